Background: an optimization exercise with open tools, aiming at small area. Do not read the settings as production practice.
RTL that was checked went through simulation tests only; none was proved equivalent to the original.
The runs stand in the order in which they began. Some may have run side by side, so a run need not build on the results above it, and the first need not be the original design.
Not every run is shown, and edits may drop behaviour that the tests do not exercise.
Function not checked in run 10: the RTL went through the layout flow alone.
No activity file was given, so power comes from the tool's default toggle rates. The flow treats the clock pin as an ideal source, which a real chip does not have.

## flow/run.sh

```bash
#!/bin/bash
# synth_recipe.tcl (not shown) runs the flow's synth.tcl, then flattens the netlist and writes it again
# the make line also repeats each setting of config.mk as NAME=value (left out here)
make -C /OpenROAD-flow-scripts/flow DESIGN_CONFIG=/design/flow/config.mk WORK_HOME=/design/flow/orfs CLKGATE_MAP_FILE= SYNTH_SCRIPT=/design/flow/synth_recipe.tcl finish
```

## flow/config.mk

```make
export PLATFORM = sky130hd
export DESIGN_NAME = reg_bank
export DESIGN_NICKNAME = reg_bank
export VERILOG_FILES = /design/flow/design.v
export SDC_FILE = /design/flow/constraint.sdc
export NUM_CORES = 4
export LEC_CHECK = 0
export CAP_MARGIN = 20
export CORE_MARGIN = 2
export CORE_UTILIZATION = 40
export SLEW_MARGIN = 20
```

## flow/constraint.sdc

```tcl
create_clock -name core_clock -period 4.0 [get_ports {clk}]
set_input_delay 0.8000 -clock core_clock [delete_from_list [all_inputs] [get_ports {clk}]]
set_output_delay 0.8000 -clock core_clock [all_outputs]
set_load 0.01 [all_outputs]
```

## flow/design.v

```verilog
package reg_bank_pkg;
    localparam int REG_ZERO     = 0;
    localparam int REG_RA       = 31;
    localparam int SP_IDX_DEF   = 29;
    localparam int SP_RESET_DEF = 227;
    typedef enum logic [1:0] {
        DST_RT = 2'd0,
        DST_RD = 2'd1,
        DST_RA = 2'd2
    } dst_sel_e;
    function automatic logic [4:0] dst_index(input dst_sel_e sel,
                                             input logic [4:0] rt,
                                             input logic [4:0] rd);
        case (sel)
            DST_RT:  dst_index = rt;
            DST_RD:  dst_index = rd;
            DST_RA:  dst_index = 5'(REG_RA);
            default: dst_index = 5'(REG_ZERO);
        endcase
    endfunction
endpackage
module reg_bank_rdport
#(
    parameter int DATA_W = 32,
    parameter int ADDR_W = 5,
    localparam int NREG  = 1 << ADDR_W
) (
    input  logic                           clk,
    input  logic                           reset,
    input  logic [NREG-1:0][DATA_W-1:0]    regs,
    input  logic [ADDR_W-1:0]              rd_addr,
    input  logic                           reg_wr,
    input  logic [ADDR_W-1:0]              wr_addr,
    input  logic [DATA_W-1:0]              wr_data,
    output logic [DATA_W-1:0]              rd_data
);
    logic [DATA_W-1:0] rd_data_d, rd_data_q;
    logic              hit;
    logic unused_wr;
    assign unused_wr = ^{reg_wr, wr_addr, wr_data};
    assign hit       = 1'b0;
    always_comb begin
        rd_data_d = regs[rd_addr];
        if (hit) rd_data_d = wr_data;
    end
    always_ff @(posedge clk or negedge reset) begin
        if (!reset) rd_data_q <= '0;
        else        rd_data_q <= rd_data_d;
    end
    assign rd_data = rd_data_q;
endmodule
module reg_bank
#(
    parameter int DATA_W   = 32,
    parameter int ADDR_W   = 5,
    parameter int SP_IDX   = reg_bank_pkg::SP_IDX_DEF,
    parameter int SP_RESET = reg_bank_pkg::SP_RESET_DEF
) (
    input  logic              clk,
    input  logic              reset,
    input  logic              reg_wr,
    input  logic [ADDR_W-1:0] wr_addr,
    input  logic [DATA_W-1:0] wr_data,
    input  logic [ADDR_W-1:0] rd_addr_a,
    input  logic [ADDR_W-1:0] rd_addr_b,
    output logic [DATA_W-1:0] rd_data_a,
    output logic [DATA_W-1:0] rd_data_b
);
    localparam int NREG = 1 << ADDR_W;
    logic [NREG-1:0][DATA_W-1:0] regs_d, regs_q;
    always_comb begin
        regs_d = regs_q;
        if (reg_wr && (wr_addr != ADDR_W'(reg_bank_pkg::REG_ZERO))) regs_d[wr_addr] = wr_data;
        regs_d[reg_bank_pkg::REG_ZERO] = '0;
    end
    always_ff @(posedge clk or negedge reset) begin
        if (!reset) begin
            for (int i = 0; i < NREG; i++)
                regs_q[i] <= (i == SP_IDX && i != reg_bank_pkg::REG_ZERO) ? DATA_W'(SP_RESET) : '0;
        end else begin
            regs_q <= regs_d;
        end
    end
    reg_bank_rdport #(.DATA_W(DATA_W), .ADDR_W(ADDR_W)) u_rd_a (
        .clk     (clk),
        .reset   (reset),
        .regs    (regs_q),
        .rd_addr (rd_addr_a),
        .reg_wr  (reg_wr),
        .wr_addr (wr_addr),
        .wr_data (wr_data),
        .rd_data (rd_data_a)
    );
    reg_bank_rdport #(.DATA_W(DATA_W), .ADDR_W(ADDR_W)) u_rd_b (
        .clk     (clk),
        .reset   (reset),
        .regs    (regs_q),
        .rd_addr (rd_addr_b),
        .reg_wr  (reg_wr),
        .wr_addr (wr_addr),
        .wr_data (wr_data),
        .rd_data (rd_data_b)
    );
endmodule
```

==> results of run 1 <==
-- sequential cells by signal (all words and copies together), names as in the netlist --
register,cells
u_rd_a.rd_data_q,32
regs_q,992
u_rd_b.rd_data_q,32
-- worst max-delay path, delay by kind of cell --
kind,cells,cell delay (ns)
compound gates,1,0.34
fa+ha+maj,2,0.62
buf+inv,4,0.87
mux,1,0.36
simple gates,5,0.86
-- worst max path at each step --
stage / startpoint / end / slack, ns / cells past startpoint
floorplan: wr_addr[0] / regs_q[194] / 0.63 / 13
global placement: wr_addr[1] / regs_q[871] / 0.01 / 12
detailed placement: wr_addr[0] / regs_q[216] / 0.06 / 13
CTS: wr_addr[0] / regs_q[216] / 0.84 / 13
global route: wr_addr[0] / regs_q[206] / 0.70 / 13
finish: wr_addr[0] / regs_q[216] / 0.77 / 13
-- per-stage QoR --
stage / total power (µW) / utilization (%) / setup WS (ns)
global placement: 23300 / 43.8 / 0.0142
global route: 36000 / 46.7 / 0.704
finish: 34400 / 46.7 / 0.765
floorplan: 20800 / - / 0.628
detailed placement: 23500 / 43.8 / 0.0567
CTS: 34600 / 46.7 / 0.843
-- report_power, final --
group          internal [µW]  switching, µW  total (µW)
sequential             13500           1980       15500
clock                   6440           4570       11000
combinational           5080           2840        7920
-- layout by cell type, fill, tap and decap left out, types with 9 or more instances in the layout --
cell type	n
clkbuf_8	31
nor2_1	37
clkbuf_1	25
nand2_1	34
o21ai_0	64
o22ai_1	32
a22o_1	96
dfrtp_1	1051
buf_12	106
a22oi_1	32
clkbuf_16	115
clkdlybuf4s50_1	88
o31ai_1	32
mux2_2	994
mux2i_1	97
buf_2	15
nand2_4	13
mux2_1	94
clkinv_2	20
mux4_2	480
buf_4	106
bufinv_16	9
-- metal layers --
metal	vias to the layer above	wire length, µm
met4	4	4970
met3	265	9230
met5	-	27
met1	18370	73400
li1	13680	-
met2	1002	79300
-- logic make-up (layout without fill, tap and decap cells) --
logic type,Yosys count,count (layout),share of synthesized area (%)
other cells,0,1,0
compound gates,258,258,3.40
flops,1056,1056,48.3
xor+xnor,2,2,0.0320
mux,1665,1665,44.0
simple gates,127,127,1.10
buf+inv,387,538,3.11
fa+ha+maj,2,2,0.0458
-- final cells by class --
type / instances / area [µm²]
Timing Repair Buffer: 325 / 4020
Antenna cell: 1 / 2.50
Fill cell: 11626 / 72300
Sequential cell: 1056 / 26400
Multi-Input combinational cell: 2054 / 26700
Clock inverter: 39 / 503
Clock buffer: 171 / 3400
Inverter: 3 / 11.3
Tap cell: 1781 / 2230
==> key figures, run 1 <==
Clock network
  – # hold bufs at CTS: 0
  – CTS Sinks: approximately 1100
  – H-tree levels: 3
  – Clock latency (worst-skew pair): 0.75 ns
  – Num CTS Buffers: between 100 and 150
  – CTS max path bufs: 3
  – CTS tree: built
  – Setup bufs post-CTS: 0
  – CTS Root Cell: clkbuf_16
  – Worst-path clk slew: about 0.060 ns
  – Cts repair resizes: 0

Cells and area
  – Share of cells above drive strength 1: 53.3%
  – Final nets: 3607
  – Final instance area: ~63000 µm²
  – Area growth from synthesis to layout: 15.9%
  – Non-Filler Instances: 5430

Place
  – Placed cell area: between 50000 and 60000 µm²
  – Buffers added on ports: between 100 and 150
  – Placed cell count: around 5200
  – Routability cong.: between 0.7 and 0.8
  – Detailed placer's ending HPWL: 101000 µm

STA
  – Worst slew pin tran: about 1.1 ns
  – Final hold violations: 0
  – Final slew viol count: 0
  – Headroom to the max-slew limit: 28.0%
  – Setup TNS: 0 ns
  – Tmin final: around 3.2 ns
  – Final period utilization: slightly above 80%
  – Final setup vio count: 0
  – Fmax: just over 300 MHz
  – Fin Clk Skew: between 0.03 and 0.04 ns
  – Hold Slack: roughly 0.053 ns
  – RSZ-0062 raised after global routing: false

Setup path
  – CP max stage delay: roughly 0.5 ns
  – Critical Path Source Type: primary input
  – FF-to-FF path depth: 4
  – FF-to-FF setup slack: 2.10 ns
  – Crit-path cells: clkdlybuf4s50_1 > inv_1 > ha_1 > nand2b_1 > nor2_1 > ha_1 > buf_4 > nand3b_1 > a211o_1 > nor3_2 > and2_2 > buf_12 > mux2_2
  – Critical Path AT: between 3 and 4 ns
  – WS Path Type: in2reg
  – Crit path max fanout: 14
  – Req. time, crit path: 4.63 ns
  – Reg2reg start: regs_q[954]
  – Most used cell, CP: ha_1
  – Crit-path slowest cell: clkdlybuf4s50_1
  – Worst R2R End: u_rd_b.rd_data_q[26]
  – Setup crit end kind: flip-flop

Power
  – Power per standard cell area: between 500 and 600 nW/µm²
  – Maximum vdd ir drop: about 370 µV
  – Lkg Pwr: ~0.028 µW

Synthesis
  – Top-count cell post-synth: dfrtp_1
  – Area leader, netlist: dfrtp_1
  – Asr flop ratio synth: 100%
  – Synth top area share: roughly half
  – Most frequent cells after synthesis: 1051 x dfrtp_1, 994 x mux2_2, 480 x mux4_2
  – Syn nets: between 3000 and 4000
  – Synth Flop Type: dfrtp_1
  – Register bit total from synthesis: approximately 1100
  – Sequential element share of the synthesized area: between 40% and 50%
  – Synth top area cells: dfrtp_1 48%, mux2_2 20%, mux4_2 20%, mux2_1 1.9%, mux2i_1 1.8%
  – Mapped cell area: 54700 µm²
  – Synth Instances: ~3500
  – Netlist cell types: 39
  – Yosys warnings: 2
  – Syn Area/Cell: roughly 16 µm²
  – Number of flops mapped to enable cells by yosys: 0

Drt
  – Routed len/inst: roughly 31 µm
  – Initial DRC count: 2432
  – Remaining routing DRC violations: 0
  – Antenna-violating nets left: 0
  – Vias per std cell: ~6.1
  – Routed Wire Length: 167000 µm
  – Via count: between 30000 and 40000
  – DRT Pass-1 Iters: 5

Global routing
  – Met3 Use GR: between 4 and 5%
  – Global-route usage over all layers: ~24%
  – Largest net degree at the start of global routing: 105
  – Global Route met1 Usage: 34.2%
  – Initial antenna violation count: 4
  – Total grt overflow: 0
  – Grt met2 use: approximately two fifths
  – Global-route wire length before repair: around 250000 µm
  – Global route hottest layer: met2
  – Vias in the first global route: ~35000

Floorplanning
  – Core area: approximately 140000 µm²
  – # IOs: 114
  – Row count: around 140
  – Die Y: approximately 370 µm
  – Die ar.: between 100000 and 150000 µm²
  – Initial core utilization: between 40% and 50%
  – Width of the die: between 300 and 400 µm

Run status
  – Status: complete, no violations

Worst hold path
  – Hold Path Class: in2async

Run
  – Max_cap viols: 0
==> run 2: changes to the inputs <==
==> flow/design.v (replaced) <==
package reg_bank_pkg;
    localparam int REG_ZERO     = 0;
    localparam int REG_RA       = 31;
    localparam int SP_IDX_DEF   = 29;
    localparam int SP_RESET_DEF = 227;
    typedef enum logic [1:0] {
        DST_RT = 2'd0,
        DST_RD = 2'd1,
        DST_RA = 2'd2
    } dst_sel_e;
    function automatic logic [4:0] dst_index(input dst_sel_e sel,
                                             input logic [4:0] rt,
                                             input logic [4:0] rd);
        case (sel)
            DST_RT:  dst_index = rt;
            DST_RD:  dst_index = rd;
            DST_RA:  dst_index = 5'(REG_RA);
            default: dst_index = 5'(REG_ZERO);
        endcase
    endfunction
endpackage
module rb_aoi222 (input logic a1, a2, b1, b2, c1, c2, output logic y);
    assign y = ~((a1 & a2) | (b1 & b2) | (c1 & c2));
endmodule
module rb_aoi21 (input logic a1, a2, b1, output logic y);
    assign y = ~((a1 & a2) | b1);
endmodule
module rb_nand2 (input logic a, b, output logic y);
    assign y = ~(a & b);
endmodule
module rb_nand3 (input logic a, b, c, output logic y);
    assign y = ~(a & b & c);
endmodule
module rb_nand4 (input logic a, b, c, d, output logic y);
    assign y = ~(a & b & c & d);
endmodule
module rb_or3 (input logic a, b, c, output logic y);
    assign y = a | b | c;
endmodule
module rb_rdsel
#(
    parameter int ADDR_W = 5,
    parameter int SP_IDX = reg_bank_pkg::SP_IDX_DEF,
    localparam int NREG  = 1 << ADDR_W
) (
    input  logic [ADDR_W-1:0] addr,
    input  logic [NREG-1:1]   valid,
    output logic [NREG-1:1]   sel,
    output logic              sp_rst
);
    always_comb begin
        for (int i = 1; i < NREG; i++)
            sel[i] = (addr == ADDR_W'(i)) && valid[i];
        sp_rst = (addr == ADDR_W'(SP_IDX)) && !valid[SP_IDX];
    end
endmodule
module rb_rdbit
#(
    parameter bit SP_BIT = 1'b0
) (
    input  logic [31:1] sel,
    input  logic [31:1] r,
    input  logic        sp_rst,
    output logic        y
);
    logic [10:0] t;
    logic [2:0]  n;
    for (genvar g = 0; g < 10; g++) begin : g_aoi
        rb_aoi222 u (.a1(sel[3*g+1]), .a2(r[3*g+1]),
                     .b1(sel[3*g+2]), .b2(r[3*g+2]),
                     .c1(sel[3*g+3]), .c2(r[3*g+3]), .y(t[g]));
    end
    if (SP_BIT) begin : g_sp
        rb_aoi21 u (.a1(sel[31]), .a2(r[31]), .b1(sp_rst), .y(t[10]));
    end else begin : g_nsp
        rb_nand2 u (.a(sel[31]), .b(r[31]), .y(t[10]));
    end
    rb_nand4 u_n0 (.a(t[0]), .b(t[1]), .c(t[2]), .d(t[3]), .y(n[0]));
    rb_nand4 u_n1 (.a(t[4]), .b(t[5]), .c(t[6]), .d(t[7]), .y(n[1]));
    rb_nand3 u_n2 (.a(t[8]), .b(t[9]), .c(t[10]), .y(n[2]));
    rb_or3   u_o  (.a(n[0]), .b(n[1]), .c(n[2]), .y(y));
endmodule
module reg_bank_rdport
#(
    parameter int DATA_W   = 32,
    parameter int ADDR_W   = 5,
    parameter int SP_IDX   = reg_bank_pkg::SP_IDX_DEF,
    parameter int SP_RESET = reg_bank_pkg::SP_RESET_DEF,
    localparam int NREG    = 1 << ADDR_W
) (
    input  logic                           clk,
    input  logic                           reset,
    input  logic [NREG-1:1][DATA_W-1:0]    regs,
    input  logic [NREG-1:1]                valid,
    input  logic [ADDR_W-1:0]              rd_addr,
    output logic [DATA_W-1:0]              rd_data
);
    logic [ADDR_W-1:0] addr_q;
    logic [NREG-1:1]   sel;
    logic              sp_rst;
    always_ff @(posedge clk or negedge reset) begin
        if (!reset) addr_q <= '0;
        else        addr_q <= rd_addr;
    end
    rb_rdsel #(.ADDR_W(ADDR_W), .SP_IDX(SP_IDX)) u_sel (
        .addr   (addr_q),
        .valid  (valid),
        .sel    (sel),
        .sp_rst (sp_rst)
    );
    localparam logic [DATA_W-1:0] SP_VAL = DATA_W'(SP_RESET);
    for (genvar k = 0; k < DATA_W; k++) begin : g_bit
        logic [NREG-1:1] col;
        for (genvar i = 1; i < NREG; i++) begin : g_col
            assign col[i] = regs[i][k];
        end
        rb_rdbit #(.SP_BIT(SP_VAL[k])) u_bit (
            .sel    (sel),
            .r      (col),
            .sp_rst (sp_rst),
            .y      (rd_data[k])
        );
    end
endmodule
module reg_bank
#(
    parameter int DATA_W   = 32,
    parameter int ADDR_W   = 5,
    parameter int SP_IDX   = reg_bank_pkg::SP_IDX_DEF,
    parameter int SP_RESET = reg_bank_pkg::SP_RESET_DEF
) (
    input  logic              clk,
    input  logic              reset,
    input  logic              reg_wr,
    input  logic [ADDR_W-1:0] wr_addr,
    input  logic [DATA_W-1:0] wr_data,
    input  logic [ADDR_W-1:0] rd_addr_a,
    input  logic [ADDR_W-1:0] rd_addr_b,
    output logic [DATA_W-1:0] rd_data_a,
    output logic [DATA_W-1:0] rd_data_b
);
    localparam int NREG = 1 << ADDR_W;
    logic                        pend_we_q;
    logic [ADDR_W-1:0]           pend_addr_q;
    logic [DATA_W-1:0]           pend_data_q;
    logic [NREG-1:1][DATA_W-1:0] regs_q;
    logic [NREG-1:1]             valid_q;
    logic [NREG-1:1]             we;
    always_ff @(posedge clk or negedge reset) begin
        if (!reset) pend_we_q <= 1'b0;
        else        pend_we_q <= reg_wr && (wr_addr != ADDR_W'(reg_bank_pkg::REG_ZERO));
    end
    always_ff @(posedge clk) begin
        pend_addr_q <= wr_addr;
        pend_data_q <= wr_data;
    end
    always_comb begin
        for (int i = 1; i < NREG; i++)
            we[i] = pend_we_q && (pend_addr_q == ADDR_W'(i));
    end
    always_ff @(posedge clk) begin
        for (int i = 1; i < NREG; i++)
            if (we[i]) regs_q[i] <= pend_data_q;
    end
    always_ff @(posedge clk or negedge reset) begin
        if (!reset) valid_q <= '0;
        else        valid_q <= valid_q | we;
    end
    reg_bank_rdport #(.DATA_W(DATA_W), .ADDR_W(ADDR_W), .SP_IDX(SP_IDX), .SP_RESET(SP_RESET)) u_rd_a (
        .clk     (clk),
        .reset   (reset),
        .regs    (regs_q),
        .valid   (valid_q),
        .rd_addr (rd_addr_a),
        .rd_data (rd_data_a)
    );
    reg_bank_rdport #(.DATA_W(DATA_W), .ADDR_W(ADDR_W), .SP_IDX(SP_IDX), .SP_RESET(SP_RESET)) u_rd_b (
        .clk     (clk),
        .reset   (reset),
        .regs    (regs_q),
        .valid   (valid_q),
        .rd_addr (rd_addr_b),
        .rd_data (rd_data_b)
    );
endmodule
--- a/flow/config.mk
+++ b/flow/config.mk
@@ -9,3 +9,5 @@
 export CORE_MARGIN = 2
 export CORE_UTILIZATION = 40
 export SLEW_MARGIN = 20
+export SYNTH_HIERARCHICAL = 1
+export SYNTH_MINIMUM_KEEP_SIZE = 0
==> key figures, run 2 <==
Run status
  – Status: failed layout checks (was complete, no violations)
  – Violated Checks: negative setup slack

Cells and area
  – Commonest non-fill, non-tap cell in the layout: edfxtp_1 (was dfrtp_1)
  – Commonest non-fill, non-tap cells in the layout: 992 x edfxtp_1, 640 x a222oi_1, 173 x buf_4 (was 1051 x dfrtp_1, 994 x mux2_2, 480 x mux4_2)
  – Area of the multi-input gates: 10200 µm² (was 26700 µm²)
  – Top Registers: regs_q x992, pend_data_q x32, valid_q x31 (was regs_q x992, u_rd_a.rd_data_q x32, u_rd_b.rd_data_q x32)
  – Final instance area: 52200 µm² (was 63300 µm²)
  – Share of cells above drive strength 1: 26.7% (was 53.3%)
  – Core Util, Final: 51.3% (was 46.7%)
  – Fillcell total: 8141 (was 11626)
  – Final nets: 2806 (was 3607)
  – Area growth from synthesis to layout: 27.4% (was 15.9%)
  – Max reg flops: 992 (unchanged)
  – Most flops, register: regs_q (unchanged)
  – FF/Latch Area: 31600 µm² (was 26400 µm²)

Place
  – Placed cell area: 46400 µm² (was 59500 µm²)
  – Buffers added on ports: 113 (unchanged)
  – Routability cong.: 0.926 (was 0.795)
  – Detailed placer's ending HPWL: 97100 µm (was 101000 µm)

Drt
  – DRT Pass-1 Iters: 17 (was 5)
  – Routed len/inst: 39.7 µm (was 30.7 µm)
  – Remaining routing DRC violations: 0 (unchanged)
  – Initial DRC count: 9418 (was 2432)
  – Antenna-violating nets left: 0 (unchanged)
  – Via count: 31525 (was 33321)
  – Met3 WL: 25800 µm (was 9230 µm)
  – Metal1 wirelength: 58300 µm (was 73400 µm)
  – Top routing layer in use: met5 (unchanged)
  – Vias per std cell: 7.47 (was 6.14)
  – Met2 routed wirelength: 72600 µm (was 79300 µm)
  – Routed Wire Length: 168000 µm (was 167000 µm)

Clock network
  – Num CTS Buffers: 109 (was 115)
  – CTS tree: built (unchanged)
  – CTS max path bufs: 3 (unchanged)
  – H-tree levels: 3 (unchanged)
  – Worst-path clk slew: 0.06 ns (about the same)
  – # hold bufs at CTS: 0 (unchanged)
  – CTS Root Cell: clkbuf_16 (unchanged)
  – CTS Sinks: 1071 (was 1056)
  – Clock latency (worst-skew pair): 0.70 ns (was 0.75 ns)

Setup path
  – Worst R2R End: regs_q[629] (was u_rd_b.rd_data_q[26])
  – Reg2reg start: pend_we_q (was regs_q[954])
  – WS Path Type: reg2out (was in2reg)
  – Req. time, crit path: 3.20 ns (was 4.63 ns)
  – Crit-path cells: and3b_2 > and3_4 > buf_6 > a222oi_1 > nand4_1 > or3_4 > buf_6 (was clkdlybuf4s50_1 > inv_1 > ha_1 > nand2b_1 > nor2_1 > ha_1 > buf_4 > nand3b_1 > a211o_1 > nor3_2 > and2_2 > buf_12 > mux2_2)
  – FF-to-FF path depth: 3 (was 4)
  – Crit-path slowest cell: or3_4 (was clkdlybuf4s50_1)
  – Most used cell, CP: buf_6 (was ha_1)
  – Crit path max fanout: 8 (was 14)
  – CP max stage delay: 0.56 ns (was 0.49 ns)
  – FF-to-FF setup slack: 1.13 ns (was 2.10 ns)
  – Critical Path AT: 3.42 ns (was 3.87 ns)
  – Setup crit end kind: output pin (was flip-flop)
  – Critical Path Source Type: flip-flop (was primary input)

Floorplanning
  – # IOs: 114 (unchanged)
  – Width of the die: 324 µm (was 374 µm)
  – Row count: 117 (was 135)
  – Core area: 102000 µm² (was 136000 µm²)
  – Die ar.: 105000 µm² (was 140000 µm²)
  – Initial core utilization: 40.3% (about the same)
  – Die Y: 324 µm (was 374 µm)

Power
  – Lkg Pwr: 0.0170 µW (was 0.0277 µW)
  – Power per standard cell area: 469 nW/µm² (was 543 nW/µm²)
  – Maximum vdd ir drop: 386 µV (was 374 µV)

STA
  – Fin Clk Skew: 0.0260 ns (was 0.0313 ns)
  – Post-route worst setup slack: -0.223 ns (was 0.765 ns)
  – RSZ-0062 raised after global routing: true (was false)
  – Worst slew pin tran: 1.18 ns (was 1.08 ns)
  – Headroom to the max-slew limit: 21.0% (was 28.0%)
  – Tmin final: 4.22 ns (was 3.23 ns)
  – Final period utilization: 106% (was 80.9%)
  – Fmax: 237 MHz (was 309 MHz)
  – Final setup vio count: 42 (was 0)
  – Final slew viol count: 0 (unchanged)
  – Final hold violations: 0 (unchanged)

Synthesis
  – Synth top area cells: edfxtp_1 73%, a222oi_1 16%, dfrtp_1 2.6%, nand4_1 2.0%, dfxtp_1 1.8% (was dfrtp_1 48%, mux2_2 20%, mux4_2 20%, mux2_1 1.9%, mux2i_1 1.8%)
  – Top-count cell post-synth: edfxtp_1 (was dfrtp_1)
  – Synth Flop Type: edfxtp_1 (was dfrtp_1)
  – Synth top area share: 72.7% (was 48.1%)
  – Mapped cell area: 41000 µm² (was 54700 µm²)
  – Area leader, netlist: edfxtp_1 (was dfrtp_1)
  – Syn nets: 2268 (was 3549)
  – Sequential element share of the synthesized area: 77.0% (was 48.3%)
  – Asr flop ratio synth: 3.92% (was 100%)
  – Number of flops mapped to enable cells by yosys: 992 (was 0)
  – Most frequent cells after synthesis: 992 x edfxtp_1, 640 x a222oi_1, 129 x nand4_1 (was 1051 x dfrtp_1, 994 x mux2_2, 480 x mux4_2)
  – Yosys warnings: 9 (was 2)
  – Syn Area/Cell: 18.5 µm² (was 15.6 µm²)
  – Synth Instances: 2218 (was 3497)
  – Netlist cell types: 31 (was 39)
  – Register bit total from synthesis: 1071 (was 1056)

Global routing
  – Global-route wire length before repair: 226000 µm (was 249000 µm)
  – Initial antenna violation count: 4 (unchanged)
  – Global-route usage over all layers: 30.7% (was 24.1%)
  – Total grt overflow: 0 (unchanged)
  – Largest net degree at the start of global routing: 43 (was 105)
  – Vias in the first global route: 30095 (was 34911)

Worst hold path
  – Hold Path Class: in2async (unchanged)

Run
  – Max_cap viols: 0 (unchanged)
[run 2: area by class of cell]
cell class              instances  area share, %
flip-flops and latches       1071           60.6
multi-input cells            1134           19.5
repair buffers                440           9.89
clock buffers                 139           5.48
well taps                    1368           3.28
clock inverters                67           1.27
diodes                          4         0.0192
[run 2: cells by family after synthesis]
group	count (synthesis)	synth area share (%)
and+or+nand+nor	450	6.35
buffers and inverters	15	0.165
DFF	1071	77.0
AOI/OAI and AO/OA	682	16.5
[run 2: worst max-delay path, delay by kind of cell (launching register included)]
kind            cells  cell delay [ns]
flops               1             0.46
simple gates        4             1.53
buf+inv             2             0.27
compound gates      1             0.49
[run 2: through the flow]
stage / TNS [ns] / setup slack [ns] / power [µW] / instances / hold WS (ns)
2_1_floorplan: 0 / 1.15 / 13400 / 2218 / 0.448
3_3_place_gp: -0.0578 / -0.0459 / 14400 / 3884 / 0.462
3_5_place_dp: -0.0387 / -0.0387 / 14400 / 3884 / 0.473
4_1_cts: -2.17 / -0.169 / 24400 / 4182 / 0.294
5_1_grt: -4.57 / -0.197 / 25100 / 4219 / 0.342
6_report: -2.92 / -0.223 / 24500 / 4223 / 0.290
[run 2: per-module statistics from Yosys, one instance, submodules excluded, a selection]
module	cells	area, µm²	flip-flops and latches	copies in the design
rb_nand3	1	5.00	0	64
reg_bank	1152	31900	1061	1
rb_nand2	1	3.75	0	54
rb_aoi222	1	10.0	0	640
rb_or3	1	6.26	0	64
rb_nand4	1	6.26	0	128
rb_aoi21	1	8.76	0	10
[run 2: how the worst max path moves through the flow]
| stage | to | start |
|---|---|---|
| 2_1_floorplan | regs_q[0] | pend_addr_q[2] |
| 3_3_place_gp | rd_data_b[2] | u_rd_b.addr_q[2] |
| 3_5_place_dp | rd_data_b[2] | u_rd_b.addr_q[2] |
| 4_1_cts | rd_data_b[22] | u_rd_b.addr_q[3] |
| 5_1_grt | rd_data_b[2] | u_rd_b.addr_q[0] |
| 6_report | rd_data_b[2] | u_rd_b.addr_q[0] |
[run 2: power breakdown]
part           switching (µW)  total, µW  internal [µW]
clock network            4320      10100           5770
registers                 321      12800          12500
logic                     913       1620            705
[run 2: what timing repair did]
action | in CTS | in global routing
cloned | 15 | 9
pin swaps | 300 | 199
endpoints found under the hold margin | 0 | 0
gates resized for setup | 353 | 119
endpoints found under the setup margin | 64 | 64
setup buffers | 78 | 33
[run 2: per-layer routing]
metal,vias to the layer above,GRT usage (%)
li1,12015,-
met4,2,17.6
met3,569,7.04
met5,-,0
met2,3150,46.1
met1,15789,41.2
==> run 3: changes to the inputs <==
--- a/flow/design.v
+++ b/flow/design.v
@@ -95,15 +95,11 @@
     input  logic [ADDR_W-1:0]              rd_addr,
     output logic [DATA_W-1:0]              rd_data
 );
-    logic [ADDR_W-1:0] addr_q;
     logic [NREG-1:1]   sel;
     logic              sp_rst;
-    always_ff @(posedge clk or negedge reset) begin
-        if (!reset) addr_q <= '0;
-        else        addr_q <= rd_addr;
-    end
+    logic [DATA_W-1:0] rd_data_d, rd_data_q;
     rb_rdsel #(.ADDR_W(ADDR_W), .SP_IDX(SP_IDX)) u_sel (
-        .addr   (addr_q),
+        .addr   (rd_addr),
         .valid  (valid),
         .sel    (sel),
         .sp_rst (sp_rst)
@@ -118,9 +114,14 @@
             .sel    (sel),
             .r      (col),
             .sp_rst (sp_rst),
-            .y      (rd_data[k])
+            .y      (rd_data_d[k])
         );
     end
+    always_ff @(posedge clk or negedge reset) begin
+        if (!reset) rd_data_q <= '0;
+        else        rd_data_q <= rd_data_d;
+    end
+    assign rd_data = rd_data_q;
 endmodule
 module reg_bank
 #(
@@ -140,27 +141,16 @@
     output logic [DATA_W-1:0] rd_data_b
 );
     localparam int NREG = 1 << ADDR_W;
-    logic                        pend_we_q;
-    logic [ADDR_W-1:0]           pend_addr_q;
-    logic [DATA_W-1:0]           pend_data_q;
     logic [NREG-1:1][DATA_W-1:0] regs_q;
     logic [NREG-1:1]             valid_q;
     logic [NREG-1:1]             we;
-    always_ff @(posedge clk or negedge reset) begin
-        if (!reset) pend_we_q <= 1'b0;
-        else        pend_we_q <= reg_wr && (wr_addr != ADDR_W'(reg_bank_pkg::REG_ZERO));
-    end
-    always_ff @(posedge clk) begin
-        pend_addr_q <= wr_addr;
-        pend_data_q <= wr_data;
-    end
     always_comb begin
         for (int i = 1; i < NREG; i++)
-            we[i] = pend_we_q && (pend_addr_q == ADDR_W'(i));
+            we[i] = reg_wr && (wr_addr == ADDR_W'(i));
     end
     always_ff @(posedge clk) begin
         for (int i = 1; i < NREG; i++)
-            if (we[i]) regs_q[i] <= pend_data_q;
+            if (we[i]) regs_q[i] <= wr_data;
     end
     always_ff @(posedge clk or negedge reset) begin
         if (!reset) valid_q <= '0;
--- a/flow/config.mk
+++ b/flow/config.mk
@@ -8,6 +8,9 @@
 export CAP_MARGIN = 20
 export CORE_MARGIN = 2
 export CORE_UTILIZATION = 40
+export CTS_BUF_LIST = sky130_fd_sc_hd__clkbuf_16
+export CTS_CLUSTER_DIAMETER = 60
+export CTS_CLUSTER_SIZE = 24
 export SLEW_MARGIN = 20
 export SYNTH_HIERARCHICAL = 1
 export SYNTH_MINIMUM_KEEP_SIZE = 0
==> key figures, run 3 <==
Setup path
  – Reg2reg start: valid_q[28] (was pend_we_q)
  – Req. time, crit path: 4.50 ns (was 3.20 ns)
  – FF-to-FF setup slack: 1.44 ns (was 1.13 ns)
  – Critical Path Source: rd_addr_b[3] (was u_rd_b.addr_q[0])
  – Crit-path slowest cell: clkdlybuf4s50_1 (was or3_4)
  – CP max stage delay: 0.57 ns (was 0.56 ns)
  – Crit path max fanout: 14 (was 8)
  – Worst R2R End: u_rd_b.rd_data_q[0] (was regs_q[629])
  – Worst Setup EP: u_rd_b.rd_data_q[0] (was rd_data_b[2])
  – Crit-path cells: clkdlybuf4s50_1 > and2_2 > and3_1 > buf_4 > a222oi_1 > nand3_1 > or3_1 (was and3b_2 > and3_4 > buf_6 > a222oi_1 > nand4_1 > or3_4 > buf_6)
  – WS Path Type: in2reg (was reg2out)
  – Critical Path AT: 3.69 ns (was 3.42 ns)
  – Setup crit end kind: flip-flop (was output pin)
  – FF-to-FF path depth: 5 (was 3)
  – Buf/Inv on CP: 2 (unchanged)
  – Critical Path Source Type: primary input (was flip-flop)
  – CP Depth: 7 (unchanged)
  – Delay-heaviest family, CP: simple AND/OR/NAND/NOR gates (unchanged)

Synthesis
  – Most frequent cells after synthesis: 992 x edfxtp_1, 640 x a222oi_1, 129 x nand4_1 (unchanged)
  – Simple-gate share of the synthesized area: 6.24% (was 6.35%)
  – Number of flops mapped to enable cells by yosys: 992 (unchanged)
  – XOR/XNOR Fraction of Synth Area: 0% (unchanged)
  – Register bit total from synthesis: 1087 (was 1071)
  – Compound-Gate Fraction of Synth Area: 16.2% (was 16.5%)
  – Largest family of logic cells by synthesized area: compound AO/OA/AOI/OAI gates (unchanged)
  – Sequential element share of the synthesized area: 77.4% (was 77.0%)
  – Syn Area/Cell: 18.6 µm² (was 18.5 µm²)
  – Synth top area share: 71.7% (was 72.7%)
  – Syn nets: 2282 (was 2268)
  – Synth Flop Type: edfxtp_1 (unchanged)
  – Area leader, netlist: edfxtp_1 (unchanged)
  – Synth top area cells: edfxtp_1 72%, a222oi_1 15%, dfrtp_1 5.7%, nand4_1 1.9%, or3_1 0.96% (was edfxtp_1 73%, a222oi_1 16%, dfrtp_1 2.6%, nand4_1 2.0%, dfxtp_1 1.8%)
  – Synth Instances: 2232 (was 2218)
  – Yosys warnings: 9 (unchanged)
  – Mux share of post-synthesis cell area: 0% (unchanged)
  – Fraction of the mapped netlist area in adder cells: 0% (unchanged)
  – Netlist cell types: 28 (was 31)
  – Top-count cell post-synth: edfxtp_1 (unchanged)
  – Mapped cell area: 41600 µm² (was 41000 µm²)
  – Asr flop ratio synth: 8.74% (was 3.92%)

STA
  – Tmin final: 3.19 ns (was 4.22 ns)
  – Fmax: 314 MHz (was 237 MHz)
  – Final period utilization: 79.7% (was 106%)
  – Setup TNS: 0 ns (was -2.92 ns)
  – Fin Clk Skew: 0.0386 ns (was 0.0260 ns)
  – Final hold violations: 0 (unchanged)
  – Worst slew pin tran: 1.09 ns (was 1.18 ns)
  – Final slew viol count: 0 (unchanged)
  – Headroom to the max-slew limit: 27.2% (was 21.0%)
  – RSZ-0062 raised after global routing: false (was true)
  – Final setup vio count: 0 (was 42)

Drt
  – Routed len/inst: 37.4 µm (was 39.7 µm)
  – Antenna-violating nets left: 0 (unchanged)
  – Via count: 29568 (was 31525)
  – Remaining routing DRC violations: 0 (unchanged)
  – Initial DRC count: 8803 (was 9418)
  – Routed Wire Length: 148000 µm (was 168000 µm)
  – Vias per std cell: 7.45 (was 7.47)
  – DRT Pass-1 Iters: 10 (was 17)

Floorplanning
  – Core area: 103000 µm² (was 102000 µm²)
  – # IOs: 114 (unchanged)
  – Width of the die: 326 µm (was 324 µm)
  – Die Y: 326 µm (was 324 µm)
  – Die ar.: 107000 µm² (was 105000 µm²)
  – Initial core utilization: 40.2% (was 40.3%)
  – Row count: 118 (was 117)

Global routing
  – Largest net degree at the start of global routing: 59 (was 43)
  – Global-route wire length before repair: 206000 µm (was 226000 µm)
  – Global-route usage over all layers: 26.8% (was 30.7%)
  – Vias in the first global route: 27856 (was 30095)
  – Initial antenna violation count: 4 (unchanged)
  – Total grt overflow: 0 (unchanged)

Place
  – Placed cell count: 3832 (was 3884)
  – Routability cong.: 0.948 (was 0.926)
  – Detailed placer's ending HPWL: 84400 µm (was 97100 µm)
  – Buffers added on ports: 113 (unchanged)

Clock network
  – CTS max path bufs: 3 (unchanged)
  – Worst-path clk slew: 0.09 ns (was 0.06 ns)
  – CTS Root Cell: clkbuf_16 (unchanged)
  – CTS tree: built (unchanged)
  – Num CTS Buffers: 70 (was 109)
  – CTS Sinks: 1087 (was 1071)
  – H-tree levels: 3 (unchanged)
  – Setup bufs post-CTS: 0 (was 78)
  – Cts repair resizes: 0 (was 353)
  – Clock latency (worst-skew pair): 0.66 ns (was 0.70 ns)
  – # hold bufs at CTS: 0 (unchanged)

Cells and area
  – Max reg flops: 992 (unchanged)
  – Share of cells above drive strength 1: 12.4% (was 26.7%)
  – Final nets: 2574 (was 2806)
  – Most flops, register: regs_q (unchanged)
  – Commonest non-fill, non-tap cell in the layout: edfxtp_1 (unchanged)
  – Top Registers: regs_q x992, u_rd_a.rd_data_q x32, u_rd_b.rd_data_q x32 (was regs_q x992, pend_data_q x32, valid_q x31)
  – Non-Filler Instances: 3971 (was 4223)
  – Area growth from synthesis to layout: 16.3% (was 27.4%)
  – Commonest non-fill, non-tap cells in the layout: 992 x edfxtp_1, 640 x a222oi_1, 129 x nand4_1 (was 992 x edfxtp_1, 640 x a222oi_1, 173 x buf_4)

Run
  – Max_cap viols: 0 (unchanged)

Power
  – Power per standard cell area: 461 nW/µm² (was 469 nW/µm²)
  – Maximum vdd ir drop: 288 µV (was 386 µV)
  – Lkg Pwr: 0.0154 µW (was 0.0170 µW)

Worst hold path
  – Hold Path Class: in2async (unchanged)

Run status
  – Status: complete, no violations (was failed layout checks)
## run 3: changes by cell type after synthesis, sizes merged
cell    change
dfxtp      -37
buf         +1
dfrtp      +53
o21a        -1
clkbuf      -1
or4         -1
## run 3: cell families (layout without fill, tap and decap cells)
kind of cell    after synthesis  after routing
buf+inv                      15            365
compound gates              681            681
simple gates                449            449
flops                      1087           1087
other cells                   0              9
## run 3: power breakdown
group | switching, µW | total [µW] | internal [µW] | leakage, µW
logic | 888 | 1430 | 539 | 0.00409
clock network | 4130 | 7890 | 3770 | 0.00122
registers | 279 | 13000 | 12700 | 0.0101
## run 3: layer usage
| metal | global-route usage (%) | vias to the layer above | part of all wire [%] |
|---|---|---|---|
| li1 | - | 11477 | - |
| met1 | 37.0 | 14943 | 35 |
| met2 | 41.4 | 2824 | 45 |
| met3 | 5.47 | 322 | 15 |
| met4 | 11.2 | 2 | 4.6 |
| met5 | 0.399 | - | 0.011 |
## run 3: modules after synthesis (local to each module, per instance), a selection
module,flip-flops and latches,cells inside
rb_aoi222,0,1
rb_nand4,0,1
rb_aoi21,0,1
rb_or3,0,1
reg_bank,1023,1112
rb_nand2,0,1
rb_nand3,0,1
## run 3: layout make-up
class                      instances  area [µm²]
antenna                            9        22.5
clock inverter                    56         593
timing repair buffer             235        2420
multi-input combinational       1130        9570
fill                            8723       55000
tap                             1380        1730
sequential                      1087       32200
clock buffer                      74        1850
## run 3: stage by stage
step	utilization [%]	power, µW	instance area (µm²)	worst slack (ns)	hold slack, ns
5_1_grt	46.8	22800	48300	0.805	0.329
6_report	46.8	22300	48300	0.814	0.292
2_1_floorplan	-	13600	41600	0.632	0.448
4_1_cts	46.8	22400	48400	0.873	0.284
3_5_place_dp	44.5	14600	46000	0.228	0.475
3_3_place_gp	44.5	14600	46000	0.253	0.467
## run 3: how the worst min path moves through the flow
stage,startpoint,slack (ns),endpoint,depth (start not counted)
after floorplan,valid_q[12],0.45,valid_q[12],1
after global placement,valid_q[31],0.47,valid_q[31],1
after detailed placement,valid_q[31],0.47,valid_q[31],1
after CTS,reset,0.28,u_rd_a.rd_data_q[20],1
after global routing,reset,0.33,u_rd_a.rd_data_q[20],1
final,reset,0.29,u_rd_a.rd_data_q[1],1
==> run 4: changes to the inputs <==
--- a/flow/config.mk
+++ b/flow/config.mk
@@ -8,9 +8,6 @@
 export CAP_MARGIN = 20
 export CORE_MARGIN = 2
 export CORE_UTILIZATION = 40
-export CTS_BUF_LIST = sky130_fd_sc_hd__clkbuf_16
-export CTS_CLUSTER_DIAMETER = 60
-export CTS_CLUSTER_SIZE = 24
 export SLEW_MARGIN = 20
 export SYNTH_HIERARCHICAL = 1
 export SYNTH_MINIMUM_KEEP_SIZE = 0
==> key figures, run 4 <==
Run status
  – Status: complete, no violations (unchanged)

Drt
  – Routed len/inst: 37.1 µm (was 37.4 µm)
  – DRT Pass-1 Iters: 14 (was 10)
  – Initial DRC count: 8751 (was 8803)
  – Remaining routing DRC violations: 0 (unchanged)
  – Vias per std cell: 7.39 (was 7.45)
  – Via count: 29813 (was 29568)
  – Antenna-violating nets left: 0 (unchanged)
  – Routed Wire Length: 150000 µm (was 148000 µm)

Global routing
  – Global-route wire length before repair: 208000 µm (was 206000 µm)
  – Vias in the first global route: 28334 (was 27856)
  – Global-route usage over all layers: 27.0% (was 26.8%)
  – Largest net degree at the start of global routing: 59 (unchanged)
  – Total grt overflow: 0 (unchanged)
  – Initial antenna violation count: 2 (was 4)

Synthesis
  – Register bit total from synthesis: 1087 (unchanged)
  – Area leader, netlist: edfxtp_1 (unchanged)
  – Synth top area share: 71.7% (unchanged)
  – Syn Area/Cell: 18.6 µm² (unchanged)
  – Yosys warnings: 9 (unchanged)
  – Mapped cell area: 41600 µm² (unchanged)
  – Synth Instances: 2232 (unchanged)
  – Number of flops mapped to enable cells by yosys: 992 (unchanged)
  – Synth top area cells: edfxtp_1 72%, a222oi_1 15%, dfrtp_1 5.7%, nand4_1 1.9%, or3_1 0.96% (unchanged)
  – Syn nets: 2282 (unchanged)
  – Top-count cell post-synth: edfxtp_1 (unchanged)
  – Asr flop ratio synth: 8.74% (unchanged)
  – Most frequent cells after synthesis: 992 x edfxtp_1, 640 x a222oi_1, 129 x nand4_1 (unchanged)
  – Netlist cell types: 28 (unchanged)
  – Sequential element share of the synthesized area: 77.4% (unchanged)
  – Synth Flop Type: edfxtp_1 (unchanged)

Power
  – Sw frac: 22.1% (was 23.7%)
  – Power share of the clock group: 41.9% (was 35.4%)
  – Switching pwr: 5490 µW (was 5290 µW)
  – Internal: 19300 µW (was 17000 µW)
  – Maximum vdd ir drop: 366 µV (was 288 µV)
  – Lkg Pwr: 0.0160 µW (was 0.0154 µW)
  – Power per standard cell area: 501 nW/µm² (was 461 nW/µm²)
  – Comb pwr share: 5.8% (was 6.4%)
  – Sequential share of power: 52.4% (was 58.2%)

Cells and area
  – Commonest non-fill, non-tap cells in the layout: 992 x edfxtp_1, 640 x a222oi_1, 129 x nand4_1 (unchanged)
  – Top Registers: regs_q x992, u_rd_a.rd_data_q x32, u_rd_b.rd_data_q x32 (unchanged)
  – Share of cells above drive strength 1: 13.9% (was 12.4%)
  – Max reg flops: 992 (unchanged)
  – Final instance area: 49600 µm² (was 48300 µm²)
  – Commonest non-fill, non-tap cell in the layout: edfxtp_1 (unchanged)
  – Final nets: 2611 (was 2574)
  – Core Util, Final: 47.9% (was 46.8%)
  – Most flops, register: regs_q (unchanged)
  – Non-Filler Instances: 4036 (was 3971)
  – Fillcell total: 8577 (was 8723)
  – Area growth from synthesis to layout: 19.2% (was 16.3%)

Floorplanning
  – Width of the die: 326 µm (unchanged)
  – Initial core utilization: 40.2% (unchanged)
  – Core area: 103000 µm² (unchanged)
  – Die Y: 326 µm (unchanged)
  – Die ar.: 107000 µm² (unchanged)
  – # IOs: 114 (unchanged)
  – Row count: 118 (unchanged)

Setup path
  – Crit-path cells: clkdlybuf4s50_1 > and3b_2 > and3_1 > buf_4 > a222oi_1 > nand3_1 > or3_1 (was clkdlybuf4s50_1 > and2_2 > and3_1 > buf_4 > a222oi_1 > nand3_1 > or3_1)
  – CP max stage delay: 0.60 ns (was 0.57 ns)
  – Crit-path slowest cell: clkdlybuf4s50_1 (unchanged)
  – Setup crit end kind: flip-flop (unchanged)
  – Critical Path Source Type: primary input (unchanged)
  – Buf/Inv on CP: 2 (unchanged)
  – Reg2reg start: valid_q[28] (unchanged)
  – Req. time, crit path: 4.55 ns (was 4.50 ns)
  – FF-to-FF setup slack: 1.47 ns (was 1.44 ns)
  – Delay-heaviest family, CP: simple AND/OR/NAND/NOR gates (unchanged)
  – FF-to-FF path depth: 5 (unchanged)
  – Crit path max fanout: 14 (unchanged)
  – Critical Path AT: 3.66 ns (was 3.69 ns)
  – Worst R2R End: u_rd_b.rd_data_q[25] (was u_rd_b.rd_data_q[0])
  – WS Path Type: in2reg (unchanged)

STA
  – Post-route worst setup slack: 0.891 ns (was 0.814 ns)
  – Setup TNS: 0 ns (unchanged)
  – Final slew viol count: 0 (unchanged)
  – Headroom to the max-slew limit: 24.2% (was 27.2%)
  – Final hold violations: 0 (unchanged)
  – Fmax: 322 MHz (was 314 MHz)
  – Worst slew pin tran: 1.13 ns (was 1.09 ns)
  – Final setup vio count: 0 (unchanged)
  – Fin Clk Skew: 0.0233 ns (was 0.0386 ns)
  – Tmin final: 3.11 ns (was 3.19 ns)
  – Final period utilization: 77.7% (was 79.7%)
  – RSZ-0062 raised after global routing: false (unchanged)

Clock network
  – CTS max path bufs: 3 (unchanged)
  – Cts repair resizes: 0 (unchanged)
  – Setup bufs post-CTS: 0 (unchanged)
  – Num CTS Buffers: 107 (was 70)
  – # hold bufs at CTS: 0 (unchanged)
  – H-tree levels: 3 (unchanged)
  – CTS tree: built (unchanged)
  – CTS Sinks: 1087 (unchanged)
  – Clock latency (worst-skew pair): 0.68 ns (was 0.66 ns)
  – Worst-path clk slew: 0.06 ns (was 0.09 ns)
  – CTS Root Cell: clkbuf_16 (unchanged)

Place
  – Buffers added on ports: 113 (unchanged)
  – Routability cong.: 0.948 (unchanged)
  – Placed cell area: 46000 µm² (unchanged)
  – Pre-CTS setup slack: 0.228 ns (unchanged)
  – Detailed placer's ending HPWL: 84400 µm (unchanged)
  – Placed cell count: 3832 (unchanged)

Worst hold path
  – Hold Path Class: in2async (unchanged)

Run
  – Max_cap viols: 0 (unchanged)
[run 4: cell counts after synthesis]
No cell type changed its count.
[run 4: power by group through the flow]
| stage | Sequential, µW | Clock (µW) | Combinational, µW |
|---|---|---|---|
| 2_1_floorplan | 13100 | 0 | 454 |
| 3_3_place_gp | 13200 | 0 | 1390 |
| 3_5_place_dp | 13200 | 0 | 1420 |
| 4_1_cts | 13000 | 10500 | 1420 |
| 5_1_grt | 13000 | 10900 | 1480 |
| 6_report | 13000 | 10400 | 1430 |
[run 4: final cells by class]
| cell class | instances | area [µm²] | share of cell area (%) |
|---|---|---|---|
| sequential | 1087 | 32200 | 64.9 |
| clock buffer | 138 | 2970 | 5.99 |
| multi-input combinational | 1130 | 9570 | 19.3 |
| tap | 1380 | 1730 | 3.48 |
| timing repair buffer | 235 | 2420 | 4.88 |
| antenna | 3 | 7.51 | 0.0151 |
| clock inverter | 63 | 698 | 1.41 |
[run 4: modules after synthesis, one instance, submodules excluded, a selection]
| module | cells | flip-flops and latches | times used | area [µm²] |
|---|---|---|---|---|
| reg_bank | 1112 | 1023 | 1 | 31100 |
| rb_aoi21 | 1 | 0 | 10 | 8.76 |
| rb_nand4 | 1 | 0 | 128 | 6.26 |
| rb_nand2 | 1 | 0 | 54 | 3.75 |
| rb_or3 | 1 | 0 | 64 | 6.26 |
| rb_aoi222 | 1 | 0 | 640 | 10.0 |
| rb_nand3 | 1 | 0 | 64 | 5.00 |
[run 4: metal layers]
| layer | vias to the layer above | track usage, % | part of all wire [%] |
|---|---|---|---|
| met5 | - | 0.399 | 0 |
| met4 | 0 | 11.9 | 4.9 |
| met3 | 369 | 5.65 | 14 |
| met2 | 2761 | 41.6 | 45 |
| met1 | 15114 | 37.0 | 36 |
| li1 | 11569 | - | - |
[run 4: worst max-delay path by stage]
stage                             from              endpoint  slack, ns  depth (start not counted)
after global routing      rd_addr_b[3]   u_rd_b.rd_data_q[0]       0.86                          7
after detailed placement  rd_addr_b[3]   u_rd_b.rd_data_q[0]       0.23                          7
after floorplan             wr_addr[1]           regs_q[100]       0.63                          4
after global placement    rd_addr_b[3]   u_rd_b.rd_data_q[0]       0.25                          7
after CTS                 rd_addr_b[3]   u_rd_b.rd_data_q[0]       0.90                          7
final                     rd_addr_b[0]  u_rd_b.rd_data_q[25]       0.89                          7
[run 4: through the flow]
stage               power (µW)  hold slack [ns]
floorplan                13600            0.448
global placement         14600            0.467
detailed placement       14600            0.475
CTS                      24900            0.264
global route             25400            0.313
finish                   24800            0.258
[run 4: worst register-to-register path, delay by kind of cell, from the launching register on]
| kind | cells | cell delay (ns) |
|---|---|---|
| AOI/OAI and AO/OA | 1 | 0.49 |
| buffers and inverters | 1 | 0.35 |
| DFF | 1 | 0.44 |
| and+or+nand+nor | 3 | 1.14 |
[run 4: logic make-up (layout without fill, tap and decap cells)]
logic type,count (synthesis),count (layout),share of synthesized area [%]
DFF,1087,1087,77.4
AOI/OAI and AO/OA,681,681,16.2
other,0,3,0
buffers and inverters,15,436,0.166
and+or+nand+nor,449,449,6.24
==> run 5: changes to the inputs <==
==> flow/flow/run.sh (new file) <==
#!/bin/bash
# Layout flow: the standard flow (standard.sh) with a clock tree built
# from larger clusters of clkbuf_16 and no dummy loads, minimum-size port
# buffers. The ORFS logs are in orfs/logs; the make output goes to
# standard.log.
set -o pipefail
export CTS_ARGS="-sink_clustering_enable -repair_clock_nets -dont_use_dummy_load -buf_list sky130_fd_sc_hd__clkbuf_16 -sink_clustering_size 28 -sink_clustering_max_diameter 60"
export BUFFER_PORTS_ARGS="-buffer_cell sky130_fd_sc_hd__buf_1"
bash standard.sh > standard.log 2>&1
==> flow/standard.sh (new file) <==
#!/bin/bash
# synth_recipe.tcl (not shown) runs the flow's synth.tcl, then flattens the netlist and writes it again
# the make line also repeats each setting of config.mk as NAME=value (left out here)
make -C /OpenROAD-flow-scripts/flow DESIGN_CONFIG=/design/flow/config.mk WORK_HOME=/design/flow/orfs CLKGATE_MAP_FILE= SYNTH_SCRIPT=/design/flow/synth_recipe.tcl "${@:-finish}"
--- a/flow/config.mk
+++ b/flow/config.mk
@@ -5,9 +5,9 @@
 export SDC_FILE = /design/flow/constraint.sdc
 export NUM_CORES = 4
 export LEC_CHECK = 0
-export CAP_MARGIN = 20
+export CAP_MARGIN = 0
 export CORE_MARGIN = 2
 export CORE_UTILIZATION = 40
-export SLEW_MARGIN = 20
+export SLEW_MARGIN = 0
 export SYNTH_HIERARCHICAL = 1
 export SYNTH_MINIMUM_KEEP_SIZE = 0
removed: flow/run.sh
==> key figures, run 5 <==
Setup path
  – Critical Path AT: 3.51 ns (was 3.66 ns)
  – Crit-path slowest cell: and3_1 (was clkdlybuf4s50_1)
  – Setup crit end kind: flip-flop (unchanged)
  – FF-to-FF path depth: 5 (unchanged)
  – WS Path Type: in2reg (unchanged)
  – Crit path max fanout: 14 (unchanged)
  – Req. time, crit path: 4.47 ns (was 4.55 ns)
  – Critical Path Source Type: primary input (unchanged)
  – Crit-path cells: buf_1 > nor3b_2 > and3_1 > buf_4 > a222oi_1 > nand4_1 > or3_1 (was clkdlybuf4s50_1 > and3b_2 > and3_1 > buf_4 > a222oi_1 > nand3_1 > or3_1)
  – Reg2reg start: valid_q[9] (was valid_q[28])
  – FF-to-FF setup slack: 1.21 ns (was 1.47 ns)
  – CP max stage delay: 0.57 ns (was 0.60 ns)
  – Worst R2R End: u_rd_a.rd_data_q[5] (was u_rd_b.rd_data_q[25])

Synthesis
  – Syn nets: 2282 (unchanged)
  – Number of flops mapped to enable cells by yosys: 992 (unchanged)
  – Register bit total from synthesis: 1087 (unchanged)
  – Netlist cell types: 28 (unchanged)
  – Synth Instances: 2232 (unchanged)
  – Syn Area/Cell: 18.6 µm² (unchanged)
  – Synth top area share: 71.7% (unchanged)
  – Asr flop ratio synth: 8.74% (unchanged)
  – Most frequent cells after synthesis: 992 x edfxtp_1, 640 x a222oi_1, 129 x nand4_1 (unchanged)
  – Top-count cell post-synth: edfxtp_1 (unchanged)
  – Synth top area cells: edfxtp_1 72%, a222oi_1 15%, dfrtp_1 5.7%, nand4_1 1.9%, or3_1 0.96% (unchanged)
  – Yosys warnings: 9 (unchanged)
  – Mapped cell area: 41600 µm² (unchanged)
  – Area leader, netlist: edfxtp_1 (unchanged)
  – Synth Flop Type: edfxtp_1 (unchanged)
  – Sequential element share of the synthesized area: 77.4% (unchanged)

STA
  – Final slew viol count: 0 (unchanged)
  – RSZ-0062 raised after global routing: false (unchanged)
  – Fin Clk Skew: 0.0917 ns (was 0.0233 ns)
  – Tmin final: 3.04 ns (was 3.11 ns)
  – Headroom to the max-slew limit: 8.03% (was 24.2%)
  – Final period utilization: 75.9% (was 77.7%)
  – Final setup vio count: 0 (unchanged)
  – Final hold violations: 0 (unchanged)
  – Post-route worst setup slack: 0.963 ns (was 0.891 ns)
  – Hold Slack: 0.250 ns (was 0.258 ns)
  – Setup TNS: 0 ns (unchanged)
  – Worst slew pin tran: 1.38 ns (was 1.13 ns)
  – Fmax: 329 MHz (was 322 MHz)

Drt
  – DRT Pass-1 Iters: 13 (was 14)
  – Top routing layer in use: met4 (unchanged)
  – Routed len/inst: 38.5 µm (was 37.1 µm)
  – Antenna-violating nets left: 0 (unchanged)
  – Vias per std cell: 7.49 (was 7.39)
  – Metal1 wirelength: 54200 µm (was 53700 µm)
  – Initial DRC count: 8261 (was 8751)
  – Remaining routing DRC violations: 0 (unchanged)
  – Routed Wire Length: 151000 µm (was 150000 µm)
  – Via count: 29393 (was 29813)
  – Met3 WL: 20900 µm (was 21200 µm)
  – Met2 routed wirelength: 68100 µm (was 67400 µm)

Floorplanning
  – # IOs: 114 (unchanged)
  – Row count: 118 (unchanged)
  – Initial core utilization: 40.2% (unchanged)
  – Core area: 103000 µm² (unchanged)
  – Die Y: 326 µm (unchanged)
  – Width of the die: 326 µm (unchanged)
  – Die ar.: 107000 µm² (unchanged)

Clock network
  – Worst-path clk slew: 0.09 ns (was 0.06 ns)
  – CTS Root Cell: clkbuf_16 (unchanged)
  – Setup bufs post-CTS: 0 (unchanged)
  – Cts repair resizes: 0 (unchanged)
  – Num CTS Buffers: 71 (was 107)
  – CTS tree: built (unchanged)
  – H-tree levels: 3 (unchanged)
  – Clock latency (worst-skew pair): 0.68 ns (about the same)
  – CTS max path bufs: 3 (unchanged)
  – # hold bufs at CTS: 0 (unchanged)
  – CTS Sinks: 1087 (unchanged)

Global routing
  – Largest net degree at the start of global routing: 38 (was 59)
  – Global-route wire length before repair: 209000 µm (was 208000 µm)
  – Total grt overflow: 0 (unchanged)
  – Vias in the first global route: 28082 (was 28334)
  – Global-route usage over all layers: 27.3% (was 27.0%)
  – Initial antenna violation count: 3 (was 2)

Cells and area
  – Top Registers: regs_q x992, u_rd_a.rd_data_q x32, u_rd_b.rd_data_q x32 (unchanged)
  – Area growth from synthesis to layout: 12.5% (was 19.2%)
  – Final instance area: 46800 µm² (was 49600 µm²)
  – Final nets: 2591 (was 2611)
  – Commonest non-fill, non-tap cell in the layout: edfxtp_1 (unchanged)
  – Commonest non-fill, non-tap cells in the layout: 992 x edfxtp_1, 640 x a222oi_1, 134 x buf_4 (was 992 x edfxtp_1, 640 x a222oi_1, 129 x nand4_1)
  – Fillcell total: 8971 (was 8577)
  – Share of cells above drive strength 1: 10.7% (was 13.9%)
  – Max reg flops: 992 (unchanged)
  – Non-Filler Instances: 3923 (was 4036)
  – Most flops, register: regs_q (unchanged)

Place
  – Pre-CTS setup slack: 0.396 ns (was 0.228 ns)
  – Buffers added on ports: 113 (unchanged)
  – Placed cell area: 45000 µm² (was 46000 µm²)
  – Placed cell count: 3848 (was 3832)
  – Detailed placer's ending HPWL: 86000 µm (was 84400 µm)
  – Routability cong.: 0.937 (was 0.948)

Run
  – Max_cap viols: 0 (unchanged)

Power
  – Maximum vdd ir drop: 348 µV (was 366 µV)
  – Lkg Pwr: 0.0148 µW (was 0.0160 µW)
  – Power per standard cell area: 448 nW/µm² (was 501 nW/µm²)

Worst hold path
  – Hold Path Class: in2async (unchanged)

Run status
  – Status: complete, no violations (unchanged)
==> run 5: how the worst max path moves through the flow <==
stage | startpoint | to | slack [ns] | cells after the start
detailed placement | rd_addr_a[2] | u_rd_a.rd_data_q[8] | 0.40 | 7
CTS | rd_addr_a[2] | u_rd_a.rd_data_q[8] | 1.09 | 7
global placement | rd_addr_a[2] | u_rd_a.rd_data_q[8] | 0.45 | 7
global route | rd_addr_a[4] | u_rd_a.rd_data_q[5] | 0.88 | 7
finish | rd_addr_a[3] | u_rd_a.rd_data_q[5] | 0.96 | 7
floorplan | wr_addr[1] | regs_q[100] | 0.63 | 4
==> run 5: logic make-up (layout without fill, tap and decap cells) <==
| kind of cell | Yosys count | in the layout | share of synthesized area, % |
|---|---|---|---|
| other cells | 0 | 4 | 0 |
| compound gates | 681 | 681 | 16.2 |
| buf+inv | 15 | 322 | 0.166 |
| flops | 1087 | 1087 | 77.4 |
| simple gates | 449 | 449 | 6.24 |
==> run 5: modules after synthesis (local to each module, per instance), a selection <==
module / flops+latches / cells
rb_nand4: 0 / 1
rb_aoi222: 0 / 1
rb_nand2: 0 / 1
rb_or3: 0 / 1
rb_aoi21: 0 / 1
reg_bank: 1023 / 1112
rb_nand3: 0 / 1
==> run 5: area by class of cell <==
| type | instances | area, µm² | share of cell area [%] |
|---|---|---|---|
| clock buffer | 71 | 1780 | 3.80 |
| tap | 1380 | 1730 | 3.69 |
| sequential | 1087 | 32200 | 68.8 |
| multi-input combinational | 1130 | 9570 | 20.5 |
| timing repair buffer | 251 | 1520 | 3.24 |
| antenna | 4 | 10.0 | 0.0214 |
==> run 5: critical path: cells and delay by family <==
kind                   cells  cell delay [ns]
and+or+nand+nor            4             1.74
buffers and inverters      2             0.53
AOI/OAI and AO/OA          1             0.41
==> run 5: layer usage <==
| metal | GRT usage (%) | vias up |
|---|---|---|
| met4 | 12.3 | 0 |
| li1 | - | 11411 |
| met2 | 42.2 | 2725 |
| met3 | 6.57 | 374 |
| met1 | 36.7 | 14883 |
| met5 | 0 | - |
==> run 5: power breakdown <==
part | leakage [µW] | total (µW) | switching, µW | internal (µW)
sequential | 0.0101 | 13000 | 289 | 12700
clock | 0.000875 | 6700 | 3550 | 3150
combinational | 0.00379 | 1250 | 891 | 364
total | 0.0148 | 21000 | 4730 | 16200
==> run 5: metrics by stage <==
step | power (µW) | util, %
final | 21000 | 45.2
after global routing | 21500 | 45.2
after CTS | 21000 | 45.2
after detailed placement | 14500 | 43.5
after global placement | 14400 | 43.5
after floorplan | 13600 | -
==> run 6: changes to the inputs <==
==> flow/run.sh (new file) <==
#!/bin/bash
# synth_recipe.tcl (not shown) runs the flow's synth.tcl, then flattens the netlist and writes it again
# the make line also repeats each setting of config.mk as NAME=value (left out here)
make -C /OpenROAD-flow-scripts/flow DESIGN_CONFIG=/design/flow/config.mk WORK_HOME=/design/flow/orfs CLKGATE_MAP_FILE= SYNTH_SCRIPT=/design/flow/synth_recipe.tcl finish
--- a/flow/config.mk
+++ b/flow/config.mk
@@ -8,6 +8,9 @@
 export CAP_MARGIN = 0
 export CORE_MARGIN = 2
 export CORE_UTILIZATION = 40
+export CTS_BUF_LIST = sky130_fd_sc_hd__clkbuf_16
+export CTS_CLUSTER_DIAMETER = 60
+export CTS_CLUSTER_SIZE = 28
 export SLEW_MARGIN = 0
 export SYNTH_HIERARCHICAL = 1
 export SYNTH_MINIMUM_KEEP_SIZE = 0
removed: flow/flow/run.sh
removed: flow/standard.sh
==> key figures, run 6 <==
Setup path
  – Reg2reg start: valid_q[28] (was valid_q[9])
  – Setup crit end kind: flip-flop (unchanged)
  – Critical Path Source Type: primary input (unchanged)
  – Critical Path AT: 3.75 ns (was 3.51 ns)
  – WS Path Type: in2reg (unchanged)
  – Req. time, crit path: 4.50 ns (was 4.47 ns)
  – Worst Setup EP: u_rd_b.rd_data_q[0] (was u_rd_a.rd_data_q[5])
  – Crit path max fanout: 14 (unchanged)
  – FF-to-FF setup slack: 1.38 ns (was 1.21 ns)
  – Worst R2R End: u_rd_b.rd_data_q[0] (was u_rd_a.rd_data_q[5])
  – FF-to-FF path depth: 5 (unchanged)
  – Critical Path Source: rd_addr_b[3] (was rd_addr_a[3])

STA
  – Tmin final: 3.24 ns (was 3.04 ns)
  – Fin Clk Skew: 0.0448 ns (was 0.0917 ns)
  – Headroom to the max-slew limit: 15.3% (was 8.03%)
  – Final slew viol count: 0 (unchanged)
  – Final setup vio count: 0 (unchanged)
  – Worst slew pin tran: 1.27 ns (was 1.38 ns)
  – RSZ-0062 raised after global routing: false (unchanged)
  – Setup TNS: 0 ns (unchanged)
  – Final period utilization: 81.1% (was 75.9%)
  – Final hold violations: 0 (unchanged)
  – Fmax: 308 MHz (was 329 MHz)

Global routing
  – Total grt overflow: 0 (unchanged)
  – Largest net degree at the start of global routing: 59 (was 38)
  – Global-route usage over all layers: 26.8% (was 27.3%)
  – Global-route wire length before repair: 206000 µm (was 209000 µm)
  – Vias in the first global route: 27832 (was 28082)
  – Initial antenna violation count: 6 (was 3)

Clock network
  – H-tree levels: 3 (unchanged)
  – # hold bufs at CTS: 0 (unchanged)
  – Clock latency (worst-skew pair): 0.67 ns (was 0.68 ns)
  – CTS tree: built (unchanged)
  – Worst-path clk slew: 0.10 ns (was 0.09 ns)
  – CTS Sinks: 1087 (unchanged)
  – Num CTS Buffers: 70 (was 71)
  – CTS max path bufs: 3 (unchanged)
  – CTS Root Cell: clkbuf_16 (unchanged)
  – Cts repair resizes: 0 (unchanged)
  – Setup bufs post-CTS: 0 (unchanged)

Run
  – Max_cap viols: 0 (unchanged)

Synthesis
  – Mapped cell area: 41600 µm² (unchanged)
  – Register bit total from synthesis: 1087 (unchanged)
  – Most frequent cells after synthesis: 992 x edfxtp_1, 640 x a222oi_1, 129 x nand4_1 (unchanged)
  – Synth Flop Type: edfxtp_1 (unchanged)
  – Area leader, netlist: edfxtp_1 (unchanged)
  – Sequential element share of the synthesized area: 77.4% (unchanged)
  – Asr flop ratio synth: 8.74% (unchanged)
  – Syn Area/Cell: 18.6 µm² (unchanged)
  – Synth top area share: 71.7% (unchanged)
  – Yosys warnings: 9 (unchanged)
  – Netlist cell types: 28 (unchanged)
  – Top-count cell post-synth: edfxtp_1 (unchanged)
  – Synth top area cells: edfxtp_1 72%, a222oi_1 15%, dfrtp_1 5.7%, nand4_1 1.9%, or3_1 0.96% (unchanged)
  – Number of flops mapped to enable cells by yosys: 992 (unchanged)
  – Syn nets: 2282 (unchanged)
  – Synth Instances: 2232 (unchanged)

Drt
  – DRT Pass-1 Iters: 15 (was 13)
  – Vias per std cell: 7.46 (was 7.49)
  – Routed len/inst: 37.5 µm (was 38.5 µm)
  – Initial DRC count: 8515 (was 8261)
  – Remaining routing DRC violations: 0 (unchanged)
  – Antenna-violating nets left: 0 (unchanged)
  – Routed Wire Length: 149000 µm (was 151000 µm)
  – Via count: 29590 (was 29393)

Cells and area
  – Final nets: 2574 (was 2591)
  – Most flops, register: regs_q (unchanged)
  – Commonest non-fill, non-tap cell in the layout: edfxtp_1 (unchanged)
  – Top Registers: regs_q x992, u_rd_a.rd_data_q x32, u_rd_b.rd_data_q x32 (unchanged)
  – Fillcell total: 8701 (was 8971)
  – Area of the multi-input gates: 9570 µm² (about the same)
  – FF/Latch Area: 32200 µm² (unchanged)
  – Non-Filler Instances: 3966 (was 3923)
  – Max reg flops: 992 (unchanged)
  – Area growth from synthesis to layout: 16.5% (was 12.5%)
  – Share of cells above drive strength 1: 11.9% (was 10.7%)
  – Commonest non-fill, non-tap cells in the layout: 992 x edfxtp_1, 640 x a222oi_1, 129 x nand4_1 (was 992 x edfxtp_1, 640 x a222oi_1, 134 x buf_4)

Floorplanning
  – Die Y: 326 µm (unchanged)
  – # IOs: 114 (unchanged)
  – Die ar.: 107000 µm² (unchanged)
  – Width of the die: 326 µm (unchanged)
  – Row count: 118 (unchanged)
  – Core area: 103000 µm² (unchanged)
  – Initial core utilization: 40.2% (unchanged)

Power
  – Power per standard cell area: 460 nW/µm² (was 448 nW/µm²)
  – Total power: 22300 µW (was 21000 µW)
  – Maximum vdd ir drop: 289 µV (was 348 µV)
  – Lkg Pwr: 0.0154 µW (was 0.0148 µW)

Place
  – Routability cong.: 0.948 (was 0.937)
  – Buffers added on ports: 113 (unchanged)
  – Detailed placer's ending HPWL: 84400 µm (was 86000 µm)
  – Placed cell count: 3832 (was 3848)

Run status
  – Status: complete, no violations (unchanged)

Worst hold path
  – Hold Path Class: in2async (unchanged)
run 6: modules after synthesis (local to each module, per instance), a selection:
module	times used	flops+latches	cells
rb_nand4	128	0	1
rb_nand3	64	0	1
rb_aoi222	640	0	1
rb_nand2	54	0	1
rb_or3	64	0	1
reg_bank	1	1023	1112
rb_aoi21	10	0	1
run 6: logic make-up after synthesis:
group	Yosys count	share of synthesized area (%)
compound gates	681	16.2
buf+inv	15	0.166
flops	1087	77.4
simple gates	449	6.24
run 6: metal layers:
layer  GRT usage [%]  vias to the layer above  wire length, µm
li1                -                    11466                -
met1            36.9                    14961            53200
met2            41.8                     2824            67300
met3            5.59                      339            21400
met4            10.4                        0             6690
met5           0.399                        -                0
run 6: worst min-delay path by stage:
stage,slack (ns),startpoint,to
3_3_place_gp,0.47,valid_q[31],valid_q[31]
6_report,0.27,reset,u_rd_a.rd_data_q[1]
3_5_place_dp,0.47,valid_q[31],valid_q[31]
2_1_floorplan,0.45,valid_q[12],valid_q[12]
5_1_grt,0.32,reset,u_rd_a.rd_data_q[1]
4_1_cts,0.28,reset,u_rd_a.rd_data_q[1]
run 6: area by class of cell:
type / count / area share (%)
Tap cell: 1380 / 3.57
Multi-Input combinational cell: 1130 / 19.8
Sequential cell: 1087 / 66.4
Timing Repair Buffer: 235 / 5.18
Antenna cell: 5 / 0.0258
Clock buffer: 72 / 3.72
Clock inverter: 57 / 1.31
run 6: critical path, cell delays in order:
cell and delay, ns:
clkdlybuf4s50_1 0.57, and2_2 0.31, and3_1 0.53, buf_4 0.34, a222oi_1 0.43, nand3_1 0.34
or3_1 0.41
run 6: power breakdown:
group	leakage, µW	internal [µW]	total (µW)	switching [µW]
clock	0.00120	3620	7870	4240
sequential	0.0101	12700	13000	278
combinational	0.00408	548	1430	886
run 6: through the flow:
stage | area, µm² | hold WS (ns) | util (%) | setup WS [ns]
final | 48400 | 0.270 | 46.8 | 0.755
after floorplan | 41600 | 0.448 | - | 0.632
after global placement | 46000 | 0.467 | 44.5 | 0.253
after CTS | 48400 | 0.277 | 46.8 | 0.873
after detailed placement | 46000 | 0.475 | 44.5 | 0.228
after global routing | 48400 | 0.321 | 46.8 | 0.829
==> run 7: changes to the inputs <==
==> flow/flow/run.sh (new file) <==
#!/bin/bash
# Layout flow: the standard flow (standard.sh) with a clock tree built
# from larger clusters of clkbuf_16 and no dummy loads, minimum-size port
# buffers. The ORFS logs are in orfs/logs; the make output goes to
# standard.log.
set -o pipefail
export CTS_ARGS="-sink_clustering_enable -repair_clock_nets -dont_use_dummy_load -buf_list sky130_fd_sc_hd__clkbuf_16 -sink_clustering_size 30 -sink_clustering_max_diameter 120"
export BUFFER_PORTS_ARGS="-buffer_cell sky130_fd_sc_hd__buf_1"
bash standard.sh > standard.log 2>&1
==> flow/standard.sh (new file) <==
#!/bin/bash
# synth_recipe.tcl (not shown) runs the flow's synth.tcl, then flattens the netlist and writes it again
# the make line also repeats each setting of config.mk as NAME=value (left out here)
make -C /OpenROAD-flow-scripts/flow DESIGN_CONFIG=/design/flow/config.mk WORK_HOME=/design/flow/orfs CLKGATE_MAP_FILE= SYNTH_SCRIPT=/design/flow/synth_recipe.tcl "${@:-finish}"
--- a/flow/config.mk
+++ b/flow/config.mk
@@ -8,9 +8,7 @@
 export CAP_MARGIN = 0
 export CORE_MARGIN = 2
 export CORE_UTILIZATION = 40
-export CTS_BUF_LIST = sky130_fd_sc_hd__clkbuf_16
-export CTS_CLUSTER_DIAMETER = 60
-export CTS_CLUSTER_SIZE = 28
+export GPL_TIMING_DRIVEN = 0
 export SLEW_MARGIN = 0
 export SYNTH_HIERARCHICAL = 1
 export SYNTH_MINIMUM_KEEP_SIZE = 0
removed: flow/run.sh
==> key figures, run 7 <==
Run status
  – Status: complete, no violations (unchanged)

Setup path
  – CP max stage delay: 0.52 ns (was 0.57 ns)
  – Req. time, crit path: 4.51 ns (was 4.50 ns)
  – CP Depth: 7 (unchanged)
  – Buf/Inv on CP: 2 (unchanged)
  – Crit-path cells: buf_1 > and3b_2 > and3_2 > buf_16 > a222oi_1 > nand4_1 > or3_1 (was clkdlybuf4s50_1 > and2_2 > and3_1 > buf_4 > a222oi_1 > nand3_1 > or3_1)
  – FF-to-FF setup slack: 1.41 ns (was 1.38 ns)
  – Setup crit end kind: flip-flop (unchanged)
  – Critical Path Source: rd_addr_b[1] (was rd_addr_b[3])
  – WS Path Type: in2reg (unchanged)
  – Critical Path AT: 3.39 ns (was 3.75 ns)
  – Crit-path slowest cell: or3_1 (was clkdlybuf4s50_1)
  – Crit path max fanout: 17 (was 14)
  – Critical Path Source Type: primary input (unchanged)
  – FF-to-FF path depth: 5 (unchanged)
  – Worst R2R End: u_rd_a.rd_data_q[26] (was u_rd_b.rd_data_q[0])
  – Delay-heaviest family, CP: simple AND/OR/NAND/NOR gates (unchanged)
  – Reg2reg start: valid_q[7] (was valid_q[28])
  – Worst Setup EP: u_rd_b.rd_data_q[29] (was u_rd_b.rd_data_q[0])

Clock network
  – Clock latency (worst-skew pair): 0.62 ns (was 0.67 ns)
  – CTS max path bufs: 3 (unchanged)
  – CTS tree: built (unchanged)
  – Num CTS Buffers: 42 (was 70)
  – Cts repair resizes: 0 (unchanged)
  – CTS Sinks: 1087 (unchanged)
  – H-tree levels: 2 (was 3)
  – # hold bufs at CTS: 0 (unchanged)
  – CTS Root Cell: clkbuf_16 (unchanged)
  – Setup bufs post-CTS: 0 (unchanged)
  – Worst-path clk slew: 0.12 ns (was 0.10 ns)

Place
  – Buffers added on ports: 109 (was 113)
  – Routability cong.: 0.988 (was 0.948)
  – Detailed placer's ending HPWL: 93600 µm (was 84400 µm)
  – Placed cell area: 45800 µm² (was 46000 µm²)
  – Placed cell count: 3804 (was 3832)

STA
  – Fin Clk Skew: 0.0421 ns (was 0.0448 ns)
  – Final period utilization: 72.1% (was 81.1%)
  – Final slew viol count: 0 (unchanged)
  – Worst slew pin tran: 1.36 ns (was 1.27 ns)
  – Headroom to the max-slew limit: 9.01% (was 15.3%)
  – Final hold violations: 0 (unchanged)
  – RSZ-0062 raised after global routing: false (unchanged)
  – Tmin final: 2.88 ns (was 3.24 ns)
  – Final setup vio count: 0 (unchanged)
  – Fmax: 347 MHz (was 308 MHz)

Synthesis
  – Yosys warnings: 9 (unchanged)
  – Synth Instances: 2232 (unchanged)
  – Sequential element share of the synthesized area: 77.4% (unchanged)
  – Most frequent cells after synthesis: 992 x edfxtp_1, 640 x a222oi_1, 129 x nand4_1 (unchanged)
  – Asr flop ratio synth: 8.74% (unchanged)
  – Number of flops mapped to enable cells by yosys: 992 (unchanged)
  – Mapped cell area: 41600 µm² (unchanged)
  – Register bit total from synthesis: 1087 (unchanged)
  – Syn Area/Cell: 18.6 µm² (unchanged)
  – Synth Flop Type: edfxtp_1 (unchanged)
  – Syn nets: 2282 (unchanged)
  – Synth top area cells: edfxtp_1 72%, a222oi_1 15%, dfrtp_1 5.7%, nand4_1 1.9%, or3_1 0.96% (unchanged)
  – Synth top area share: 71.7% (unchanged)
  – Top-count cell post-synth: edfxtp_1 (unchanged)
  – Netlist cell types: 28 (unchanged)
  – Area leader, netlist: edfxtp_1 (unchanged)

Cells and area
  – Most flops, register: regs_q (unchanged)
  – Share of cells above drive strength 1: 10.5% (was 11.9%)
  – Commonest non-fill, non-tap cell in the layout: edfxtp_1 (unchanged)
  – Fillcell total: 8789 (was 8701)
  – Commonest non-fill, non-tap cells in the layout: 992 x edfxtp_1, 640 x a222oi_1, 129 x nand4_1 (unchanged)
  – Top Registers: regs_q x992, u_rd_a.rd_data_q x32, u_rd_b.rd_data_q x32 (unchanged)
  – Final nets: 2520 (was 2574)
  – Final instance area: 47000 µm² (was 48400 µm²)
  – FF/Latch Area: 32200 µm² (unchanged)
  – Max reg flops: 992 (unchanged)
  – Area of the multi-input gates: 9640 µm² (was 9570 µm²)
  – Non-Filler Instances: 3854 (was 3966)
  – Area growth from synthesis to layout: 13.0% (was 16.5%)

Floorplanning
  – Die ar.: 107000 µm² (unchanged)
  – Core area: 103000 µm² (unchanged)
  – # IOs: 114 (unchanged)
  – Width of the die: 326 µm (unchanged)
  – Row count: 118 (unchanged)
  – Initial core utilization: 40.2% (unchanged)
  – Die Y: 326 µm (unchanged)

Power
  – Maximum vdd ir drop: 287 µV (was 289 µV)
  – Lkg Pwr: 0.0145 µW (was 0.0154 µW)
  – Power per standard cell area: 412 nW/µm² (was 460 nW/µm²)

Global routing
  – Vias in the first global route: 27315 (was 27832)
  – Initial antenna violation count: 11 (was 6)
  – Global-route wire length before repair: 201000 µm (was 206000 µm)
  – Largest net degree at the start of global routing: 37 (was 59)
  – Global-route usage over all layers: 26.1% (was 26.8%)
  – Total grt overflow: 0 (unchanged)

Drt
  – DRT Pass-1 Iters: 13 (was 15)
  – Remaining routing DRC violations: 0 (unchanged)
  – Initial DRC count: 7676 (was 8515)
  – Vias per std cell: 7.51 (was 7.46)
  – Routed Wire Length: 145000 µm (was 149000 µm)
  – Via count: 28946 (was 29590)
  – Routed len/inst: 37.6 µm (was 37.5 µm)
  – Antenna-violating nets left: 0 (unchanged)

Worst hold path
  – Hold Path Class: in2async (unchanged)

Run
  – Max_cap viols: 0 (unchanged)
==> run 7: metal layers <==
metal	wire (µm)	global-route usage, %	up-vias
met5	0	0	-
met4	7920	11.6	0
met3	22500	5.87	415
met2	63500	39.1	2741
met1	50900	36.6	14502
li1	-	-	11288
==> run 7: how the worst min path moves through the flow <==
stage | slack, ns | endpoint | cells after the start | startpoint
2_1_floorplan | 0.45 | valid_q[12] | 1 | valid_q[12]
3_3_place_gp | 0.46 | valid_q[12] | 1 | valid_q[12]
3_5_place_dp | 0.48 | valid_q[24] | 1 | valid_q[24]
4_1_cts | 0.30 | u_rd_a.rd_data_q[20] | 1 | reset
5_1_grt | 0.34 | u_rd_a.rd_data_q[20] | 1 | reset
6_report | 0.30 | u_rd_b.rd_data_q[1] | 1 | reset
==> run 7: cells by family after synthesis <==
family / share of synthesized area [%]
DFF: 77.4
AOI/OAI and AO/OA: 16.2
and+or+nand+nor: 6.24
buffers and inverters: 0.166
==> run 7: metrics by stage <==
| stage | utilization (%) | setup TNS, ns | total power (µW) | setup slack (ns) | hold WS, ns |
|---|---|---|---|---|---|
| final | 45.4 | 0 | 19300 | 1.12 | 0.300 |
| after global routing | 45.4 | 0 | 19800 | 1.11 | 0.343 |
| after CTS | 45.4 | 0 | 19400 | 1.21 | 0.295 |
| after detailed placement | 44.4 | 0 | 14400 | 0.535 | 0.476 |
| after global placement | 42.3 | -1231.98 | 14300 | -2.08 | 0.465 |
| after floorplan | - | 0 | 13600 | 0.632 | 0.448 |
==> run 7: report_power, final <==
group / leakage [µW] / internal, µW / total (µW) / switching [µW]
registers: 0.0101 / 12700 / 12900 / 170
logic: 0.00383 / 391 / 1370 / 976
clock network: 0.000518 / 1900 / 5100 / 3190
==> run 7: modules after synthesis, one instance, submodules excluded, a selection <==
module / times used / flops+latches
rb_nand4: 128 / 0
rb_aoi222: 640 / 0
rb_nand3: 64 / 0
rb_nand2: 54 / 0
rb_or3: 64 / 0
reg_bank: 1 / 1023
rb_aoi21: 10 / 0
==> run 7: area by class of cell <==
class                      count  share of cell area, %
buffer                        15                  0.147
timing repair buffer         194                   4.86
sequential                  1087                   68.5
tap                         1380                   3.68
antenna                        6                 0.0320
clock buffer                  42                   2.24
multi-input combinational   1130                   20.5
==> run 7: worst reg2reg max path: stages, from the launching register on <==
cell and delay [ns]:
dfrtp_1 0.44, and3_2 0.42, buf_16 0.27, a222oi_1 0.45
nand4_1 0.31, or3_1 0.54
==> run 8: changes to the inputs <==
--- a/flow/config.mk
+++ b/flow/config.mk
@@ -8,7 +8,6 @@
 export CAP_MARGIN = 0
 export CORE_MARGIN = 2
 export CORE_UTILIZATION = 40
-export GPL_TIMING_DRIVEN = 0
 export SLEW_MARGIN = 0
 export SYNTH_HIERARCHICAL = 1
 export SYNTH_MINIMUM_KEEP_SIZE = 0
==> key figures, run 8 <==
Run status
  – Status: complete, no violations (unchanged)

Setup path
  – Reg2reg start: valid_q[9] (was valid_q[7])
  – Crit-path cells: buf_1 > nor3b_2 > and3_1 > buf_4 > a222oi_1 > nand4_1 > or3_1 (was buf_1 > and3b_2 > and3_2 > buf_16 > a222oi_1 > nand4_1 > or3_1)
  – Worst R2R End: u_rd_a.rd_data_q[5] (was u_rd_a.rd_data_q[26])
  – CP max stage delay: 0.57 ns (was 0.52 ns)
  – Setup crit end kind: flip-flop (unchanged)
  – Crit path max fanout: 14 (was 17)
  – Critical Path AT: 3.50 ns (was 3.39 ns)
  – FF-to-FF path depth: 5 (unchanged)
  – Delay-heaviest family, CP: simple AND/OR/NAND/NOR gates (unchanged)
  – Critical Path Source Type: primary input (unchanged)
  – FF-to-FF setup slack: 1.23 ns (was 1.41 ns)
  – Crit-path slowest cell: and3_1 (was or3_1)
  – Req. time, crit path: 4.50 ns (was 4.51 ns)
  – WS Path Type: in2reg (unchanged)
  – Buf/Inv on CP: 2 (unchanged)

STA
  – Final period utilization: 75.2% (was 72.1%)
  – Worst slew pin tran: 1.41 ns (was 1.36 ns)
  – Fmax: 332 MHz (was 347 MHz)
  – RSZ-0062 raised after global routing: false (unchanged)
  – Final slew viol count: 0 (unchanged)
  – Fin Clk Skew: 0.0567 ns (was 0.0421 ns)
  – Headroom to the max-slew limit: 5.93% (was 9.01%)
  – Final setup vio count: 0 (unchanged)
  – Final hold violations: 0 (unchanged)
  – Setup TNS: 0 ns (unchanged)
  – Tmin final: 3.01 ns (was 2.88 ns)
  – Hold Slack: 0.240 ns (was 0.300 ns)

Drt
  – Initial DRC count: 8198 (was 7676)
  – Routed len/inst: 38.7 µm (was 37.6 µm)
  – Vias per std cell: 7.51 (about the same)
  – DRT Pass-1 Iters: 14 (was 13)
  – Via count: 29263 (was 28946)
  – Antenna-violating nets left: 0 (unchanged)
  – Routed Wire Length: 151000 µm (was 145000 µm)
  – Remaining routing DRC violations: 0 (unchanged)

Power
  – Lkg Pwr: 0.0144 µW (was 0.0145 µW)
  – Total power: 19400 µW (was 19300 µW)
  – Power per standard cell area: 422 nW/µm² (was 412 nW/µm²)
  – Maximum vdd ir drop: 316 µV (was 287 µV)

Floorplanning
  – Die ar.: 107000 µm² (unchanged)
  – Row count: 118 (unchanged)
  – Initial core utilization: 40.2% (unchanged)
  – Die Y: 326 µm (unchanged)
  – Width of the die: 326 µm (unchanged)
  – Core area: 103000 µm² (unchanged)
  – # IOs: 114 (unchanged)

Synthesis
  – Netlist cell types: 28 (unchanged)
  – Synth Instances: 2232 (unchanged)
  – Yosys warnings: 9 (unchanged)
  – Register bit total from synthesis: 1087 (unchanged)
  – Synth top area share: 71.7% (unchanged)
  – Sequential element share of the synthesized area: 77.4% (unchanged)
  – Asr flop ratio synth: 8.74% (unchanged)
  – Number of flops mapped to enable cells by yosys: 992 (unchanged)
  – Top-count cell post-synth: edfxtp_1 (unchanged)
  – Mapped cell area: 41600 µm² (unchanged)
  – Area leader, netlist: edfxtp_1 (unchanged)
  – Synth Flop Type: edfxtp_1 (unchanged)
  – Syn Area/Cell: 18.6 µm² (unchanged)
  – Synth top area cells: edfxtp_1 72%, a222oi_1 15%, dfrtp_1 5.7%, nand4_1 1.9%, or3_1 0.96% (unchanged)
  – Syn nets: 2282 (unchanged)
  – Most frequent cells after synthesis: 992 x edfxtp_1, 640 x a222oi_1, 129 x nand4_1 (unchanged)

Clock network
  – CTS tree: built (unchanged)
  – H-tree levels: 2 (unchanged)
  – Cts repair resizes: 0 (unchanged)
  – CTS max path bufs: 3 (unchanged)
  – Setup bufs post-CTS: 0 (unchanged)
  – # hold bufs at CTS: 0 (unchanged)
  – Num CTS Buffers: 42 (unchanged)
  – CTS Sinks: 1087 (unchanged)
  – Clock latency (worst-skew pair): 0.65 ns (was 0.62 ns)
  – Worst-path clk slew: 0.12 ns (about the same)
  – CTS Root Cell: clkbuf_16 (unchanged)

Place
  – Placed cell count: 3848 (was 3804)
  – Buffers added on ports: 113 (was 109)
  – Detailed placer's ending HPWL: 86000 µm (was 93600 µm)
  – Routability cong.: 0.937 (was 0.988)
  – Placed cell area: 45000 µm² (was 45800 µm²)

Cells and area
  – Commonest non-fill, non-tap cells in the layout: 992 x edfxtp_1, 640 x a222oi_1, 134 x buf_4 (was 992 x edfxtp_1, 640 x a222oi_1, 129 x nand4_1)
  – Share of cells above drive strength 1: 9.64% (was 10.5%)
  – Commonest non-fill, non-tap cell in the layout: edfxtp_1 (unchanged)
  – Most flops, register: regs_q (unchanged)
  – Non-Filler Instances: 3894 (was 3854)
  – Area growth from synthesis to layout: 10.7% (was 13.0%)
  – Final instance area: 46000 µm² (was 47000 µm²)
  – Top Registers: regs_q x992, u_rd_a.rd_data_q x32, u_rd_b.rd_data_q x32 (unchanged)
  – Final nets: 2562 (was 2520)
  – Max reg flops: 992 (unchanged)

Global routing
  – Largest net degree at the start of global routing: 38 (was 37)
  – Vias in the first global route: 27714 (was 27315)
  – Global-route usage over all layers: 27.1% (was 26.1%)
  – Total grt overflow: 0 (unchanged)
  – Initial antenna violation count: 4 (was 11)
  – Global-route wire length before repair: 208000 µm (was 201000 µm)

Worst hold path
  – Hold Path Class: in2async (unchanged)

Run
  – Max_cap viols: 0 (unchanged)
==> run 8: changes by cell type in the layout (fill, tap and decap cells not counted), moves of 2 or more <==
| cell | delta |
|---|---|
| buf_1 | +9 |
| diode_2 | -2 |
| buf_2 | -5 |
| buf_4 | +134 |
| and3_2 | -61 |
| buf_8 | -2 |
| buf_16 | -23 |
| clkbuf_1 | -10 |
| buf_12 | -56 |
| clkbuf_2 | -5 |
| and3_1 | +61 |
==> run 8: layout make-up <==
class	instances	area [µm²]
Clock buffer	42	1050
Tap cell	1380	1730
Antenna cell	4	10.0
Timing Repair Buffer	251	1520
Fill cell	9056	57300
Multi-Input combinational cell	1130	9570
Sequential cell	1087	32200
==> run 8: metrics by stage <==
stage,util (%),setup WS [ns]
2_1_floorplan,-,0.632
3_3_place_gp,43.5,0.449
3_5_place_dp,43.5,0.396
4_1_cts,44.5,1.10
5_1_grt,44.5,1.01
6_report,44.5,0.992
==> run 8: worst max path at each step <==
stage | startpoint | to | cells past startpoint
floorplan | wr_addr[1] | regs_q[100] | 4
global placement | rd_addr_a[2] | u_rd_a.rd_data_q[8] | 7
detailed placement | rd_addr_a[2] | u_rd_a.rd_data_q[8] | 7
CTS | rd_addr_a[2] | u_rd_a.rd_data_q[8] | 7
global route | rd_addr_a[4] | u_rd_a.rd_data_q[5] | 7
finish | rd_addr_a[3] | u_rd_a.rd_data_q[5] | 7
==> run 8: kinds of logic after synthesis <==
group | share of synthesized area, %
flops | 77.4
buf+inv | 0.166
simple gates | 6.24
compound gates | 16.2
==> run 8: where the power goes <==
part | switching (µW) | internal (µW)
logic | 891 | 364
clock network | 3300 | 1910
registers | 283 | 12700
==> run 8: per-module statistics from Yosys, one instance, submodules excluded, excerpt <==
| module | cells | flops+latches |
|---|---|---|
| rb_aoi21 | 1 | 0 |
| reg_bank | 1112 | 1023 |
| rb_nand3 | 1 | 0 |
| rb_nand2 | 1 | 0 |
| rb_nand4 | 1 | 0 |
| rb_or3 | 1 | 0 |
| rb_aoi222 | 1 | 0 |
==> run 8: layer usage <==
metal / global-route usage (%) / part of all wire (%) / up-vias
li1: - / - / 11349
met1: 36.9 / 36 / 14874
met2: 42.1 / 45 / 2684
met3: 5.43 / 14 / 354
met4: 12.1 / 5.5 / 2
met5: 0 / 0.0086 / -
==> run 9: changes to the inputs <==
==> flow/flow/run.sh (replaced) <==
#!/bin/bash
# Layout flow: the standard flow (standard.sh) with a clock tree built
# from larger clusters of clkbuf_16 and no dummy loads, minimum-size port
# buffers. The ORFS logs are in orfs/logs; the make output goes to
# standard.log.
set -o pipefail
export CTS_ARGS="-sink_clustering_enable -repair_clock_nets -dont_use_dummy_load -buf_list sky130_fd_sc_hd__clkbuf_16 -sink_clustering_size 28 -sink_clustering_max_diameter 120"
export BUFFER_PORTS_ARGS="-buffer_cell sky130_fd_sc_hd__buf_1"
bash standard.sh > standard.log 2>&1
==> key figures, run 9 <==
Cells and area
  – Most flops, register: regs_q (unchanged)
  – Top Registers: regs_q x992, u_rd_a.rd_data_q x32, u_rd_b.rd_data_q x32 (unchanged)
  – Share of cells above drive strength 1: 9.71% (was 9.64%)
  – Non-Filler Instances: 3894 (unchanged)
  – Commonest non-fill, non-tap cell in the layout: edfxtp_1 (unchanged)
  – Commonest non-fill, non-tap cells in the layout: 992 x edfxtp_1, 640 x a222oi_1, 134 x buf_4 (unchanged)
  – Fillcell total: 9051 (was 9056)
  – Max reg flops: 992 (unchanged)
  – Final nets: 2564 (was 2562)
  – Area growth from synthesis to layout: 10.9% (was 10.7%)

Place
  – Placed cell count: 3848 (unchanged)
  – Buffers added on ports: 113 (unchanged)
  – Pre-CTS setup slack: 0.396 ns (unchanged)
  – Detailed placer's ending HPWL: 86000 µm (unchanged)
  – Routability cong.: 0.937 (unchanged)

Synthesis
  – Largest family of logic cells by synthesized area: compound AO/OA/AOI/OAI gates (unchanged)
  – Mapped cell area: 41600 µm² (unchanged)
  – Compound-Gate Fraction of Synth Area: 16.2% (unchanged)
  – XOR/XNOR Fraction of Synth Area: 0% (unchanged)
  – Simple-gate share of the synthesized area: 6.24% (unchanged)
  – Asr flop ratio synth: 8.74% (unchanged)
  – Synth Flop Type: edfxtp_1 (unchanged)
  – Syn nets: 2282 (unchanged)
  – Fraction of the mapped netlist area in adder cells: 0% (unchanged)
  – Yosys warnings: 9 (unchanged)
  – Synth top area cells: edfxtp_1 72%, a222oi_1 15%, dfrtp_1 5.7%, nand4_1 1.9%, or3_1 0.96% (unchanged)
  – Synth Instances: 2232 (unchanged)
  – Register bit total from synthesis: 1087 (unchanged)
  – Number of flops mapped to enable cells by yosys: 992 (unchanged)
  – Top-count cell post-synth: edfxtp_1 (unchanged)
  – Syn Area/Cell: 18.6 µm² (unchanged)
  – Netlist cell types: 28 (unchanged)
  – Mux share of post-synthesis cell area: 0% (unchanged)
  – Area leader, netlist: edfxtp_1 (unchanged)
  – Most frequent cells after synthesis: 992 x edfxtp_1, 640 x a222oi_1, 129 x nand4_1 (unchanged)
  – Synth top area share: 71.7% (unchanged)
  – Sequential element share of the synthesized area: 77.4% (unchanged)

Clock network
  – CTS tree: built (unchanged)
  – Setup bufs post-CTS: 0 (unchanged)
  – CTS Sinks: 1087 (unchanged)
  – Cts repair resizes: 0 (unchanged)
  – CTS max path bufs: 3 (unchanged)
  – Num CTS Buffers: 44 (was 42)
  – Clock latency (worst-skew pair): 0.65 ns (about the same)
  – # hold bufs at CTS: 0 (unchanged)
  – CTS Root Cell: clkbuf_16 (unchanged)
  – H-tree levels: 2 (unchanged)
  – Worst-path clk slew: 0.12 ns (about the same)

Global routing
  – Total grt overflow: 0 (unchanged)
  – Initial antenna violation count: 2 (was 4)
  – Global-route wire length before repair: 208000 µm (about the same)
  – Global-route usage over all layers: 27.1% (about the same)
  – Largest net degree at the start of global routing: 38 (unchanged)
  – Vias in the first global route: 27818 (was 27714)

Setup path
  – Critical Path Source Type: primary input (unchanged)
  – Req. time, crit path: 4.51 ns (was 4.50 ns)
  – Crit path max fanout: 14 (unchanged)
  – Critical Path Source: rd_addr_a[3] (unchanged)
  – Reg2reg start: valid_q[9] (unchanged)
  – FF-to-FF path depth: 5 (unchanged)
  – Critical Path AT: 3.53 ns (was 3.50 ns)
  – Crit-path cells: buf_1 > nor3b_2 > and3_1 > buf_4 > a222oi_1 > nand4_1 > or3_1 (unchanged)
  – Crit-path slowest cell: and3_1 (unchanged)
  – FF-to-FF setup slack: 1.23 ns (about the same)
  – WS Path Type: in2reg (unchanged)
  – CP max stage delay: 0.57 ns (about the same)
  – Setup crit end kind: flip-flop (unchanged)
  – Worst R2R End: u_rd_a.rd_data_q[5] (unchanged)

Floorplanning
  – Core area: 103000 µm² (unchanged)
  – # IOs: 114 (unchanged)
  – Row count: 118 (unchanged)
  – Initial core utilization: 40.2% (unchanged)
  – Width of the die: 326 µm (unchanged)
  – Die Y: 326 µm (unchanged)
  – Die ar.: 107000 µm² (unchanged)

Power
  – Power per standard cell area: 424 nW/µm² (was 422 nW/µm²)
  – Comb pwr share: 6.4% (was 6.5%)
  – Maximum vdd ir drop: 314 µV (was 316 µV)
  – Lkg Pwr: 0.0144 µW (about the same)
  – Power share of the clock group: 27.1% (was 26.8%)
  – Sequential share of power: 66.5% (was 66.8%)
  – Sw frac: 22.9% (was 23.0%)
  – Internal: 15100 µW (was 15000 µW)
  – Switching pwr: 4470 µW (about the same)
  – Total power: 19500 µW (was 19400 µW)

STA
  – Final setup vio count: 0 (unchanged)
  – RSZ-0062 raised after global routing: false (unchanged)
  – Headroom to the max-slew limit: 5.55% (was 5.93%)
  – Fmax: 331 MHz (was 332 MHz)
  – Fin Clk Skew: 0.0353 ns (was 0.0567 ns)
  – Worst slew pin tran: 1.42 ns (was 1.41 ns)
  – Final period utilization: 75.5% (was 75.2%)
  – Post-route worst setup slack: 0.978 ns (was 0.992 ns)
  – Final hold violations: 0 (unchanged)
  – Tmin final: 3.02 ns (was 3.01 ns)
  – Final slew viol count: 0 (unchanged)
  – Setup TNS: 0 ns (unchanged)

Drt
  – Via count: 29241 (was 29263)
  – Antenna-violating nets left: 0 (unchanged)
  – Vias per std cell: 7.51 (about the same)
  – Routed Wire Length: 151000 µm (about the same)
  – Remaining routing DRC violations: 0 (unchanged)
  – DRT Pass-1 Iters: 11 (was 14)
  – Routed len/inst: 38.7 µm (about the same)
  – Initial DRC count: 8000 (was 8198)

Worst hold path
  – Hold Path Class: in2async (unchanged)

Run status
  – Status: complete, no violations (unchanged)

Run
  – Max_cap viols: 0 (unchanged)
-- run 9: cell counts after synthesis --
No cell type changed its count.
-- run 9: how the worst max path moves through the flow --
stage                          endpoint  depth (start not counted)
floorplan                   regs_q[100]                          4
global placement    u_rd_a.rd_data_q[8]                          7
detailed placement  u_rd_a.rd_data_q[8]                          7
CTS                 u_rd_a.rd_data_q[8]                          7
global route        u_rd_a.rd_data_q[5]                          7
finish              u_rd_a.rd_data_q[5]                          7
-- run 9: per-stage QoR --
step / util [%] / hold WS (ns) / cell area [µm²]
after global placement: 43.5 / 0.470 / 45000
final: 44.6 / 0.226 / 46100
after CTS: 44.6 / 0.249 / 46100
after floorplan: - / 0.448 / 41600
after detailed placement: 43.5 / 0.471 / 45000
after global routing: 44.6 / 0.243 / 46100
-- run 9: per-layer routing --
metal / share of wire, % / track usage, %
met1: 36 / 36.6
met2: 45 / 41.7
met3: 14 / 5.63
met4: 5.7 / 13.4
met5: 0.020 / 0
-- run 9: power by group through the flow --
stage | clock (µW) | sequential (µW) | combinational [µW]
after floorplan | 0 | 13100 | 454
after global placement | 0 | 13200 | 1210
after detailed placement | 0 | 13200 | 1240
after CTS | 5330 | 13000 | 1240
after global routing | 5720 | 13000 | 1300
final | 5290 | 13000 | 1250
-- run 9: worst max-delay path, delay by kind of cell --
family                 cells  cell delay (ns)
AOI/OAI and AO/OA          1             0.41
and+or+nand+nor            4             1.78
buffers and inverters      2             0.53
-- run 9: cell type report --
cell class	count	area [µm²]	share of cell area, %
clock buffer	44	1100	2.39
antenna	2	5.00	0.0109
timing repair buffer	251	1520	3.29
tap	1380	1730	3.75
sequential	1087	32200	69.8
multi-input combinational	1130	9570	20.8
-- run 9: cells by family (layout without fill, tap and decap cells) --
group,count (synthesis),count (layout)
AO/OA/AOI/OAI,681,681
buffers and inverters,15,295
flip-flops,1087,1087
other,0,2
AND/OR/NAND/NOR,449,449
-- run 9: per-module statistics from Yosys, one instance, submodules excluded, a selection --
module / cells / cell area [µm²]
rb_or3: 1 / 6.26
reg_bank: 1112 / 31100
rb_nand4: 1 / 6.26
rb_nand2: 1 / 3.75
rb_aoi21: 1 / 8.76
rb_nand3: 1 / 5.00
rb_aoi222: 1 / 10.0
==> run 10: changes to the inputs <==
--- a/flow/design.v
+++ b/flow/design.v
@@ -95,20 +95,35 @@
     input  logic [ADDR_W-1:0]              rd_addr,
     output logic [DATA_W-1:0]              rd_data
 );
-    logic [NREG-1:1]   sel;
-    logic              sp_rst;
+    logic [NREG-1:1]   sel_lo, sel_hi;
+    logic              sp_rst_lo, sp_rst_hi;
     logic [DATA_W-1:0] rd_data_d, rd_data_q;
-    rb_rdsel #(.ADDR_W(ADDR_W), .SP_IDX(SP_IDX)) u_sel (
+    rb_rdsel #(.ADDR_W(ADDR_W), .SP_IDX(SP_IDX)) u_sel_lo (
         .addr   (rd_addr),
         .valid  (valid),
-        .sel    (sel),
-        .sp_rst (sp_rst)
+        .sel    (sel_lo),
+        .sp_rst (sp_rst_lo)
+    );
+    rb_rdsel #(.ADDR_W(ADDR_W), .SP_IDX(SP_IDX)) u_sel_hi (
+        .addr   (rd_addr),
+        .valid  (valid),
+        .sel    (sel_hi),
+        .sp_rst (sp_rst_hi)
     );
     localparam logic [DATA_W-1:0] SP_VAL = DATA_W'(SP_RESET);
     for (genvar k = 0; k < DATA_W; k++) begin : g_bit
         logic [NREG-1:1] col;
         for (genvar i = 1; i < NREG; i++) begin : g_col
             assign col[i] = regs[i][k];
+        end
+        logic [NREG-1:1] sel;
+        logic            sp_rst;
+        if (k < DATA_W / 2) begin : g_lo
+            assign sel    = sel_lo;
+            assign sp_rst = sp_rst_lo;
+        end else begin : g_hi
+            assign sel    = sel_hi;
+            assign sp_rst = sp_rst_hi;
         end
         rb_rdbit #(.SP_BIT(SP_VAL[k])) u_bit (
             .sel    (sel),
@@ -122,6 +137,20 @@
         else        rd_data_q <= rd_data_d;
     end
     assign rd_data = rd_data_q;
+endmodule
+module rb_wrdec
+#(
+    parameter int ADDR_W = 5,
+    localparam int NREG  = 1 << ADDR_W
+) (
+    input  logic              reg_wr,
+    input  logic [ADDR_W-1:0] wr_addr,
+    output logic [NREG-1:1]   we
+);
+    always_comb begin
+        for (int i = 1; i < NREG; i++)
+            we[i] = reg_wr && (wr_addr == ADDR_W'(i));
+    end
 endmodule
 module reg_bank
 #(
@@ -141,20 +170,21 @@
     output logic [DATA_W-1:0] rd_data_b
 );
     localparam int NREG = 1 << ADDR_W;
+    localparam int HALF = DATA_W / 2;
     logic [NREG-1:1][DATA_W-1:0] regs_q;
     logic [NREG-1:1]             valid_q;
-    logic [NREG-1:1]             we;
-    always_comb begin
-        for (int i = 1; i < NREG; i++)
-            we[i] = reg_wr && (wr_addr == ADDR_W'(i));
-    end
-    always_ff @(posedge clk) begin
-        for (int i = 1; i < NREG; i++)
-            if (we[i]) regs_q[i] <= wr_data;
+    logic [NREG-1:1]             we_lo, we_hi;
+    rb_wrdec #(.ADDR_W(ADDR_W)) u_we_lo (.reg_wr(reg_wr), .wr_addr(wr_addr), .we(we_lo));
+    rb_wrdec #(.ADDR_W(ADDR_W)) u_we_hi (.reg_wr(reg_wr), .wr_addr(wr_addr), .we(we_hi));
+    for (genvar i = 1; i < NREG; i++) begin : g_reg
+        always_ff @(posedge clk) begin
+            if (we_lo[i]) regs_q[i][HALF-1:0]      <= wr_data[HALF-1:0];
+            if (we_hi[i]) regs_q[i][DATA_W-1:HALF] <= wr_data[DATA_W-1:HALF];
+        end
     end
     always_ff @(posedge clk or negedge reset) begin
         if (!reset) valid_q <= '0;
-        else        valid_q <= valid_q | we;
+        else        valid_q <= valid_q | we_lo;
     end
     reg_bank_rdport #(.DATA_W(DATA_W), .ADDR_W(ADDR_W), .SP_IDX(SP_IDX), .SP_RESET(SP_RESET)) u_rd_a (
         .clk     (clk),
==> flow/flow/run.sh (replaced) <==
#!/bin/bash
# Layout flow: the standard flow (standard.sh) with a clock tree built
# from larger clusters of clkbuf_16 and no dummy loads, minimum-size port
# buffers. The ORFS logs are in orfs/logs; the make output goes to
# standard.log.
set -o pipefail
export CTS_ARGS="-sink_clustering_enable -repair_clock_nets -dont_use_dummy_load -buf_list sky130_fd_sc_hd__clkbuf_16 -sink_clustering_size 30 -sink_clustering_max_diameter 120"
export BUFFER_PORTS_ARGS="-buffer_cell sky130_fd_sc_hd__buf_1"
bash standard.sh > standard.log 2>&1
==> key figures, run 10 <==
Clock network
  – Num CTS Buffers: 42 (was 44)
  – Setup bufs post-CTS: 0 (unchanged)
  – Cts repair resizes: 0 (unchanged)
  – H-tree levels: 2 (unchanged)
  – CTS Root Cell: clkbuf_16 (unchanged)
  – Worst-path clk slew: 0.11 ns (was 0.12 ns)
  – CTS max path bufs: 3 (unchanged)
  – # hold bufs at CTS: 0 (unchanged)
  – CTS tree: built (unchanged)
  – CTS Sinks: 1087 (unchanged)
  – Clock latency (worst-skew pair): 0.63 ns (was 0.65 ns)

Cells and area
  – Share of cells above drive strength 1: 8.68% (was 9.71%)
  – Commonest non-fill, non-tap cell in the layout: edfxtp_1 (unchanged)
  – Core Util, Final: 44.2% (was 44.6%)
  – Commonest non-fill, non-tap cells in the layout: 992 x edfxtp_1, 640 x a222oi_1, 130 x nand4_1 (was 992 x edfxtp_1, 640 x a222oi_1, 134 x buf_4)
  – Area growth from synthesis to layout: 9.75% (was 10.9%)
  – Final nets: 2668 (was 2564)
  – Most flops, register: regs_q (unchanged)
  – Max reg flops: 992 (unchanged)
  – Top Registers: regs_q x992, u_rd_a.rd_data_q x32, u_rd_b.rd_data_q x32 (unchanged)

STA
  – RSZ-0062 raised after global routing: false (unchanged)
  – Final slew viol count: 0 (unchanged)
  – Final setup vio count: 0 (unchanged)
  – Worst slew pin tran: 1.28 ns (was 1.42 ns)
  – Fin Clk Skew: 0.0525 ns (was 0.0353 ns)
  – Setup TNS: 0 ns (unchanged)
  – Final period utilization: 86.5% (was 75.5%)
  – Final hold violations: 0 (unchanged)
  – Fmax: 289 MHz (was 331 MHz)
  – Headroom to the max-slew limit: 14.9% (was 5.55%)
  – Tmin final: 3.46 ns (was 3.02 ns)

Synthesis
  – Synth Instances: 2360 (was 2232)
  – Mapped cell area: 42300 µm² (was 41600 µm²)
  – Syn nets: 2410 (was 2282)
  – Yosys warnings: 10 (was 9)
  – Syn Area/Cell: 17.9 µm² (was 18.6 µm²)

Drt
  – Remaining routing DRC violations: 0 (unchanged)
  – Met3 WL: 20300 µm (was 20500 µm)
  – Metal1 wirelength: 50500 µm (was 53600 µm)
  – Initial DRC count: 7985 (was 8000)
  – Routed Wire Length: 146000 µm (was 151000 µm)
  – Met2 routed wirelength: 67300 µm (was 67800 µm)
  – Vias per std cell: 7.51 (about the same)
  – Routed len/inst: 36.4 µm (was 38.7 µm)
  – Via count: 30186 (was 29241)
  – Antenna-violating nets left: 0 (unchanged)
  – Top routing layer in use: met5 (unchanged)
  – DRT Pass-1 Iters: 15 (was 11)

Power
  – Maximum vdd ir drop: 431 µV (was 314 µV)
  – Lkg Pwr: 0.0148 µW (was 0.0144 µW)
  – Power per standard cell area: 418 nW/µm² (was 424 nW/µm²)
  – Total power: 19400 µW (was 19500 µW)

Floorplanning
  – Die Y: 329 µm (was 326 µm)
  – Core area: 105000 µm² (was 103000 µm²)
  – # IOs: 114 (unchanged)
  – Initial core utilization: 40.3% (was 40.2%)
  – Die ar.: 108000 µm² (was 107000 µm²)
  – Row count: 119 (was 118)
  – Width of the die: 329 µm (was 326 µm)

Setup path
  – FF-to-FF setup slack: 1.34 ns (was 1.23 ns)
  – Critical Path Source Type: primary input (unchanged)
  – Setup crit end kind: flip-flop (unchanged)
  – Critical Path Source: rd_addr_a[4] (was rd_addr_a[3])
  – WS Path Type: in2reg (unchanged)
  – Worst Setup EP: u_rd_a.rd_data_q[6] (was u_rd_a.rd_data_q[5])
  – Worst R2R End: u_rd_b.rd_data_q[6] (was u_rd_a.rd_data_q[5])
  – FF-to-FF path depth: 5 (unchanged)
  – Reg2reg start: valid_q[13] (was valid_q[9])
  – Req. time, crit path: 4.52 ns (was 4.51 ns)
  – Crit path max fanout: 16 (was 14)
  – Critical Path AT: 3.98 ns (was 3.53 ns)

Global routing
  – Vias in the first global route: 28567 (was 27818)
  – Initial antenna violation count: 18 (was 2)
  – Global-route usage over all layers: 26.1% (was 27.1%)
  – Global-route wire length before repair: 205000 µm (was 208000 µm)
  – Total grt overflow: 0 (unchanged)
  – Largest net degree at the start of global routing: 50 (was 38)

Worst hold path
  – Hold Path Class: in2async (unchanged)

Place
  – Detailed placer's ending HPWL: 90900 µm (was 86000 µm)
  – Buffers added on ports: 113 (unchanged)
  – Routability cong.: 1.03 (was 0.937)

Run status
  – Status: complete, no violations (unchanged)

Run
  – Max_cap viols: 0 (unchanged)
[run 10: stage by stage]
step	hold slack (ns)	setup WS, ns	instances	instance area, µm²
2_1_floorplan	0.465	1.53	2360	42300
3_3_place_gp	0.546	0.261	3965	45400
3_5_place_dp	0.545	0.196	3965	45400
4_1_cts	0.273	0.885	4007	46400
5_1_grt	0.288	0.611	4008	46400
6_report	0.251	0.541	4017	46500
[run 10: routing by layer]
metal | track usage, % | up-vias
met5 | 0 | -
met1 | 34.2 | 15053
met2 | 42.2 | 2838
li1 | - | 11783
met3 | 5.70 | 494
met4 | 10.5 | 18
[run 10: layout make-up]
type	count	area [µm²]
Antenna cell	10	25.0
Multi-Input combinational cell	1267	10200
Sequential cell	1087	32200
Clock buffer	42	1050
Timing Repair Buffer	220	1240
Fill cell	9162	58700
Tap cell	1391	1740
[run 10: worst max-delay path, stage by stage]
cell and delay (ns):
buf_1 0.74, nor2b_1 0.31, and3_1 0.49, buf_4 0.29
a222oi_1 0.41, nand4_1 0.44, or3_1 0.48
[run 10: worst min path at each step]
stage / slack (ns) / cells after the start / start / end
2_1_floorplan: 0.47 / 1 / valid_q[10] / valid_q[10]
3_3_place_gp: 0.55 / 1 / valid_q[27] / valid_q[27]
3_5_place_dp: 0.55 / 1 / valid_q[7] / valid_q[7]
4_1_cts: 0.27 / 1 / reset / u_rd_b.rd_data_q[12]
5_1_grt: 0.29 / 1 / reset / u_rd_a.rd_data_q[13]
6_report: 0.25 / 1 / reset / u_rd_a.rd_data_q[13]
[run 10: power breakdown]
group	switching, µW	internal, µW
clock	3230	1900
combinational	901	368
sequential	321	12700
total	4450	15000
==> run 11: changes to the inputs <==
==> flow/design.v: back to that of run 3 <==
==> flow/flow/run.sh (replaced) <==
#!/bin/bash
# Layout flow: the standard flow (standard.sh) with a clock tree built
# from larger clusters of clkbuf_16 and no dummy loads, minimum-size port
# buffers. The ORFS logs are in orfs/logs; the make output goes to
# standard.log.
set -o pipefail
export CTS_ARGS="-sink_clustering_enable -repair_clock_nets -dont_use_dummy_load -buf_list sky130_fd_sc_hd__clkbuf_16 -sink_clustering_size 28 -sink_clustering_max_diameter 120"
export BUFFER_PORTS_ARGS="-buffer_cell sky130_fd_sc_hd__buf_1"
export EARLY_SIZING_CAP_RATIO=20
bash standard.sh > standard.log 2>&1
==> key figures, run 11 <==
Synthesis
  – Synth Flop Type: edfxtp_1
  – Sequential element share of the synthesized area: 77.4%
  – Mapped cell area: 41600 µm² (was 42300 µm²)
  – Top-count cell post-synth: edfxtp_1
  – Yosys warnings: 9 (was 10)
  – Area leader, netlist: edfxtp_1
  – Netlist cell types: 28
  – Synth top area share: a little under three quarters
  – Most frequent cells after synthesis: 992 x edfxtp_1, 640 x a222oi_1, 129 x nand4_1
  – Number of flops mapped to enable cells by yosys: just under 1000
  – Register bit total from synthesis: 1087
  – Synth top area cells: edfxtp_1 72%, a222oi_1 15%, dfrtp_1 5.7%, nand4_1 1.9%, or3_1 0.96%
  – Syn nets: 2282 (was 2410)
  – Syn Area/Cell: 18.6 µm² (was 17.9 µm²)
  – Asr flop ratio synth: slightly below 9%
  – Synth Instances: 2232 (was 2360)

Clock network
  – CTS max path bufs: 3 (unchanged)
  – H-tree levels: 2 (unchanged)
  – Setup bufs post-CTS: 0 (unchanged)
  – CTS Root Cell: clkbuf_16 (unchanged)
  – CTS Sinks: 1087 (unchanged)
  – # hold bufs at CTS: 0 (unchanged)
  – Worst-path clk slew: 0.12 ns (was 0.11 ns)
  – Num CTS Buffers: 44 (was 42)
  – Clock latency (worst-skew pair): 0.65 ns (was 0.63 ns)
  – Cts repair resizes: 0 (unchanged)
  – CTS tree: built (unchanged)

Power
  – Power per standard cell area: 424 nW/µm² (was 418 nW/µm²)
  – Maximum vdd ir drop: 314 µV (was 431 µV)
  – Switching pwr: 4470 µW (was 4450 µW)
  – Sw frac: 22.9% (about the same)
  – Internal: 15100 µW (was 15000 µW)
  – Sequential share of power: 66.5% (was 67.0%)
  – Power share of the clock group: 27.1% (was 26.4%)
  – Lkg Pwr: 0.0144 µW (was 0.0148 µW)
  – Comb pwr share: 6.4% (was 6.5%)

STA
  – Fmax: 331 MHz (was 289 MHz)
  – Tmin final: 3.02 ns (was 3.46 ns)
  – Worst slew pin tran: 1.42 ns (was 1.28 ns)
  – Headroom to the max-slew limit: 5.55% (was 14.9%)
  – Final hold violations: 0 (unchanged)
  – Final period utilization: 75.5% (was 86.5%)
  – Setup TNS: 0 ns (unchanged)
  – Fin Clk Skew: 0.0353 ns (was 0.0525 ns)
  – Final slew viol count: 0 (unchanged)
  – RSZ-0062 raised after global routing: false (unchanged)
  – Final setup vio count: 0 (unchanged)

Place
  – Placed cell area: 45000 µm² (was 45400 µm²)
  – Routability cong.: 0.937 (was 1.03)
  – Detailed placer's ending HPWL: 86000 µm (was 90900 µm)
  – Buffers added on ports: 113 (unchanged)

Global routing
  – Largest net degree at the start of global routing: 38 (was 50)
  – Global-route usage over all layers: 27.1% (was 26.1%)
  – Initial antenna violation count: 2 (was 18)
  – Vias in the first global route: 27818 (was 28567)
  – Total grt overflow: 0 (unchanged)
  – Global-route wire length before repair: 208000 µm (was 205000 µm)

Cells and area
  – Area of the multi-input gates: 9570 µm² (was 10200 µm²)
  – Top Registers: regs_q x992, u_rd_a.rd_data_q x32, u_rd_b.rd_data_q x32 (unchanged)
  – Final nets: 2564 (was 2668)
  – FF/Latch Area: 32200 µm² (unchanged)
  – Final instance area: 46100 µm² (was 46500 µm²)
  – Commonest non-fill, non-tap cell in the layout: edfxtp_1 (unchanged)
  – Max reg flops: 992 (unchanged)
  – Commonest non-fill, non-tap cells in the layout: 992 x edfxtp_1, 640 x a222oi_1, 134 x buf_4 (was 992 x edfxtp_1, 640 x a222oi_1, 130 x nand4_1)
  – Area growth from synthesis to layout: 10.9% (was 9.75%)
  – Fillcell total: 9051 (was 9162)
  – Share of cells above drive strength 1: 9.71% (was 8.68%)
  – Most flops, register: regs_q (unchanged)

Drt
  – DRT Pass-1 Iters: 11 (was 15)
  – Routed len/inst: 38.7 µm (was 36.4 µm)
  – Vias per std cell: 7.51 (about the same)
  – Initial DRC count: 8000 (was 7985)
  – Remaining routing DRC violations: 0 (unchanged)
  – Routed Wire Length: 151000 µm (was 146000 µm)
  – Antenna-violating nets left: 0 (unchanged)
  – Via count: 29241 (was 30186)

Floorplanning
  – Core area: 103000 µm² (was 105000 µm²)
  – Width of the die: 326 µm (was 329 µm)
  – # IOs: 114 (unchanged)
  – Die Y: 326 µm (was 329 µm)
  – Row count: 118 (was 119)
  – Die ar.: 107000 µm² (was 108000 µm²)
  – Initial core utilization: 40.2% (was 40.3%)

Setup path
  – Setup crit end kind: flip-flop (unchanged)
  – Crit path max fanout: 14 (was 16)
  – Req. time, crit path: 4.51 ns (was 4.52 ns)
  – WS Path Type: in2reg (unchanged)
  – Critical Path AT: 3.53 ns (was 3.98 ns)
  – Critical Path Source Type: primary input (unchanged)

Worst hold path
  – Hold Path Class: in2async (unchanged)

Run status
  – Status: complete, no violations (unchanged)

Run
  – Max_cap viols: 0 (unchanged)
==> run 11: final cells by class <==
class | instances | area share, %
Tap cell | 1380 | 3.75
Clock buffer | 44 | 2.39
Antenna cell | 2 | 0.0109
Multi-Input combinational cell | 1130 | 20.8
Timing Repair Buffer | 251 | 3.29
Sequential cell | 1087 | 69.8
==> run 11: worst paths after layout <==
kind	start	end	slack, ns	depth (start not counted)
max	rd_addr_a[3]	u_rd_a.rd_data_q[5]	0.98	7
min	reset	u_rd_b.rd_data_q[7]	0.23	1
max reg2reg	valid_q[9]	u_rd_a.rd_data_q[5]	1.23	5
min reg2reg	valid_q[31]	valid_q[31]	0.51	1
max in group asynchronous	reset	u_rd_a.rd_data_q[14]	2.93	2
min in group core_clock	valid_q[31]	valid_q[31]	0.51	1
==> run 11: metal layers <==
| layer | up-vias | global-route usage [%] | wire, µm |
|---|---|---|---|
| met4 | 4 | 13.4 | 8650 |
| met5 | - | 0 | 30 |
| met1 | 14878 | 36.6 | 53600 |
| met2 | 2660 | 41.7 | 67800 |
| met3 | 349 | 5.63 | 20500 |
| li1 | 11350 | - | - |
==> run 11: power groups by stage <==
stage / Combinational (µW) / Clock, µW / Sequential (µW)
after detailed placement: 1240 / 0 / 13200
after floorplan: 454 / 0 / 13100
after global placement: 1210 / 0 / 13200
final: 1250 / 5290 / 13000
after global routing: 1300 / 5720 / 13000
after CTS: 1240 / 5330 / 13000
==> run 11: metrics by stage <==
stage | hold slack, ns | util (%) | worst slack [ns] | power [µW] | instances
after global placement | 0.470 | 43.5 | 0.449 | 14400 | 3848
after floorplan | 0.448 | - | 0.632 | 13600 | 2232
final | 0.226 | 44.6 | 0.978 | 19500 | 3894
after CTS | 0.249 | 44.6 | 1.09 | 19500 | 3892
after detailed placement | 0.471 | 43.5 | 0.396 | 14500 | 3848
after global routing | 0.243 | 44.6 | 0.976 | 20000 | 3892
==> run 11: kinds of logic (layout without fill, tap and decap cells) <==
family / Yosys count / in the layout / share of synthesized area [%]
simple gates: 449 / 449 / 6.24
other cells: 0 / 2 / 0
buf+inv: 15 / 295 / 0.166
compound gates: 681 / 681 / 16.2
flops: 1087 / 1087 / 77.4
==> run 11: Yosys stat by module (local to each module, per instance), excerpt <==
module | area, µm² | copies in the design
rb_nand3 | 5.00 | 64
rb_nand4 | 6.26 | 128
rb_nand2 | 3.75 | 54
reg_bank | 31100 | 1
rb_or3 | 6.26 | 64
rb_aoi222 | 10.0 | 640
rb_aoi21 | 8.76 | 10
==> run 11: worst max-delay path: stages <==
cell and delay (ns):
buf_1 0.18, nor3b_2 0.23, and3_1 0.57, buf_4 0.35, a222oi_1 0.41, nand4_1 0.45
or3_1 0.53
==> run 12: changes to the inputs <==
--- a/flow/config.mk
+++ b/flow/config.mk
@@ -8,6 +8,7 @@
 export CAP_MARGIN = 0
 export CORE_MARGIN = 2
 export CORE_UTILIZATION = 40
+export GPL_TIMING_DRIVEN = 0
 export SLEW_MARGIN = 0
 export SYNTH_HIERARCHICAL = 1
 export SYNTH_MINIMUM_KEEP_SIZE = 0
==> key figures, run 12 <==
Floorplanning
  – Die Y: 326 µm (unchanged)
  – Initial core utilization: 40.2% (unchanged)
  – Die ar.: 107000 µm² (unchanged)
  – # IOs: 114 (unchanged)
  – Core area: 103000 µm² (unchanged)
  – Row count: 118 (unchanged)
  – Width of the die: 326 µm (unchanged)

Worst hold path
  – Hold Path Class: in2async (unchanged)

Clock network
  – H-tree levels: 2 (unchanged)
  – CTS max path bufs: 3 (unchanged)
  – Cts repair resizes: 0 (unchanged)
  – # hold bufs at CTS: 0 (unchanged)
  – Worst-path clk slew: 0.11 ns (was 0.12 ns)
  – CTS tree: built (unchanged)
  – Setup bufs post-CTS: 0 (unchanged)
  – CTS Sinks: 1087 (unchanged)
  – Num CTS Buffers: 44 (unchanged)
  – Clock latency (worst-skew pair): 0.66 ns (was 0.65 ns)
  – CTS Root Cell: clkbuf_16 (unchanged)

Place
  – Detailed placer's ending HPWL: 93600 µm (was 86000 µm)
  – Routability cong.: 0.988 (was 0.937)
  – Buffers added on ports: 109 (was 113)
  – Placed cell count: 3804 (was 3848)

STA
  – Tmin final: 2.94 ns (was 3.02 ns)
  – Final hold violations: 0 (unchanged)
  – Headroom to the max-slew limit: 6.75% (was 5.55%)
  – Final period utilization: 73.5% (was 75.5%)
  – Worst slew pin tran: 1.40 ns (was 1.42 ns)
  – Final slew viol count: 0 (unchanged)
  – Hold Slack: 0.275 ns (was 0.226 ns)
  – RSZ-0062 raised after global routing: false (unchanged)
  – Fmax: 340 MHz (was 331 MHz)
  – Fin Clk Skew: 0.0536 ns (was 0.0353 ns)
  – Setup TNS: 0 ns (unchanged)
  – Final setup vio count: 0 (unchanged)

Synthesis
  – Asr flop ratio synth: 8.74% (unchanged)
  – Most frequent cells after synthesis: 992 x edfxtp_1, 640 x a222oi_1, 129 x nand4_1 (unchanged)
  – Top-count cell post-synth: edfxtp_1 (unchanged)
  – Fraction of the mapped netlist area in adder cells: 0% (unchanged)
  – XOR/XNOR Fraction of Synth Area: 0% (unchanged)
  – Syn nets: 2282 (unchanged)
  – Synth top area share: 71.7% (unchanged)
  – Yosys warnings: 9 (unchanged)
  – Syn Area/Cell: 18.6 µm² (unchanged)
  – Number of flops mapped to enable cells by yosys: 992 (unchanged)
  – Compound-Gate Fraction of Synth Area: 16.2% (unchanged)
  – Netlist cell types: 28 (unchanged)
  – Largest family of logic cells by synthesized area: compound AO/OA/AOI/OAI gates (unchanged)
  – Mapped cell area: 41600 µm² (unchanged)
  – Synth Flop Type: edfxtp_1 (unchanged)
  – Area leader, netlist: edfxtp_1 (unchanged)
  – Synth Instances: 2232 (unchanged)
  – Simple-gate share of the synthesized area: 6.24% (unchanged)
  – Register bit total from synthesis: 1087 (unchanged)
  – Sequential element share of the synthesized area: 77.4% (unchanged)
  – Mux share of post-synthesis cell area: 0% (unchanged)
  – Synth top area cells: edfxtp_1 72%, a222oi_1 15%, dfrtp_1 5.7%, nand4_1 1.9%, or3_1 0.96% (unchanged)

Setup path
  – FF-to-FF path depth: 5 (unchanged)
  – Critical Path AT: 3.43 ns (was 3.53 ns)
  – Crit-path cells: buf_1 > and3b_1 > and3_2 > buf_16 > a222oi_1 > nand4_1 > or3_1 (was buf_1 > nor3b_2 > and3_1 > buf_4 > a222oi_1 > nand4_1 > or3_1)
  – WS Path Type: in2reg (unchanged)
  – Crit-path slowest cell: or3_1 (was and3_1)
  – Reg2reg start: valid_q[13] (was valid_q[9])
  – Setup crit end kind: flip-flop (unchanged)
  – Crit path max fanout: 17 (was 14)
  – CP max stage delay: 0.52 ns (was 0.57 ns)
  – Req. time, crit path: 4.49 ns (was 4.51 ns)
  – FF-to-FF setup slack: 1.39 ns (was 1.23 ns)
  – Worst R2R End: u_rd_b.rd_data_q[29] (was u_rd_a.rd_data_q[5])
  – Critical Path Source Type: primary input (unchanged)

Cells and area
  – Most flops, register: regs_q (unchanged)
  – Share of cells above drive strength 1: 10.6% (was 9.71%)
  – Final nets: 2523 (was 2564)
  – Area growth from synthesis to layout: 13.1% (was 10.9%)
  – Top Registers: regs_q x992, u_rd_a.rd_data_q x32, u_rd_b.rd_data_q x32 (unchanged)
  – Non-Filler Instances: 3857 (was 3894)
  – Max reg flops: 992 (unchanged)
  – Commonest non-fill, non-tap cells in the layout: 992 x edfxtp_1, 640 x a222oi_1, 129 x nand4_1 (was 992 x edfxtp_1, 640 x a222oi_1, 134 x buf_4)
  – Commonest non-fill, non-tap cell in the layout: edfxtp_1 (unchanged)
  – Core Util, Final: 45.5% (was 44.6%)

Drt
  – Met2 routed wirelength: 64100 µm (was 67800 µm)
  – Remaining routing DRC violations: 0 (unchanged)
  – Vias per std cell: 7.51 (about the same)
  – Top routing layer in use: met5 (unchanged)
  – Via count: 28984 (was 29241)
  – Routed Wire Length: 146000 µm (was 151000 µm)
  – Antenna-violating nets left: 0 (unchanged)
  – DRT Pass-1 Iters: 13 (was 11)
  – Routed len/inst: 37.7 µm (was 38.7 µm)
  – Initial DRC count: 8118 (was 8000)
  – Metal1 wirelength: 51900 µm (was 53600 µm)
  – Met3 WL: 22200 µm (was 20500 µm)

Global routing
  – Total grt overflow: 0 (unchanged)
  – Largest net degree at the start of global routing: 37 (was 38)
  – Initial antenna violation count: 9 (was 2)
  – Vias in the first global route: 27268 (was 27818)
  – Global-route wire length before repair: 201000 µm (was 208000 µm)
  – Global-route usage over all layers: 26.2% (was 27.1%)

Run
  – Max_cap viols: 0 (unchanged)

Power
  – Maximum vdd ir drop: 370 µV (was 314 µV)
  – Power per standard cell area: 414 nW/µm² (was 424 nW/µm²)
  – Total power: 19500 µW (about the same)
  – Lkg Pwr: 0.0145 µW (was 0.0144 µW)

Run status
  – Status: complete, no violations (unchanged)
run 12: cell types whose count changed in the layout (fill, tap and decap cells not counted):
| cell | delta |
|---|---|
| clkbuf_4 | -1 |
| clkbuf_1 | +10 |
| buf_12 | +56 |
| and3_2 | +61 |
| clkbuf_2 | +4 |
| buf_16 | +23 |
| buf_2 | +5 |
| buf_8 | +3 |
| buf_4 | -134 |
| buf_1 | -8 |
| buf_6 | +1 |
| diode_2 | +4 |
| and3_1 | -61 |
run 12: area by class of cell:
| type | instances | area [µm²] |
|---|---|---|
| Buffer | 15 | 68.8 |
| Fill cell | 8774 | 56300 |
| Multi-Input combinational cell | 1130 | 9640 |
| Tap cell | 1380 | 1730 |
| Antenna cell | 6 | 15.0 |
| Timing Repair Buffer | 195 | 2300 |
| Clock buffer | 44 | 1100 |
| Sequential cell | 1087 | 32200 |
run 12: how the worst max path moves through the flow:
| stage | start | end | cells past startpoint |
|---|---|---|---|
| 2_1_floorplan | wr_addr[1] | regs_q[100] | 4 |
| 3_3_place_gp | reset | u_rd_a.rd_data_q[27] | 1 |
| 3_5_place_dp | rd_addr_b[1] | u_rd_b.rd_data_q[29] | 7 |
| 4_1_cts | rd_addr_b[1] | u_rd_b.rd_data_q[29] | 7 |
| 5_1_grt | rd_addr_b[1] | u_rd_b.rd_data_q[29] | 7 |
| 6_report | rd_addr_a[2] | u_rd_a.rd_data_q[29] | 7 |
run 12: metrics by stage:
step | worst slack (ns) | cell area [µm²]
after floorplan | 0.632 | 41600
after global placement | -2.08 | 43700
after detailed placement | 0.535 | 45800
after CTS | 1.18 | 47000
after global routing | 1.12 | 47000
final | 1.06 | 47000
run 12: power breakdown:
| group | total (µW) | internal [µW] | switching, µW |
|---|---|---|---|
| registers | 12900 | 12700 | 169 |
| clock network | 5240 | 1990 | 3250 |
| logic | 1370 | 392 | 981 |
run 12: per-module statistics from Yosys, one instance, submodules excluded, excerpt:
module / area, µm² / copies in the design
reg_bank: 31100 / 1
rb_aoi21: 8.76 / 10
rb_nand2: 3.75 / 54
rb_nand4: 6.26 / 128
rb_nand3: 5.00 / 64
rb_or3: 6.26 / 64
rb_aoi222: 10.0 / 640
run 12: cells by family after synthesis:
logic type | after synthesis
DFF | 1087
AOI/OAI and AO/OA | 681
and+or+nand+nor | 449
buffers and inverters | 15
run 12: critical path: cells and delay by family:
family          cells  cell delay [ns]
compound gates      1             0.36
buf+inv             2             0.61
simple gates        4             1.63
run 12: layer usage:
layer  up-vias  GRT usage (%)
met5         -              0
met4         2           11.0
met3       357           6.04
met2      2707           39.5
met1     14626           36.8
li1      11292              -
==> run 13: changes to the inputs <==
==> flow/flow/run.sh (replaced) <==
#!/bin/bash
# Layout flow: the standard flow (standard.sh) with
#  - the drivers of the high-fanout nets upsized before placement (upsize.tcl),
#  - a clock tree built from larger clusters of clkbuf_16 and no dummy loads,
#  - minimum-size port buffers.
# The ORFS logs are in orfs/logs; make's output goes to standard_*.log and
# the upsizing step's to upsize.log.
set -eo pipefail
export CTS_ARGS="-sink_clustering_enable -repair_clock_nets -dont_use_dummy_load -buf_list sky130_fd_sc_hd__clkbuf_16 -sink_clustering_size 28 -sink_clustering_max_diameter 120"
export BUFFER_PORTS_ARGS="-buffer_cell sky130_fd_sc_hd__buf_1"
bash standard.sh floorplan > standard_floorplan.log 2>&1
UPSIZE_ODB=orfs/results/sky130hd/reg_bank/base/2_floorplan.odb openroad -no_init -exit flow/upsize.tcl > upsize.log 2>&1
bash standard.sh > standard_finish.log 2>&1
==> flow/flow/upsize.tcl (new file) <==
# Upsize the combinational drivers of high-fanout nets (the read selects and
# write enables of the register array) to their x4 versions before placement,
# so that the resizer does not have to buffer those nets.
set odb $::env(UPSIZE_ODB)
read_db $odb
set db [ord::get_db]
set block [ord::get_db_block]
set count 0
foreach net [$block getNets] {
  set n 0
  set drv ""
  foreach it [$net getITerms] {
    if {[$it isOutputSignal]} { set drv $it } elseif {[$it isInputSignal]} { incr n }
  }
  if {$drv eq "" || $n < 20} { continue }
  set inst [$drv getInst]
  set m [[$inst getMaster] getName]
  if {[regexp {^(sky130_fd_sc_hd__(and2|and3|and4|and3b|and4b|nor2|nor3|nor4|nor2b|nor3b|nand2|nand3|nand4|or2|or3|or4|a21oi|o21ai|o21bai))_[12]$} $m -> base]} {
    set new [$db findMaster ${base}_4]
    if {$new ne "NULL" && $new ne ""} {
      puts "upsize [$inst getName] $m -> ${base}_4 (fanout $n)"
      $inst swapMaster $new
      incr count
    }
  }
}
puts "upsized $count drivers"
write_db $odb
--- a/flow/config.mk
+++ b/flow/config.mk
@@ -8,7 +8,6 @@
 export CAP_MARGIN = 0
 export CORE_MARGIN = 2
 export CORE_UTILIZATION = 40
-export GPL_TIMING_DRIVEN = 0
 export SLEW_MARGIN = 0
 export SYNTH_HIERARCHICAL = 1
 export SYNTH_MINIMUM_KEEP_SIZE = 0
==> key figures, run 13 <==
Cells and area
  – Fillcell total: 8950 (was 8774)
  – Most flops, register: regs_q (unchanged)
  – Commonest non-fill, non-tap cells in the layout: 992 x edfxtp_1, 640 x a222oi_1, 129 x nand4_1 (unchanged)
  – Max reg flops: 992 (unchanged)
  – Top Registers: regs_q x992, u_rd_a.rd_data_q x32, u_rd_b.rd_data_q x32 (unchanged)
  – Share of cells above drive strength 1: 9.62% (was 10.6%)
  – Final nets: 2495 (was 2523)
  – Area growth from synthesis to layout: 10.3% (was 13.1%)
  – Commonest non-fill, non-tap cell in the layout: edfxtp_1 (unchanged)

Place
  – Detailed placer's ending HPWL: 85200 µm (was 93600 µm)
  – Routability cong.: 0.925 (was 0.988)
  – Buffers added on ports: 113 (was 109)

Setup path
  – Setup crit end kind: flip-flop (unchanged)
  – Reg2reg start: valid_q[22] (was valid_q[13])
  – FF-to-FF path depth: 4 (was 5)
  – Crit path max fanout: 32 (was 17)
  – WS Path Type: in2reg (unchanged)
  – Critical Path AT: 3.33 ns (was 3.43 ns)
  – FF-to-FF setup slack: 1.45 ns (was 1.39 ns)
  – Critical Path Source Type: primary input (unchanged)
  – Worst Setup EP: u_rd_b.rd_data_q[9] (was u_rd_a.rd_data_q[29])
  – Worst R2R End: u_rd_b.rd_data_q[9] (was u_rd_b.rd_data_q[29])
  – Req. time, crit path: 4.52 ns (was 4.49 ns)
  – Critical Path Source: rd_addr_b[2] (was rd_addr_a[2])

Clock network
  – Setup bufs post-CTS: 0 (unchanged)
  – Worst-path clk slew: 0.11 ns (about the same)
  – # hold bufs at CTS: 0 (unchanged)
  – H-tree levels: 2 (unchanged)
  – Clock latency (worst-skew pair): 0.66 ns (about the same)
  – CTS max path bufs: 3 (unchanged)
  – Cts repair resizes: 0 (unchanged)
  – CTS Root Cell: clkbuf_16 (unchanged)
  – Num CTS Buffers: 44 (unchanged)
  – CTS Sinks: 1087 (unchanged)
  – CTS tree: built (unchanged)

Synthesis
  – Mapped cell area: 41600 µm² (unchanged)
  – Top-count cell post-synth: edfxtp_1 (unchanged)
  – Area leader, netlist: edfxtp_1 (unchanged)
  – Sequential element share of the synthesized area: 77.4% (unchanged)
  – Yosys warnings: 9 (unchanged)
  – Synth Flop Type: edfxtp_1 (unchanged)
  – Syn nets: 2282 (unchanged)
  – Syn Area/Cell: 18.6 µm² (unchanged)
  – Synth top area share: 71.7% (unchanged)
  – Asr flop ratio synth: 8.74% (unchanged)
  – Register bit total from synthesis: 1087 (unchanged)
  – Synth top area cells: edfxtp_1 72%, a222oi_1 15%, dfrtp_1 5.7%, nand4_1 1.9%, or3_1 0.96% (unchanged)
  – Most frequent cells after synthesis: 992 x edfxtp_1, 640 x a222oi_1, 129 x nand4_1 (unchanged)
  – Netlist cell types: 28 (unchanged)
  – Number of flops mapped to enable cells by yosys: 992 (unchanged)
  – Synth Instances: 2232 (unchanged)

STA
  – Hold Slack: 0.340 ns (was 0.275 ns)
  – Final hold violations: 0 (unchanged)
  – Worst slew pin tran: 1.41 ns (was 1.40 ns)
  – Final slew viol count: 0 (unchanged)
  – Final period utilization: 70.2% (was 73.5%)
  – Setup TNS: 0 ns (unchanged)
  – RSZ-0062 raised after global routing: false (unchanged)
  – Final setup vio count: 0 (unchanged)
  – Tmin final: 2.81 ns (was 2.94 ns)
  – Fin Clk Skew: 0.0487 ns (was 0.0536 ns)
  – Fmax: 356 MHz (was 340 MHz)
  – Headroom to the max-slew limit: 6.23% (was 6.75%)

Power
  – Internal: 15100 µW (about the same)
  – Sw frac: 22.9% (was 22.6%)
  – Comb pwr share: 6.5% (was 7.0%)
  – Power per standard cell area: 426 nW/µm² (was 414 nW/µm²)
  – Sequential share of power: 66.5% (was 66.1%)
  – Lkg Pwr: 0.0140 µW (was 0.0145 µW)
  – Switching pwr: 4480 µW (was 4400 µW)
  – Maximum vdd ir drop: 296 µV (was 370 µV)
  – Power share of the clock group: 27.0% (was 26.9%)

Floorplanning
  – Core area: 103000 µm² (unchanged)
  – Die ar.: 107000 µm² (unchanged)
  – # IOs: 114 (unchanged)
  – Row count: 118 (unchanged)
  – Die Y: 326 µm (unchanged)
  – Initial core utilization: 40.2% (unchanged)
  – Width of the die: 326 µm (unchanged)

Global routing
  – Global-route wire length before repair: 211000 µm (was 201000 µm)
  – Initial antenna violation count: 4 (was 9)
  – Largest net degree at the start of global routing: 60 (was 37)
  – Total grt overflow: 0 (unchanged)
  – Vias in the first global route: 28722 (was 27268)
  – Global-route usage over all layers: 27.6% (was 26.2%)

Drt
  – Vias per std cell: 7.65 (was 7.51)
  – DRT Pass-1 Iters: 14 (was 13)
  – Via count: 29283 (was 28984)
  – Remaining routing DRC violations: 0 (unchanged)
  – Initial DRC count: 7875 (was 8118)
  – Routed len/inst: 40.0 µm (was 37.7 µm)
  – Antenna-violating nets left: 0 (unchanged)
  – Routed Wire Length: 153000 µm (was 146000 µm)

Run
  – Max_cap viols: 0 (unchanged)

Worst hold path
  – Hold Path Class: in2async (unchanged)

Run status
  – Status: complete, no violations (unchanged)
run 13: logic make-up after synthesis:
kind of cell	count (synthesis)	share of synthesized area, %
flops	1087	77.4
compound gates	681	16.2
simple gates	449	6.24
buf+inv	15	0.166
run 13: worst max-delay path, cell delays in order:
cell and delay, ns:
buf_1 0.27, and3b_1 0.27, and3_4 0.38, a222oi_1 0.60
nand4_1 0.45, or3_1 0.50
run 13: worst min path at each step:
stage	startpoint	end	slack, ns	cells past startpoint
floorplan	valid_q[12]	valid_q[12]	0.45	1
global placement	valid_q[13]	valid_q[13]	0.50	1
detailed placement	valid_q[15]	valid_q[15]	0.50	1
CTS	reset	valid_q[28]	0.36	1
global route	reset	valid_q[14]	0.39	1
finish	reset	valid_q[12]	0.34	1
run 13: power groups by stage:
stage               clock network (µW)  logic (µW)  registers, µW
CTS                               5300        1240          13000
finish                            5270        1270          13000
detailed placement                   0        1240          13200
floorplan                            0         454          13100
global route                      5700        1310          13000
global placement                     0        1210          13200
run 13: final cells by class:
cell class | count | area, µm² | share of cell area, %
Timing Repair Buffer | 182 | 978 | 2.13
Multi-Input combinational cell | 1130 | 9880 | 21.5
Tap cell | 1380 | 1730 | 3.77
Clock buffer | 44 | 1100 | 2.40
Sequential cell | 1087 | 32200 | 70.1
Antenna cell | 4 | 10.0 | 0.0218
run 13: per-module statistics from Yosys (local to each module, per instance), excerpt:
module / cells / area, µm² / flops+latches
reg_bank: 1112 / 31100 / 1023
rb_aoi222: 1 / 10.0 / 0
rb_aoi21: 1 / 8.76 / 0
rb_nand4: 1 / 6.26 / 0
rb_or3: 1 / 6.26 / 0
rb_nand3: 1 / 5.00 / 0
rb_nand2: 1 / 3.75 / 0
run 13: routing by layer:
layer  GRT usage (%)  vias up  share of wire, %
li1                -    11231                 -
met1            37.3    14787                35
met2            41.3     2829                43
met3            7.39      436                16
met4            14.0        0               5.8
met5               0        -                 0
run 13: per-stage QoR:
step / utilization (%) / power (µW) / cell area (µm²) / std cells / setup slack (ns)
2_1_floorplan: - / 13600 / 41600 / 2232 / 0.632
3_3_place_gp: 43.3 / 14400 / 44700 / 3778 / 0.778
3_5_place_dp: 43.3 / 14500 / 44700 / 3778 / 0.673
4_1_cts: 44.3 / 19500 / 45800 / 3822 / 1.35
5_1_grt: 44.4 / 20000 / 45800 / 3823 / 1.27
6_report: 44.4 / 19500 / 45900 / 3827 / 1.19
==> run 14: changes to the inputs <==
--- a/flow/design.v
+++ b/flow/design.v
@@ -37,6 +37,29 @@
 module rb_or3 (input logic a, b, c, output logic y);
     assign y = a | b | c;
 endmodule
+module rb_and2 (input logic a, b, output logic y);
+    assign y = a & b;
+endmodule
+module rb_and3 (input logic a, b, c, output logic y);
+    assign y = a & b & c;
+endmodule
+module rb_predec
+#(
+    parameter int ADDR_W = 5,
+    parameter bit USE_EN = 1'b1
+) (
+    input  logic                     en,
+    input  logic [ADDR_W-1:0]        addr,
+    output logic [3:0]               lo,
+    output logic [(1<<(ADDR_W-2))-1:0] hi
+);
+    always_comb begin
+        for (int j = 0; j < 4; j++)
+            lo[j] = (en || !USE_EN) && (addr[1:0] == 2'(j));
+        for (int j = 0; j < (1 << (ADDR_W - 2)); j++)
+            hi[j] = (addr[ADDR_W-1:2] == (ADDR_W-2)'(j));
+    end
+endmodule
 module rb_rdsel
 #(
     parameter int ADDR_W = 5,
@@ -48,11 +71,13 @@
     output logic [NREG-1:1]   sel,
     output logic              sp_rst
 );
-    always_comb begin
-        for (int i = 1; i < NREG; i++)
-            sel[i] = (addr == ADDR_W'(i)) && valid[i];
-        sp_rst = (addr == ADDR_W'(SP_IDX)) && !valid[SP_IDX];
-    end
+    logic [3:0]          lo;
+    logic [NREG/4-1:0]   hi;
+    rb_predec #(.ADDR_W(ADDR_W), .USE_EN(1'b0)) u_pre (.en(1'b0), .addr(addr), .lo(lo), .hi(hi));
+    for (genvar i = 1; i < NREG; i++) begin : g_sel
+        rb_and3 u (.a(lo[i % 4]), .b(hi[i / 4]), .c(valid[i]), .y(sel[i]));
+    end
+    assign sp_rst = (addr == ADDR_W'(SP_IDX)) && !valid[SP_IDX];
 endmodule
 module rb_rdbit
 #(
@@ -144,9 +169,11 @@
     logic [NREG-1:1][DATA_W-1:0] regs_q;
     logic [NREG-1:1]             valid_q;
     logic [NREG-1:1]             we;
-    always_comb begin
-        for (int i = 1; i < NREG; i++)
-            we[i] = reg_wr && (wr_addr == ADDR_W'(i));
+    logic [3:0]                  we_lo;
+    logic [NREG/4-1:0]           we_hi;
+    rb_predec #(.ADDR_W(ADDR_W)) u_we_pre (.en(reg_wr), .addr(wr_addr), .lo(we_lo), .hi(we_hi));
+    for (genvar i = 1; i < NREG; i++) begin : g_we
+        rb_and2 u (.a(we_lo[i % 4]), .b(we_hi[i / 4]), .y(we[i]));
     end
     always_ff @(posedge clk) begin
         for (int i = 1; i < NREG; i++)
==> key figures, run 14 <==
Run status
  – Status: complete, no violations (unchanged)

Global routing
  – Global-route usage over all layers: 27.7% (was 27.6%)
  – Global-route wire length before repair: 210000 µm (was 211000 µm)
  – Total grt overflow: 0 (unchanged)
  – Vias in the first global route: 27702 (was 28722)
  – Initial antenna violation count: 5 (was 4)
  – Largest net degree at the start of global routing: 50 (was 60)

Floorplanning
  – # IOs: 114 (unchanged)
  – Initial core utilization: 40.2% (about the same)
  – Row count: 118 (unchanged)
  – Width of the die: 326 µm (about the same)
  – Die Y: 326 µm (about the same)
  – Die ar.: 106000 µm² (was 107000 µm²)
  – Core area: 103000 µm² (about the same)

STA
  – Headroom to the max-slew limit: 10.9% (was 6.23%)
  – RSZ-0062 raised after global routing: false (unchanged)
  – Fin Clk Skew: 0.0295 ns (was 0.0487 ns)
  – Final setup vio count: 0 (unchanged)
  – Final period utilization: 71.3% (was 70.2%)
  – Fmax: 351 MHz (was 356 MHz)
  – Worst slew pin tran: 1.34 ns (was 1.41 ns)
  – Final slew viol count: 0 (unchanged)
  – Final hold violations: 0 (unchanged)
  – Setup TNS: 0 ns (unchanged)
  – Tmin final: 2.85 ns (was 2.81 ns)
  – Hold Slack: 0.319 ns (was 0.340 ns)

Run
  – Max_cap viols: 0 (unchanged)

Power
  – Lkg Pwr: 0.0139 µW (was 0.0140 µW)
  – Power per standard cell area: 429 nW/µm² (was 426 nW/µm²)
  – Maximum vdd ir drop: 326 µV (was 296 µV)
  – Total power: 19500 µW (about the same)

Setup path
  – WS Path Type: in2reg (unchanged)
  – FF-to-FF path depth: 5 (was 4)
  – Crit path max fanout: 29 (was 32)
  – Worst R2R End: u_rd_b.rd_data_q[9] (unchanged)
  – Reg2reg start: valid_q[21] (was valid_q[22])
  – Critical Path Source: rd_addr_b[0] (was rd_addr_b[2])
  – Req. time, crit path: 4.58 ns (was 4.52 ns)
  – FF-to-FF setup slack: 1.48 ns (was 1.45 ns)
  – Critical Path Source Type: primary input (unchanged)
  – Worst Setup EP: u_rd_b.rd_data_q[9] (unchanged)
  – Critical Path AT: 3.43 ns (was 3.33 ns)
  – Setup crit end kind: flip-flop (unchanged)

Drt
  – Routed Wire Length: 153000 µm (about the same)
  – Routed len/inst: 40.3 µm (was 40.0 µm)
  – Initial DRC count: 7650 (was 7875)
  – DRT Pass-1 Iters: 14 (unchanged)
  – Vias per std cell: 7.70 (was 7.65)
  – Via count: 29220 (was 29283)
  – Antenna-violating nets left: 0 (unchanged)
  – Remaining routing DRC violations: 0 (unchanged)

Cells and area
  – Most flops, register: regs_q (unchanged)
  – Final nets: 2462 (was 2495)
  – Fillcell total: 8887 (was 8950)
  – Max reg flops: 992 (unchanged)
  – Area growth from synthesis to layout: 9.61% (was 10.3%)
  – Commonest non-fill, non-tap cells in the layout: 992 x edfxtp_1, 640 x a222oi_1, 128 x nand4_1 (was 992 x edfxtp_1, 640 x a222oi_1, 129 x nand4_1)
  – Top Registers: regs_q x992, u_rd_a.rd_data_q x32, u_rd_b.rd_data_q x32 (unchanged)
  – Non-Filler Instances: 3794 (was 3827)
  – Share of cells above drive strength 1: 8.46% (was 9.62%)
  – Commonest non-fill, non-tap cell in the layout: edfxtp_1 (unchanged)

Clock network
  – Cts repair resizes: 0 (unchanged)
  – CTS Root Cell: clkbuf_16 (unchanged)
  – Setup bufs post-CTS: 0 (unchanged)
  – CTS tree: built (unchanged)
  – CTS Sinks: 1087 (unchanged)
  – CTS max path bufs: 3 (unchanged)
  – Worst-path clk slew: 0.11 ns (about the same)
  – H-tree levels: 2 (unchanged)
  – # hold bufs at CTS: 0 (unchanged)
  – Clock latency (worst-skew pair): 0.64 ns (was 0.66 ns)
  – Num CTS Buffers: 44 (unchanged)

Synthesis
  – Synth Instances: 2211 (was 2232)
  – Yosys warnings: 10 (was 9)
  – Mapped cell area: 41500 µm² (was 41600 µm²)
  – Syn Area/Cell: 18.8 µm² (was 18.6 µm²)
  – Syn nets: 2261 (was 2282)

Place
  – Buffers added on ports: 113 (unchanged)
  – Detailed placer's ending HPWL: 83000 µm (was 85200 µm)
  – Placed cell count: 3745 (was 3778)
  – Routability cong.: 0.889 (was 0.925)

Worst hold path
  – Hold Path Class: in2async (unchanged)
-- run 14: critical path: stages --
cell and delay [ns]:
buf_1 0.17, nor2b_1 0.74, and3_4 0.80, buf_4 0.25, a222oi_1 0.10, nand4_1 0.36
or3_1 0.18
-- run 14: layout make-up --
type	count	area, µm²	area share (%)
Sequential cell	1087	32200	70.8
Clock buffer	44	1100	2.42
Tap cell	1380	1730	3.80
Timing Repair Buffer	155	759	1.67
Multi-Input combinational cell	1124	9700	21.3
Antenna cell	4	10.0	0.0220
-- run 14: metal layers --
layer  global-route usage, %  vias up  share of wire [%]
li1                        -    11119                  -
met3                    6.83      419                 16
met2                    41.3     2910                 43
met1                    38.0    14770                 35
met5                       0        -             0.0085
met4                    13.3        2                5.7
-- run 14: worst min-delay path by stage --
stage,start,end,slack [ns]
6_report,reset,u_rd_a.rd_data_q[8],0.32
5_1_grt,reset,u_rd_a.rd_data_q[8],0.34
4_1_cts,reset,u_rd_a.rd_data_q[8],0.32
3_5_place_dp,valid_q[27],valid_q[27],0.48
3_3_place_gp,valid_q[3],valid_q[3],0.47
2_1_floorplan,valid_q[10],valid_q[10],0.44
-- run 14: metrics by stage --
stage | util [%] | setup slack [ns] | cell area (µm²)
CTS | 44.0 | 1.33 | 45400
global placement | 43.0 | 0.689 | 44300
floorplan | - | 1.57 | 41500
global route | 44.0 | 1.26 | 45500
finish | 44.0 | 1.15 | 45500
detailed placement | 43.0 | 0.659 | 44300
-- run 14: power by group --
group	internal (µW)	total, µW	switching, µW	leakage, µW
Clock	1990	5280	3290	0.000542
Combinational	343	1220	880	0.00326
Sequential	12700	13000	279	0.0101
Total	15000	19500	4450	0.0139
==> run 15: changes to the inputs <==
--- a/flow/flow/upsize.tcl
+++ b/flow/flow/upsize.tcl
@@ -1,6 +1,7 @@
 # Upsize the combinational drivers of high-fanout nets (the read selects and
 # write enables of the register array) to their x4 versions before placement,
-# so that the resizer does not have to buffer those nets.
+# so that the resizer does not have to buffer those nets, and use the x1
+# version of the single-load AOI cells that synthesis made x2.
 set odb $::env(UPSIZE_ODB)
 read_db $odb
 set db [ord::get_db]
@@ -12,9 +13,15 @@
   foreach it [$net getITerms] {
     if {[$it isOutputSignal]} { set drv $it } elseif {[$it isInputSignal]} { incr n }
   }
-  if {$drv eq "" || $n < 20} { continue }
+  if {$drv eq ""} { continue }
   set inst [$drv getInst]
   set m [[$inst getMaster] getName]
+  if {$n == 1 && [regexp {^(sky130_fd_sc_hd__a21oi)_2$} $m -> base]} {
+    puts "downsize [$inst getName] $m -> ${base}_1"
+    $inst swapMaster [$db findMaster ${base}_1]
+    continue
+  }
+  if {$n < 20} { continue }
   if {[regexp {^(sky130_fd_sc_hd__(and2|and3|and4|and3b|and4b|nor2|nor3|nor4|nor2b|nor3b|nand2|nand3|nand4|or2|or3|or4|a21oi|o21ai|o21bai))_[12]$} $m -> base]} {
     set new [$db findMaster ${base}_4]
     if {$new ne "NULL" && $new ne ""} {
==> key figures, run 15 <==
Cells and area
  – Share of cells above drive strength 1: 9.07% (was 8.46%)
  – Area of the multi-input gates: 9660 µm² (was 9700 µm²)
  – Core Util, Final: 44.2% (was 44.0%)
  – Commonest non-fill, non-tap cells in the layout: 992 x edfxtp_1, 640 x a222oi_1, 128 x nand4_1 (unchanged)
  – FF/Latch Area: 32200 µm² (unchanged)
  – Commonest non-fill, non-tap cell in the layout: edfxtp_1 (unchanged)
  – Top Registers: regs_q x992, u_rd_a.rd_data_q x32, u_rd_b.rd_data_q x32 (unchanged)
  – Max reg flops: 992 (unchanged)
  – Most flops, register: regs_q (unchanged)
  – Fillcell total: 8832 (was 8887)
  – Area growth from synthesis to layout: 10.0% (was 9.61%)
  – Final instance area: 45600 µm² (was 45500 µm²)
  – Final nets: 2488 (was 2462)

STA
  – Tmin final: 2.82 ns (was 2.85 ns)
  – Final hold violations: 0 (unchanged)
  – Post-route worst setup slack: 1.18 ns (was 1.15 ns)
  – Fmax: 354 MHz (was 351 MHz)
  – Worst slew pin tran: 1.40 ns (was 1.34 ns)
  – Setup TNS: 0 ns (unchanged)
  – Final period utilization: 70.6% (was 71.3%)
  – RSZ-0062 raised after global routing: false (unchanged)
  – Headroom to the max-slew limit: 6.96% (was 10.9%)
  – Final slew viol count: 0 (unchanged)
  – Fin Clk Skew: 0.0177 ns (was 0.0295 ns)
  – Final setup vio count: 0 (unchanged)

Place
  – Detailed placer's ending HPWL: 87300 µm (was 83000 µm)
  – Placed cell area: 44500 µm² (was 44300 µm²)
  – Pre-CTS setup slack: 0.681 ns (was 0.659 ns)
  – Routability cong.: 0.901 (was 0.889)
  – Buffers added on ports: 113 (unchanged)

Setup path
  – FF-to-FF setup slack: 1.43 ns (was 1.48 ns)
  – Critical Path Source Type: primary input (unchanged)
  – Reg2reg start: valid_q[16] (was valid_q[21])
  – Critical Path AT: 3.33 ns (was 3.43 ns)
  – Crit path max fanout: 26 (was 29)
  – WS Path Type: in2reg (unchanged)
  – FF-to-FF path depth: 5 (unchanged)
  – Req. time, crit path: 4.51 ns (was 4.58 ns)
  – Setup crit end kind: flip-flop (unchanged)
  – Worst R2R End: u_rd_a.rd_data_q[22] (was u_rd_b.rd_data_q[9])

Clock network
  – CTS max path bufs: 3 (unchanged)
  – Clock latency (worst-skew pair): 0.63 ns (was 0.64 ns)
  – Worst-path clk slew: 0.12 ns (was 0.11 ns)
  – Setup bufs post-CTS: 0 (unchanged)
  – CTS Root Cell: clkbuf_16 (unchanged)
  – CTS Sinks: 1087 (unchanged)
  – # hold bufs at CTS: 0 (unchanged)
  – Cts repair resizes: 0 (unchanged)
  – Num CTS Buffers: 44 (unchanged)
  – H-tree levels: 2 (unchanged)
  – CTS tree: built (unchanged)

Drt
  – DRT Pass-1 Iters: 14 (unchanged)
  – Remaining routing DRC violations: 0 (unchanged)
  – Met2 routed wirelength: 68200 µm (was 65900 µm)
  – Vias per std cell: 7.67 (was 7.70)
  – Top routing layer in use: met4 (was met5)
  – Routed len/inst: 41.0 µm (was 40.3 µm)
  – Initial DRC count: 8191 (was 7650)
  – Antenna-violating nets left: 0 (unchanged)
  – Metal1 wirelength: 54100 µm (was 53600 µm)
  – Routed Wire Length: 156000 µm (was 153000 µm)
  – Via count: 29318 (was 29220)
  – Met3 WL: 24200 µm (was 24700 µm)

Floorplanning
  – Width of the die: 326 µm (unchanged)
  – Die Y: 326 µm (unchanged)
  – Core area: 103000 µm² (unchanged)
  – # IOs: 114 (unchanged)
  – Initial core utilization: 40.2% (unchanged)
  – Row count: 118 (unchanged)
  – Die ar.: 106000 µm² (unchanged)

Global routing
  – Global-route usage over all layers: 28.4% (was 27.7%)
  – Vias in the first global route: 28308 (was 27702)
  – Largest net degree at the start of global routing: 53 (was 50)
  – Global-route wire length before repair: 216000 µm (was 210000 µm)
  – Total grt overflow: 0 (unchanged)
  – Initial antenna violation count: 2 (was 5)

Synthesis
  – Synth Instances: 2211 (unchanged)
  – Mapped cell area: 41500 µm² (unchanged)
  – Yosys warnings: 10 (unchanged)
  – Syn Area/Cell: 18.8 µm² (unchanged)
  – Syn nets: 2261 (unchanged)

Power
  – Power per standard cell area: 428 nW/µm² (was 429 nW/µm²)
  – Maximum vdd ir drop: 331 µV (was 326 µV)
  – Lkg Pwr: 0.0141 µW (was 0.0139 µW)
  – Total power: 19500 µW (about the same)

Run
  – Max_cap viols: 0 (unchanged)

Run status
  – Status: complete, no violations (unchanged)

Worst hold path
  – Hold Path Class: in2async (unchanged)
run 15: worst max-delay path, cell delays in order:
cell and delay [ns]:
buf_1 0.30, nor3b_1 0.20, and3_4 0.34, buf_4 0.26, a222oi_1 0.49, nand4_1 0.41
or3_1 0.48
run 15: worst max-delay path by stage:
| stage | startpoint | to | slack [ns] | cells after the start |
|---|---|---|---|---|
| detailed placement | rd_addr_a[2] | u_rd_a.rd_data_q[1] | 0.68 | 7 |
| global route | rd_addr_b[3] | u_rd_b.rd_data_q[20] | 1.15 | 7 |
| floorplan | wr_addr[1] | regs_q[352] | 1.57 | 2 |
| global placement | rd_addr_a[3] | u_rd_a.rd_data_q[1] | 0.68 | 7 |
| finish | rd_addr_a[3] | u_rd_a.rd_data_q[22] | 1.18 | 7 |
| CTS | rd_addr_a[2] | u_rd_a.rd_data_q[1] | 1.34 | 7 |
run 15: area by class of cell:
type	instances	share of cell area (%)
Timing Repair Buffer	181	2.10
Sequential cell	1087	70.5
Multi-Input combinational cell	1124	21.2
Clock buffer	44	2.41
Antenna cell	4	0.0219
Tap cell	1380	3.78
run 15: metal layers:
metal  vias to the layer above  GRT usage (%)
met1                     14774           38.4
met3                       452           6.99
li1                      11173              -
met2                      2919           42.4
met5                         -              0
met4                         0           15.1
run 15: stage by stage:
step           hold slack, ns  std cells
3_3_place_gp            0.472       3771
6_report                0.294       3820
4_1_cts                 0.304       3815
5_1_grt                 0.344       3816
2_1_floorplan           0.439       2211
3_5_place_dp            0.480       3771
run 15: where the power goes:
| group | internal (µW) | switching [µW] |
|---|---|---|
| clock | 1990 | 3290 |
| sequential | 12700 | 309 |
| combinational | 348 | 896 |
==> run 16: changes to the inputs <==
==> flow/flow/upsize.tcl (replaced) <==
# Upsize the combinational drivers of high-fanout nets (the read selects and
# write enables of the register array) to their x4 versions before placement,
# so that the resizer does not have to buffer those nets.
set odb $::env(UPSIZE_ODB)
read_db $odb
set db [ord::get_db]
set block [ord::get_db_block]
set count 0
foreach net [$block getNets] {
  set n 0
  set drv ""
  foreach it [$net getITerms] {
    if {[$it isOutputSignal]} { set drv $it } elseif {[$it isInputSignal]} { incr n }
  }
  if {$drv eq "" || $n < 20} { continue }
  set inst [$drv getInst]
  set m [[$inst getMaster] getName]
  if {[regexp {^(sky130_fd_sc_hd__(and2|and3|and4|and3b|and4b|nor2|nor3|nor4|nor2b|nor3b|nand2|nand3|nand4|or2|or3|or4|a21oi|o21ai|o21bai))_[12]$} $m -> base]} {
    set new [$db findMaster ${base}_4]
    if {$new ne "NULL" && $new ne ""} {
      puts "upsize [$inst getName] $m -> ${base}_4 (fanout $n)"
      $inst swapMaster $new
      incr count
    }
  }
}
puts "upsized $count drivers"
write_db $odb
--- a/flow/config.mk
+++ b/flow/config.mk
@@ -7,7 +7,7 @@
 export LEC_CHECK = 0
 export CAP_MARGIN = 0
 export CORE_MARGIN = 2
-export CORE_UTILIZATION = 40
+export CORE_UTILIZATION = 55
 export SLEW_MARGIN = 0
 export SYNTH_HIERARCHICAL = 1
 export SYNTH_MINIMUM_KEEP_SIZE = 0
==> key figures, run 16 <==
STA
  – Fin Clk Skew: 0.0438 ns (was 0.0177 ns)
  – Final hold violations: 0 (unchanged)
  – Final slew viol count: 0 (unchanged)
  – RSZ-0062 raised after global routing: false (unchanged)
  – Final period utilization: 74.3% (was 70.6%)
  – Post-route worst setup slack: 1.03 ns (was 1.18 ns)
  – Fmax: 337 MHz (was 354 MHz)
  – Worst slew pin tran: 1.35 ns (was 1.40 ns)
  – Headroom to the max-slew limit: 9.93% (was 6.96%)
  – Setup TNS: 0 ns (unchanged)
  – Final setup vio count: 0 (unchanged)
  – Tmin final: 2.97 ns (was 2.82 ns)

Cells and area
  – Fillcell total: 5492 (was 8832)
  – Max reg flops: 992 (unchanged)
  – Top Registers: regs_q x992, u_rd_a.rd_data_q x32, u_rd_b.rd_data_q x32 (unchanged)
  – Area growth from synthesis to layout: 8.61% (was 10.0%)
  – Most flops, register: regs_q (unchanged)
  – Non-Filler Instances: 3395 (was 3820)
  – Area of the multi-input gates: 9700 µm² (was 9660 µm²)
  – Final nets: 2475 (was 2488)
  – Share of cells above drive strength 1: 8.96% (was 9.07%)
  – Commonest non-fill, non-tap cells in the layout: 992 x edfxtp_1, 640 x a222oi_1, 128 x nand4_1 (unchanged)
  – Commonest non-fill, non-tap cell in the layout: edfxtp_1 (unchanged)
  – Final instance area: 45000 µm² (was 45600 µm²)
  – FF/Latch Area: 32200 µm² (unchanged)

Drt
  – Vias per std cell: 8.50 (was 7.67)
  – Routed Wire Length: 150000 µm (was 156000 µm)
  – Antenna-violating nets left: 0 (unchanged)
  – Routed len/inst: 44.1 µm (was 41.0 µm)
  – Remaining routing DRC violations: 0 (unchanged)
  – DRT Pass-1 Iters: 13 (was 14)
  – Initial DRC count: 7974 (was 8191)
  – Via count: 28867 (was 29318)

Synthesis
  – Syn nets: 2261 (unchanged)
  – Syn Area/Cell: 18.8 µm² (unchanged)
  – Synth Instances: 2211 (unchanged)
  – Yosys warnings: 10 (unchanged)
  – Mapped cell area: 41500 µm² (unchanged)

Global routing
  – Vias in the first global route: 27595 (was 28308)
  – Total grt overflow: 0 (unchanged)
  – Global-route wire length before repair: 205000 µm (was 216000 µm)
  – Global-route usage over all layers: 37.7% (was 28.4%)
  – Largest net degree at the start of global routing: 96 (was 53)
  – Initial antenna violation count: 1 (was 2)

Floorplanning
  – Width of the die: 279 µm (was 326 µm)
  – Core area: 74600 µm² (was 103000 µm²)
  – Row count: 100 (was 118)
  – # IOs: 114 (unchanged)
  – Die Y: 279 µm (was 326 µm)
  – Initial core utilization: 55.6% (was 40.2%)
  – Die ar.: 77600 µm² (was 106000 µm²)

Clock network
  – Clock latency (worst-skew pair): 0.65 ns (was 0.63 ns)
  – Setup bufs post-CTS: 0 (unchanged)
  – Num CTS Buffers: 44 (unchanged)
  – Cts repair resizes: 0 (unchanged)
  – Worst-path clk slew: 0.11 ns (was 0.12 ns)
  – CTS tree: built (unchanged)
  – CTS Sinks: 1087 (unchanged)
  – H-tree levels: 2 (unchanged)
  – CTS Root Cell: clkbuf_16 (unchanged)
  – # hold bufs at CTS: 0 (unchanged)
  – CTS max path bufs: 3 (unchanged)

Setup path
  – Setup crit end kind: flip-flop (unchanged)
  – Req. time, crit path: 4.50 ns (was 4.51 ns)
  – FF-to-FF path depth: 5 (unchanged)
  – Critical Path Source Type: primary input (unchanged)
  – WS Path Type: in2reg (unchanged)
  – Critical Path AT: 3.47 ns (was 3.33 ns)
  – Crit path max fanout: 29 (was 26)

Power
  – Lkg Pwr: 0.0140 µW (was 0.0141 µW)
  – Power per standard cell area: 432 nW/µm² (was 428 nW/µm²)
  – Maximum vdd ir drop: 369 µV (was 331 µV)
  – Total power: 19400 µW (was 19500 µW)

Place
  – Pre-CTS setup slack: 0.670 ns (was 0.681 ns)
  – Placed cell area: 43900 µm² (was 44500 µm²)
  – Buffers added on ports: 113 (unchanged)
  – Routability cong.: 0.862 (was 0.901)
  – Detailed placer's ending HPWL: 80200 µm (was 87300 µm)
  – Placed cell count: 3347 (was 3771)

Run
  – Max_cap viols: 0 (unchanged)

Run status
  – Status: complete, no violations (unchanged)

Worst hold path
  – Hold Path Class: in2async (unchanged)
-- run 16: area by class of cell --
class	instances	share of cell area, %
Sequential cell	1087	71.4
Clock buffer	44	2.44
Tap cell	969	2.69
Timing Repair Buffer	168	1.91
Multi-Input combinational cell	1124	21.5
Antenna cell	3	0.0167
-- run 16: path summary, 6_finish.rpt --
| kind | slack [ns] | to | startpoint |
|---|---|---|---|
| worst max-delay path | 1.03 | u_rd_a.rd_data_q[22] | rd_addr_a[3] |
| worst min-delay path | 0.25 | valid_q[18] | reset |
| worst max register to register | 1.30 | u_rd_a.rd_data_q[22] | valid_q[21] |
| worst min register to register | 0.51 | valid_q[17] | valid_q[17] |
| max in group asynchronous | 3.18 | u_rd_b.rd_data_q[24] | reset |
| min in group core_clock | 0.51 | valid_q[17] | valid_q[17] |
-- run 16: where the power goes --
group          internal [µW]  switching [µW]
Clock                   1990            3270
Combinational            349             908
Sequential             12700             231
-- run 16: layer usage --
| metal | part of all wire [%] | global-route usage, % | wire [µm] |
|---|---|---|---|
| met1 | 34 | 51.6 | 51500 |
| met2 | 44 | 56.4 | 65900 |
| met3 | 15 | 9.56 | 23000 |
| met4 | 6.2 | 19.7 | 9330 |
| met5 | 0.0080 | 0 | 12 |
-- run 16: worst max-delay path: stages --
cell      delay (ns)
buf_1           0.26
and3b_2         0.28
and3_4          0.36
buf_4           0.27
a222oi_1        0.39
nand4_1         0.54
or3_1           0.54
-- run 16: stage by stage --
step / utilization, % / hold slack [ns]
floorplan: - / 0.439
finish: 60.4 / 0.250
CTS: 60.4 / 0.300
global route: 60.4 / 0.308
global placement: 58.9 / 0.471
detailed placement: 58.9 / 0.477

## separate check: timing with driven ports
No port has a modelled driver above. Below, the same layouts with a new extraction and two added sets of constraints.
Step 1 sets driving cells, clkbuf_16 on the clock port and buf_2 on the other inputs (assumed; they add their load-dependent delay and slew).
Step 2 also shifts input and output timing later by t, the mid clock arrival at the registers, as if the neighbouring blocks saw the same clock.
Slacks: no drivers / after step 1 / after step 2; pairs: no drivers / after step 1.
run	t (ns)	setup slack, ns	latest minus earliest clock arrival (ns)
run 1	0.810	0.765 / 0.810 / -0.001	0.039 / 0.039
run 2	0.757	-0.223 / -0.293 / 0.464	0.032 / 0.032
run 3	0.714	0.814 / 0.855 / 0.140	0.043 / 0.043
run 4	0.750	0.891 / 0.919 / 0.169	0.024 / 0.023
run 5	0.702	0.963 / 0.985 / 0.283	0.091 / 0.092
run 6	0.714	0.755 / 0.793 / 0.079	0.046 / 0.046
run 7	0.680	1.115 / 1.138 / 0.458	0.052 / 0.052
run 8	0.693	0.992 / 1.019 / 0.327	0.060 / 0.061
run 9	0.697	0.978 / 1.002 / 0.305	0.037 / 0.037
run 10	0.683	0.541 / 0.487 / -0.196	0.089 / 0.089
run 11	0.697	0.978 / 1.002 / 0.305	0.037 / 0.037
run 12	0.703	1.060 / 1.084 / 0.381	0.056 / 0.057
run 13	0.704	1.192 / 1.205 / 0.501	0.054 / 0.054
run 14	0.695	1.149 / 1.194 / 0.499	0.031 / 0.032
run 15	0.696	1.177 / 1.217 / 0.522	0.022 / 0.023
run 16	0.699	1.030 / 1.060 / 0.362	0.049 / 0.049
Met with ideal ports but missed after step 2: setup timing in run 1 and run 10. For run 1, which loses most, drivers alone change the setup slack by +0.045 ns; drivers and shift together by -0.766 ns.
